What follows belongs to an exercise in optimizing a design on an open flow for small area, a short achievable clock period and few clock cycles per item; a production flow would make more cautious choices. RTL that was checked went through simulation tests only; none was proved equivalent to the original. Runs are listed by start time; runs that overlapped did not see each other's results, and the first one shown may already differ from the original design. Some runs may be left out. An edit can pass the tests and still lose a function that they never use. No functional check of the RTL was part of runs 2 to 6, 11 to 13 and 18. Power is estimated from default activity; no workload was simulated.

File: design/flow/run.sh
#!/bin/bash
# synth_recipe.tcl (not shown) runs the flow's synth.tcl, then flattens the netlist and writes it again
# the make line also repeats each setting of config.mk as NAME=value (left out here)
make -C /OpenROAD-flow-scripts/flow DESIGN_CONFIG=/design/flow/config.mk WORK_HOME=/design/flow/orfs CLKGATE_MAP_FILE= SYNTH_SCRIPT=/design/flow/synth_recipe.tcl finish
File: design/flow/design.v
package slsi_pkg;
  localparam int IN_VALUE_W = 32;
  localparam int COUNT_W    = 7;
  localparam logic FUNC_INSERT = 1'b0;
  localparam logic FUNC_DELETE = 1'b1;
  typedef struct packed {
    logic                         func;
    logic signed [IN_VALUE_W-1:0] value;
  } in_t;
  typedef struct packed {
    logic               ok;
    logic [COUNT_W-1:0] count;
  } out_t;
  typedef struct packed {
    logic eval;
    logic update;
    logic ins;
  } cell_ctl_t;
endpackage
module sorted_list_insert_delete
#(
  parameter int DEPTH       = 64,
  parameter int VALUE_WIDTH = 32
) (
  input  logic clk,
  input  logic rst,
  input  logic in_valid,
  output logic in_stall,
  input  logic [slsi_pkg::IN_VALUE_W:0] in_data,
  output logic out_valid,
  input  logic out_stall,
  output logic [slsi_pkg::COUNT_W:0] out_data
);
  localparam int VW  = slsi_pkg::IN_VALUE_W;
  localparam int CW  = slsi_pkg::COUNT_W;
  localparam int NPT = 8;               
  localparam int SP  = DEPTH / NPT;     
  localparam int BUF = 4;               
  localparam int NM  = DEPTH + BUF;     
  localparam int NG  = (NM + 7) / 8;    
  logic [VW-1:0]    ring_d [DEPTH];
  logic [DEPTH-1:0] ring_v;
  logic [VW-1:0]    buf_d  [BUF];
  logic [BUF-1:0]   buf_v;
  logic             s_val;       
  logic             s_del;       
  logic [VW-1:0]    s_x;         
  logic [CW:0]      s_res;       
  logic [CW-1:0]    cnt;         
  logic             stall_q;
  logic             ov;
  logic [CW:0]      od;
  logic [1:0]       qn;          
  logic [CW:0]      q0, q1;
  assign in_stall  = stall_q;
  assign out_valid = ov;
  assign out_data  = od;
  logic acc, acc_ins;
  assign acc     = in_valid && !stall_q && !rst;
  assign acc_ins = acc && (in_data[VW] == slsi_pkg::FUNC_INSERT);
  logic [NM-1:0] m;
  for (genvar i = 0; i < DEPTH; i++) begin : g_rcmp
    assign m[i] = ring_v[i] && (ring_d[i] == s_x);
  end
  for (genvar j = 0; j < BUF; j++) begin : g_bcmp
    assign m[DEPTH + j] = buf_v[j] && (buf_d[j] == s_x);
  end
  logic [NM-1:0] first;
  logic [NG-1:0] gany;
  logic [NG-1:0] gpre;
  for (genvar g = 0; g < NG; g++) begin : g_grp
    localparam int LO = 8 * g;
    localparam int HI = (8 * g + 7 < NM) ? 8 * g + 7 : NM - 1;
    assign gany[g] = |m[HI:LO];
    if (g == 0) begin : g_p0
      assign gpre[g] = 1'b0;
    end else begin : g_pn
      assign gpre[g] = |gany[g-1:0];
    end
    for (genvar i = LO; i <= HI; i++) begin : g_bit
      if (i == LO) begin : g_b0
        assign first[i] = m[i] && !gpre[g];
      end else begin : g_bn
        assign first[i] = m[i] && !gpre[g] && !(|m[i-1:LO]);
      end
    end
  end
  logic          is_del;
  logic          found;
  logic [NM-1:0] clr;
  assign is_del = s_val && s_del;
  assign found  = is_del && (|gany);
  assign clr    = is_del ? first : '0;
  logic [CW-1:0] cnt_mid;
  logic          full_mid;
  logic          ins_ok;
  logic [CW-1:0] cnt_ins;
  logic [CW:0]   res;
  assign cnt_mid  = found ? cnt - CW'(1) : cnt;
  assign full_mid = cnt[CW-1] && !found;
  assign ins_ok   = !full_mid;
  assign cnt_ins  = cnt_mid + CW'(1);
  assign res      = s_del ? {found, cnt_mid} : s_res;
  logic [BUF-1:0] dsel;          
  logic [BUF-1:0] wsel;          
  logic [VW-1:0]  hd;
  logic [NPT-1:0] pfree;
  logic [NPT-1:0] dp;            
  logic           drain;
  logic           hd_keep;
  always_comb begin
    dsel = '0;
    wsel = '0;
    for (int j = BUF - 1; j >= 0; j--) begin
      if (buf_v[j])  dsel = BUF'(1) << j;
      if (!buf_v[j]) wsel = BUF'(1) << j;
    end
    hd = '0;
    for (int j = 0; j < BUF; j++) begin
      hd = hd | (buf_d[j] & {VW{dsel[j]}});
    end
  end
  for (genvar k = 0; k < NPT; k++) begin : g_pf
    assign pfree[k] = !ring_v[(k * SP + DEPTH - 1) % DEPTH];
  end
  always_comb begin
    dp = '0;
    for (int k = NPT - 1; k >= 0; k--) begin
      if (pfree[k]) dp = NPT'(1) << k;
    end
    if (buf_v == '0) dp = '0;
  end
  assign drain   = |dp;
  assign hd_keep = !(|(dsel & clr[NM-1:DEPTH]));
  for (genvar i = 0; i < DEPTH; i++) begin : g_ring
    localparam int PV = (i + DEPTH - 1) % DEPTH;
    if (i % SP == 0) begin : g_pt
      always_ff @(posedge clk) begin
        if (dp[i / SP]) begin
          ring_d[i] <= hd;
        end else begin
          ring_d[i] <= ring_d[PV];
        end
        if (rst) begin
          ring_v[i] <= 1'b0;
        end else if (dp[i / SP]) begin
          ring_v[i] <= hd_keep;
        end else begin
          ring_v[i] <= ring_v[PV] && !clr[PV];
        end
      end
    end else begin : g_sh
      always_ff @(posedge clk) begin
        ring_d[i] <= ring_d[PV];
        if (rst) begin
          ring_v[i] <= 1'b0;
        end else begin
          ring_v[i] <= ring_v[PV] && !clr[PV];
        end
      end
    end
  end
  for (genvar j = 0; j < BUF; j++) begin : g_buf
    always_ff @(posedge clk) begin
      if (!buf_v[j]) begin
        buf_d[j] <= in_data[VW-1:0];
      end
      if (rst) begin
        buf_v[j] <= 1'b0;
      end else if (buf_v[j]) begin
        buf_v[j] <= !clr[DEPTH + j] && !(drain && dsel[j]);
      end else begin
        buf_v[j] <= wsel[j] && acc_ins && ins_ok;
      end
    end
  end
  logic          push;
  logic          take;
  logic [1:0]    qn_next;
  logic          ov_next;
  logic [CW:0]   od_next, q0_next, q1_next;
  assign push = s_val;
  assign take = !ov || !out_stall;
  always_comb begin
    ov_next = ov;
    od_next = od;
    q0_next = q0;
    q1_next = q1;
    qn_next = qn;
    if (take) begin
      if (qn != 2'd0) begin
        ov_next = 1'b1;
        od_next = q0;
        q0_next = q1;
        if (push) begin
          if (qn == 2'd1) q0_next = res;
          else            q1_next = res;
          qn_next = qn;
        end else begin
          qn_next = qn - 2'd1;
        end
      end else begin
        ov_next = push;
        od_next = res;
      end
    end else if (push) begin
      if (qn == 2'd0) q0_next = res;
      else            q1_next = res;
      qn_next = qn + 2'd1;
    end
  end
  logic [2:0] bocc;
  logic [2:0] bocc_next;
  logic [2:0] oocc_next;
  always_comb begin
    bocc = '0;
    for (int j = 0; j < BUF; j++) bocc = bocc + 3'(buf_v[j]);
    bocc_next = bocc + 3'(acc_ins) - 3'(drain);
    oocc_next = 3'(ov_next) + 3'(qn_next) + 3'(acc);
  end
  always_ff @(posedge clk) begin
    s_x   <= in_data[VW-1:0];
    s_del <= (in_data[VW] == slsi_pkg::FUNC_DELETE);
    s_res <= {ins_ok, ins_ok ? cnt_ins : cnt_mid};
    od    <= od_next;
    q0    <= q0_next;
    q1    <= q1_next;
    if (rst) begin
      s_val   <= 1'b0;
      cnt     <= '0;
      ov      <= 1'b0;
      qn      <= '0;
      stall_q <= 1'b0;
    end else begin
      s_val   <= acc;
      cnt     <= (acc_ins && ins_ok) ? cnt_ins : cnt_mid;
      ov      <= ov_next;
      qn      <= qn_next;
      stall_q <= (bocc_next >= 3'(BUF)) || (oocc_next >= 3'd3);
    end
  end
endmodule
File: design/flow/constraint.sdc
create_clock -name core_clock -period 6.0 [get_ports {clk}]
set_input_delay 1.2000 -clock core_clock [delete_from_list [all_inputs] [get_ports {clk}]]
set_output_delay 1.2000 -clock core_clock [all_outputs]
set_load 0.01 [all_outputs]
File: design/flow/config.mk
export PLATFORM = sky130hd
export DESIGN_NAME = sorted_list_insert_delete
export DESIGN_NICKNAME = sorted_list_insert_delete
export VERILOG_FILES = /design/flow/design.v
export SDC_FILE = /design/flow/constraint.sdc
export NUM_CORES = 4
export LEC_CHECK = 0
export CAP_MARGIN = 20
export CELL_PAD_IN_SITES_DETAIL_PLACEMENT = 1
export CORE_MARGIN = 2
export CORE_UTILIZATION = 30
export PLACE_DENSITY = 0.4
export SLEW_MARGIN = 20
==> results of run 1 <==
==> power by group through the flow <==
stage / combinational (W) / sequential (W) / clock, W
floorplan: 0.00216 / 0.0176 / 0
global placement: 0.00332 / 0.0183 / 0
detailed placement: 0.00332 / 0.0182 / 0
CTS: 0.00335 / 0.0179 / 0.0169
global route: 0.00355 / 0.0180 / 0.0176
finish: 0.00333 / 0.0179 / 0.0166
==> layout by cell type, fill, tap and decap left out, drive strengths merged, types with 7 or more instances in the layout <==
master and instances:
dfxtp 2169, xnor2 1232, xor2 940, clkbuf 415
nand4 309, nor2 279, nor4 267, a21oi 266
buf 215, edfxtp 152, nand3 128, nand2 115
nor3 87, o21ai 80, and3 72, inv 59
clkdlybuf4s50 45, clkinv 39, a221oi 32, mux2 19
nand2b 19, o211a 18, nor2b 17, or3 16
diode 11, bufinv 10, and2 9, o311a 9
ha 9, or4 7, nor3b 7
==> registers in the layout, summed over array words and instances, names as in the netlist, 2 cells and up <==
| signal | count |
|---|---|
| ring_d | 2048 |
| q0 | 8 |
| s_res | 8 |
| q1 | 8 |
| ring_v | 64 |
| qn | 2 |
| buf_v | 4 |
| buf_d | 128 |
| s_x | 32 |
| cnt | 7 |
| od | 8 |
==> cell type report <==
| cell class | instances | area [um2] | share of cell area [%] |
|---|---|---|---|
| Sequential cell | 2321 | 48100 | 50.9 |
| Multi-Input combinational cell | 4013 | 30100 | 31.9 |
| Clock buffer | 415 | 8320 | 8.81 |
| Tap cell | 3533 | 4420 | 4.68 |
| Timing Repair Buffer | 260 | 2670 | 2.83 |
| Clock inverter | 57 | 572 | 0.606 |
| Inverter | 54 | 204 | 0.216 |
| Antenna cell | 11 | 27.5 | 0.0291 |
==> worst register-to-register path, cell delays in order (launching register included) <==
cell and delay [ns]:
dfxtp_4 0.94, buf_12 0.40, xor2_1 0.45, nor4_1 0.10, nand3_1 0.12, nor4_1 0.10
or2_2 0.34, nor4_2 0.22, buf_4 0.28, nand2_1 0.54, or3_1 0.67, nor3b_1 0.32
nand2b_1 0.23, o31ai_1 0.69, a21oi_1 0.15
==> per-layer routing <==
metal	track usage [%]	vias to the layer above
met5	0	-
met3	3.54	460
met1	33.2	26100
met2	39.6	1310
met4	7.90	4
li1	-	22900
==> how the worst max path moves through the flow <==
stage	from	endpoint	slack [ns]	cells past startpoint
global route	s_x[19]	ring_v[32]	0.22	14
CTS	s_x[19]	ring_v[55]	0.31	15
finish	s_x[19]	ring_v[32]	0.28	14
floorplan	buf_v[0]	stall_q	1.46	18
global placement	buf_v[2]	stall_q	-0.17	19
detailed placement	s_x[19]	ring_v[55]	0.36	15
==> metrics by stage <==
| step | cell area (um2) | utilization [%] | setup TNS (ns) | cells | worst slack, ns |
|---|---|---|---|---|---|
| CTS | 94400 | 35.5 | 0 | 10700 | 0.306 |
| global placement | 85400 | 32.2 | -0.250 | 10200 | -0.173 |
| floorplan | 80200 | - | 0 | 6740 | 1.46 |
| global route | 94400 | 35.6 | 0 | 10700 | 0.215 |
| finish | 94400 | 35.6 | 0 | 10700 | 0.278 |
| detailed placement | 85500 | 32.2 | 0 | 10200 | 0.365 |
==> kinds of logic (layout without fill, tap and decap cells) <==
kind of cell / Yosys count / count (layout) / share of synthesized area [%]
mux: 21 / 21 / 0.292
fa+ha+maj: 11 / 11 / 0.190
flops: 2321 / 2321 / 59.8
other cells: 0 / 11 / 0
compound gates: 455 / 455 / 3.38
buf+inv: 406 / 786 / 3.42
simple gates: 1354 / 1354 / 9.12
xor+xnor: 2172 / 2172 / 23.8
==> run_results.csv, run 1 <==
group,metric,value,unit
logic_synthesis,synth_cells,6740,
setup_path,cp.required,6.76,ns
logic_synthesis,synth-seq-cells,2321,
power,clock_power_share,43.9,%
setup_path,reg2reg_from,"s_x[19]",
floorplan,die_area,271000,um2
clocking,hold_buffers,0,
grt,grt_pass1_wl,458,mm
placed_design,port_buffers,46,
logic_synthesis,yosys-top-cells-count,"2169 x dfxtp_1, 1229 x xnor2_1, 940 x xor2_1, 308 x nand4_1, 279 x nor2_1",
logic_synthesis,seq_area_frac_synth,59.8,%
logic_synthesis,synthFlopType,"dfxtp_1",
final_layout,fillerInstances,28300,
clocking,post_cts_resized,0,
sta,rsz0062_at_grt,"no",
route,final_antenna_net_count,0,
clocking,postCtsSetupRepairBufs,0,
sta,setup_viol,0,
power,leakagePower,35.2,nW
power,ir_worst_vdd,272,uV
setup_path,cpLargestDelayFamily,"simple AND/OR/NAND/NOR gates",
grt,grt_overflow_total,0,
floorplan,die_w,521,um
setup_path,critPathMostFrequentCell,"nor4_1",
power,p_int,0.0281,W
floorplan,initial_core_util,30.2,%
setup_path,r2r-end,"ring_v[32]",
setup_path,critPathBufInv,2,
clocking,clock_latency,0.94,ns
route,viasPerCell,4.76,
logic_synthesis,yosysTopAreaCell,"dfxtp_1",
final_layout,nets,6978,
logic_synthesis,synth_edf_count,152,
sta,fmax,175,MHz
sta,whs,0.311,ns
sta,finalCritPeriodShare,95.4,%
hold_path,min_to,"ring_d[22][27]",
sta,clock-skew-final,0.0574,ns
setup_path,path_cells,"buf_12 > xor2_1 > nor4_1 > nand3_1 > nor4_1 > or2_2 > nor4_2 > buf_4 > nand2_1 > or3_1 > nor3b_1 > nand2b_1 > o31ai_1 > a21oi_1",
floorplan,rows,189,
grt,antenna_found_initial,38,
hold_path,min_path_cells,0,
route,avgRoutedWirePerCell,31.6,um
clocking,cts.clk_slew.worst_paths,0.06,ns
logic_synthesis,synth_warnings,3,
floorplan,ios,47,
floorplan,core_area,266000,um2
grt,grt_pass1_vias,54500,
sta,worst_pin_slew,1.11,ns
sta,slew_viol_final,0,
route,route.detailed.drc,0,
sta,relSlewSlack,25.9,%
logic_synthesis,synth_area_leaders,"dfxtp_1 54%, xnor2_1 13%, xor2_1 10%",
status,status,"no timing/DRC/antenna violations",
route,routed-wl-met2,155,mm
logic_synthesis,synthArstFlopShare,0,%
power,powerDensity,401,nW/um2
route,wl_met3,15.5,mm
floorplan,dieHeight,521,um
logic_synthesis,yosysMostFrequentCell,"dfxtp_1",
clocking,cts.sinks,2321,
route,drt_iter0_drc,3951,
setup_path,r2r_slack,0.28,ns
setup_path,critical_path_class,"reg -> reg",
placed_design,dp_hpwl,241,mm
clocking,cts_buffers,280,
power,totalPowerFinal,0.0379,W
grt,grt_max_degree,66,
logic_synthesis,synthesis.nets,6788,
clocking,cts_tree,"built",
power,comb_power_share,8.8,%
hold_path,min_path_type,"reg -> reg",
clocking,root_buffer,"clkbuf_16",
placed_design,place_congestion,0.856,
sta,hold_viol,0,
flow_run,maxCapViolations,0,
logic_synthesis,ys_types,71,
logic_synthesis,avgSynthCellArea,11.9,um2
setup_path,cp-end-kind,"flip-flop",
power,sw_frac_of_total,25.9,%
route,dr_total_vias,50700,
logic_synthesis,synth_area,80200,um2
setup_path,max_stage_delay,0.94,ns
clocking,clock_path_buffers,4,
grt,grt_util_all_layers,24.4,%
final_layout,layout-drive-gt1-share,10.4,%
setup_path,r2r.worst_path.cells,14,
setup_path,crit_path_top_delay_cell,"dfxtp_4",
setup_path,cp_max_fo,27,
clocking,cts-htree-levels,5,
final_layout,area_delta_synth_final,17.8,%
route,top_layer,"met5",
route,routed_wl,337,mm
power,p_sw,0.00981,W
route,dr.pass1.iters,5,
setup_path,setup.worst_path.start_class,"flip-flop",
setup_path,critPathArrivalTime,6.49,ns
route,wl_met1,155,mm
hold_path,worstHoldStart,"ring_d[21][27]",
sta,min_period,5.72,ns
power,seq_power_share,47.3,%
logic_synthesis,synth_top_cell_area_share,54.2,%
Testbench counts, summed over its fixed seeds: cycles 5,244, items 5,200.
==> run 2, diff against run 1 <==
==> design/flow/design.v (replaced) <==
package slsi_pkg;
  localparam int IN_VALUE_W = 32;
  localparam int COUNT_W    = 7;
  localparam logic FUNC_INSERT = 1'b0;
  localparam logic FUNC_DELETE = 1'b1;
  typedef struct packed {
    logic                         func;
    logic signed [IN_VALUE_W-1:0] value;
  } in_t;
  typedef struct packed {
    logic               ok;
    logic [COUNT_W-1:0] count;
  } out_t;
  typedef struct packed {
    logic eval;
    logic update;
    logic ins;
  } cell_ctl_t;
endpackage
module sorted_list_insert_delete
#(
  parameter int DEPTH       = 64,
  parameter int VALUE_WIDTH = 32
) (
  input  logic clk,
  input  logic rst,
  input  logic in_valid,
  output logic in_stall,
  input  logic [slsi_pkg::IN_VALUE_W:0] in_data,
  output logic out_valid,
  input  logic out_stall,
  output logic [slsi_pkg::COUNT_W:0] out_data
);
  localparam int VW  = slsi_pkg::IN_VALUE_W;
  localparam int CW  = slsi_pkg::COUNT_W;
  localparam int NPT = 8;               
  localparam int SP  = DEPTH / NPT;     
  localparam int BUF = 4;               
  localparam int NM  = DEPTH + BUF;     
  localparam int NG  = (NM + 7) / 8;    
  localparam int QD  = 3;               
  logic [VW-1:0]    ring_d [DEPTH];
  logic [DEPTH-1:0] ring_v;
  logic [VW-1:0]    buf_d  [BUF];
  logic [BUF-1:0]   buf_v;       
  logic [BUF-1:0]   buf_p;       
  logic             a_val;       
  logic             a_del;
  logic [VW-1:0]    a_x;         
  logic             t_val;       
  logic             t_del;
  logic [CW:0]      t_res;       
  logic [NM-1:0]    e_q;         
  logic [CW-1:0]    cnt;         
  logic             stall_q;
  logic             ov;
  logic [CW:0]      od;
  logic [1:0]       qn;
  logic [QD-1:0][CW:0] q;
  assign in_stall  = stall_q;
  assign out_valid = ov;
  assign out_data  = od;
  logic acc, acc_ins;
  assign acc     = in_valid && !stall_q && !rst;
  assign acc_ins = acc && (in_data[VW] == slsi_pkg::FUNC_INSERT);
  logic [BUF-1:0] dsel;          
  logic [BUF-1:0] wsel;          
  logic [BUF-1:0] bfree;
  logic [VW-1:0]  hd;
  logic [NPT-1:0] pfree;
  logic [NPT-1:0] dp;            
  logic           drain;
  assign bfree = ~(buf_v | buf_p);
  always_comb begin
    dsel = '0;
    wsel = '0;
    for (int j = BUF - 1; j >= 0; j--) begin
      if (buf_v[j]) dsel = BUF'(1) << j;
      if (bfree[j]) wsel = BUF'(1) << j;
    end
    hd = '0;
    for (int j = 0; j < BUF; j++) begin
      hd = hd | (buf_d[j] & {VW{dsel[j]}});
    end
  end
  for (genvar k = 0; k < NPT; k++) begin : g_pf
    assign pfree[k] = !ring_v[(k * SP + DEPTH - 1) % DEPTH];
  end
  always_comb begin
    dp = '0;
    for (int k = NPT - 1; k >= 0; k--) begin
      if (pfree[k]) dp = NPT'(1) << k;
    end
    if (buf_v == '0) dp = '0;
  end
  assign drain = |dp;
  logic [DEPTH-1:0] eq_r;
  logic [BUF-1:0]   eq_b;
  logic             eq_h;
  for (genvar i = 0; i < DEPTH; i++) begin : g_rcmp
    assign eq_r[i] = (ring_d[i] == a_x);
  end
  for (genvar j = 0; j < BUF; j++) begin : g_bcmp
    assign eq_b[j] = (buf_d[j] == a_x);
  end
  assign eq_h = |(dsel & eq_b);
  logic [NM-1:0] e_d;
  for (genvar i = 0; i < DEPTH; i++) begin : g_ed
    localparam int PV = (i + DEPTH - 1) % DEPTH;
    if (i % SP == 0) begin : g_pt
      assign e_d[i] = dp[i / SP] ? eq_h : eq_r[PV];
    end else begin : g_sh
      assign e_d[i] = eq_r[PV];
    end
  end
  assign e_d[NM-1:DEPTH] = eq_b & buf_v & ~(dsel & {BUF{drain}});
  logic [NM-1:0] m;
  assign m = e_q & {buf_v, ring_v};
  logic [NM-1:0] first;
  logic [NG-1:0] gany;
  logic [NG-1:0] gpre;
  for (genvar g = 0; g < NG; g++) begin : g_grp
    localparam int LO = 8 * g;
    localparam int HI = (8 * g + 7 < NM) ? 8 * g + 7 : NM - 1;
    assign gany[g] = |m[HI:LO];
    if (g == 0) begin : g_p0
      assign gpre[g] = 1'b0;
    end else begin : g_pn
      assign gpre[g] = |gany[g-1:0];
    end
    for (genvar i = LO; i <= HI; i++) begin : g_bit
      if (i == LO) begin : g_b0
        assign first[i] = m[i] && !gpre[g];
      end else begin : g_bn
        assign first[i] = m[i] && !gpre[g] && !(|m[i-1:LO]);
      end
    end
  end
  logic          is_del;
  logic          found;
  logic [NM-1:0] clr;
  assign is_del = t_val && t_del;
  assign found  = is_del && (|gany);
  assign clr    = is_del ? first : '0;
  logic [CW-1:0] cnt_mid;
  logic          ins_a;
  logic          ins_ok;
  logic [CW-1:0] cnt_ins;
  logic [CW:0]   res;
  logic          hd_keep;
  assign cnt_mid = found ? cnt - CW'(1) : cnt;
  assign ins_a   = a_val && !a_del;
  assign ins_ok  = ins_a && !(cnt[CW-1] && !found);
  assign cnt_ins = cnt_mid + CW'(1);
  assign res     = t_del ? {found, cnt_mid} : t_res;
  assign hd_keep = !(|(dsel & clr[NM-1:DEPTH]));
  for (genvar i = 0; i < DEPTH; i++) begin : g_ring
    localparam int PV = (i + DEPTH - 1) % DEPTH;
    if (i % SP == 0) begin : g_pt
      always_ff @(posedge clk) begin
        if (dp[i / SP]) begin
          ring_d[i] <= hd;
        end else begin
          ring_d[i] <= ring_d[PV];
        end
        if (rst) begin
          ring_v[i] <= 1'b0;
        end else if (dp[i / SP]) begin
          ring_v[i] <= hd_keep;
        end else begin
          ring_v[i] <= ring_v[PV] && !clr[PV];
        end
      end
    end else begin : g_sh
      always_ff @(posedge clk) begin
        ring_d[i] <= ring_d[PV];
        if (rst) begin
          ring_v[i] <= 1'b0;
        end else begin
          ring_v[i] <= ring_v[PV] && !clr[PV];
        end
      end
    end
  end
  for (genvar j = 0; j < BUF; j++) begin : g_buf
    always_ff @(posedge clk) begin
      if (bfree[j]) begin
        buf_d[j] <= in_data[VW-1:0];
      end
      if (rst) begin
        buf_v[j] <= 1'b0;
        buf_p[j] <= 1'b0;
      end else begin
        buf_p[j] <= wsel[j] && acc_ins;
        if (buf_p[j]) begin
          buf_v[j] <= ins_ok;
        end else begin
          buf_v[j] <= buf_v[j] && !clr[DEPTH + j] && !(drain && dsel[j]);
        end
      end
    end
  end
  logic          push;
  logic          take;
  logic [1:0]    qn_next;
  logic          ov_next;
  logic [CW:0]   od_next;
  logic [QD-1:0][CW:0] q_next;
  assign push = t_val;
  assign take = !ov || !out_stall;
  always_comb begin
    ov_next = ov;
    od_next = od;
    q_next  = q;
    qn_next = qn;
    if (take) begin
      if (qn != 2'd0) begin
        ov_next = 1'b1;
        od_next = q[0];
        for (int k = 0; k < QD - 1; k++) q_next[k] = q[k+1];
        if (push) begin
          q_next[qn - 2'd1] = res;
        end else begin
          qn_next = qn - 2'd1;
        end
      end else begin
        ov_next = push;
        od_next = res;
      end
    end else if (push) begin
      q_next[qn] = res;
      qn_next = qn + 2'd1;
    end
  end
  logic [2:0] bocc;
  logic [2:0] bocc_next;
  logic [2:0] oocc_next;
  always_comb begin
    bocc = '0;
    for (int j = 0; j < BUF; j++) bocc = bocc + 3'(!bfree[j]);
    bocc_next = bocc + 3'(acc_ins) - 3'(drain);
    oocc_next = 3'(ov_next) + 3'(qn_next) + 3'(acc) + 3'(a_val);
  end
  always_ff @(posedge clk) begin
    a_x   <= in_data[VW-1:0];
    a_del <= (in_data[VW] == slsi_pkg::FUNC_DELETE);
    t_del <= a_del;
    t_res <= {ins_ok, ins_ok ? cnt_ins : cnt_mid};
    e_q   <= e_d;
    od    <= od_next;
    q     <= q_next;
    if (rst) begin
      a_val   <= 1'b0;
      t_val   <= 1'b0;
      cnt     <= '0;
      ov      <= 1'b0;
      qn      <= '0;
      stall_q <= 1'b0;
    end else begin
      a_val   <= acc;
      t_val   <= a_val;
      cnt     <= ins_ok ? cnt_ins : cnt_mid;
      ov      <= ov_next;
      qn      <= qn_next;
      stall_q <= (bocc_next >= 3'(BUF)) || (oocc_next >= 3'(QD + 1));
    end
  end
endmodule
--- a/design/flow/config.mk
+++ b/design/flow/config.mk
@@ -5,9 +5,11 @@
 export SDC_FILE = /design/flow/constraint.sdc
 export NUM_CORES = 4
 export LEC_CHECK = 0
+export ABC_CLOCK_PERIOD_IN_PS = 2500
 export CAP_MARGIN = 20
 export CELL_PAD_IN_SITES_DETAIL_PLACEMENT = 1
 export CORE_MARGIN = 2
 export CORE_UTILIZATION = 30
 export PLACE_DENSITY = 0.4
+export SETUP_SLACK_MARGIN = 3.3
 export SLEW_MARGIN = 20
==> run 2 against run 1 <==
Non-clock buffer count rose by 74. Critical path type unchanged. Worst setup slack improved by 2.7 ns. Sequential power fell by 4%. Critical path depth fell by 1. Synthesized area rose by 1.1%. Global-route usage fell by 0.80 points. Cell count rose by 2.3%. Sequential cell count rose by 82. Still clean. Core utilization rose by 1.1 points.
==> run_results.csv, run 2 <==
group,metric,value,unit
status,status,"no timing/DRC/antenna violations",
floorplan,ios,47,
placed_design,pre_cts_slack,1.86,ns
clocking,cts_tree,"built",
hold_path,worstHoldStart,"ring_d[16][10]",
grt,grt_pass1_wl,453,mm
clocking,root_buffer,"clkbuf_16",
clocking,cts.sinks,2403,
grt,grt_pass1_vias,55500,
power,powerDensity,371,nW/um2
clocking,cts-htree-levels,5,
power,ir_worst_vdd,190,uV
setup_path,cp.required,6.73,ns
route,dr_total_vias,51800,
power,leakagePower,39.9,nW
placed_design,dp_hpwl,214,mm
logic_synthesis,synth_edf_count,160,
setup_path,crit_path_top_delay_cell,"or4_4",
floorplan,die_area,274000,um2
logic_synthesis,synth_area,81100,um2
sta,slew_viol_final,0,
placed_design,place_inst,10200,
setup_path,critical_path_class,"reg -> reg",
clocking,clock_path_buffers,4,
setup_path,path_cells,"or4_4 > o21ai_4 > inv_2 > ha_4 > inv_2 > fa_1 > ha_1 > o21ai_1 > nand2b_1 > a21oi_2 > xnor2_1 > nor2_1 > o21ai_1",
setup_path,crit_start,"buf_v[2]",
logic_synthesis,synth_warnings,3,
final_layout,fillerInstances,28500,
route,avgRoutedWirePerCell,30.3,um
logic_synthesis,ys_types,67,
sta,hold_viol,0,
route,dr.pass1.iters,5,
clocking,clock_latency,0.85,ns
floorplan,initial_core_util,30.2,%
final_layout,stdcell_count,10900,
logic_synthesis,yosysTopAreaCell,"dfxtp_1",
sta,fmax,332,MHz
sta,clock-skew-final,0.0361,ns
logic_synthesis,avgSynthCellArea,11.8,um2
setup_path,cp_max_fo,7,
logic_synthesis,synth_cells,6886,
final_layout,final_cell_mix,"2197 x dfxtp_1, 1920 x xor2_1, 481 x nor4_1",
floorplan,core_area,268000,um2
final_layout,nets,7181,
placed_design,place_congestion,0.831,
final_layout,reg.largest.list,"ring_d x2048, buf_d x128, e_q x68",
logic_synthesis,yosys-top-cells-count,"2243 x dfxtp_1, 1923 x xor2_1, 496 x nor4_1, 267 x nor2_1, 266 x xnor2_1",
route,viasPerCell,4.75,
clocking,cts_buffers,271,
setup_path,cp-end-kind,"flip-flop",
sta,setup_viol,0,
final_layout,layout-drive-gt1-share,13.0,%
clocking,cts.clk_slew.worst_paths,0.06,ns
hold_path,min_path_type,"reg -> reg",
floorplan,die_w,524,um
route,drt_iter0_drc,3478,
sta,min_period,3.01,ns
final_layout,area_delta_synth_final,21.3,%
logic_synthesis,yosysMostFrequentCell,"dfxtp_1",
final_layout,fin_util,36.6,%
route,route.detailed.drc,0,
sta,worst_pin_slew,0.949,ns
floorplan,dieHeight,524,um
grt,antenna_found_initial,43,
setup_path,cpLargestDelayFamily,"adder cells",
setup_path,max_stage_delay,0.61,ns
placed_design,port_buffers,46,
final_layout,top_register,"ring_d",
setup_path,setup.worst_path.start_class,"flip-flop",
power,totalPowerFinal,0.0365,W
route,routed_wl,331,mm
sta,tns,0,ns
flow_run,maxCapViolations,0,
final_layout,final_common_cell,"dfxtp_1",
logic_synthesis,synth-seq-cells,2403,
sta,fin_ws,2.99,ns
sta,relSlewSlack,36.2,%
logic_synthesis,synthFlopType,"dfxtp_1",
logic_synthesis,seq_area_frac_synth,61.3,%
sta,finalCritPeriodShare,50.1,%
floorplan,rows,190,
setup_path,critPathArrivalTime,3.74,ns
setup_path,reg2reg_from,"buf_v[2]",
grt,grt_overflow_total,0,
setup_path,critPathBufInv,2,
grt,grt_max_degree,69,
final_layout,largest_reg_flops,2048,
clocking,hold_buffers,0,
grt,grt_util_all_layers,23.6,%
route,final_antenna_net_count,0,
sta,rsz0062_at_grt,"yes",
logic_synthesis,synthesis.nets,6935,
logic_synthesis,synth_top_cell_area_share,55.4,%
logic_synthesis,synth_area_leaders,"dfxtp_1 55%, xor2_1 21%, edfxtp_1 5.9%",
logic_synthesis,synthArstFlopShare,0,%
## run 2: cell types whose count changed after synthesis, moves of 81 or more
cell / change
xor2_1: +983
xnor2_1: -963
nor4_1: +233
clkbuf_1: +186
buf_4: -129
nand4_1: -110
nand3_1: -108
nand2_1: +106
buf_6: -87
o21ai_0: +81
## run 2: layout make-up
type                            instances  area [um2]  area share, %
Antenna cell                           29        72.6         0.0738
Clock buffer                          393        8070           8.21
Clock inverter                         79         931          0.947
Inverter                               52         203          0.206
Multi-Input combinational cell       4069       31300           31.9
Sequential cell                      2403       49900           50.7
Tap cell                             3552        4440           4.52
Timing Repair Buffer                  334        3410           3.47
Timing Repair inverter                  1        5.00        0.00509
## run 2: cells by family (layout without fill, tap and decap cells)
family / Yosys count / after routing / share of synthesized area (%)
DFF: 2403 / 2403 / 61.3
muxes: 13 / 13 / 0.177
xor gates and xnor gates: 2189 / 2189 / 23.6
other: 0 / 29 / 0
buffers and inverters: 414 / 859 / 1.93
adders and majority gates: 12 / 12 / 0.204
and+or+nand+nor: 1313 / 1313 / 8.67
AOI/OAI and AO/OA: 542 / 542 / 4.08
## run 2: final timing paths
check                   endpoint  slack, ns  depth (start not counted)
setup reg to reg         stall_q       2.99                         13
hold / removal    ring_d[17][10]       0.34                          0
hold reg to reg   ring_d[17][10]       0.34                          0
setup / recovery         stall_q       2.99                         13
## run 2: where the power goes
group,total [W],internal [W],switching (W)
combinational,0.00247,0.000888,0.00158
clock,0.0170,0.0102,0.00682
sequential,0.0171,0.0166,0.000459
## run 2: timing repair
| item | CTS | global route |
|---|---|---|
| gates cloned | 1 | 0 |
| hold endpoints to repair | 0 | 0 |
| setup buffers | 128 | 44 |
| pin swaps | 31 | 39 |
| resized for setup | 183 | 127 |
| endpoints found under the setup margin | 400 | 153 |
## run 2: through the flow
stage | area [um2] | hold WS, ns
after CTS | 97400 | 0.339
after global placement | 86500 | 0.351
after floorplan | 81100 | 0.336
final | 98300 | 0.340
after global routing | 98300 | 0.346
after detailed placement | 86500 | 0.354
## run 2: layer usage
metal  track usage, %  part of all wire (%)
met4             7.36                   3.5
met1             32.2                    46
met3             3.03                   4.4
met2             38.6                    46
met5                0                 0.020
==> run 3, diff against run 2 <==
==> design/flow/config.mk (replaced) <==
export PLATFORM = sky130hd
export DESIGN_NAME = sorted_list_insert_delete
export DESIGN_NICKNAME = sorted_list_insert_delete
export VERILOG_FILES = /design/flow/design.v
export SDC_FILE = /design/flow/constraint.sdc
export NUM_CORES = 4
export LEC_CHECK = 0
export ABC_CLOCK_PERIOD_IN_PS = 3000
export CAP_MARGIN = 20
export CELL_PAD_IN_SITES_DETAIL_PLACEMENT = 1
export CORE_MARGIN = 2
export CORE_UTILIZATION = 50
export PLACE_DENSITY = 0.65
export SETUP_SLACK_MARGIN = 2.5
export SLEW_MARGIN = 20
==> run 3 against run 2 <==
Global-route usage grew 11 points. Synthesized cell count unchanged. Power shrank 6.4%. Hold slack lost 0.016 ns. Clock-buffer cell count down 54. Combinational power is 15% lower. Synthesized area unchanged. Sequential share of layout area grew 3.2 points.
==> run_results.csv, run 3 <==
group,metric,value,unit
final_layout,largest_reg_flops,2048,
grt,gr-usage-met3,8.03,%
route,final_antenna_net_count,0,
logic_synthesis,synth_cells,6886,
placed_design,placed_cell_area,84500,um2
final_layout,final_cell_mix,"2210 x dfxtp_1, 1923 x xor2_1, 495 x nor4_1",
final_layout,reg.largest.list,"ring_d x2048, buf_d x128, e_q x68",
clocking,cts-htree-levels,4,
logic_synthesis,ys_types,67,
grt,grt_pass1_vias,57900,
logic_synthesis,synthArstFlopShare,0,%
route,viasPerCell,5.85,
floorplan,ios,47,
sta,hold_viol,0,
logic_synthesis,synth_comb_area_leader,"XOR/XNOR gates",
logic_synthesis,yosys-top-cells-count,"2243 x dfxtp_1, 1923 x xor2_1, 496 x nor4_1, 267 x nor2_1, 266 x xnor2_1",
final_layout,nets,6955,
logic_synthesis,synth_top_cell_area_share,55.4,%
route,dr_total_vias,54300,
clocking,cts.sinks,2403,
placed_design,dp_hpwl,184,mm
final_layout,final_common_cell,"dfxtp_1",
sta,slew_viol_final,0,
route,route.detailed.drc,0,
clocking,clock_path_buffers,3,
final_layout,area_delta_synth_final,13.9,%
logic_synthesis,seq_area_frac_synth,61.3,%
grt,grt_use_met2,55.0,%
grt,grt_util_all_layers,34.6,%
clocking,cts_tree,"built",
floorplan,rows,147,
power,leakagePower,37.9,nW
logic_synthesis,synth_warnings,3,
clocking,cts.clk_slew.worst_paths,0.06,ns
grt,antenna_found_initial,27,
final_layout,fillerInstances,16100,
floorplan,dieHeight,407,um
grt,met1_usage,41.9,%
grt,grt_pass1_wl,411,mm
sta,min_period,3.45,ns
floorplan,core_area,161000,um2
grt,grt_overflow_total,0,
setup_path,setup.worst_path.start_class,"flip-flop",
logic_synthesis,synth_fa_ha_area_share,0.204,%
final_layout,fin_util,57.5,%
final_layout,register_area,49800,um2
sta,finalCritPeriodShare,57.5,%
route,drt_iter0_drc,5169,
setup_path,cp.required,6.69,ns
sta,fmax,290,MHz
setup_path,cp-end-kind,"flip-flop",
logic_synthesis,synthMuxAreaShare,0.177,%
final_layout,multiInputGateArea,30400,um2
final_layout,layout-drive-gt1-share,8.12,%
flow_run,maxCapViolations,0,
power,powerDensity,370,nW/um2
setup_path,critical_path_class,"reg -> reg",
logic_synthesis,synthFlopType,"dfxtp_1",
logic_synthesis,yosys.area_share.simple,8.67,%
logic_synthesis,synth_area_leaders,"dfxtp_1 55%, xor2_1 21%, edfxtp_1 5.9%",
power,ir_worst_vdd,327,uV
logic_synthesis,synth_edf_count,160,
final_layout,top_register,"ring_d",
clocking,root_buffer,"clkbuf_16",
sta,setup_viol,0,
final_layout,design_area,92400,um2
sta,clock-skew-final,0.0443,ns
clocking,hold_buffers,0,
logic_synthesis,synth-seq-cells,2403,
sta,worst_pin_slew,1.05,ns
floorplan,die_area,165000,um2
clocking,cts_buffers,223,
sta,rsz0062_at_grt,"yes",
logic_synthesis,synthXorXnorAreaFrac,23.6,%
hold_path,min_path_type,"reg -> reg",
floorplan,initial_core_util,50.4,%
logic_synthesis,yosysTopAreaCell,"dfxtp_1",
logic_synthesis,synth-compound-area-share,4.08,%
clocking,clock_latency,0.88,ns
grt,grt_max_degree,84,
route,avgRoutedWirePerCell,31.3,um
logic_synthesis,avgSynthCellArea,11.8,um2
setup_path,cp_max_fo,35,
sta,relSlewSlack,30.0,%
route,dr.pass1.iters,5,
grt,grt.busiest_layer,"met2",
setup_path,r2r_slack,2.55,ns
placed_design,port_buffers,46,
route,routed_wl,290,mm
logic_synthesis,yosysMostFrequentCell,"dfxtp_1",
floorplan,die_w,407,um
status,status,"no timing/DRC/antenna violations",
logic_synthesis,synth_area,81100,um2
logic_synthesis,synthesis.nets,6935,
sta,tns,0,ns
placed_design,place_congestion,0.938,
setup_path,critPathArrivalTime,4.14,ns
## run 3: cell counts after synthesis
Identical to the previous run, type by type.
## run 3: per-layer routing
layer	part of all wire (%)	vias to the layer above	wire, um
met3	8.4	916	24500
met2	46	2751	133000
met5	0.025	-	73
met4	6.9	12	20100
li1	-	23200	-
met1	39	27500	113000
## run 3: final cells by class
cell class	instances	share of cell area (%)
clock inverter	76	1.08
timing repair buffer	157	1.53
tap	2160	2.93
multi-input combinational	4069	33.0
sequential	2403	53.9
antenna	28	0.0758
inverter	52	0.215
clock buffer	339	7.29
## run 3: path summary, 6_finish.rpt
| check | start | end | cells after the start |
|---|---|---|---|
| setup / recovery | a_x[9] | e_q[2] | 5 |
| hold / removal | ring_d[12][5] | ring_d[13][5] | 0 |
| setup reg to reg | a_x[9] | e_q[2] | 5 |
| hold reg to reg | ring_d[12][5] | ring_d[13][5] | 0 |
## run 3: metrics by stage
stage	total power, W	hold WS (ns)	setup WS, ns	instances
6_report	0.0342	0.324	2.55	9284
5_1_grt	0.0350	0.341	2.46	9271
4_1_cts	0.0341	0.335	2.34	9251
3_5_place_dp	0.0195	0.354	1.98	8834
3_3_place_gp	0.0194	0.350	2.03	8834
2_1_floorplan	0.0186	0.336	2.68	6886
## run 3: report_power, final
group / total (W) / internal (W) / switching (W)
combinational: 0.00209 / 0.000772 / 0.00132
sequential: 0.0172 / 0.0166 / 0.000595
clock: 0.0149 / 0.00846 / 0.00644
total: 0.0342 / 0.0258 / 0.00835
## run 3: cells by family (layout without fill, tap and decap cells)
family                   count (synthesis)  after routing
buffers and inverters                  414            624
AND/OR/NAND/NOR                       1313           1313
flip-flops                            2403           2403
XOR/XNOR                              2189           2189
AO/OA/AOI/OAI                          542            542
adder cells (fa/ha/maj)                 12             12
multiplexers                            13             13
other                                    0             28
## run 3: what timing repair did
action	in CTS	in global routing
gates cloned	0	0
setup buffers	2	4
setup endpoints to repair	27	15
gates resized for setup	3	6
pin swaps	1	2
## run 3: worst max-delay path, stage by stage, from the launching register on
cell     delay (ns)
dfxtp_4        0.84
buf_4          0.86
xor2_1         0.20
nor4_1         0.50
nand4_1        0.21
nor2_1         0.58
==> run 4, diff against run 3 <==
--- a/design/flow/design.v
+++ b/design/flow/design.v
@@ -66,17 +66,19 @@
   logic [BUF-1:0] dsel;          
   logic [BUF-1:0] wsel;          
   logic [BUF-1:0] bfree;
+  logic [BUF-1:0] bwr;           
   logic [VW-1:0]  hd;
   logic [NPT-1:0] pfree;
   logic [NPT-1:0] dp;            
   logic           drain;
   assign bfree = ~(buf_v | buf_p);
+  assign bwr   = bfree | (dsel & {BUF{drain}});
   always_comb begin
     dsel = '0;
     wsel = '0;
     for (int j = BUF - 1; j >= 0; j--) begin
       if (buf_v[j]) dsel = BUF'(1) << j;
-      if (bfree[j]) wsel = BUF'(1) << j;
+      if (bwr[j])   wsel = BUF'(1) << j;
     end
     hd = '0;
     for (int j = 0; j < BUF; j++) begin
@@ -142,17 +144,24 @@
   assign is_del = t_val && t_del;
   assign found  = is_del && (|gany);
   assign clr    = is_del ? first : '0;
-  logic [CW-1:0] cnt_mid;
   logic          ins_a;
+  logic          full;
   logic          ins_ok;
-  logic [CW-1:0] cnt_ins;
+  logic [CW-1:0] cnt_dn, cnt_up;
+  logic [CW-1:0] cnt_f, cnt_nf;      
+  logic [CW:0]   ires_f, ires_nf;    
   logic [CW:0]   res;
   logic          hd_keep;
-  assign cnt_mid = found ? cnt - CW'(1) : cnt;
   assign ins_a   = a_val && !a_del;
-  assign ins_ok  = ins_a && !(cnt[CW-1] && !found);
-  assign cnt_ins = cnt_mid + CW'(1);
-  assign res     = t_del ? {found, cnt_mid} : t_res;
+  assign full    = cnt[CW-1];
+  assign ins_ok  = ins_a && (found || !full);
+  assign cnt_dn  = cnt - CW'(1);
+  assign cnt_up  = cnt + CW'(1);
+  assign cnt_f   = ins_a ? cnt : cnt_dn;
+  assign cnt_nf  = (ins_a && !full) ? cnt_up : cnt;
+  assign ires_f  = {1'b1, cnt};
+  assign ires_nf = full ? {1'b0, cnt} : {1'b1, cnt_up};
+  assign res     = t_del ? {found, found ? cnt_dn : cnt} : t_res;
   assign hd_keep = !(|(dsel & clr[NM-1:DEPTH]));
   for (genvar i = 0; i < DEPTH; i++) begin : g_ring
     localparam int PV = (i + DEPTH - 1) % DEPTH;
@@ -184,7 +193,7 @@
   end
   for (genvar j = 0; j < BUF; j++) begin : g_buf
     always_ff @(posedge clk) begin
-      if (bfree[j]) begin
+      if (bwr[j]) begin
         buf_d[j] <= in_data[VW-1:0];
       end
       if (rst) begin
@@ -232,20 +241,35 @@
       qn_next = qn + 2'd1;
     end
   end
-  logic [2:0] bocc;
-  logic [2:0] bocc_next;
-  logic [2:0] oocc_next;
-  always_comb begin
-    bocc = '0;
-    for (int j = 0; j < BUF; j++) bocc = bocc + 3'(!bfree[j]);
-    bocc_next = bocc + 3'(acc_ins) - 3'(drain);
-    oocc_next = 3'(ov_next) + 3'(qn_next) + 3'(acc) + 3'(a_val);
+  logic [BUF-1:0] bleft;         
+  logic           bfree_n;       
+  logic           pfree2;
+  logic           drain2;
+  logic           stall_b;
+  always_comb begin
+    bleft   = bwr & ~wsel;
+    bfree_n = (|bleft) || ((|bwr) && !acc_ins);
+    pfree2  = 1'b0;
+    for (int k = 0; k < NPT; k++) pfree2 = pfree2 | !ring_v[(k * SP + 2 * DEPTH - 2) % DEPTH];
+    drain2  = pfree2 && (|(buf_v & ~(dsel & {BUF{drain}})));
+    stall_b = !bfree_n && !drain2;
+  end
+  logic [2:0] obase;             
+  logic       hand;
+  logic       stall_o;
+  assign obase = 3'(ov) + 3'(qn) + 3'(t_val) + 3'(a_val);
+  assign hand  = ov && !out_stall;
+  always_comb begin
+    if (obase >= 3'd5)      stall_o = 1'b1;
+    else if (obase == 3'd4) stall_o = !hand || acc;
+    else if (obase == 3'd3) stall_o = acc && !hand;
+    else                    stall_o = 1'b0;
   end
   always_ff @(posedge clk) begin
     a_x   <= in_data[VW-1:0];
     a_del <= (in_data[VW] == slsi_pkg::FUNC_DELETE);
     t_del <= a_del;
-    t_res <= {ins_ok, ins_ok ? cnt_ins : cnt_mid};
+    t_res <= found ? ires_f : ires_nf;
     e_q   <= e_d;
     od    <= od_next;
     q     <= q_next;
@@ -259,10 +283,10 @@
     end else begin
       a_val   <= acc;
       t_val   <= a_val;
-      cnt     <= ins_ok ? cnt_ins : cnt_mid;
+      cnt     <= found ? cnt_f : cnt_nf;
       ov      <= ov_next;
       qn      <= qn_next;
-      stall_q <= (bocc_next >= 3'(BUF)) || (oocc_next >= 3'(QD + 1));
+      stall_q <= stall_b || stall_o;
     end
   end
 endmodule
==> design/flow/config.mk (replaced) <==
export PLATFORM = sky130hd
export DESIGN_NAME = sorted_list_insert_delete
export DESIGN_NICKNAME = sorted_list_insert_delete
export VERILOG_FILES = /design/flow/design.v
export SDC_FILE = /design/flow/constraint.sdc
export NUM_CORES = 4
export LEC_CHECK = 0
export ABC_CLOCK_PERIOD_IN_PS = 2500
export CAP_MARGIN = 20
export CELL_PAD_IN_SITES_DETAIL_PLACEMENT = 1
export CORE_MARGIN = 2
export CORE_UTILIZATION = 30
export PLACE_DENSITY = 0.4
export SETUP_SLACK_MARGIN = 3.4
export SLEW_MARGIN = 20
==> run 4 against run 3 <==
Design area grew 7.1%. Sequential cell count is the same. Die area up 66%. Cell count up 18%. Combinational power is about 20% higher. Via count decreased by 1.5%.
==> run_results.csv, run 4 <==
group,metric,value,unit
route,dr.pass1.iters,6,
sta,relSlewSlack,18.3,%
clocking,cts_tree,"built",
floorplan,rows,191,
power,leakagePower,39.9,nW
clocking,hold_buffers,0,
setup_path,cp_max_fo,4,
final_layout,final_cell_mix,"2195 x dfxtp_1, 1855 x xor2_1, 476 x nor4_1",
logic_synthesis,synthFlopType,"dfxtp_1",
hold_path,worstHoldStart,"ring_d[13][1]",
final_layout,area_delta_synth_final,21.8,%
sta,min_period,3.22,ns
floorplan,die_w,524,um
power,powerDensity,364,nW/um2
sta,tns,0,ns
setup_path,crit_start,"e_q[37]",
setup_path,setup.worst_path.end,"q[0]",
logic_synthesis,synth_top_cell_area_share,55.3,%
route,drt_iter0_drc,4256,
setup_path,reg2reg_from,"e_q[37]",
hold_path,min_path_type,"reg -> reg",
clocking,cts.sinks,2403,
placed_design,placed_cell_area,86800,um2
grt,grt_pass1_wl,481,mm
sta,finalCritPeriodShare,53.6,%
setup_path,r2r_slack,2.78,ns
final_layout,reg.largest.list,"ring_d x2048, buf_d x128, e_q x68",
final_layout,top_register,"ring_d",
clocking,clock_path_buffers,4,
clocking,root_buffer,"clkbuf_16",
grt,antenna_found_initial,37,
clocking,cts-htree-levels,5,
final_layout,fillerInstances,28700,
logic_synthesis,synthArstFlopShare,0,%
route,viasPerCell,4.87,
setup_path,r2r.worst_path.cells,11,
logic_synthesis,synthesis.nets,6961,
logic_synthesis,yosys-top-cells-count,"2243 x dfxtp_1, 1855 x xor2_1, 487 x nor4_1, 330 x xnor2_1, 329 x nor2_1",
setup_path,setup.worst_path.start_class,"flip-flop",
route,final_antenna_net_count,0,
sta,worst_pin_slew,1.22,ns
logic_synthesis,synth_edf_count,160,
sta,clock-skew-final,0.0492,ns
route,dr_total_vias,53500,
clocking,cts.clk_slew.worst_paths,0.06,ns
placed_design,place_congestion,0.865,
route,avgRoutedWirePerCell,32.2,um
final_layout,nets,7240,
setup_path,crit_path_top_delay_cell,"or4_4",
placed_design,dp_hpwl,224,mm
route,route.detailed.drc,0,
logic_synthesis,avgSynthCellArea,11.8,um2
setup_path,path_cells,"a22oi_2 > nand3_1 > or4_4 > o41ai_4 > buf_6 > ha_4 > mux2i_4 > buf_6 > nor3_2 > mux2i_1 > o21ai_1",
setup_path,critical_path_class,"reg -> reg",
grt,grt_util_all_layers,25.3,%
floorplan,ios,47,
status,status,"no timing/DRC/antenna violations",
logic_synthesis,synth_cells,6912,
final_layout,largest_reg_flops,2048,
logic_synthesis,seq_area_frac_synth,61.2,%
setup_path,critPathMostFrequentCell,"buf_6",
setup_path,critPathArrivalTime,3.80,ns
sta,slew_viol_final,0,
floorplan,die_area,275000,um2
route,routed_wl,354,mm
placed_design,port_buffers,46,
logic_synthesis,ys_types,69,
final_layout,final_common_cell,"dfxtp_1",
flow_run,maxCapViolations,0,
sta,whs,0.348,ns
final_layout,design_area,98900,um2
setup_path,max_stage_delay,0.65,ns
grt,grt_pass1_vias,56500,
floorplan,initial_core_util,30.1,%
setup_path,cp.required,6.58,ns
logic_synthesis,synth_area_leaders,"dfxtp_1 55%, xor2_1 20%, edfxtp_1 5.9%",
sta,setup_viol,0,
logic_synthesis,yosysTopAreaCell,"dfxtp_1",
logic_synthesis,synth_area,81200,um2
grt,grt_max_degree,81,
power,ir_worst_vdd,182,uV
sta,fmax,311,MHz
logic_synthesis,synth-seq-cells,2403,
setup_path,cp-end-kind,"flip-flop",
final_layout,layout-drive-gt1-share,13.1,%
grt,grt_overflow_total,0,
logic_synthesis,synth_warnings,3,
sta,hold_viol,0,
clocking,clock_latency,0.86,ns
logic_synthesis,yosysMostFrequentCell,"dfxtp_1",
clocking,cts_buffers,270,
floorplan,dieHeight,524,um
floorplan,core_area,270000,um2
sta,rsz0062_at_grt,"yes",
setup_path,r2r-end,"q[0]",
## run 4: timing repair
| action | 4_1_cts | 5_1_grt |
|---|---|---|
| hold endpoints to repair | 0 | 0 |
| cloned | 8 | 1 |
| endpoints found under the setup margin | 437 | 259 |
| pin swaps | 41 | 40 |
| setup buffers | 148 | 50 |
| resized for setup | 213 | 84 |
## run 4: worst min-delay path by stage
| stage | endpoint | slack (ns) | cells after the start |
|---|---|---|---|
| 2_1_floorplan | t_del | 0.34 | 0 |
| 3_3_place_gp | t_del | 0.35 | 0 |
| 3_5_place_dp | ring_d[60][0] | 0.35 | 0 |
| 4_1_cts | ring_d[14][1] | 0.35 | 0 |
| 5_1_grt | ring_d[14][1] | 0.35 | 0 |
| 6_report | ring_d[14][1] | 0.35 | 0 |
## run 4: report_power, final
part | internal [W] | switching, W
Clock | 0.00997 | 0.00682
Sequential | 0.0164 | 0.000268
Combinational | 0.000866 | 0.00165
Total | 0.0273 | 0.00873
## run 4: layout make-up
class | count | area, um2 | share of cell area [%]
Tap cell | 3570 | 4470 | 4.52
Clock inverter | 73 | 886 | 0.895
Sequential cell | 2403 | 49900 | 50.4
Multi-Input combinational cell | 4100 | 31500 | 31.8
Antenna cell | 18 | 45.0 | 0.0455
Timing Repair Buffer | 365 | 4010 | 4.06
Clock buffer | 402 | 7970 | 8.06
Inverter | 51 | 195 | 0.197
## run 4: cells by family after synthesis
kind of cell	Yosys count	synth area share (%)
xor+xnor	2185	23.6
flops	2403	61.2
buf+inv	413	1.91
compound gates	549	4.22
simple gates	1334	8.71
fa+ha+maj	14	0.228
mux	14	0.182
## run 4: worst max-delay path, delay by kind of cell (launching register included)
family,cells,cell delay [ns]
AND/OR/NAND/NOR,3,0.84
flip-flops,1,0.53
adder cells (fa/ha/maj),1,0.20
buffers and inverters,2,0.31
multiplexers,2,0.37
AO/OA/AOI/OAI,3,0.68
## run 4: per-stage QoR
step / total power, W / util (%) / instances / setup slack, ns
floorplan: 0.0183 / - / 6912 / 2.94
global placement: 0.0192 / 32.1 / 10300 / 2.16
detailed placement: 0.0193 / 32.1 / 10300 / 2.17
CTS: 0.0362 / 36.3 / 10900 / 2.81
global route: 0.0371 / 36.6 / 11000 / 2.63
finish: 0.0360 / 36.6 / 11000 / 2.78
## run 4: layer usage
metal  GRT usage [%]  routed length (um)
met5           0.312                 269
met4            8.93               13600
met3            4.08               19900
met2            40.5              160000
met1            34.4              160000
==> run 5, diff against run 4 <==
--- a/design/flow/design.v
+++ b/design/flow/design.v
@@ -38,7 +38,7 @@
   localparam int BUF = 4;               
   localparam int NM  = DEPTH + BUF;     
   localparam int NG  = (NM + 7) / 8;    
-  localparam int QD  = 3;               
+  localparam int QD  = 4;               
   logic [VW-1:0]    ring_d [DEPTH];
   logic [DEPTH-1:0] ring_v;
   logic [VW-1:0]    buf_d  [BUF];
@@ -55,7 +55,9 @@
   logic             stall_q;
   logic             ov;
   logic [CW:0]      od;
-  logic [1:0]       qn;
+  logic [2:0]       qn;
+  logic             r_val;       
+  logic [CW:0]      r_res;
   logic [QD-1:0][CW:0] q;
   assign in_stall  = stall_q;
   assign out_valid = ov;
@@ -211,11 +213,11 @@
   end
   logic          push;
   logic          take;
-  logic [1:0]    qn_next;
+  logic [2:0]    qn_next;
   logic          ov_next;
   logic [CW:0]   od_next;
   logic [QD-1:0][CW:0] q_next;
-  assign push = t_val;
+  assign push = r_val;
   assign take = !ov || !out_stall;
   always_comb begin
     ov_next = ov;
@@ -228,17 +230,17 @@
         od_next = q[0];
         for (int k = 0; k < QD - 1; k++) q_next[k] = q[k+1];
         if (push) begin
-          q_next[qn - 2'd1] = res;
-        end else begin
-          qn_next = qn - 2'd1;
+          q_next[qn - 3'd1] = r_res;
+        end else begin
+          qn_next = qn - 3'd1;
         end
       end else begin
         ov_next = push;
-        od_next = res;
+        od_next = r_res;
       end
     end else if (push) begin
-      q_next[qn] = res;
-      qn_next = qn + 2'd1;
+      q_next[qn] = r_res;
+      qn_next = qn + 3'd1;
     end
   end
   logic [BUF-1:0] bleft;         
@@ -254,15 +256,15 @@
     drain2  = pfree2 && (|(buf_v & ~(dsel & {BUF{drain}})));
     stall_b = !bfree_n && !drain2;
   end
-  logic [2:0] obase;             
+  logic [3:0] obase;             
   logic       hand;
   logic       stall_o;
-  assign obase = 3'(ov) + 3'(qn) + 3'(t_val) + 3'(a_val);
+  assign obase = 4'(ov) + 4'(qn) + 4'(r_val) + 4'(t_val) + 4'(a_val);
   assign hand  = ov && !out_stall;
   always_comb begin
-    if (obase >= 3'd5)      stall_o = 1'b1;
-    else if (obase == 3'd4) stall_o = !hand || acc;
-    else if (obase == 3'd3) stall_o = acc && !hand;
+    if (obase >= 4'd6)      stall_o = 1'b1;
+    else if (obase == 4'd5) stall_o = !hand || acc;
+    else if (obase == 4'd4) stall_o = acc && !hand;
     else                    stall_o = 1'b0;
   end
   always_ff @(posedge clk) begin
@@ -270,12 +272,14 @@
     a_del <= (in_data[VW] == slsi_pkg::FUNC_DELETE);
     t_del <= a_del;
     t_res <= found ? ires_f : ires_nf;
+    r_res <= res;
     e_q   <= e_d;
     od    <= od_next;
     q     <= q_next;
     if (rst) begin
       a_val   <= 1'b0;
       t_val   <= 1'b0;
+      r_val   <= 1'b0;
       cnt     <= '0;
       ov      <= 1'b0;
       qn      <= '0;
@@ -283,6 +287,7 @@
     end else begin
       a_val   <= acc;
       t_val   <= a_val;
+      r_val   <= t_val;
       cnt     <= found ? cnt_f : cnt_nf;
       ov      <= ov_next;
       qn      <= qn_next;
==> run 5 against run 4 <==
Clock power is essentially flat. Worst setup slack better by 0.35 ns. Still clean on timing, DRC and antenna. Design area increased by 0.36%. Critical path depth is the same. Highest routed layer unchanged. Cell count grew 0.15%. Synthesized cell count up 0.65%. Die area up 1.3%.
==> run_results.csv, run 5 <==
group,metric,value,unit
logic_synthesis,synth_edf_count,168,
placed_design,pre_cts_slack,2.30,ns
clocking,cts.sinks,2421,
logic_synthesis,ys_types,72,
placed_design,dp_hpwl,230,mm
logic_synthesis,seq_area_frac_synth,60.9,%
setup_path,critPathArrivalTime,3.47,ns
grt,grt_pass1_vias,57100,
floorplan,core_area,273000,um2
logic_synthesis,synth-compound-area-share,4.41,%
placed_design,port_buffers,46,
sta,clock-skew-final,0.0540,ns
logic_synthesis,synth_warnings,3,
logic_synthesis,synth_comb_area_leader,"XOR/XNOR gates",
setup_path,cp-end-kind,"flip-flop",
route,routed_wl,356,mm
logic_synthesis,yosysTopAreaCell,"dfxtp_1",
grt,grt_overflow_total,0,
grt,grt_util_all_layers,25.0,%
setup_path,cp.required,6.60,ns
hold_path,min_path_type,"reg -> reg",
clocking,cts.clk_slew.worst_paths,0.06,ns
final_layout,largest_reg_flops,2048,
logic_synthesis,yosys-top-cells-count,"2253 x dfxtp_1, 1902 x xor2_1, 501 x nor4_1, 285 x nand2_1, 282 x xnor2_1",
logic_synthesis,synthMuxAreaShare,0.350,%
power,ir_worst_vdd,227,uV
power,leakagePower,39.7,nW
clocking,clock_latency,0.86,ns
sta,slew_viol_final,0,
final_layout,layout-drive-gt1-share,11.9,%
logic_synthesis,synthXorXnorAreaFrac,23.2,%
logic_synthesis,synth_fa_ha_area_share,0.380,%
status,status,"no timing/DRC/antenna violations",
sta,fin_ws,3.13,ns
clocking,root_buffer,"clkbuf_16",
logic_synthesis,synth_area_leaders,"dfxtp_1 55%, xor2_1 20%, edfxtp_1 6.1%",
sta,fmax,349,MHz
logic_synthesis,synthArstFlopShare,0,%
placed_design,place_congestion,0.846,
sta,rsz0062_at_grt,"yes",
logic_synthesis,synthFlopType,"dfxtp_1",
sta,setup_viol,0,
grt,grt_max_degree,71,
floorplan,die_w,528,um
sta,min_period,2.87,ns
sta,relSlewSlack,31.0,%
clocking,clock_path_buffers,4,
sta,worst_pin_slew,1.04,ns
floorplan,die_area,279000,um2
setup_path,setup.worst_path.start_class,"flip-flop",
route,drt_iter0_drc,4155,
route,viasPerCell,4.89,
sta,tns,0,ns
floorplan,dieHeight,528,um
clocking,cts-htree-levels,5,
final_layout,top_register,"ring_d",
logic_synthesis,synth_cells,6957,
sta,hold_viol,0,
floorplan,initial_core_util,30.1,%
floorplan,rows,192,
route,avgRoutedWirePerCell,32.3,um
flow_run,maxCapViolations,0,
route,dr.pass1.iters,5,
logic_synthesis,synth-seq-cells,2421,
grt,antenna_found_initial,39,
grt,grt_pass1_wl,484,mm
final_layout,final_common_cell,"dfxtp_1",
logic_synthesis,yosysMostFrequentCell,"dfxtp_1",
logic_synthesis,avgSynthCellArea,11.8,um2
floorplan,ios,47,
logic_synthesis,synthesis.nets,7015,
power,powerDensity,371,nW/um2
logic_synthesis,synth_top_cell_area_share,54.8,%
setup_path,cp_max_fo,8,
logic_synthesis,synth_area,82300,um2
route,dr_total_vias,53700,
setup_path,critical_path_class,"reg -> reg",
final_layout,fillerInstances,28900,
clocking,cts_buffers,280,
clocking,cts_tree,"built",
sta,finalCritPeriodShare,47.8,%
logic_synthesis,yosys.area_share.simple,8.66,%
final_layout,final_cell_mix,"2203 x dfxtp_1, 1902 x xor2_1, 482 x nor4_1",
final_layout,area_delta_synth_final,20.6,%
route,final_antenna_net_count,0,
final_layout,reg.largest.list,"ring_d x2048, buf_d x128, e_q x68",
final_layout,nets,7231,
route,route.detailed.drc,0,
-- run 5: cell count changes after synthesis, sizes merged, moves of 15 or more --
cell	delta
xnor2	-48
nor4	+15
o21ai	+150
a21oi	-171
buf	+58
xor2	+47
nor2	-160
nand2	+118
clkbuf	-52
a22oi	+22
-- run 5: layout make-up --
| cell class | count | area (um2) | area share (%) |
|---|---|---|---|
| Antenna cell | 34 | 85.1 | 0.0857 |
| Clock buffer | 402 | 8170 | 8.22 |
| Inverter | 59 | 244 | 0.246 |
| Clock inverter | 83 | 860 | 0.866 |
| Multi-Input combinational cell | 4119 | 31700 | 31.9 |
| Sequential cell | 2421 | 50300 | 50.7 |
| Tap cell | 3589 | 4490 | 4.52 |
| Timing Repair Buffer | 292 | 3420 | 3.45 |
-- run 5: path summary, 6_finish.rpt --
check / from / endpoint / slack, ns / depth (start not counted)
max: qn[0] / q[7] / 3.13 / 11
min: ring_d[6][19] / ring_d[7][19] / 0.34 / 0
max reg2reg: qn[0] / q[7] / 3.13 / 11
min reg2reg: ring_d[6][19] / ring_d[7][19] / 0.34 / 0
-- run 5: layer usage --
| layer | wire, um | global-route usage (%) |
|---|---|---|
| met3 | 14900 | 3.20 |
| met5 | 20 | 0 |
| met4 | 12800 | 8.87 |
| met2 | 170000 | 42.1 |
| met1 | 158000 | 32.7 |
-- run 5: critical path: stages (launching register included) --
cell and delay [ns]:
dfxtp_4 0.36, inv_6 0.04, ha_4 0.15, ha_4 0.28, and3_4 0.18, ha_4 0.21, nor4_4 0.30, nand3_2 0.12
o31a_1 0.12, or4_4 0.54, mux2i_2 0.22, a21oi_1 0.08
-- run 5: logic make-up (layout without fill, tap and decap cells) --
kind of cell,count (synthesis),in the layout
buf+inv,427,836
fa+ha+maj,23,23
flops,2421,2421
simple gates,1310,1320
xor+xnor,2184,2184
other cells,0,34
compound gates,565,565
mux,27,27
-- run 5: timing repair --
item | 4_1_cts | 5_1_grt
endpoints found under the setup margin | 494 | 172
hold buffers | 0 | 0
resized for setup | 201 | 40
pin swaps | 32 | 24
cloned | 10 | 5
setup buffers | 117 | 8
-- run 5: metrics by stage --
stage | utilization, % | cell area (um2) | hold slack, ns | instances | total power (W)
floorplan | - | 82600 | 0.323 | 6957 | 0.0187
global placement | 32.1 | 87700 | 0.340 | 10300 | 0.0197
detailed placement | 32.1 | 87800 | 0.339 | 10300 | 0.0198
CTS | 36.2 | 98900 | 0.336 | 11000 | 0.0370
global route | 36.3 | 99200 | 0.346 | 11000 | 0.0380
finish | 36.3 | 99300 | 0.339 | 11000 | 0.0368
-- run 5: where the power goes --
part	total (W)	switching, W	internal, W
clock	0.0170	0.00697	0.0101
combinational	0.00294	0.00186	0.00108
sequential	0.0168	0.000266	0.0166
total	0.0368	0.00910	0.0277
==> run 6, diff against run 5 <==
--- a/design/flow/config.mk
+++ b/design/flow/config.mk
@@ -10,6 +10,8 @@
 export CELL_PAD_IN_SITES_DETAIL_PLACEMENT = 1
 export CORE_MARGIN = 2
 export CORE_UTILIZATION = 30
+export CTS_BUF_LIST = sky130_fd_sc_hd__clkbuf_8 sky130_fd_sc_hd__clkbuf_16
+export CTS_CLUSTER_SIZE = 24
 export PLACE_DENSITY = 0.4
 export SETUP_SLACK_MARGIN = 3.4
 export SLEW_MARGIN = 20
==> run 6 against run 5 <==
Still clean. Core utilization about the same. Critical path depth unchanged. Clock power about the same. Worst setup slack better by 0.0024 ns. Sequential cell count unchanged. Die area unchanged. Synthesized area unchanged. Sequential share of layout area about the same.
==> run_results.csv, run 6 <==
group,metric,value,unit
sta,clock-skew-final,0.0551,ns
logic_synthesis,seq_area_frac_synth,60.9,%
hold_path,min_path_type,"reg -> reg",
route,viasPerCell,4.89,
logic_synthesis,synthArstFlopShare,0,%
hold_path,min_path_cells,0,
floorplan,ios,47,
floorplan,core_area,273000,um2
sta,setup_viol,0,
clocking,cts_buffers,280,
sta,hold_viol,0,
setup_path,r2r.worst_path.cells,11,
setup_path,r2r-end,"q[7]",
grt,grt_pass1_vias,57100,
grt,grt_max_degree,71,
logic_synthesis,ys_types,72,
route,dr_total_vias,53900,
final_layout,reg.largest.list,"ring_d x2048, buf_d x128, e_q x68",
sta,relSlewSlack,33.5,%
floorplan,die_w,528,um
power,totalPowerFinal,0.0367,W
floorplan,dieHeight,528,um
final_layout,nets,7231,
setup_path,cp_max_fo,8,
clocking,cts.clk_slew.worst_paths,0.06,ns
final_layout,layout-drive-gt1-share,11.9,%
setup_path,critical_path_class,"reg -> reg",
sta,slew_viol_final,0,
setup_path,reg2reg_from,"qn[0]",
grt,grt_util_all_layers,25.0,%
clocking,clock_latency,0.86,ns
grt,antenna_found_initial,39,
logic_synthesis,synth-seq-cells,2421,
logic_synthesis,synth_warnings,3,
power,leakagePower,40.0,nW
final_layout,final_cell_mix,"2203 x dfxtp_1, 1902 x xor2_1, 482 x nor4_1",
route,avgRoutedWirePerCell,32.3,um
final_layout,stdcell_count,11000,
setup_path,crit_start,"qn[0]",
final_layout,area_delta_synth_final,20.7,%
power,powerDensity,369,nW/um2
placed_design,place_inst,10300,
sta,finalCritPeriodShare,47.8,%
logic_synthesis,synth_edf_count,168,
final_layout,final_common_cell,"dfxtp_1",
clocking,root_buffer,"clkbuf_16",
sta,worst_pin_slew,0.998,ns
route,dr.pass1.iters,6,
setup_path,cp.required,6.60,ns
flow_run,maxCapViolations,0,
clocking,cts_tree,"built",
clocking,cts.sinks,2421,
logic_synthesis,synth_area,82300,um2
floorplan,rows,192,
clocking,hold_buffers,0,
power,ir_worst_vdd,228,uV
sta,min_period,2.87,ns
route,drt_iter0_drc,4040,
sta,fmax,349,MHz
grt,grt_pass1_wl,484,mm
placed_design,place_congestion,0.846,
final_layout,largest_reg_flops,2048,
logic_synthesis,yosys-top-cells-count,"2253 x dfxtp_1, 1902 x xor2_1, 501 x nor4_1, 285 x nand2_1, 282 x xnor2_1",
logic_synthesis,synthFlopType,"dfxtp_1",
logic_synthesis,yosysTopAreaCell,"dfxtp_1",
setup_path,setup.worst_path.end,"q[7]",
final_layout,top_register,"ring_d",
floorplan,initial_core_util,30.1,%
placed_design,port_buffers,46,
route,routed_wl,355,mm
grt,grt_overflow_total,0,
logic_synthesis,synth_area_leaders,"dfxtp_1 55%, xor2_1 20%, edfxtp_1 6.1%",
logic_synthesis,synthesis.nets,7015,
route,final_antenna_net_count,0,
placed_design,dp_hpwl,230,mm
logic_synthesis,synth_top_cell_area_share,54.8,%
route,route.detailed.drc,0,
status,status,"no timing/DRC/antenna violations",
setup_path,setup.worst_path.start_class,"flip-flop",
logic_synthesis,avgSynthCellArea,11.8,um2
sta,tns,0,ns
sta,rsz0062_at_grt,"yes",
clocking,cts-htree-levels,5,
logic_synthesis,yosysMostFrequentCell,"dfxtp_1",
floorplan,die_area,279000,um2
clocking,clock_path_buffers,4,
setup_path,r2r_slack,3.13,ns
setup_path,critPathArrivalTime,3.47,ns
logic_synthesis,synth_cells,6957,
setup_path,cp-end-kind,"flip-flop",
sta,whs,0.339,ns
-- run 6: cell counts after synthesis --
No cell type changed its count.
-- run 6: what timing repair did --
| item | 4_1_cts | 5_1_grt |
|---|---|---|
| pin swaps | 32 | 24 |
| endpoints found under the hold margin | 0 | 0 |
| endpoints found under the setup margin | 494 | 172 |
| cloned | 10 | 5 |
| resized for setup | 201 | 40 |
| setup buffers | 117 | 8 |
-- run 6: final cells by class --
cell class / count / area (um2)
Sequential cell: 2421 / 50300
Antenna cell: 47 / 118
Tap cell: 3589 / 4490
Clock buffer: 341 / 7940
Clock inverter: 144 / 1090
Inverter: 59 / 244
Timing Repair Buffer: 292 / 3420
Multi-Input combinational cell: 4119 / 31700
Fill cell: 28900 / 174000
-- run 6: how the worst min path moves through the flow --
stage	start	end	slack (ns)
6_report	ring_d[50][12]	ring_d[51][12]	0.34
5_1_grt	ring_d[52][2]	ring_d[53][2]	0.35
4_1_cts	ring_d[51][5]	ring_d[52][5]	0.34
3_5_place_dp	a_del	t_del	0.34
3_3_place_gp	a_del	t_del	0.34
2_1_floorplan	a_del	t_del	0.32
-- run 6: cells by family (layout without fill, tap and decap cells) --
| kind of cell | count (synthesis) | in the layout | synth area share [%] |
|---|---|---|---|
| flip-flops | 2421 | 2421 | 60.9 |
| buffers and inverters | 427 | 836 | 2.04 |
| adder cells (fa/ha/maj) | 23 | 23 | 0.380 |
| AND/OR/NAND/NOR | 1310 | 1320 | 8.66 |
| AO/OA/AOI/OAI | 565 | 565 | 4.41 |
| multiplexers | 27 | 27 | 0.350 |
| XOR/XNOR | 2184 | 2184 | 23.2 |
| other | 0 | 47 | 0 |
-- run 6: metrics by stage --
step                area (um2)  utilization (%)  setup slack, ns
global placement         87700             32.1             2.37
detailed placement       87800             32.1             2.30
global route             99200             36.3             3.03
CTS                      98900             36.2             3.03
finish                   99300             36.3             3.13
floorplan                82600                -             2.86
-- run 6: worst max-delay path, stage by stage, from the launching register on --
cell and delay [ns]:
dfxtp_4 0.36, inv_6 0.04, ha_4 0.15, ha_4 0.28, and3_4 0.18, ha_4 0.21
nor4_4 0.30, nand3_2 0.12, o31a_1 0.12, or4_4 0.54, mux2i_2 0.22, a21oi_1 0.08
-- run 6: power by group --
part / switching (W) / internal (W)
logic: 0.00186 / 0.00108
clock network: 0.00698 / 0.00995
registers: 0.000266 / 0.0166
total: 0.00910 / 0.0276
-- run 6: per-layer routing --
metal	up-vias	share of wire, %	global-route usage, %
met5	-	0	0
met4	0	3.3	8.87
met3	489	4.1	3.20
met2	1427	48	42.1
met1	27900	44	32.7
li1	24000	-	-
==> run 7, diff against run 6 <==
--- a/design/flow/design.v
+++ b/design/flow/design.v
@@ -55,10 +55,13 @@
   logic             stall_q;
   logic             ov;
   logic [CW:0]      od;
-  logic [2:0]       qn;
   logic             r_val;       
   logic [CW:0]      r_res;
-  logic [QD-1:0][CW:0] q;
+  logic [QD-1:0][CW:0] q;        
+  logic [QD-1:0]    q_wp;        
+  logic [QD-1:0]    q_rp;        
+  logic [QD-1:0]    q_n;         
+  logic [QD:0]      t_n;         
   assign in_stall  = stall_q;
   assign out_valid = ov;
   assign out_data  = od;
@@ -213,34 +216,37 @@
   end
   logic          push;
   logic          take;
-  logic [2:0]    qn_next;
-  logic          ov_next;
-  logic [CW:0]   od_next;
-  logic [QD-1:0][CW:0] q_next;
-  assign push = r_val;
-  assign take = !ov || !out_stall;
-  always_comb begin
-    ov_next = ov;
-    od_next = od;
-    q_next  = q;
-    qn_next = qn;
-    if (take) begin
-      if (qn != 2'd0) begin
-        ov_next = 1'b1;
-        od_next = q[0];
-        for (int k = 0; k < QD - 1; k++) q_next[k] = q[k+1];
-        if (push) begin
-          q_next[qn - 3'd1] = r_res;
-        end else begin
-          qn_next = qn - 3'd1;
-        end
-      end else begin
-        ov_next = push;
-        od_next = r_res;
-      end
-    end else if (push) begin
-      q_next[qn] = r_res;
-      qn_next = qn + 3'd1;
+  logic          q_empty;
+  logic          bypass;         
+  logic          enq;
+  logic          deq;
+  logic [CW:0]   q_head;
+  assign push    = r_val;
+  assign take    = !ov || !out_stall;
+  assign q_empty = !q_n[0];
+  assign bypass  = take && q_empty;
+  assign enq     = push && !bypass;
+  assign deq     = take && !q_empty;
+  always_comb begin
+    q_head = '0;
+    for (int k = 0; k < QD; k++) q_head = q_head | (q[k] & {(CW+1){q_rp[k]}});
+  end
+  always_ff @(posedge clk) begin
+    for (int k = 0; k < QD; k++) begin
+      if (push && q_wp[k]) q[k] <= r_res;
+    end
+    if (take) od <= q_empty ? r_res : q_head;
+    if (rst) begin
+      ov   <= 1'b0;
+      q_wp <= QD'(1);
+      q_rp <= QD'(1);
+      q_n  <= '0;
+    end else begin
+      if (take) ov <= push || !q_empty;
+      if (enq) q_wp <= {q_wp[QD-2:0], q_wp[QD-1]};
+      if (deq) q_rp <= {q_rp[QD-2:0], q_rp[QD-1]};
+      if (enq && !deq)      q_n <= {q_n[QD-2:0], 1'b1};
+      else if (deq && !enq) q_n <= {1'b0, q_n[QD-1:1]};
     end
   end
   logic [BUF-1:0] bleft;         
@@ -256,17 +262,13 @@
     drain2  = pfree2 && (|(buf_v & ~(dsel & {BUF{drain}})));
     stall_b = !bfree_n && !drain2;
   end
-  logic [3:0] obase;             
   logic       hand;
   logic       stall_o;
-  assign obase = 4'(ov) + 4'(qn) + 4'(r_val) + 4'(t_val) + 4'(a_val);
-  assign hand  = ov && !out_stall;
-  always_comb begin
-    if (obase >= 4'd6)      stall_o = 1'b1;
-    else if (obase == 4'd5) stall_o = !hand || acc;
-    else if (obase == 4'd4) stall_o = acc && !hand;
-    else                    stall_o = 1'b0;
-  end
+  logic [QD:0] t_up, t_dn;
+  assign hand    = ov && !out_stall;
+  assign t_up    = {t_n[QD-1:0], 1'b1};
+  assign t_dn    = {1'b0, t_n[QD:1]};
+  assign stall_o = (t_n[QD] && !(hand && !acc)) || (t_n[QD-1] && acc && !hand);
   always_ff @(posedge clk) begin
     a_x   <= in_data[VW-1:0];
     a_del <= (in_data[VW] == slsi_pkg::FUNC_DELETE);
@@ -274,23 +276,20 @@
     t_res <= found ? ires_f : ires_nf;
     r_res <= res;
     e_q   <= e_d;
-    od    <= od_next;
-    q     <= q_next;
     if (rst) begin
       a_val   <= 1'b0;
       t_val   <= 1'b0;
       r_val   <= 1'b0;
       cnt     <= '0;
-      ov      <= 1'b0;
-      qn      <= '0;
+      t_n     <= '0;
       stall_q <= 1'b0;
     end else begin
       a_val   <= acc;
       t_val   <= a_val;
       r_val   <= t_val;
       cnt     <= found ? cnt_f : cnt_nf;
-      ov      <= ov_next;
-      qn      <= qn_next;
+      if (acc && !hand)      t_n <= t_up;
+      else if (hand && !acc) t_n <= t_dn;
       stall_q <= stall_b || stall_o;
     end
   end
--- a/design/flow/config.mk
+++ b/design/flow/config.mk
@@ -10,8 +10,6 @@
 export CELL_PAD_IN_SITES_DETAIL_PLACEMENT = 1
 export CORE_MARGIN = 2
 export CORE_UTILIZATION = 30
-export CTS_BUF_LIST = sky130_fd_sc_hd__clkbuf_8 sky130_fd_sc_hd__clkbuf_16
-export CTS_CLUSTER_SIZE = 24
 export PLACE_DENSITY = 0.4
 export SETUP_SLACK_MARGIN = 3.4
 export SLEW_MARGIN = 20
==> run 7 against run 6 <==
Still clean. Global-route usage decreased by 1.1 points. Fmax increased by 6.1%. Synthesized cell count decreased by 0.59%. Hold slack got worse by 0.020 ns. Via count decreased by 1.9%. Core utilization increased by 0.24 points. Clock-buffer cell count increased by 60. First-iteration DRC count decreased by 0.59%. Power decreased by 2.3%. Worst setup slack improved by 0.16 ns. Routed wire length decreased by 4.8%. Die area decreased by 0.62%. Critical endpoint is now cnt[2].
==> run_results.csv, run 7 <==
group,metric,value,unit
setup_path,r2r_slack,3.30,ns
final_layout,layout-drive-gt1-share,12.1,%
final_layout,multiInputGateArea,31000,um2
logic_synthesis,avgSynthCellArea,11.8,um2
power,seq_power_share,46.5,%
clocking,hold_buffers,0,
logic_synthesis,yosysMostFrequentCell,"dfxtp_1",
sta,fmax,370,MHz
placed_design,placed_cell_area,87400,um2
sta,clock-skew-final,0.0984,ns
placed_design,port_buffers,46,
floorplan,dieHeight,526,um
final_layout,register_area,50600,um2
final_layout,nets,7207,
logic_synthesis,synth-seq-cells,2435,
logic_synthesis,synthArstFlopShare,0,%
sta,tns,0,ns
route,viasPerCell,4.83,
sta,worst_pin_slew,0.955,ns
logic_synthesis,synthesis.nets,6961,
power,leakagePower,39.9,nW
logic_synthesis,synth_top_cell_area_share,55.5,%
setup_path,crit_path_top_delay_cell,"or4b_4",
power,powerDensity,362,nW/um2
setup_path,critPathArrivalTime,3.53,ns
sta,min_period,2.70,ns
status,status,"no timing/DRC/antenna violations",
final_layout,fillerInstances,28700,
floorplan,ios,47,
logic_synthesis,synth_area_leaders,"dfxtp_1 55%, xor2_1 20%, edfxtp_1 6.2%",
final_layout,design_area,99100,um2
clocking,cts_buffers,289,
floorplan,initial_core_util,30.2,%
setup_path,setup.worst_path.start_class,"flip-flop",
route,dr.pass1.iters,7,
route,wl_met1,156,mm
clocking,cts-htree-levels,5,
final_layout,reg.largest.list,"ring_d x2048, buf_d x128, e_q x68",
power,comb_power_share,5.0,%
floorplan,core_area,271000,um2
final_layout,final_cell_mix,"2224 x dfxtp_1, 1905 x xor2_1, 469 x nor4_1",
placed_design,place_congestion,0.841,
placed_design,dp_hpwl,223,mm
final_layout,stdcell_count,10900,
logic_synthesis,yosysTopAreaCell,"dfxtp_1",
sta,slew_viol_final,0,
clocking,clock_latency,0.97,ns
grt,grt_max_degree,66,
grt,grt_pass1_wl,462,mm
logic_synthesis,synth_warnings,3,
route,route.detailed.drc,0,
flow_run,maxCapViolations,0,
route,top_layer,"met5",
floorplan,rows,191,
setup_path,path_cells,"a222oi_1 > buf_4 > nand4_1 > buf_6 > or4b_4 > o31ai_4 > buf_12 > buf_8 > a32oi_2 > mux2_2",
power,p_int,0.0276,W
setup_path,critical_path_class,"reg -> reg",
hold_path,min_path_type,"reg -> reg",
power,ir_worst_vdd,190,uV
grt,grt_overflow_total,0,
setup_path,cp-end-kind,"flip-flop",
grt,antenna_found_initial,34,
final_layout,largest_reg_flops,2048,
clocking,cts.clk_slew.worst_paths,0.06,ns
power,clock_power_share,48.5,%
route,routed-wl-met2,156,mm
sta,hold_viol,0,
placed_design,place_inst,10300,
sta,finalCritPeriodShare,45.0,%
grt,grt_pass1_vias,56100,
logic_synthesis,ys_types,69,
clocking,cts.sinks,2435,
logic_synthesis,synth_edf_count,168,
logic_synthesis,seq_area_frac_synth,61.6,%
final_layout,top_register,"ring_d",
logic_synthesis,synth_area,81800,um2
setup_path,cp.required,6.83,ns
final_layout,area_delta_synth_final,21.2,%
route,wl_met3,15.8,mm
route,drt_iter0_drc,4016,
floorplan,die_w,526,um
logic_synthesis,yosys-top-cells-count,"2267 x dfxtp_1, 1905 x xor2_1, 499 x nor4_1, 317 x nor2_1, 275 x xnor2_1",
route,dr_total_vias,52800,
sta,rsz0062_at_grt,"yes",
clocking,clock_path_buffers,4,
setup_path,max_stage_delay,0.52,ns
route,avgRoutedWirePerCell,30.9,um
route,final_antenna_net_count,0,
clocking,cts_tree,"built",
final_layout,final_common_cell,"dfxtp_1",
grt,grt_util_all_layers,23.8,%
setup_path,cp_max_fo,8,
logic_synthesis,synth_cells,6916,
sta,setup_viol,0,
floorplan,die_area,277000,um2
route,routed_wl,338,mm
clocking,root_buffer,"clkbuf_16",
power,sw_frac_of_total,23.1,%
logic_synthesis,synthFlopType,"dfxtp_1",
power,p_sw,0.00829,W
sta,relSlewSlack,35.7,%
-- run 7: cell types whose count changed after synthesis, moves of 10 or more --
cell,delta
nor2_1,+149
o21ai_0,-127
a21oi_1,+126
nand2_1,-120
clkbuf_1,+59
buf_2,-49
a221oi_1,-17
dfxtp_1,+14
buf_1,-13
mux2_2,-10
-- run 7: critical path: cells and delay by family (launching register included) --
kind | cells | cell delay (ns)
muxes | 1 | 0.28
AOI/OAI and AO/OA | 3 | 0.68
buffers and inverters | 4 | 0.68
DFF | 1 | 0.32
and+or+nand+nor | 2 | 0.63
-- run 7: path summary, 6_finish.rpt --
path         depth (start not counted)           from             to
max                                 10        e_q[43]         cnt[2]
min                                  0  ring_d[0][20]  ring_d[1][20]
max reg2reg                         10        e_q[43]         cnt[2]
min reg2reg                          0  ring_d[0][20]  ring_d[1][20]
-- run 7: timing repair --
action | in CTS | in global routing
setup endpoints to repair | 480 | 225
pin swaps | 22 | 21
resized for setup | 164 | 58
setup buffers | 117 | 17
cloned | 6 | 4
-- run 7: kinds of logic after synthesis --
kind of cell	synth area share [%]
XOR/XNOR	23.3
multiplexers	0.168
AO/OA/AOI/OAI	4.04
adder cells (fa/ha/maj)	0.135
AND/OR/NAND/NOR	8.71
flip-flops	61.6
buffers and inverters	1.96
-- run 7: cell type report --
class,instances,share of cell area (%)
diodes,11,0.0278
clock buffers,401,8.28
clock inverters,85,1.05
inverters,55,0.221
multi-input cells,4068,31.3
flip-flops and latches,2435,51.0
well taps,3570,4.51
repair buffers,312,3.61
repair inverters,1,0.0114
-- run 7: per-stage QoR --
stage	hold WS, ns	setup slack [ns]	total power, W	utilization [%]
floorplan	0.344	3.37	0.0179	-
global placement	0.352	2.07	0.0186	32.2
detailed placement	0.354	2.49	0.0186	32.2
CTS	0.317	3.22	0.0361	36.4
global route	0.314	3.21	0.0369	36.6
finish	0.318	3.30	0.0358	36.6
-- run 7: per-layer routing --
metal,up-vias,global-route usage (%)
met4,2,7.11
li1,23800,-
met1,27300,32.8
met2,1401,38.7
met3,406,3.15
met5,-,0
-- run 7: power by group through the flow --
stage / Sequential (W) / Combinational [W] / Clock, W
6_report: 0.0167 / 0.00178 / 0.0174
5_1_grt: 0.0167 / 0.00187 / 0.0184
4_1_cts: 0.0167 / 0.00175 / 0.0177
3_5_place_dp: 0.0172 / 0.00147 / 0
3_3_place_gp: 0.0172 / 0.00146 / 0
2_1_floorplan: 0.0169 / 0.000975 / 0
Testbench counts for the RTL of run 7, summed over its fixed seeds: cycles 5,297, items 5,200.
==> run 8, diff against run 7 <==
==> design/flow/flow/run.sh (new file) <==
#!/bin/bash
# The standard layout (standard.sh, every step), with the clock tree built without
# dummy balancing loads. Each tool's full output stays in orfs/logs; make's own output goes
# to standard.log here.
set -euo pipefail
bash standard.sh "CTS_ARGS=-sink_clustering_enable -repair_clock_nets -dont_use_dummy_load" finish > standard.log 2>&1
==> design/flow/standard.sh (new file) <==
#!/bin/bash
# synth_recipe.tcl (not shown) runs the flow's synth.tcl, then flattens the netlist and writes it again
# the make line also repeats each setting of config.mk as NAME=value (left out here)
make -C /OpenROAD-flow-scripts/flow DESIGN_CONFIG=/design/flow/config.mk WORK_HOME=/design/flow/orfs CLKGATE_MAP_FILE= SYNTH_SCRIPT=/design/flow/synth_recipe.tcl "${@:-finish}"
removed: design/flow/run.sh
==> run 8 against run 7 <==
Fmax down 0.49%. Via count down 1.0%. Largest cell class unchanged. Still clean on timing, DRC and antenna. Design area down 2.1%. Core utilization fell by 0.78 points.
==> run_results.csv, run 8 <==
group,metric,value,unit
status,status,"no timing/DRC/antenna violations",
clocking,root_buffer,"clkbuf_16",
final_layout,top_register,"ring_d",
clocking,cts.sinks,2435,
clocking,cts_tree,"built",
flow_run,maxCapViolations,0,
sta,worst_pin_slew,0.914,ns
placed_design,port_buffers,46,
floorplan,ios,47,
clocking,cts_buffers,289,
clocking,cts-htree-levels,5,
route,route.detailed.drc,0,
clocking,clock_path_buffers,4,
logic_synthesis,yosysMostFrequentCell,"dfxtp_1",
setup_path,cp-end-kind,"flip-flop",
final_layout,fillerInstances,28700,
final_layout,area_delta_synth_final,18.6,%
floorplan,core_area,271000,um2
placed_design,place_inst,10300,
power,ir_worst_vdd,198,uV
logic_synthesis,ys_types,69,
final_layout,stdcell_count,10700,
sta,setup_viol,0,
sta,hold_viol,0,
grt,grt_overflow_total,0,
logic_synthesis,avgSynthCellArea,11.8,um2
logic_synthesis,synthArstFlopShare,0,%
sta,clock-skew-final,0.103,ns
sta,fin_ws,3.29,ns
logic_synthesis,synth_edf_count,168,
clocking,clock_latency,0.97,ns
floorplan,die_w,526,um
sta,min_period,2.71,ns
clocking,cts.clk_slew.worst_paths,0.06,ns
placed_design,pre_cts_slack,2.49,ns
floorplan,die_area,277000,um2
final_layout,design_area,97000,um2
final_layout,nets,7200,
placed_design,dp_hpwl,223,mm
power,leakagePower,38.8,nW
logic_synthesis,synth_area,81800,um2
logic_synthesis,synth_top_cell_area_share,55.5,%
final_layout,final_common_cell,"dfxtp_1",
grt,grt_pass1_wl,461,mm
floorplan,rows,191,
setup_path,cp.required,6.80,ns
logic_synthesis,yosys-top-cells-count,"2267 x dfxtp_1, 1905 x xor2_1, 499 x nor4_1, 317 x nor2_1, 275 x xnor2_1",
grt,grt_pass1_vias,55700,
clocking,hold_buffers,0,
route,routed_wl,338,mm
setup_path,cp_max_fo,8,
sta,rsz0062_at_grt,"yes",
logic_synthesis,synth-seq-cells,2435,
final_layout,layout-drive-gt1-share,10.4,%
sta,fmax,368,MHz
logic_synthesis,synth_cells,6916,
route,final_antenna_net_count,0,
grt,antenna_found_initial,37,
grt,grt_max_degree,66,
floorplan,dieHeight,526,um
logic_synthesis,synth_area_leaders,"dfxtp_1 55%, xor2_1 20%, edfxtp_1 6.2%",
logic_synthesis,seq_area_frac_synth,61.6,%
sta,slew_viol_final,0,
logic_synthesis,yosysTopAreaCell,"dfxtp_1",
setup_path,setup.worst_path.start_class,"flip-flop",
sta,tns,0,ns
route,drt_iter0_drc,3831,
route,avgRoutedWirePerCell,31.5,um
grt,grt_util_all_layers,23.8,%
logic_synthesis,synth_warnings,3,
route,viasPerCell,4.86,
power,totalPowerFinal,0.0332,W
placed_design,placed_cell_area,87400,um2
final_layout,largest_reg_flops,2048,
route,dr.pass1.iters,5,
floorplan,initial_core_util,30.2,%
route,dr_total_vias,52300,
power,powerDensity,343,nW/um2
logic_synthesis,synthFlopType,"dfxtp_1",
final_layout,reg.largest.list,"ring_d x2048, buf_d x128, e_q x68",
final_layout,final_cell_mix,"2226 x dfxtp_1, 1905 x xor2_1, 472 x nor4_1",
logic_synthesis,synthesis.nets,6961,
sta,relSlewSlack,38.5,%
hold_path,min_path_type,"reg -> reg",
setup_path,critical_path_class,"reg -> reg",
setup_path,critPathArrivalTime,3.52,ns
placed_design,place_congestion,0.841,
sta,finalCritPeriodShare,45.2,%
-- run 8: metal layers --
layer | wire (um) | global-route usage (%) | vias up
met5 | 0 | 0 | -
met4 | 10100 | 6.88 | 0
met3 | 17600 | 3.77 | 437
met2 | 157000 | 39.0 | 1412
met1 | 154000 | 32.3 | 26800
li1 | - | - | 23600
-- run 8: final cells by class --
class	instances	area, um2	share of cell area, %
Sequential cell	2435	50600	52.1
Multi-Input combinational cell	4067	30900	31.9
Clock buffer	289	7230	7.46
Tap cell	3570	4470	4.61
Timing Repair Buffer	306	3500	3.61
Inverter	55	219	0.226
Antenna cell	25	62.6	0.0645
Timing Repair inverter	1	11.3	0.0116
-- run 8: what timing repair did --
action / 4_1_cts / 5_1_grt
gates resized for setup: 164 / 40
endpoints found under the setup margin: 480 / 138
setup buffers: 118 / 9
pin swaps: 23 / 14
hold endpoints to repair: 0 / 0
cloned: 7 / 3
-- run 8: cells by family (layout without fill, tap and decap cells) --
kind of cell / count (synthesis) / count (layout) / share of synthesized area [%]
flip-flops: 2435 / 2435 / 61.6
adder cells (fa/ha/maj): 9 / 9 / 0.135
XOR/XNOR: 2180 / 2180 / 23.3
multiplexers: 13 / 13 / 0.168
other: 0 / 25 / 0
buffers and inverters: 420 / 651 / 1.96
AND/OR/NAND/NOR: 1331 / 1337 / 8.71
AO/OA/AOI/OAI: 528 / 528 / 4.04
-- run 8: worst paths after layout --
kind,cells past startpoint,to,startpoint,slack (ns)
hold reg to reg,0,ring_d[10][4],ring_d[9][4],0.33
setup reg to reg,10,cnt[4],ring_v[43],3.29
hold / removal,0,ring_d[10][4],ring_d[9][4],0.33
setup / recovery,10,cnt[4],ring_v[43],3.29
-- run 8: through the flow --
| step | hold WS [ns] | utilization (%) |
|---|---|---|
| floorplan | 0.344 | - |
| finish | 0.325 | 35.8 |
| CTS | 0.331 | 35.6 |
| global placement | 0.352 | 32.2 |
| detailed placement | 0.354 | 32.2 |
| global route | 0.338 | 35.8 |
-- run 8: critical path, cell delays in order (launching register included) --
cell and delay, ns:
dfxtp_2 0.32, a222oi_1 0.32, buf_4 0.18, nand4_1 0.11, buf_6 0.18, or4b_4 0.55, o31ai_4 0.24, buf_8 0.21
buf_6 0.13, a32oi_1 0.09, mux2_2 0.29
-- run 8: report_power, final --
group,internal (W),leakage (nW),switching (W)
sequential,0.0165,20.0,0.000187
combinational,0.000605,15.2,0.00116
clock,0.00843,3.56,0.00636
==> run 9, diff against run 8 <==
--- a/design/flow/design.v
+++ b/design/flow/design.v
@@ -51,10 +51,12 @@
   logic             t_del;
   logic [CW:0]      t_res;       
   logic [NM-1:0]    e_q;         
+  logic [(NM+7)/8-1:0] gany_q;   
   logic [CW-1:0]    cnt;         
   logic             stall_q;
   logic             ov;
   logic [CW:0]      od;
+  logic [CW:0]      od_h;        
   logic             r_val;       
   logic [CW:0]      r_res;
   logic [QD-1:0][CW:0] q;        
@@ -111,25 +113,29 @@
     assign eq_b[j] = (buf_d[j] == a_x);
   end
   assign eq_h = |(dsel & eq_b);
-  logic [NM-1:0] e_d;
+  logic [DEPTH-1:0] rv_d;        
+  logic [BUF-1:0]   bv_keep;     
+  logic [NM-1:0]    e_d;
+  logic [NG-1:0]    gany_d;
   for (genvar i = 0; i < DEPTH; i++) begin : g_ed
     localparam int PV = (i + DEPTH - 1) % DEPTH;
     if (i % SP == 0) begin : g_pt
-      assign e_d[i] = dp[i / SP] ? eq_h : eq_r[PV];
+      assign e_d[i] = (dp[i / SP] ? eq_h : eq_r[PV]) && rv_d[i];
     end else begin : g_sh
-      assign e_d[i] = eq_r[PV];
-    end
-  end
-  assign e_d[NM-1:DEPTH] = eq_b & buf_v & ~(dsel & {BUF{drain}});
+      assign e_d[i] = eq_r[PV] && rv_d[i];
+    end
+  end
+  assign e_d[NM-1:DEPTH] = eq_b & bv_keep;
   logic [NM-1:0] m;
-  assign m = e_q & {buf_v, ring_v};
+  logic [NG-1:0] gany;
+  assign m    = e_q;
+  assign gany = gany_q;
   logic [NM-1:0] first;
-  logic [NG-1:0] gany;
   logic [NG-1:0] gpre;
   for (genvar g = 0; g < NG; g++) begin : g_grp
     localparam int LO = 8 * g;
     localparam int HI = (8 * g + 7 < NM) ? 8 * g + 7 : NM - 1;
-    assign gany[g] = |m[HI:LO];
+    assign gany_d[g] = |e_d[HI:LO];
     if (g == 0) begin : g_p0
       assign gpre[g] = 1'b0;
     end else begin : g_pn
@@ -177,26 +183,20 @@
         end else begin
           ring_d[i] <= ring_d[PV];
         end
-        if (rst) begin
-          ring_v[i] <= 1'b0;
-        end else if (dp[i / SP]) begin
-          ring_v[i] <= hd_keep;
-        end else begin
-          ring_v[i] <= ring_v[PV] && !clr[PV];
-        end
-      end
+      end
+      assign rv_d[i] = !rst && (dp[i / SP] ? hd_keep : (ring_v[PV] && !clr[PV]));
     end else begin : g_sh
       always_ff @(posedge clk) begin
         ring_d[i] <= ring_d[PV];
-        if (rst) begin
-          ring_v[i] <= 1'b0;
-        end else begin
-          ring_v[i] <= ring_v[PV] && !clr[PV];
-        end
-      end
+      end
+      assign rv_d[i] = !rst && ring_v[PV] && !clr[PV];
+    end
+    always_ff @(posedge clk) begin
+      ring_v[i] <= rv_d[i];
     end
   end
   for (genvar j = 0; j < BUF; j++) begin : g_buf
+    assign bv_keep[j] = buf_v[j] && !clr[DEPTH + j] && !(drain && dsel[j]);
     always_ff @(posedge clk) begin
       if (bwr[j]) begin
         buf_d[j] <= in_data[VW-1:0];
@@ -209,7 +209,7 @@
         if (buf_p[j]) begin
           buf_v[j] <= ins_ok;
         end else begin
-          buf_v[j] <= buf_v[j] && !clr[DEPTH + j] && !(drain && dsel[j]);
+          buf_v[j] <= bv_keep[j];
         end
       end
     end
@@ -235,7 +235,10 @@
     for (int k = 0; k < QD; k++) begin
       if (push && q_wp[k]) q[k] <= r_res;
     end
-    if (take) od <= q_empty ? r_res : q_head;
+    if (take) od_h <= q_empty ? r_res : q_head;
+    if (rst)       od <= '0;
+    else if (take) od <= q_empty ? r_res : q_head;
+    else           od <= od_h;
     if (rst) begin
       ov   <= 1'b0;
       q_wp <= QD'(1);
@@ -276,6 +279,7 @@
     t_res <= found ? ires_f : ires_nf;
     r_res <= res;
     e_q   <= e_d;
+    gany_q <= gany_d;
     if (rst) begin
       a_val   <= 1'b0;
       t_val   <= 1'b0;
==> design/flow/run.sh (new file) <==
#!/bin/bash
# synth_recipe.tcl (not shown) runs the flow's synth.tcl, then flattens the netlist and writes it again
# the make line also repeats each setting of config.mk as NAME=value (left out here)
make -C /OpenROAD-flow-scripts/flow DESIGN_CONFIG=/design/flow/config.mk WORK_HOME=/design/flow/orfs CLKGATE_MAP_FILE= SYNTH_SCRIPT=/design/flow/synth_recipe.tcl finish
removed: design/flow/flow/run.sh
removed: design/flow/standard.sh
==> run 9 against run 8 <==
Still clean. Synthesized cell count hardly changed. Register-to-register slack hardly changed. Design area is 4.5% higher. Via count is 3.4% higher. Cell count is 3.8% higher. Synthesized area is 1.2% higher. Sequential share of layout area is 2.0 points lower. Fmax is 0.49% lower. Largest cell class unchanged.
==> run_results.csv, run 9 <==
group,metric,value,unit
placed_design,place_congestion,0.851,
logic_synthesis,synthXorXnorAreaFrac,23.1,%
setup_path,critPathArrivalTime,3.50,ns
clocking,cts_tree,"built",
sta,relSlewSlack,33.2,%
flow_run,maxCapViolations,0,
logic_synthesis,yosysMostFrequentCell,"dfxtp_1",
logic_synthesis,synthesis.nets,6960,
clocking,cts-htree-levels,5,
setup_path,critical_path_class,"reg -> reg",
clocking,clock_latency,0.94,ns
logic_synthesis,synth_fa_ha_area_share,0.145,%
logic_synthesis,avgSynthCellArea,12.0,um2
setup_path,cp_max_fo,5,
logic_synthesis,synth_area_leaders,"dfxtp_1 55%, xnor2_1 17%, xor2_1 6.4%",
logic_synthesis,synth_cells,6915,
setup_path,cp.required,6.78,ns
logic_synthesis,synth_top_cell_area_share,55.5,%
logic_synthesis,yosys-top-cells-count,"2292 x dfxtp_1, 1583 x xnor2_1, 602 x xor2_1, 434 x nand4_1, 374 x nor2_1",
logic_synthesis,synthFlopType,"dfxtp_1",
placed_design,placed_cell_area,87900,um2
grt,met1_usage,36.2,%
grt,grt_overflow_total,0,
final_layout,design_area,101000,um2
sta,rsz0062_at_grt,"yes",
sta,fmax,367,MHz
placed_design,port_buffers,46,
power,leakagePower,36.0,nW
floorplan,core_area,274000,um2
grt,antenna_found_initial,37,
logic_synthesis,synth-seq-cells,2452,
final_layout,final_cell_mix,"2241 x dfxtp_1, 1583 x xnor2_1, 572 x xor2_1",
clocking,root_buffer,"clkbuf_16",
clocking,cts_buffers,288,
floorplan,dieHeight,529,um
route,routed_wl,367,mm
clocking,cts.clk_slew.worst_paths,0.06,ns
placed_design,dp_hpwl,236,mm
final_layout,top_register,"ring_d",
logic_synthesis,synth_warnings,3,
grt,grt_use_met2,40.2,%
setup_path,setup.worst_path.start_class,"flip-flop",
floorplan,initial_core_util,30.2,%
route,final_antenna_net_count,0,
route,dr.pass1.iters,5,
clocking,clock_path_buffers,4,
logic_synthesis,yosys.area_share.simple,8.91,%
route,viasPerCell,4.85,
grt,grt_pass1_vias,56600,
logic_synthesis,synthMuxAreaShare,0.221,%
floorplan,die_w,529,um
sta,clock-skew-final,0.0456,ns
final_layout,nets,7294,
route,avgRoutedWirePerCell,32.9,um
setup_path,cp-end-kind,"flip-flop",
grt,grt.busiest_layer,"met2",
floorplan,die_area,280000,um2
route,dr_total_vias,54100,
status,status,"no timing/DRC/antenna violations",
hold_path,min_path_type,"reg -> reg",
logic_synthesis,synth_comb_area_leader,"XOR/XNOR gates",
hold_path,min_path_cells,0,
route,drt_iter0_drc,4612,
logic_synthesis,ys_types,69,
sta,slew_viol_final,0,
logic_synthesis,synth_edf_count,160,
final_layout,final_common_cell,"dfxtp_1",
final_layout,largest_reg_flops,2048,
route,route.detailed.drc,0,
sta,finalCritPeriodShare,45.5,%
grt,grt_util_all_layers,25.8,%
clocking,hold_buffers,0,
floorplan,rows,192,
grt,grt_max_degree,68,
logic_synthesis,synthArstFlopShare,0,%
logic_synthesis,yosysTopAreaCell,"dfxtp_1",
final_layout,layout-drive-gt1-share,13.8,%
logic_synthesis,synth_area,82700,um2
sta,worst_pin_slew,1.00,ns
final_layout,area_delta_synth_final,22.5,%
setup_path,r2r.worst_path.cells,9,
final_layout,reg.largest.list,"ring_d x2048, buf_d x128, e_q x68",
power,ir_worst_vdd,308,uV
sta,setup_viol,0,
logic_synthesis,seq_area_frac_synth,61.3,%
sta,hold_viol,0,
grt,grt_pass1_wl,495,mm
floorplan,ios,47,
clocking,cts.sinks,2452,
sta,tns,0,ns
final_layout,fillerInstances,28900,
sta,min_period,2.73,ns
power,powerDensity,361,nW/um2
logic_synthesis,synth-compound-area-share,3.49,%
grt,gr-usage-met3,3.83,%
-- run 9: path summary, 6_finish.rpt --
path | end | startpoint | slack (ns)
worst max-delay path | gany_q[2] | a_x[24] | 3.27
worst min-delay path | ring_d[59][5] | ring_d[58][5] | 0.33
worst max register to register | gany_q[2] | a_x[24] | 3.27
worst min register to register | ring_d[59][5] | ring_d[58][5] | 0.33
-- run 9: cell type report --
type	instances	area [um2]	share of cell area (%)
flip-flops and latches	2452	50800	50.2
multi-input cells	4040	31300	30.9
clock buffers	416	8260	8.15
repair buffers	409	5220	5.15
well taps	3686	4610	4.55
clock inverters	76	828	0.817
inverters	58	226	0.223
diodes	18	45.0	0.0444
-- run 9: repair_timing --
item / in CTS / in global routing
resized for setup: 293 / 85
setup endpoints to repair: 487 / 109
endpoints found under the hold margin: 0 / 0
pin swaps: 19 / 18
cloned: 15 / 1
setup buffers: 184 / 8
-- run 9: logic make-up (layout without fill, tap and decap cells) --
| logic type | after synthesis | count (layout) |
|---|---|---|
| flops | 2452 | 2452 |
| xor+xnor | 2185 | 2185 |
| simple gates | 1348 | 1349 |
| compound gates | 478 | 478 |
| buf+inv | 424 | 959 |
| mux | 18 | 18 |
| fa+ha+maj | 10 | 10 |
| other cells | 0 | 18 |
-- run 9: where the power goes --
part           total, W  switching [W]  internal (W)
Combinational   0.00233        0.00140      0.000932
Clock            0.0172        0.00701        0.0102
Sequential       0.0171       0.000361        0.0168
Total            0.0366        0.00877        0.0279
-- run 9: critical path: stages (launching register included) --
cell and delay, ns:
dfxtp_4 0.43, buf_6 0.15, xor2_2 0.18, nor4_1 0.08, nand4_1 0.25, nor3_2 0.10, o41ai_4 0.51, buf_6 0.24
o32ai_2 0.10, or4b_1 0.52
-- run 9: layer usage --
layer	share of wire, %	vias up
met4	3.8	12
met3	4.9	540
li1	-	23900
met1	47	28000
met5	0.019	-
met2	44	1572
-- run 9: metrics by stage --
stage | cells | utilization (%) | setup WS [ns] | hold slack (ns) | total power [W]
after floorplan | 6915 | - | 3.40 | 0.323 | 0.0186
after global placement | 10400 | 32.1 | 2.27 | 0.337 | 0.0194
after detailed placement | 10400 | 32.1 | 2.21 | 0.344 | 0.0194
after CTS | 11100 | 36.8 | 3.20 | 0.335 | 0.0369
after global routing | 11100 | 37.0 | 3.23 | 0.343 | 0.0377
final | 11200 | 37.0 | 3.27 | 0.331 | 0.0366
Testbench counts for the RTL of run 9, summed over its fixed seeds: cycles 5,297, items 5,200.
==> run 10, diff against run 9 <==
==> design/flow/flow/run.sh (new file) <==
#!/bin/bash
# The standard layout (standard.sh, every step), with the clock tree built from
# larger sink clusters and without dummy balancing loads. Each tool's full output stays in
# orfs/logs; make's own output goes to standard.log here.
set -euo pipefail
bash standard.sh "CTS_ARGS=-sink_clustering_enable -repair_clock_nets -dont_use_dummy_load -sink_clustering_size 30 -sink_clustering_max_diameter 100" finish > standard.log 2>&1
==> design/flow/standard.sh (new file) <==
#!/bin/bash
# synth_recipe.tcl (not shown) runs the flow's synth.tcl, then flattens the netlist and writes it again
# the make line also repeats each setting of config.mk as NAME=value (left out here)
make -C /OpenROAD-flow-scripts/flow DESIGN_CONFIG=/design/flow/config.mk WORK_HOME=/design/flow/orfs CLKGATE_MAP_FILE= SYNTH_SCRIPT=/design/flow/synth_recipe.tcl "${@:-finish}"
removed: design/flow/run.sh
==> run 10 against run 9 <==
Global-route usage fell by 0.81 points. Clock skew increased by 0.076 ns. Power down 24%. Synthesized cell count is the same. Critical endpoint unchanged.
==> run_results.csv, run 10 <==
group,metric,value,unit
status,status,"no timing/DRC/antenna violations",
placed_design,port_buffers,46,
final_layout,fillerInstances,29200,
floorplan,die_w,529,um
logic_synthesis,synthesis.nets,6960,
sta,hold_viol,0,
final_layout,register_area,50800,um2
power,leakagePower,32.8,nW
setup_path,critPathMostFrequentCell,"buf_6",
sta,slew_viol_final,0,
sta,relSlewSlack,32.0,%
setup_path,setup.worst_path.start_class,"flip-flop",
route,drt_iter0_drc,4397,
logic_synthesis,synth-seq-cells,2452,
sta,min_period,2.74,ns
logic_synthesis,seq_area_frac_synth,61.3,%
route,avgRoutedWirePerCell,33.4,um
clocking,cts_tree,"built",
clocking,cts.sinks,2452,
power,powerDensity,293,nW/um2
grt,grt_util_all_layers,25.0,%
setup_path,critical_path_class,"reg -> reg",
final_layout,top_register,"ring_d",
logic_synthesis,yosys-top-cells-count,"2292 x dfxtp_1, 1583 x xnor2_1, 602 x xor2_1, 434 x nand4_1, 374 x nor2_1",
logic_synthesis,yosysMostFrequentCell,"dfxtp_1",
floorplan,core_area,274000,um2
sta,fmax,365,MHz
floorplan,initial_core_util,30.2,%
floorplan,ios,47,
route,dr_total_vias,52600,
grt,antenna_found_initial,38,
route,viasPerCell,4.88,
placed_design,pre_cts_slack,2.21,ns
sta,finalCritPeriodShare,45.6,%
sta,clock-skew-final,0.122,ns
final_layout,layout-drive-gt1-share,10.4,%
clocking,clock_path_buffers,3,
logic_synthesis,synthFlopType,"dfxtp_1",
clocking,cts-htree-levels,3,
logic_synthesis,synth_edf_count,160,
clocking,clock_latency,0.83,ns
floorplan,dieHeight,529,um
logic_synthesis,synth_cells,6915,
logic_synthesis,yosysTopAreaCell,"dfxtp_1",
logic_synthesis,ys_types,69,
setup_path,path_cells,"buf_6 > xor2_4 > nor4_2 > nand4_1 > nor3_2 > o41ai_4 > buf_6 > o32ai_4 > or4b_1",
clocking,root_buffer,"clkbuf_16",
final_layout,multiInputGateArea,31400,um2
setup_path,cp-end-kind,"flip-flop",
setup_path,cpLargestDelayFamily,"simple AND/OR/NAND/NOR gates",
route,dr.pass1.iters,5,
final_layout,largest_reg_flops,2048,
flow_run,maxCapViolations,0,
final_layout,reg.largest.list,"ring_d x2048, buf_d x128, e_q x68",
setup_path,critPathBufInv,2,
logic_synthesis,synthArstFlopShare,0,%
logic_synthesis,synth_area,82700,um2
route,routed_wl,360,mm
setup_path,max_stage_delay,0.51,ns
grt,grt_overflow_total,0,
hold_path,min_path_type,"reg -> reg",
placed_design,place_congestion,0.851,
setup_path,critPathArrivalTime,3.42,ns
floorplan,die_area,280000,um2
power,totalPowerFinal,0.0278,W
logic_synthesis,synth_warnings,3,
floorplan,rows,192,
grt,grt_pass1_wl,481,mm
setup_path,cp.required,6.68,ns
final_layout,final_common_cell,"dfxtp_1",
grt,grt_pass1_vias,54300,
final_layout,area_delta_synth_final,14.6,%
clocking,hold_buffers,0,
placed_design,dp_hpwl,236,mm
sta,tns,0,ns
sta,worst_pin_slew,1.02,ns
setup_path,cp_max_fo,6,
logic_synthesis,synth_area_leaders,"dfxtp_1 55%, xnor2_1 17%, xor2_1 6.4%",
final_layout,final_cell_mix,"2242 x dfxtp_1, 1583 x xnor2_1, 583 x xor2_1",
logic_synthesis,avgSynthCellArea,12.0,um2
logic_synthesis,synth_top_cell_area_share,55.5,%
clocking,cts_buffers,105,
grt,grt_max_degree,68,
power,ir_worst_vdd,243,uV
route,route.detailed.drc,0,
final_layout,nets,7116,
setup_path,crit_path_top_delay_cell,"o41ai_4",
clocking,cts.clk_slew.worst_paths,0.12,ns
sta,rsz0062_at_grt,"yes",
sta,fin_ws,3.26,ns
route,final_antenna_net_count,0,
sta,setup_viol,0,
run 10: cells by family (layout without fill, tap and decap cells):
family / count (synthesis) / after routing / synth area share (%)
other: 0 / 20 / 0
and+or+nand+nor: 1348 / 1349 / 8.91
AOI/OAI and AO/OA: 478 / 478 / 3.49
buffers and inverters: 424 / 577 / 2.85
xor gates and xnor gates: 2185 / 2185 / 23.1
muxes: 18 / 18 / 0.221
adders and majority gates: 10 / 10 / 0.145
DFF: 2452 / 2452 / 61.3
run 10: repair_timing:
action | CTS | global route
setup buffers | 162 | 38
resized for setup | 277 | 104
pin swaps | 19 | 32
setup endpoints to repair | 490 | 87
cloned | 9 | 4
run 10: final timing paths:
check | cells past startpoint | end | start | slack (ns)
max | 9 | gany_q[2] | a_x[24] | 3.26
min | 0 | ring_d[33][17] | ring_d[32][17] | 0.32
max reg2reg | 9 | gany_q[2] | a_x[24] | 3.26
min reg2reg | 0 | ring_d[33][17] | ring_d[32][17] | 0.32
run 10: through the flow:
| stage | cell area [um2] | cells | util (%) | hold WS [ns] |
|---|---|---|---|---|
| finish | 94800 | 10800 | 34.6 | 0.319 |
| global route | 94800 | 10800 | 34.6 | 0.328 |
| CTS | 93800 | 10700 | 34.2 | 0.326 |
| detailed placement | 87900 | 10400 | 32.1 | 0.344 |
| global placement | 87900 | 10400 | 32.1 | 0.337 |
| floorplan | 82800 | 6915 | - | 0.323 |
run 10: metal layers:
metal  global-route usage (%)  routed length (um)  up-vias
met3                     2.58               16000      369
met5                        0                  55        -
met1                     35.7              172000    27600
li1                         -                   -    23300
met4                     6.77               11000       10
met2                     39.8              161000     1339
run 10: report_power, final:
part / total (W) / internal (W) / switching (W)
Clock: 0.00842 / 0.00314 / 0.00528
Combinational: 0.00230 / 0.000912 / 0.00139
Sequential: 0.0171 / 0.0167 / 0.000358
run 10: layout make-up:
cell class                 count  share of cell area (%)
tap                         3686                    4.87
timing repair buffer         414                    5.33
antenna                       20                  0.0528
sequential                  2452                    53.6
clock buffer                 105                    2.77
inverter                      58                   0.242
multi-input combinational   4040                    33.1
==> run 11, diff against run 10 <==
--- a/design/flow/design.v
+++ b/design/flow/design.v
@@ -51,7 +51,6 @@
   logic             t_del;
   logic [CW:0]      t_res;       
   logic [NM-1:0]    e_q;         
-  logic [(NM+7)/8-1:0] gany_q;   
   logic [CW-1:0]    cnt;         
   logic             stall_q;
   logic             ov;
@@ -116,7 +115,6 @@
   logic [DEPTH-1:0] rv_d;        
   logic [BUF-1:0]   bv_keep;     
   logic [NM-1:0]    e_d;
-  logic [NG-1:0]    gany_d;
   for (genvar i = 0; i < DEPTH; i++) begin : g_ed
     localparam int PV = (i + DEPTH - 1) % DEPTH;
     if (i % SP == 0) begin : g_pt
@@ -129,13 +127,12 @@
   logic [NM-1:0] m;
   logic [NG-1:0] gany;
   assign m    = e_q;
-  assign gany = gany_q;
   logic [NM-1:0] first;
   logic [NG-1:0] gpre;
   for (genvar g = 0; g < NG; g++) begin : g_grp
     localparam int LO = 8 * g;
     localparam int HI = (8 * g + 7 < NM) ? 8 * g + 7 : NM - 1;
-    assign gany_d[g] = |e_d[HI:LO];
+    assign gany[g] = |m[HI:LO];
     if (g == 0) begin : g_p0
       assign gpre[g] = 1'b0;
     end else begin : g_pn
@@ -279,7 +276,6 @@
     t_res <= found ? ires_f : ires_nf;
     r_res <= res;
     e_q   <= e_d;
-    gany_q <= gany_d;
     if (rst) begin
       a_val   <= 1'b0;
       t_val   <= 1'b0;
--- a/design/flow/config.mk
+++ b/design/flow/config.mk
@@ -11,5 +11,5 @@
 export CORE_MARGIN = 2
 export CORE_UTILIZATION = 30
 export PLACE_DENSITY = 0.4
-export SETUP_SLACK_MARGIN = 3.4
+export SETUP_SLACK_MARGIN = 3.6
 export SLEW_MARGIN = 20
==> run 11 against run 10 <==
Still clean. Via count shrank 0.39%. Sequential cell count shrank 9. Synthesized cell count is essentially flat. Core utilization grew 0.23 points. Non-clock buffer count shrank 8. Die area shrank 1.0%.
==> run_results.csv, run 11 <==
group,metric,value,unit
status,status,"no timing/DRC/antenna violations",
placed_design,dp_hpwl,241,mm
sta,fmax,337,MHz
final_layout,top_register,"ring_d",
clocking,cts.sinks,2443,
route,final_antenna_net_count,0,
placed_design,port_buffers,46,
sta,rsz0062_at_grt,"yes",
logic_synthesis,synthArstFlopShare,0,%
floorplan,die_area,277000,um2
flow_run,maxCapViolations,0,
sta,clock-skew-final,0.0859,ns
logic_synthesis,seq_area_frac_synth,61.7,%
power,ir_worst_vdd,197,uV
clocking,cts-htree-levels,3,
hold_path,min_path_cells,0,
sta,setup_viol,0,
clocking,hold_buffers,0,
final_layout,design_area,94400,um2
clocking,root_buffer,"clkbuf_16",
setup_path,r2r.worst_path.cells,8,
setup_path,r2r_slack,3.03,ns
final_layout,fillerInstances,28900,
sta,hold_viol,0,
final_layout,layout-drive-gt1-share,11.3,%
setup_path,setup.worst_path.start_class,"flip-flop",
floorplan,die_w,527,um
clocking,cts_tree,"built",
logic_synthesis,yosysTopAreaCell,"dfxtp_1",
hold_path,worstHoldStart,"ring_d[52][20]",
power,sw_frac_of_total,24.8,%
final_layout,reg.largest.list,"ring_d x2048, buf_d x128, e_q x68",
floorplan,core_area,271000,um2
logic_synthesis,avgSynthCellArea,11.9,um2
final_layout,final_cell_mix,"2223 x dfxtp_1, 2022 x xnor2_1, 520 x nand4_1",
logic_synthesis,ys_types,75,
logic_synthesis,synthFlopType,"dfxtp_1",
power,seq_power_share,61.8,%
power,leakagePower,30.9,nW
power,comb_power_share,7.7,%
hold_path,min_to,"ring_d[53][20]",
clocking,clock_path_buffers,3,
clocking,cts.clk_slew.worst_paths,0.12,ns
route,route.detailed.drc,0,
setup_path,r2r-end,"cnt[0]",
sta,relSlewSlack,31.5,%
final_layout,largest_reg_flops,2048,
sta,min_period,2.97,ns
route,dr.pass1.iters,5,
placed_design,pre_cts_slack,2.34,ns
logic_synthesis,synth_top_cell_area_share,55.8,%
logic_synthesis,yosysMostFrequentCell,"dfxtp_1",
power,p_int,0.0206,W
power,totalPowerFinal,0.0274,W
setup_path,cp.required,6.74,ns
floorplan,rows,191,
logic_synthesis,yosys-top-cells-count,"2283 x dfxtp_1, 2026 x xnor2_1, 520 x nand4_1, 342 x nor2_1, 279 x clkbuf_1",
clocking,cts_buffers,105,
route,drt_iter0_drc,4291,
logic_synthesis,synth_cells,6912,
grt,grt_max_degree,68,
floorplan,ios,47,
setup_path,path_cells,"nor4_1 > nand4_4 > o41ai_4 > buf_6 > buf_12 > mux2i_4 > mux2_4 > nor2_1",
final_layout,final_common_cell,"dfxtp_1",
sta,finalCritPeriodShare,49.5,%
setup_path,max_stage_delay,0.89,ns
final_layout,area_delta_synth_final,15.3,%
setup_path,critical_path_class,"reg -> reg",
power,clock_power_share,30.6,%
logic_synthesis,synth_edf_count,160,
route,dr_total_vias,52400,
sta,fin_ws,3.03,ns
placed_design,placed_cell_area,87600,um2
clocking,clock_latency,0.83,ns
logic_synthesis,synth_warnings,3,
sta,slew_viol_final,0,
final_layout,nets,7106,
route,avgRoutedWirePerCell,33.6,um
grt,grt_overflow_total,0,
floorplan,initial_core_util,30.2,%
grt,grt_util_all_layers,25.2,%
grt,grt_pass1_vias,54900,
setup_path,crit_path_top_delay_cell,"nor4_1",
logic_synthesis,synth_area_leaders,"dfxtp_1 56%, xnor2_1 22%, edfxtp_1 5.9%",
power,powerDensity,290,nW/um2
route,routed_wl,357,mm
sta,worst_pin_slew,1.02,ns
hold_path,min_path_type,"reg -> reg",
power,p_sw,0.00678,W
logic_synthesis,synthesis.nets,6957,
logic_synthesis,synth-seq-cells,2443,
route,viasPerCell,4.92,
setup_path,reg2reg_from,"e_q[48]",
grt,grt_pass1_wl,482,mm
setup_path,critPathArrivalTime,3.71,ns
sta,tns,0,ns
grt,antenna_found_initial,29,
setup_path,cp_max_fo,6,
logic_synthesis,synth_area,81900,um2
setup_path,cp-end-kind,"flip-flop",
floorplan,dieHeight,527,um
placed_design,place_congestion,0.859,
==> run 11: power groups by stage <==
stage | clock [W] | sequential (W) | combinational [W]
4_1_cts | 0.00854 | 0.0169 | 0.00208
5_1_grt | 0.00909 | 0.0169 | 0.00220
3_3_place_gp | 0 | 0.0174 | 0.00176
3_5_place_dp | 0 | 0.0174 | 0.00176
2_1_floorplan | 0 | 0.0171 | 0.00121
6_report | 0.00836 | 0.0169 | 0.00210
==> run 11: critical path, delay by kind of cell, from the launching register on <==
family | cells | cell delay, ns
buffers and inverters | 2 | 0.32
AND/OR/NAND/NOR | 3 | 1.25
flip-flops | 1 | 0.40
AO/OA/AOI/OAI | 1 | 0.40
multiplexers | 2 | 0.55
==> run 11: how the worst max path moves through the flow <==
stage	cells past startpoint	from	end
final	8	e_q[48]	cnt[0]
after floorplan	8	e_q[1]	r_res[0]
after detailed placement	8	e_q[33]	cnt[0]
after global routing	10	e_q[36]	cnt[5]
after CTS	9	e_q[0]	cnt[0]
after global placement	8	e_q[25]	cnt[5]
==> run 11: cell families after synthesis <==
logic type                 synth area share, %
DFF                                       61.7
xor gates and xnor gates                  23.4
and+or+nand+nor                           8.99
AOI/OAI and AO/OA                         3.65
buffers and inverters                     1.97
muxes                                    0.225
adders and majority gates                0.134
==> run 11: timing repair <==
item | 4_1_cts | 5_1_grt
pin swaps | 72 | 31
gates cloned | 10 | 2
setup endpoints to repair | 501 | 198
resized for setup | 351 | 91
setup buffers | 178 | 38
==> run 11: area by class of cell <==
| type | instances | area, um2 | area share, % |
|---|---|---|---|
| Sequential cell | 2443 | 50700 | 53.7 |
| Multi-Input combinational cell | 4050 | 31900 | 33.8 |
| Timing Repair Buffer | 406 | 4520 | 4.79 |
| Tap cell | 3570 | 4470 | 4.73 |
| Clock buffer | 105 | 2630 | 2.78 |
| Inverter | 54 | 213 | 0.225 |
| Antenna cell | 14 | 35.0 | 0.0371 |
| Timing Repair inverter | 1 | 7.51 | 0.00795 |
==> run 11: per-stage QoR <==
| step | hold slack [ns] | utilization (%) | cells |
|---|---|---|---|
| 2_1_floorplan | 0.344 | - | 6912 |
| 3_3_place_gp | 0.353 | 32.3 | 10300 |
| 3_5_place_dp | 0.355 | 32.3 | 10300 |
| 4_1_cts | 0.314 | 34.5 | 10600 |
| 5_1_grt | 0.313 | 34.8 | 10600 |
| 6_report | 0.312 | 34.8 | 10600 |
==> run 11: layer usage <==
metal / vias to the layer above / part of all wire [%] / wire [um] / GRT usage (%)
met2: 1431 / 47 / 168000 / 42.0
met4: 12 / 3.7 / 13300 / 7.81
met3: 399 / 4.9 / 17400 / 3.30
li1: 23300 / - / - / -
met1: 27300 / 45 / 159000 / 33.7
met5: - / 0.022 / 77 / 0
==> run 12, diff against run 11 <==
==> design/flow/flow/run.sh (replaced) <==
#!/bin/bash
# The standard layout (standard.sh, every step), with the clock tree built from
# larger sink clusters and without dummy balancing loads. Each tool's full output stays in
# orfs/logs; make's own output goes to standard.log here.
set -euo pipefail
bash standard.sh "CTS_ARGS=-sink_clustering_enable -repair_clock_nets -dont_use_dummy_load -sink_clustering_size 24 -sink_clustering_max_diameter 100" finish > standard.log 2>&1
--- a/design/flow/config.mk
+++ b/design/flow/config.mk
@@ -11,5 +11,5 @@
 export CORE_MARGIN = 2
 export CORE_UTILIZATION = 30
 export PLACE_DENSITY = 0.4
-export SETUP_SLACK_MARGIN = 3.6
+export SETUP_SLACK_MARGIN = 3.4
 export SLEW_MARGIN = 20
==> run 12 against run 11 <==
Still clean on timing, DRC and antenna. Clock skew increased by 0.0041 ns. Via count is 1.5% lower. Hold slack better by 0.022 ns.
==> run_results.csv, run 12 <==
group,metric,value,unit
route,dr.pass1.iters,5,
sta,tns,0,ns
clocking,root_buffer,"clkbuf_16",
final_layout,final_cell_mix,"2225 x dfxtp_1, 2025 x xnor2_1, 520 x nand4_1",
setup_path,cp-end-kind,"flip-flop",
sta,min_period,3.04,ns
logic_synthesis,yosysTopAreaCell,"dfxtp_1",
hold_path,min_path_type,"reg -> reg",
clocking,hold_buffers,0,
sta,setup_viol,0,
setup_path,cp_max_fo,8,
sta,worst_pin_slew,0.914,ns
sta,clock-skew-final,0.0900,ns
route,dr_total_vias,51600,
grt,grt_pass1_wl,473,mm
floorplan,rows,191,
setup_path,cp.required,6.71,ns
setup_path,cpLargestDelayFamily,"simple AND/OR/NAND/NOR gates",
setup_path,max_stage_delay,0.56,ns
grt,gr-usage-met3,2.78,%
route,avgRoutedWirePerCell,33.2,um
status,status,"no timing/DRC/antenna violations",
setup_path,setup.worst_path.start_class,"flip-flop",
logic_synthesis,synth_edf_count,160,
grt,met1_usage,32.3,%
logic_synthesis,synthesis.nets,6957,
logic_synthesis,synth_area,81900,um2
setup_path,critPathArrivalTime,3.75,ns
clocking,cts_buffers,116,
floorplan,initial_core_util,30.2,%
floorplan,die_area,277000,um2
setup_path,path_cells,"or4_4 > nor4_4 > buf_4 > nand4b_1 > a2111oi_4 > buf_6 > a31oi_4 > buf_6 > nand4b_1 > o21ai_1",
floorplan,dieHeight,527,um
final_layout,fillerInstances,28800,
clocking,cts_tree,"built",
grt,grt_pass1_vias,54400,
power,leakagePower,30.7,nW
final_layout,largest_reg_flops,2048,
route,routed_wl,352,mm
route,viasPerCell,4.87,
clocking,clock_path_buffers,3,
sta,rsz0062_at_grt,"yes",
sta,slew_viol_final,0,
logic_synthesis,synth_warnings,3,
power,powerDensity,295,nW/um2
final_layout,final_common_cell,"dfxtp_1",
grt,grt_max_degree,81,
logic_synthesis,synthArstFlopShare,0,%
floorplan,die_w,527,um
final_layout,reg.largest.list,"ring_d x2048, buf_d x128, e_q x68",
floorplan,core_area,271000,um2
route,final_antenna_net_count,0,
clocking,cts.clk_slew.worst_paths,0.11,ns
sta,hold_viol,0,
logic_synthesis,yosysMostFrequentCell,"dfxtp_1",
setup_path,critPathBufInv,3,
floorplan,ios,47,
logic_synthesis,synthFlopType,"dfxtp_1",
placed_design,place_inst,10300,
final_layout,area_delta_synth_final,14.5,%
logic_synthesis,synth-seq-cells,2443,
route,route.detailed.drc,0,
logic_synthesis,avgSynthCellArea,11.9,um2
logic_synthesis,ys_types,75,
route,drt_iter0_drc,3963,
placed_design,port_buffers,46,
sta,fmax,329,MHz
grt,grt_use_met2,42.1,%
clocking,cts-htree-levels,3,
final_layout,layout-drive-gt1-share,10.3,%
final_layout,top_register,"ring_d",
placed_design,place_congestion,0.847,
final_layout,nets,7060,
power,ir_worst_vdd,308,uV
grt,grt_util_all_layers,24.7,%
logic_synthesis,seq_area_frac_synth,61.7,%
grt,antenna_found_initial,32,
setup_path,crit_path_top_delay_cell,"or4_4",
sta,finalCritPeriodShare,50.7,%
clocking,cts.sinks,2443,
flow_run,maxCapViolations,0,
placed_design,dp_hpwl,232,mm
logic_synthesis,synth_top_cell_area_share,55.8,%
logic_synthesis,synth_area_leaders,"dfxtp_1 56%, xnor2_1 22%, edfxtp_1 5.9%",
logic_synthesis,synth_cells,6912,
clocking,clock_latency,0.81,ns
setup_path,critical_path_class,"reg -> reg",
sta,relSlewSlack,38.6,%
grt,grt.busiest_layer,"met2",
logic_synthesis,yosys-top-cells-count,"2283 x dfxtp_1, 2026 x xnor2_1, 520 x nand4_1, 342 x nor2_1, 279 x clkbuf_1",
grt,grt_overflow_total,0,
final_layout,stdcell_count,10600,
## run 12: cell types whose count changed in the layout (fill, tap and decap cells not counted), moves of 8 or more
cell / previous run / this run
buf_4: 219 / 186
buf_6: 65 / 48
buf_12: 62 / 50
clkbuf_16: 106 / 117
a21oi_1: 252 / 260
nor2_1: 323 / 331
## run 12: routing by layer
layer	share of wire, %	routed length [um]
met5	0.016	55
met4	4.1	14500
met3	4.3	15000
met2	48	169000
met1	44	153000
## run 12: through the flow
| stage | setup slack (ns) | hold WS, ns | util (%) | power (W) | instance area [um2] |
|---|---|---|---|---|---|
| 2_1_floorplan | 3.18 | 0.344 | - | 0.0183 | 82000 |
| 3_3_place_gp | 2.00 | 0.353 | 32.2 | 0.0191 | 87400 |
| 3_5_place_dp | 2.18 | 0.355 | 32.2 | 0.0191 | 87400 |
| 4_1_cts | 2.95 | 0.331 | 34.2 | 0.0279 | 92800 |
| 5_1_grt | 2.89 | 0.337 | 34.6 | 0.0286 | 93800 |
| 6_report | 2.96 | 0.334 | 34.6 | 0.0277 | 93800 |
## run 12: cell type report
type,count,area (um2),share of cell area (%)
Antenna cell,20,50.0,0.0534
Clock buffer,116,2900,3.09
Inverter,54,213,0.227
Multi-Input combinational cell,4048,31600,33.7
Sequential cell,2443,50700,54.0
Tap cell,3570,4470,4.76
Timing Repair Buffer,351,3880,4.14
Timing Repair inverter,1,7.51,0.00800
## run 12: logic make-up after synthesis
group                    share of synthesized area (%)
flip-flops                                        61.7
XOR/XNOR                                          23.4
AND/OR/NAND/NOR                                   8.99
AO/OA/AOI/OAI                                     3.65
buffers and inverters                             1.97
multiplexers                                     0.225
adder cells (fa/ha/maj)                          0.134
## run 12: what timing repair did
item,4_1_cts,5_1_grt
gates resized for setup,243,117
pin swaps,46,49
endpoints found under the setup margin,458,152
setup buffers,116,54
gates cloned,7,1
## run 12: final timing paths
check | start | end | slack [ns] | depth (start not counted)
worst max-delay path | e_q[14] | e_q[40] | 2.96 | 10
worst min-delay path | ring_d[1][5] | ring_d[2][5] | 0.33 | 0
worst max register to register | e_q[14] | e_q[40] | 2.96 | 10
worst min register to register | ring_d[1][5] | ring_d[2][5] | 0.33 | 0
## run 12: where the power goes
| part | switching, W | internal (W) | leakage (nW) |
|---|---|---|---|
| registers | 0.000291 | 0.0166 | 20.1 |
| clock network | 0.00531 | 0.00344 | 1.43 |
| logic | 0.00124 | 0.000820 | 9.16 |
| total | 0.00684 | 0.0209 | 30.7 |
==> run 13, diff against run 12 <==
==> design/flow/flow/run.sh (replaced) <==
#!/bin/bash
# The standard layout (standard.sh, every step), with the clock tree built from
# larger sink clusters and without dummy balancing loads. Each tool's full output stays in
# orfs/logs; make's own output goes to standard.log here.
set -euo pipefail
bash standard.sh "CTS_ARGS=-sink_clustering_enable -repair_clock_nets -dont_use_dummy_load -sink_clustering_size 30 -sink_clustering_max_diameter 100" finish > standard.log 2>&1
--- a/design/flow/config.mk
+++ b/design/flow/config.mk
@@ -5,7 +5,7 @@
 export SDC_FILE = /design/flow/constraint.sdc
 export NUM_CORES = 4
 export LEC_CHECK = 0
-export ABC_CLOCK_PERIOD_IN_PS = 2500
+export ABC_CLOCK_PERIOD_IN_PS = 1700
 export CAP_MARGIN = 20
 export CELL_PAD_IN_SITES_DETAIL_PLACEMENT = 1
 export CORE_MARGIN = 2
==> run 13 against run 12 <==
Largest power group unchanged. Register-to-register slack got worse by 0.04 ns. Cell count fell by 0.40%. First-iteration DRC count fell by 0.28%. Synthesized cell count did not move. Still clean on timing, DRC and antenna. Sequential cell count did not move. Highest routed layer unchanged. Sequential power barely moved.
==> run_results.csv, run 13 <==
group,metric,value,unit
logic_synthesis,synthXorXnorAreaFrac,23.4,%
logic_synthesis,synth_warnings,3,
grt,grt_pass1_wl,472,mm
sta,tns,0,ns
setup_path,crit_path_top_delay_cell,"or4_4",
sta,min_period,3.08,ns
route,drt_iter0_drc,3952,
sta,fin_ws,2.92,ns
setup_path,critPathMostFrequentCell,"buf_4",
logic_synthesis,yosys.area_share.simple,8.99,%
logic_synthesis,synthArstFlopShare,0,%
floorplan,core_area,271000,um2
final_layout,final_cell_mix,"2223 x dfxtp_1, 2025 x xnor2_1, 520 x nand4_1",
floorplan,initial_core_util,30.2,%
logic_synthesis,yosys-top-cells-count,"2283 x dfxtp_1, 2026 x xnor2_1, 520 x nand4_1, 342 x nor2_1, 279 x clkbuf_1",
logic_synthesis,synth-seq-cells,2443,
setup_path,path_cells,"or4_4 > nor4_4 > buf_4 > nand2_1 > o41ai_4 > buf_4 > buf_12 > nor3_1 > a31oi_1 > mux2_1",
setup_path,critPathArrivalTime,3.72,ns
final_layout,top_register,"ring_d",
logic_synthesis,synth_comb_area_leader,"XOR/XNOR gates",
clocking,cts_tree,"built",
sta,rsz0062_at_grt,"yes",
setup_path,critPathBufInv,3,
final_layout,nets,7027,
logic_synthesis,synth_edf_count,160,
clocking,clock_path_buffers,3,
logic_synthesis,ys_types,75,
clocking,clock_latency,0.81,ns
sta,clock-skew-final,0.109,ns
final_layout,final_common_cell,"dfxtp_1",
logic_synthesis,synth_cells,6912,
setup_path,cp.required,6.64,ns
logic_synthesis,yosysMostFrequentCell,"dfxtp_1",
route,dr.pass1.iters,5,
logic_synthesis,synthMuxAreaShare,0.225,%
route,route.detailed.drc,0,
power,ir_worst_vdd,233,uV
placed_design,dp_hpwl,232,mm
power,comb_power_share,7.4,%
setup_path,setup.worst_path.start_class,"flip-flop",
route,final_antenna_net_count,0,
floorplan,ios,47,
sta,hold_viol,0,
power,leakagePower,30.5,nW
clocking,cts.clk_slew.worst_paths,0.12,ns
setup_path,cp_max_fo,7,
logic_synthesis,synth-compound-area-share,3.65,%
final_layout,fin_util,34.4,%
route,viasPerCell,4.87,
logic_synthesis,synthesis.nets,6957,
clocking,cts.sinks,2443,
power,seq_power_share,62.0,%
grt,grt_overflow_total,0,
sta,slew_viol_final,0,
route,dr_total_vias,51500,
final_layout,reg.largest.list,"ring_d x2048, buf_d x128, e_q x68",
flow_run,maxCapViolations,0,
power,p_sw,0.00677,W
power,clock_power_share,30.5,%
grt,grt_max_degree,81,
route,avgRoutedWirePerCell,33.2,um
logic_synthesis,synthFlopType,"dfxtp_1",
sta,finalCritPeriodShare,51.4,%
grt,grt_pass1_vias,54400,
setup_path,cp-end-kind,"flip-flop",
power,sw_frac_of_total,24.8,%
power,p_int,0.0205,W
setup_path,critical_path_class,"reg -> reg",
power,powerDensity,292,nW/um2
clocking,cts-htree-levels,3,
grt,grt_util_all_layers,24.6,%
floorplan,die_w,527,um
logic_synthesis,synth_area,81900,um2
sta,setup_viol,0,
logic_synthesis,synth_area_leaders,"dfxtp_1 56%, xnor2_1 22%, edfxtp_1 5.9%",
floorplan,rows,191,
floorplan,dieHeight,527,um
status,status,"no timing/DRC/antenna violations",
logic_synthesis,yosysTopAreaCell,"dfxtp_1",
hold_path,min_path_type,"reg -> reg",
logic_synthesis,avgSynthCellArea,11.9,um2
final_layout,layout-drive-gt1-share,9.93,%
setup_path,cpLargestDelayFamily,"simple AND/OR/NAND/NOR gates",
sta,worst_pin_slew,1.11,ns
floorplan,die_area,277000,um2
placed_design,pre_cts_slack,2.18,ns
sta,relSlewSlack,25.5,%
final_layout,largest_reg_flops,2048,
clocking,cts_buffers,103,
sta,fmax,324,MHz
logic_synthesis,seq_area_frac_synth,61.7,%
placed_design,port_buffers,46,
clocking,hold_buffers,0,
setup_path,max_stage_delay,0.55,ns
route,routed_wl,350,mm
clocking,root_buffer,"clkbuf_16",
logic_synthesis,synth_top_cell_area_share,55.8,%
grt,antenna_found_initial,32,
placed_design,place_congestion,0.847,
logic_synthesis,synth_fa_ha_area_share,0.134,%
final_layout,area_delta_synth_final,13.9,%
run 13: area by class of cell:
| cell class | instances | area, um2 |
|---|---|---|
| Antenna cell | 11 | 27.5 |
| Clock buffer | 103 | 2580 |
| Fill cell | 28900 | 178000 |
| Inverter | 54 | 213 |
| Multi-Input combinational cell | 4048 | 31700 |
| Sequential cell | 2443 | 50700 |
| Tap cell | 3570 | 4470 |
| Timing Repair Buffer | 331 | 3670 |
| Timing Repair inverter | 1 | 7.51 |
run 13: power groups by stage:
stage               Sequential (W)  Clock [W]  Combinational [W]
global placement            0.0174          0            0.00172
finish                      0.0169    0.00833            0.00203
CTS                         0.0169    0.00852            0.00201
detailed placement          0.0174          0            0.00172
floorplan                   0.0171          0            0.00121
global route                0.0169    0.00906            0.00213
run 13: per-stage QoR:
| stage | hold slack, ns | cells | cell area [um2] | total power, W |
|---|---|---|---|---|
| 2_1_floorplan | 0.344 | 6912 | 82000 | 0.0183 |
| 3_3_place_gp | 0.353 | 10300 | 87400 | 0.0191 |
| 3_5_place_dp | 0.355 | 10300 | 87400 | 0.0191 |
| 4_1_cts | 0.302 | 10500 | 92400 | 0.0274 |
| 5_1_grt | 0.314 | 10600 | 93300 | 0.0281 |
| 6_report | 0.314 | 10600 | 93300 | 0.0273 |
run 13: cells by family (layout without fill, tap and decap cells):
kind of cell / after synthesis / in the layout
AOI/OAI and AO/OA: 496 / 496
xor gates and xnor gates: 2185 / 2185
adders and majority gates: 9 / 9
buffers and inverters: 422 / 489
DFF: 2443 / 2443
muxes: 18 / 18
other: 0 / 11
and+or+nand+nor: 1339 / 1340
run 13: final timing paths:
| path | slack (ns) | cells past startpoint | end | start |
|---|---|---|---|---|
| setup / recovery | 2.92 | 10 | cnt[5] | e_q[8] |
| hold / removal | 0.31 | 0 | ring_d[3][4] | ring_d[2][4] |
| setup reg to reg | 2.92 | 10 | cnt[5] | e_q[8] |
| hold reg to reg | 0.31 | 0 | ring_d[3][4] | ring_d[2][4] |
run 13: per-layer routing:
metal	track usage (%)	wire length (um)	vias to the layer above
met3	3.10	14600	416
met5	0	68	-
li1	-	-	23100
met2	41.6	166000	1200
met1	32.2	154000	26700
met4	8.94	14900	10
run 13: timing repair:
| action | 4_1_cts | 5_1_grt |
|---|---|---|
| setup buffers | 115 | 35 |
| pin swaps | 39 | 54 |
| cloned | 7 | 1 |
| endpoints found under the setup margin | 460 | 208 |
| gates resized for setup | 238 | 142 |
==> run 14, diff against run 13 <==
--- a/design/flow/design.v
+++ b/design/flow/design.v
@@ -51,6 +51,7 @@
   logic             t_del;
   logic [CW:0]      t_res;       
   logic [NM-1:0]    e_q;         
+  logic [(NM+7)/8-1:0] gany_q;   
   logic [CW-1:0]    cnt;         
   logic             stall_q;
   logic             ov;
@@ -115,6 +116,7 @@
   logic [DEPTH-1:0] rv_d;        
   logic [BUF-1:0]   bv_keep;     
   logic [NM-1:0]    e_d;
+  logic [NG-1:0]    gany_d;
   for (genvar i = 0; i < DEPTH; i++) begin : g_ed
     localparam int PV = (i + DEPTH - 1) % DEPTH;
     if (i % SP == 0) begin : g_pt
@@ -127,12 +129,13 @@
   logic [NM-1:0] m;
   logic [NG-1:0] gany;
   assign m    = e_q;
+  assign gany = gany_q;
   logic [NM-1:0] first;
   logic [NG-1:0] gpre;
   for (genvar g = 0; g < NG; g++) begin : g_grp
     localparam int LO = 8 * g;
     localparam int HI = (8 * g + 7 < NM) ? 8 * g + 7 : NM - 1;
-    assign gany[g] = |m[HI:LO];
+    assign gany_d[g] = |e_d[HI:LO];
     if (g == 0) begin : g_p0
       assign gpre[g] = 1'b0;
     end else begin : g_pn
@@ -276,6 +279,7 @@
     t_res <= found ? ires_f : ires_nf;
     r_res <= res;
     e_q   <= e_d;
+    gany_q <= gany_d;
     if (rst) begin
       a_val   <= 1'b0;
       t_val   <= 1'b0;
==> design/flow/flow/run.sh (replaced) <==
#!/bin/bash
# The standard layout (standard.sh, every step), with the clock tree built from
# larger sink clusters and without dummy balancing loads. Each tool's full output stays in
# orfs/logs; make's own output goes to standard.log here.
set -euo pipefail
bash standard.sh "CTS_ARGS=-sink_clustering_enable -repair_clock_nets -dont_use_dummy_load -sink_clustering_size 24 -sink_clustering_max_diameter 100" finish > standard.log 2>&1
--- a/design/flow/config.mk
+++ b/design/flow/config.mk
@@ -5,7 +5,7 @@
 export SDC_FILE = /design/flow/constraint.sdc
 export NUM_CORES = 4
 export LEC_CHECK = 0
-export ABC_CLOCK_PERIOD_IN_PS = 1700
+export ABC_CLOCK_PERIOD_IN_PS = 2500
 export CAP_MARGIN = 20
 export CELL_PAD_IN_SITES_DETAIL_PLACEMENT = 1
 export CORE_MARGIN = 2
==> run 14 against run 13 <==
Still clean on timing, DRC and antenna. Clock skew shrank 0.017 ns. Global-route usage grew 0.49 points. Routed wire length rose by 3.4%. Clock-buffer cell count up 15. Design area up 2.2%. Register-to-register slack better by 0.35 ns. Core utilization up 0.38 points. Critical path type unchanged. Critical endpoint is now gany_q[2].
==> run_results.csv, run 14 <==
group,metric,value,unit
status,status,"no timing/DRC/antenna violations",
sta,fmax,365,MHz
placed_design,dp_hpwl,236,mm
final_layout,fin_util,34.8,%
clocking,root_buffer,"clkbuf_16",
logic_synthesis,synth_comb_area_leader,"XOR/XNOR gates",
sta,fin_ws,3.26,ns
route,viasPerCell,4.88,
setup_path,critical_path_class,"reg -> reg",
clocking,cts.sinks,2452,
logic_synthesis,synthXorXnorAreaFrac,23.1,%
logic_synthesis,synth_top_cell_area_share,55.5,%
route,drt_iter0_drc,4682,
sta,relSlewSlack,30.7,%
logic_synthesis,yosysMostFrequentCell,"dfxtp_1",
flow_run,maxCapViolations,0,
logic_synthesis,synthArstFlopShare,0,%
grt,grt_max_degree,68,
hold_path,min_path_cells,0,
logic_synthesis,synth_area_leaders,"dfxtp_1 55%, xnor2_1 17%, xor2_1 6.4%",
grt,grt_pass1_wl,484,mm
power,leakagePower,33.1,nW
logic_synthesis,synthesis.nets,6960,
route,avgRoutedWirePerCell,33.6,um
setup_path,cp.required,6.67,ns
floorplan,rows,192,
placed_design,pre_cts_slack,2.21,ns
setup_path,crit_path_top_delay_cell,"o41ai_4",
final_layout,layout-drive-gt1-share,10.6,%
floorplan,die_area,280000,um2
sta,setup_viol,0,
sta,min_period,2.74,ns
route,final_antenna_net_count,0,
setup_path,path_cells,"xor2_1 > nor4_1 > nand4_1 > nor3_4 > o41ai_4 > buf_6 > o32ai_4 > or4b_1",
grt,grt_overflow_total,0,
final_layout,top_register,"ring_d",
final_layout,final_cell_mix,"2243 x dfxtp_1, 1583 x xnor2_1, 584 x xor2_1",
power,seq_power_share,60.4,%
logic_synthesis,synth-seq-cells,2452,
logic_synthesis,synth-compound-area-share,3.49,%
setup_path,cp_max_fo,7,
final_layout,multiInputGateArea,31500,um2
final_layout,stdcell_count,10800,
power,clock_power_share,31.4,%
sta,rsz0062_at_grt,"yes",
logic_synthesis,synthFlopType,"dfxtp_1",
power,totalPowerFinal,0.0283,W
setup_path,max_stage_delay,0.50,ns
sta,worst_pin_slew,1.04,ns
logic_synthesis,synthMuxAreaShare,0.221,%
sta,clock-skew-final,0.0919,ns
floorplan,dieHeight,529,um
logic_synthesis,seq_area_frac_synth,61.3,%
final_layout,area_delta_synth_final,15.2,%
clocking,clock_path_buffers,3,
setup_path,r2r.worst_path.cells,8,
setup_path,critPathArrivalTime,3.41,ns
route,dr_total_vias,52600,
setup_path,setup.worst_path.start_class,"flip-flop",
sta,tns,0,ns
logic_synthesis,yosys-top-cells-count,"2292 x dfxtp_1, 1583 x xnor2_1, 602 x xor2_1, 434 x nand4_1, 374 x nor2_1",
hold_path,min_path_type,"reg -> reg",
logic_synthesis,yosysTopAreaCell,"dfxtp_1",
setup_path,cpLargestDelayFamily,"simple AND/OR/NAND/NOR gates",
logic_synthesis,synth_fa_ha_area_share,0.145,%
clocking,cts_tree,"built",
power,p_sw,0.00714,W
logic_synthesis,synth_edf_count,160,
final_layout,largest_reg_flops,2048,
sta,finalCritPeriodShare,45.6,%
route,route.detailed.drc,0,
grt,grt_pass1_vias,54300,
route,routed_wl,362,mm
power,powerDensity,297,nW/um2
setup_path,crit_cells,8,
sta,slew_viol_final,0,
sta,hold_viol,0,
clocking,cts.clk_slew.worst_paths,0.10,ns
logic_synthesis,synth_warnings,3,
logic_synthesis,synth_area,82700,um2
route,dr.pass1.iters,5,
setup_path,cp-end-kind,"flip-flop",
floorplan,initial_core_util,30.2,%
clocking,cts-htree-levels,3,
clocking,cts_buffers,118,
logic_synthesis,ys_types,69,
power,ir_worst_vdd,252,uV
power,sw_frac_of_total,25.2,%
power,p_int,0.0212,W
placed_design,port_buffers,46,
floorplan,ios,47,
grt,antenna_found_initial,38,
logic_synthesis,yosys.area_share.simple,8.91,%
grt,grt_util_all_layers,25.1,%
placed_design,place_congestion,0.851,
floorplan,core_area,274000,um2
final_layout,reg.largest.list,"ring_d x2048, buf_d x128, e_q x68",
clocking,clock_latency,0.83,ns
floorplan,die_w,529,um
final_layout,register_area,50800,um2
logic_synthesis,synth_cells,6915,
final_layout,final_common_cell,"dfxtp_1",
setup_path,critPathBufInv,1,
final_layout,fillerInstances,29200,
placed_design,place_inst,10400,
power,comb_power_share,8.2,%
logic_synthesis,avgSynthCellArea,12.0,um2
final_layout,nets,7125,
==> run 14: timing repair <==
item	4_1_cts	5_1_grt
setup buffers	154	40
pin swaps	11	33
gates resized for setup	253	149
hold buffers	0	0
gates cloned	10	5
setup endpoints to repair	489	90
==> run 14: path summary, 6_finish.rpt <==
check | start | to | slack, ns
worst max register to register | a_x[12] | gany_q[2] | 3.26
worst min register to register | ring_d[17][19] | ring_d[18][19] | 0.32
worst max-delay path | a_x[12] | gany_q[2] | 3.26
worst min-delay path | ring_d[17][19] | ring_d[18][19] | 0.32
==> run 14: area by class of cell <==
cell class / instances / area share [%]
sequential: 2452 / 53.3
timing repair buffer: 410 / 5.42
tap: 3686 / 4.84
clock buffer: 118 / 3.10
inverter: 58 / 0.240
antenna: 18 / 0.0473
multi-input combinational: 4040 / 33.0
==> run 14: kinds of logic (layout without fill, tap and decap cells) <==
family	after synthesis	in the layout
other	0	18
muxes	18	18
buffers and inverters	424	586
xor gates and xnor gates	2185	2185
adders and majority gates	10	10
DFF	2452	2452
and+or+nand+nor	1348	1349
AOI/OAI and AO/OA	478	478
==> run 14: per-stage QoR <==
stage                     hold WS [ns]  instance area (um2)
after floorplan                  0.323                82800
after global placement           0.337                87900
after detailed placement         0.344                87900
after CTS                        0.329                93900
after global routing             0.333                95300
final                            0.325                95300
==> run 14: routing by layer <==
layer / track usage [%] / vias to the layer above / wire, um
met1: 36.0 / 27500 / 173000
li1: - / 23300 / -
met3: 2.37 / 354 / 15800
met5: 0 / - / 39
met2: 40.2 / 1420 / 163000
met4: 6.55 / 6 / 10500
==> run 14: power by group through the flow <==
stage                     clock (W)  combinational (W)  sequential (W)
after floorplan                   0            0.00129          0.0173
after global routing        0.00961            0.00243          0.0171
after detailed placement          0            0.00178          0.0176
final                       0.00888            0.00233          0.0171
after global placement            0            0.00178          0.0176
after CTS                   0.00904            0.00223          0.0171
Testbench counts for the RTL of run 14, summed over its fixed seeds: cycles 5,297, items 5,200.
==> run 15, diff against run 14 <==
--- a/design/flow/config.mk
+++ b/design/flow/config.mk
@@ -9,7 +9,7 @@
 export CAP_MARGIN = 20
 export CELL_PAD_IN_SITES_DETAIL_PLACEMENT = 1
 export CORE_MARGIN = 2
-export CORE_UTILIZATION = 30
-export PLACE_DENSITY = 0.4
-export SETUP_SLACK_MARGIN = 3.4
+export CORE_UTILIZATION = 45
+export PLACE_DENSITY = 0.6
+export SETUP_SLACK_MARGIN = 3.6
 export SLEW_MARGIN = 20
==> run 15 against run 14 <==
Sequential share of layout area increased by 0.40 points. Routed wire length decreased by 7.7%. Die area decreased by 33%. Register-to-register slack improved by 0.03 ns. First-iteration DRC count increased by 44%. Core utilization increased by 17 points. Synthesized area unchanged. Clock power decreased by 4.3%.
==> run_results.csv, run 15 <==
group,metric,value,unit
route,viasPerCell,5.82,
setup_path,cp.required,6.79,ns
route,avgRoutedWirePerCell,34.8,um
placed_design,placed_cell_area,86300,um2
logic_synthesis,yosysTopAreaCell,"dfxtp_1",
floorplan,rows,157,
setup_path,crit_start,"a_x[31]",
power,powerDensity,296,nW/um2
grt,grt_util_all_layers,34.1,%
floorplan,dieHeight,433,um
sta,fin_ws,3.29,ns
clocking,cts.sinks,2452,
final_layout,fin_util,51.7,%
logic_synthesis,avgSynthCellArea,12.0,um2
floorplan,die_area,187000,um2
placed_design,dp_hpwl,207,mm
grt,antenna_found_initial,37,
sta,fmax,369,MHz
final_layout,top_register,"ring_d",
grt,grt_pass1_wl,447,mm
sta,clock-skew-final,0.0732,ns
clocking,hold_buffers,0,
placed_design,pre_cts_slack,1.93,ns
power,ir_worst_vdd,262,uV
route,dr.pass1.iters,6,
final_layout,nets,7173,
route,dr_total_vias,55900,
clocking,cts-htree-levels,3,
logic_synthesis,synthArstFlopShare,0,%
route,top_layer,"met5",
sta,whs,0.340,ns
setup_path,cp-end-kind,"flip-flop",
logic_synthesis,yosysMostFrequentCell,"dfxtp_1",
sta,tns,0,ns
route,routed-wl-met2,145,mm
logic_synthesis,synth-seq-cells,2452,
grt,grt_max_degree,68,
floorplan,die_w,433,um
setup_path,critical_path_class,"reg -> reg",
logic_synthesis,synthesis.nets,6960,
final_layout,largest_reg_flops,2048,
hold_path,worstHoldStart,"a_del",
sta,hold_viol,0,
route,route.detailed.drc,0,
sta,setup_viol,0,
logic_synthesis,seq_area_frac_synth,61.3,%
final_layout,area_delta_synth_final,14.3,%
final_layout,layout-drive-gt1-share,11.8,%
logic_synthesis,synth_area,82700,um2
logic_synthesis,synth_cells,6915,
route,drt_iter0_drc,6762,
status,status,"no timing/DRC/antenna violations",
sta,rsz0062_at_grt,"yes",
setup_path,reg2reg_from,"a_x[31]",
logic_synthesis,yosys-top-cells-count,"2292 x dfxtp_1, 1583 x xnor2_1, 602 x xor2_1, 434 x nand4_1, 374 x nor2_1",
placed_design,place_congestion,0.957,
final_layout,design_area,94600,um2
clocking,clock_latency,0.86,ns
setup_path,setup.worst_path.start_class,"flip-flop",
placed_design,port_buffers,46,
grt,grt_overflow_total,0,
sta,relSlewSlack,39.6,%
floorplan,core_area,183000,um2
route,final_antenna_net_count,0,
logic_synthesis,synthFlopType,"dfxtp_1",
logic_synthesis,synth_warnings,3,
final_layout,reg.largest.list,"ring_d x2048, buf_d x128, e_q x68",
clocking,clock_path_buffers,3,
final_layout,final_cell_mix,"2246 x dfxtp_1, 1582 x xnor2_1, 567 x xor2_1",
grt,grt_pass1_vias,56800,
sta,slew_viol_final,0,
floorplan,initial_core_util,45.2,%
floorplan,ios,47,
setup_path,cp_max_fo,7,
logic_synthesis,synth_area_leaders,"dfxtp_1 55%, xnor2_1 17%, xor2_1 6.4%",
clocking,root_buffer,"clkbuf_16",
clocking,cts_buffers,112,
clocking,cts_tree,"built",
hold_path,min_path_type,"reg -> reg",
final_layout,final_common_cell,"dfxtp_1",
clocking,cts.clk_slew.worst_paths,0.12,ns
setup_path,critPathArrivalTime,3.50,ns
route,wl_met3,30.0,mm
logic_synthesis,synth_top_cell_area_share,55.5,%
power,leakagePower,33.4,nW
logic_synthesis,synth_edf_count,160,
route,routed_wl,334,mm
sta,finalCritPeriodShare,45.1,%
sta,worst_pin_slew,0.905,ns
route,wl_met1,132,mm
sta,min_period,2.71,ns
logic_synthesis,ys_types,69,
flow_run,maxCapViolations,0,
-- run 15: area by class of cell --
cell class | count | area (um2)
clock buffers | 112 | 2800
repair buffers | 464 | 5730
repair inverters | 1 | 7.51
multi-input cells | 4039 | 31900
flip-flops and latches | 2452 | 50800
diodes | 18 | 45.0
fillers | 18500 | 88300
inverters | 58 | 241
well taps | 2464 | 3080
-- run 15: kinds of logic after synthesis --
logic type                 after synthesis  synth area share, %
xor gates and xnor gates              2185                 23.1
buffers and inverters                  424                 2.85
DFF                                   2452                 61.3
and+or+nand+nor                       1348                 8.91
adders and majority gates               10                0.145
AOI/OAI and AO/OA                      478                 3.49
muxes                                   18                0.221
-- run 15: through the flow --
step | power (W) | instances
floorplan | 0.0186 | 6915
global placement | 0.0193 | 9194
detailed placement | 0.0193 | 9196
CTS | 0.0277 | 9525
global route | 0.0286 | 9592
finish | 0.0280 | 9608
-- run 15: repair_timing --
action                                  4_1_cts  5_1_grt
endpoints found under the setup margin      521      138
setup buffers                               203       59
pin swaps                                    57       44
gates resized for setup                     309      144
gates cloned                                 14        6
-- run 15: routing by layer --
layer / vias to the layer above / global-route usage, %
met5: - / 0
met1: 28500 / 44.3
met2: 3057 / 52.0
met4: 12 / 22.4
met3: 982 / 6.27
li1: 23400 / -
-- run 15: final timing paths --
| kind | end | slack, ns | depth (start not counted) |
|---|---|---|---|
| worst max-delay path | gany_q[6] | 3.29 | 10 |
| worst max register to register | gany_q[6] | 3.29 | 10 |
| worst min-delay path | t_del | 0.34 | 0 |
| worst min register to register | t_del | 0.34 | 0 |
-- run 15: where the power goes --
part	internal [W]	leakage (nW)	switching (W)
clock	0.00333	1.38	0.00517
sequential	0.0167	20.2	0.000352
combinational	0.000951	11.8	0.00142
total	0.0210	33.4	0.00695
-- run 15: critical path: stages, from the launching register on --
cell       delay [ns]
dfxtp_4          0.43
buf_4            0.15
xor2_1           0.19
nor4_2           0.41
nand4_1          0.32
nor3_4           0.34
o41ai_4          0.09
buf_6            0.15
buf_8            0.14
o32ai_4          0.26
nand4bb_1        0.15
==> run 16, diff against run 15 <==
--- a/design/flow/design.v
+++ b/design/flow/design.v
@@ -35,23 +35,27 @@
   localparam int CW  = slsi_pkg::COUNT_W;
   localparam int NPT = 8;               
   localparam int SP  = DEPTH / NPT;     
-  localparam int BUF = 4;               
+  localparam int BUF = 5;               
   localparam int NM  = DEPTH + BUF;     
   localparam int NG  = (NM + 7) / 8;    
-  localparam int QD  = 4;               
+  localparam int QD  = 5;               
   logic [VW-1:0]    ring_d [DEPTH];
   logic [DEPTH-1:0] ring_v;
   logic [VW-1:0]    buf_d  [BUF];
   logic [BUF-1:0]   buf_v;       
-  logic [BUF-1:0]   buf_p;       
+  logic [BUF-1:0]   buf_p1;      
+  logic [BUF-1:0]   buf_p2;      
   logic             a_val;       
   logic             a_del;
   logic [VW-1:0]    a_x;         
+  logic             p_val;       
+  logic             p_del;
   logic             t_val;       
   logic             t_del;
   logic [CW:0]      t_res;       
+  logic [NM-1:0]    e1_q;        
   logic [NM-1:0]    e_q;         
-  logic [(NM+7)/8-1:0] gany_q;   
+  logic [NG-1:0]    gany_q;      
   logic [CW-1:0]    cnt;         
   logic             stall_q;
   logic             ov;
@@ -78,7 +82,7 @@
   logic [NPT-1:0] pfree;
   logic [NPT-1:0] dp;            
   logic           drain;
-  assign bfree = ~(buf_v | buf_p);
+  assign bfree = ~(buf_v | buf_p1 | buf_p2);
   assign bwr   = bfree | (dsel & {BUF{drain}});
   always_comb begin
     dsel = '0;
@@ -106,6 +110,7 @@
   logic [DEPTH-1:0] eq_r;
   logic [BUF-1:0]   eq_b;
   logic             eq_h;
+  logic [NM-1:0]    e1_d;
   for (genvar i = 0; i < DEPTH; i++) begin : g_rcmp
     assign eq_r[i] = (ring_d[i] == a_x);
   end
@@ -113,23 +118,30 @@
     assign eq_b[j] = (buf_d[j] == a_x);
   end
   assign eq_h = |(dsel & eq_b);
+  for (genvar i = 0; i < DEPTH; i++) begin : g_e1
+    localparam int PV = (i + DEPTH - 1) % DEPTH;
+    if (i % SP == 0) begin : g_pt
+      assign e1_d[i] = dp[i / SP] ? eq_h : eq_r[PV];
+    end else begin : g_sh
+      assign e1_d[i] = eq_r[PV];
+    end
+  end
+  assign e1_d[NM-1:DEPTH] = eq_b & (buf_v | buf_p2) & ~(dsel & {BUF{drain}});
   logic [DEPTH-1:0] rv_d;        
   logic [BUF-1:0]   bv_keep;     
+  logic             e1_h;
   logic [NM-1:0]    e_d;
   logic [NG-1:0]    gany_d;
+  assign e1_h = |(dsel & e1_q[NM-1:DEPTH]);
   for (genvar i = 0; i < DEPTH; i++) begin : g_ed
     localparam int PV = (i + DEPTH - 1) % DEPTH;
     if (i % SP == 0) begin : g_pt
-      assign e_d[i] = (dp[i / SP] ? eq_h : eq_r[PV]) && rv_d[i];
+      assign e_d[i] = (dp[i / SP] ? e1_h : e1_q[PV]) && rv_d[i];
     end else begin : g_sh
-      assign e_d[i] = eq_r[PV] && rv_d[i];
+      assign e_d[i] = e1_q[PV] && rv_d[i];
     end
   end
-  assign e_d[NM-1:DEPTH] = eq_b & bv_keep;
-  logic [NM-1:0] m;
-  logic [NG-1:0] gany;
-  assign m    = e_q;
-  assign gany = gany_q;
+  assign e_d[NM-1:DEPTH] = e1_q[NM-1:DEPTH] & bv_keep;
   logic [NM-1:0] first;
   logic [NG-1:0] gpre;
   for (genvar g = 0; g < NG; g++) begin : g_grp
@@ -139,13 +151,13 @@
     if (g == 0) begin : g_p0
       assign gpre[g] = 1'b0;
     end else begin : g_pn
-      assign gpre[g] = |gany[g-1:0];
+      assign gpre[g] = |gany_q[g-1:0];
     end
     for (genvar i = LO; i <= HI; i++) begin : g_bit
       if (i == LO) begin : g_b0
-        assign first[i] = m[i] && !gpre[g];
+        assign first[i] = e_q[i] && !gpre[g];
       end else begin : g_bn
-        assign first[i] = m[i] && !gpre[g] && !(|m[i-1:LO]);
+        assign first[i] = e_q[i] && !gpre[g] && !(|e_q[i-1:LO]);
       end
     end
   end
@@ -153,9 +165,9 @@
   logic          found;
   logic [NM-1:0] clr;
   assign is_del = t_val && t_del;
-  assign found  = is_del && (|gany);
+  assign found  = is_del && (|gany_q);
   assign clr    = is_del ? first : '0;
-  logic          ins_a;
+  logic          ins_p;
   logic          full;
   logic          ins_ok;
   logic [CW-1:0] cnt_dn, cnt_up;
@@ -163,13 +175,13 @@
   logic [CW:0]   ires_f, ires_nf;    
   logic [CW:0]   res;
   logic          hd_keep;
-  assign ins_a   = a_val && !a_del;
+  assign ins_p   = p_val && !p_del;
   assign full    = cnt[CW-1];
-  assign ins_ok  = ins_a && (found || !full);
+  assign ins_ok  = ins_p && (found || !full);
   assign cnt_dn  = cnt - CW'(1);
   assign cnt_up  = cnt + CW'(1);
-  assign cnt_f   = ins_a ? cnt : cnt_dn;
-  assign cnt_nf  = (ins_a && !full) ? cnt_up : cnt;
+  assign cnt_f   = ins_p ? cnt : cnt_dn;
+  assign cnt_nf  = (ins_p && !full) ? cnt_up : cnt;
   assign ires_f  = {1'b1, cnt};
   assign ires_nf = full ? {1'b0, cnt} : {1'b1, cnt_up};
   assign res     = t_del ? {found, found ? cnt_dn : cnt} : t_res;
@@ -202,11 +214,13 @@
         buf_d[j] <= in_data[VW-1:0];
       end
       if (rst) begin
-        buf_v[j] <= 1'b0;
-        buf_p[j] <= 1'b0;
+        buf_v[j]  <= 1'b0;
+        buf_p1[j] <= 1'b0;
+        buf_p2[j] <= 1'b0;
       end else begin
-        buf_p[j] <= wsel[j] && acc_ins;
-        if (buf_p[j]) begin
+        buf_p1[j] <= wsel[j] && acc_ins;
+        buf_p2[j] <= buf_p1[j];
+        if (buf_p2[j]) begin
           buf_v[j] <= ins_ok;
         end else begin
           buf_v[j] <= bv_keep[j];
@@ -265,23 +279,26 @@
     drain2  = pfree2 && (|(buf_v & ~(dsel & {BUF{drain}})));
     stall_b = !bfree_n && !drain2;
   end
-  logic       hand;
-  logic       stall_o;
+  logic        hand;
+  logic        stall_o;
   logic [QD:0] t_up, t_dn;
   assign hand    = ov && !out_stall;
   assign t_up    = {t_n[QD-1:0], 1'b1};
   assign t_dn    = {1'b0, t_n[QD:1]};
   assign stall_o = (t_n[QD] && !(hand && !acc)) || (t_n[QD-1] && acc && !hand);
   always_ff @(posedge clk) begin
-    a_x   <= in_data[VW-1:0];
-    a_del <= (in_data[VW] == slsi_pkg::FUNC_DELETE);
-    t_del <= a_del;
-    t_res <= found ? ires_f : ires_nf;
-    r_res <= res;
-    e_q   <= e_d;
+    a_x    <= in_data[VW-1:0];
+    a_del  <= (in_data[VW] == slsi_pkg::FUNC_DELETE);
+    p_del  <= a_del;
+    t_del  <= p_del;
+    t_res  <= found ? ires_f : ires_nf;
+    r_res  <= res;
+    e1_q   <= e1_d;
+    e_q    <= e_d;
     gany_q <= gany_d;
     if (rst) begin
       a_val   <= 1'b0;
+      p_val   <= 1'b0;
       t_val   <= 1'b0;
       r_val   <= 1'b0;
       cnt     <= '0;
@@ -289,7 +306,8 @@
       stall_q <= 1'b0;
     end else begin
       a_val   <= acc;
-      t_val   <= a_val;
+      p_val   <= a_val;
+      t_val   <= p_val;
       r_val   <= t_val;
       cnt     <= found ? cnt_f : cnt_nf;
       if (acc && !hand)      t_n <= t_up;
--- a/design/flow/config.mk
+++ b/design/flow/config.mk
@@ -9,7 +9,7 @@
 export CAP_MARGIN = 20
 export CELL_PAD_IN_SITES_DETAIL_PLACEMENT = 1
 export CORE_MARGIN = 2
-export CORE_UTILIZATION = 45
-export PLACE_DENSITY = 0.6
-export SETUP_SLACK_MARGIN = 3.6
+export CORE_UTILIZATION = 30
+export PLACE_DENSITY = 0.4
+export SETUP_SLACK_MARGIN = 3.4
 export SLEW_MARGIN = 20
==> run 16 against run 15 <==
Via count is 4.1% lower. Fmax increased by 1.4%. Largest power group unchanged. Sequential power up 4%. Register-to-register slack gained 0.04 ns. Global-route usage is 11 points lower. Combinational power decreased by 22%.
==> run_results.csv, run 16 <==
group,metric,value,unit
logic_synthesis,yosysTopAreaCell,"dfxtp_1",
clocking,clock_path_buffers,4,
grt,grt_pass1_wl,477,mm
final_layout,final_common_cell,"dfxtp_1",
floorplan,dieHeight,541,um
setup_path,cp_max_fo,8,
sta,fmax,374,MHz
grt,grt_max_degree,77,
setup_path,r2r-end,"gany_q[7]",
logic_synthesis,synth_edf_count,200,
final_layout,top_register,"ring_d",
route,routed_wl,350,mm
clocking,clock_latency,0.87,ns
setup_path,setup.worst_path.start_class,"flip-flop",
clocking,cts_tree,"built",
route,viasPerCell,4.81,
clocking,cts.sinks,2575,
logic_synthesis,synthesis.nets,7289,
final_layout,multiInputGateArea,31600,um2
clocking,cts.clk_slew.worst_paths,0.11,ns
sta,rsz0062_at_grt,"yes",
logic_synthesis,synth_area,86300,um2
logic_synthesis,synth_warnings,3,
clocking,root_buffer,"clkbuf_16",
setup_path,cp-end-kind,"flip-flop",
final_layout,area_delta_synth_final,12.9,%
floorplan,ios,47,
final_layout,largest_reg_flops,2048,
sta,slew_viol_final,0,
flow_run,maxCapViolations,0,
logic_synthesis,synth_top_cell_area_share,55.1,%
logic_synthesis,synthFlopType,"dfxtp_1",
hold_path,worstHoldStart,"a_del",
floorplan,initial_core_util,30.2,%
hold_path,min_path_type,"reg -> reg",
logic_synthesis,seq_area_frac_synth,62.0,%
floorplan,die_w,541,um
placed_design,place_congestion,0.826,
final_layout,fin_util,34.1,%
sta,relSlewSlack,42.2,%
logic_synthesis,synthArstFlopShare,0,%
setup_path,critPathArrivalTime,3.37,ns
placed_design,dp_hpwl,234,mm
route,dr_total_vias,53600,
logic_synthesis,synth_cells,7244,
sta,worst_pin_slew,0.865,ns
logic_synthesis,avgSynthCellArea,11.9,um2
setup_path,r2r.worst_path.cells,6,
status,status,"no timing/DRC/antenna violations",
power,leakagePower,38.6,nW
logic_synthesis,synth_area_leaders,"dfxtp_1 55%, xor2_1 19%, edfxtp_1 7.0%",
placed_design,port_buffers,46,
logic_synthesis,ys_types,82,
sta,setup_viol,0,
setup_path,critical_path_class,"reg -> reg",
grt,grt_util_all_layers,23.4,%
route,route.detailed.drc,0,
sta,min_period,2.67,ns
sta,tns,0,ns
hold_path,min_path_cells,0,
logic_synthesis,yosysMostFrequentCell,"dfxtp_1",
setup_path,cp.required,6.69,ns
clocking,cts-htree-levels,4,
power,powerDensity,301,nW/um2
final_layout,register_area,53700,um2
setup_path,reg2reg_from,"gany_q[1]",
logic_synthesis,synth-seq-cells,2575,
hold_path,min_to,"p_del",
clocking,cts_buffers,138,
route,drt_iter0_drc,3945,
floorplan,die_area,292000,um2
route,avgRoutedWirePerCell,31.4,um
final_layout,nets,7392,
sta,clock-skew-final,0.0844,ns
floorplan,core_area,286000,um2
sta,hold_viol,0,
logic_synthesis,yosys-top-cells-count,"2375 x dfxtp_1, 1900 x xor2_1, 502 x nor4_1, 318 x xnor2_1, 245 x nor2_1",
final_layout,reg.largest.list,"ring_d x2048, buf_d x160",
sta,finalCritPeriodShare,44.5,%
power,ir_worst_vdd,153,uV
final_layout,final_cell_mix,"2333 x dfxtp_1, 1900 x xor2_1, 484 x nor4_1",
final_layout,fillerInstances,30500,
route,dr.pass1.iters,6,
grt,antenna_found_initial,44,
floorplan,rows,196,
route,final_antenna_net_count,0,
grt,grt_overflow_total,0,
grt,grt_pass1_vias,56900,
setup_path,r2r_slack,3.33,ns
final_layout,layout-drive-gt1-share,7.88,%
## run 16: cell count changes after synthesis, moves of 129 or more
cell and delta:
xnor2_1 -1265, o21ai_0 +174, nor4_1 +236, nor2_1 -129, buf_4 -142, a21oi_1 -156
nand4_1 -229, xor2_1 +1298, nand2_1 +179
## run 16: logic make-up after synthesis
logic type	after synthesis	share of synthesized area, %
AO/OA/AOI/OAI	523	3.83
XOR/XNOR	2218	22.5
adder cells (fa/ha/maj)	9	0.128
buffers and inverters	440	2.01
flip-flops	2575	62.0
multiplexers	22	0.258
AND/OR/NAND/NOR	1457	9.27
## run 16: final cells by class
| class | count | area share [%] |
|---|---|---|
| Clock buffer | 138 | 3.54 |
| Inverter | 62 | 0.249 |
| Antenna cell | 32 | 0.0822 |
| Sequential cell | 2575 | 55.1 |
| Multi-Input combinational cell | 4230 | 32.4 |
| Timing Repair Buffer | 340 | 3.79 |
| Tap cell | 3762 | 4.83 |
## run 16: per-layer routing
layer,up-vias,GRT usage (%),part of all wire (%)
met5,-,0,0.0089
met4,4,6.68,3.0
met3,341,2.74,4.4
met1,27600,31.0,45
met2,1280,39.8,48
li1,24400,-,-
## run 16: repair_timing
item | CTS | global route
setup buffers | 124 | 32
hold buffers | 0 | 0
endpoints found under the setup margin | 547 | 118
pin swaps | 11 | 18
gates resized for setup | 121 | 44
gates cloned | 1 | 2
## run 16: through the flow
step | hold slack [ns] | cells | instance area, um2 | setup slack (ns) | power (W)
2_1_floorplan | 0.310 | 7244 | 86400 | 3.35 | 0.0190
3_5_place_dp | 0.327 | 10800 | 91600 | 2.15 | 0.0198
4_1_cts | 0.319 | 11100 | 96900 | 3.31 | 0.0296
5_1_grt | 0.318 | 11100 | 97400 | 3.25 | 0.0303
3_3_place_gp | 0.314 | 10800 | 91500 | 2.22 | 0.0198
6_report | 0.312 | 11100 | 97400 | 3.33 | 0.0294
## run 16: worst max path at each step
stage / from / to / cells past startpoint
global route: gany_q[1] / gany_q[7] / 6
CTS: gany_q[3] / gany_q[8] / 6
finish: gany_q[1] / gany_q[7] / 6
detailed placement: rst / gany_q[0] / 7
global placement: a_x[16] / e1_q[16] / 6
floorplan: buf_v[2] / stall_q / 5
## run 16: power breakdown
group / total, W / leakage (nW) / switching, W / internal, W
clock network: 0.00981 / 1.70 / 0.00567 / 0.00414
logic: 0.00186 / 15.7 / 0.00120 / 0.000658
registers: 0.0177 / 21.2 / 0.000220 / 0.0175
total: 0.0294 / 38.6 / 0.00710 / 0.0223
## run 16: worst max-delay path: stages, from the launching register on
cell and delay, ns:
dfxtp_2 0.34, or4_4 0.63, or4_4 0.68, nor3_4 0.29, a31oi_4 0.14, a2111oi_4 0.30, nand4b_1 0.12
Testbench counts for the RTL of run 16, summed over its fixed seeds: cycles 5,276, items 5,200.
==> run 17, diff against run 16 <==
--- a/design/flow/config.mk
+++ b/design/flow/config.mk
@@ -5,7 +5,7 @@
 export SDC_FILE = /design/flow/constraint.sdc
 export NUM_CORES = 4
 export LEC_CHECK = 0
-export ABC_CLOCK_PERIOD_IN_PS = 2500
+export ABC_CLOCK_PERIOD_IN_PS = 2000
 export CAP_MARGIN = 20
 export CELL_PAD_IN_SITES_DETAIL_PLACEMENT = 1
 export CORE_MARGIN = 2
==> run 17 against run 16 <==
Sequential power barely moved. Design area did not move. Largest power group unchanged. Combinational power barely moved. Clock power barely moved. Still clean on timing, DRC and antenna. Global-route usage did not move. Clock skew did not move. Critical path type unchanged. Fmax did not move. Sequential share of layout area did not move. Synthesized cell count did not move. First-iteration DRC count did not move. Clock-buffer cell count did not move.
==> run_results.csv, run 17 <==
group,metric,value,unit
status,status,"no timing/DRC/antenna violations",
sta,finalCritPeriodShare,44.5,%
hold_path,min_path_type,"reg -> reg",
final_layout,stdcell_count,11100,
grt,grt_pass1_vias,56900,
route,dr_total_vias,53600,
grt,grt_max_degree,77,
floorplan,die_w,541,um
clocking,cts.clk_slew.worst_paths,0.11,ns
route,routed_wl,350,mm
final_layout,design_area,97400,um2
logic_synthesis,synthArstFlopShare,0,%
sta,clock-skew-final,0.0844,ns
logic_synthesis,seq_area_frac_synth,62.0,%
clocking,root_buffer,"clkbuf_16",
clocking,cts.sinks,2575,
floorplan,ios,47,
final_layout,reg.largest.list,"ring_d x2048, buf_d x160",
sta,setup_viol,0,
clocking,cts-htree-levels,4,
logic_synthesis,synth-seq-cells,2575,
logic_synthesis,avgSynthCellArea,11.9,um2
setup_path,critPathArrivalTime,3.37,ns
floorplan,die_area,292000,um2
hold_path,min_to,"p_del",
setup_path,critical_path_class,"reg -> reg",
final_layout,final_cell_mix,"2333 x dfxtp_1, 1900 x xor2_1, 484 x nor4_1",
floorplan,dieHeight,541,um
clocking,clock_latency,0.87,ns
flow_run,maxCapViolations,0,
placed_design,placed_cell_area,91600,um2
logic_synthesis,synthesis.nets,7289,
route,viasPerCell,4.81,
sta,tns,0,ns
placed_design,place_inst,10800,
route,avgRoutedWirePerCell,31.4,um
logic_synthesis,yosysMostFrequentCell,"dfxtp_1",
floorplan,rows,196,
logic_synthesis,synthFlopType,"dfxtp_1",
power,ir_worst_vdd,153,uV
logic_synthesis,synth_area_leaders,"dfxtp_1 55%, xor2_1 19%, edfxtp_1 7.0%",
logic_synthesis,synth_area,86300,um2
logic_synthesis,synth_edf_count,200,
final_layout,layout-drive-gt1-share,7.88,%
hold_path,worstHoldStart,"a_del",
sta,min_period,2.67,ns
final_layout,largest_reg_flops,2048,
placed_design,dp_hpwl,234,mm
sta,fmax,374,MHz
floorplan,core_area,286000,um2
route,dr.pass1.iters,6,
sta,hold_viol,0,
logic_synthesis,synth_warnings,3,
logic_synthesis,synth_top_cell_area_share,55.1,%
grt,grt_util_all_layers,23.4,%
logic_synthesis,synth_cells,7244,
sta,worst_pin_slew,0.865,ns
grt,grt_overflow_total,0,
grt,grt_pass1_wl,477,mm
placed_design,place_congestion,0.826,
sta,relSlewSlack,42.2,%
setup_path,cp_max_fo,8,
route,drt_iter0_drc,3945,
sta,slew_viol_final,0,
setup_path,cp.required,6.69,ns
power,leakagePower,38.6,nW
logic_synthesis,ys_types,82,
final_layout,nets,7392,
clocking,cts_tree,"built",
route,final_antenna_net_count,0,
grt,antenna_found_initial,44,
setup_path,r2r-end,"gany_q[7]",
setup_path,cp-end-kind,"flip-flop",
final_layout,final_common_cell,"dfxtp_1",
logic_synthesis,yosysTopAreaCell,"dfxtp_1",
clocking,clock_path_buffers,4,
setup_path,reg2reg_from,"gany_q[1]",
power,powerDensity,301,nW/um2
sta,rsz0062_at_grt,"yes",
hold_path,min_path_cells,0,
floorplan,initial_core_util,30.2,%
route,route.detailed.drc,0,
setup_path,r2r_slack,3.33,ns
setup_path,r2r.worst_path.cells,6,
placed_design,port_buffers,46,
logic_synthesis,yosys-top-cells-count,"2375 x dfxtp_1, 1900 x xor2_1, 502 x nor4_1, 318 x xnor2_1, 245 x nor2_1",
final_layout,area_delta_synth_final,12.9,%
clocking,hold_buffers,0,
clocking,cts_buffers,138,
final_layout,top_register,"ring_d",
setup_path,setup.worst_path.start_class,"flip-flop",
-- run 17: cell counts after synthesis --
Identical to the previous run, type by type.
-- run 17: report_power, final --
group	internal [W]	switching, W	leakage (nW)
registers	0.0175	0.000220	21.2
clock network	0.00414	0.00567	1.70
logic	0.000658	0.00120	15.7
total	0.0223	0.00710	38.6
-- run 17: metal layers --
layer  share of wire [%]  GRT usage (%)  vias up  wire [um]
li1                    -              -    24400          -
met1                  45           31.0    27600     156000
met2                  48           39.8     1280     168000
met3                 4.4           2.74      341      15300
met4                 3.0           6.68        4      10600
met5              0.0089              0        -         31
-- run 17: logic make-up (layout without fill, tap and decap cells) --
kind of cell | after synthesis | after routing | synth area share [%]
fa+ha+maj | 9 | 9 | 0.128
compound gates | 523 | 523 | 3.83
mux | 22 | 22 | 0.258
other cells | 0 | 32 | 0
buf+inv | 440 | 540 | 2.01
simple gates | 1457 | 1458 | 9.27
flops | 2575 | 2575 | 62.0
xor+xnor | 2218 | 2218 | 22.5
-- run 17: through the flow --
step	hold WS (ns)	utilization, %	setup slack [ns]	total power, W
2_1_floorplan	0.310	-	3.35	0.0190
3_3_place_gp	0.314	32.0	2.22	0.0198
3_5_place_dp	0.327	32.1	2.15	0.0198
4_1_cts	0.319	33.9	3.31	0.0296
5_1_grt	0.318	34.1	3.25	0.0303
6_report	0.312	34.1	3.33	0.0294
-- run 17: layout make-up --
| type | count | area (um2) |
|---|---|---|
| Fill cell | 30500 | 188000 |
| Antenna cell | 32 | 80.1 |
| Timing Repair Buffer | 340 | 3690 |
| Sequential cell | 2575 | 53700 |
| Clock buffer | 138 | 3450 |
| Inverter | 62 | 243 |
| Tap cell | 3762 | 4710 |
| Multi-Input combinational cell | 4230 | 31600 |
-- run 17: worst max-delay path by stage --
stage          startpoint         to  slack, ns  depth (start not counted)
4_1_cts         gany_q[3]  gany_q[8]       3.31                          6
6_report        gany_q[1]  gany_q[7]       3.33                          6
5_1_grt         gany_q[1]  gany_q[7]       3.25                          6
3_3_place_gp      a_x[16]   e1_q[16]       2.22                          6
2_1_floorplan    buf_v[2]    stall_q       3.35                          5
3_5_place_dp          rst  gany_q[0]       2.15                          7
-- run 17: what timing repair did --
action / 4_1_cts / 5_1_grt
gates resized for setup: 121 / 44
pin swaps: 11 / 18
setup buffers: 124 / 32
setup endpoints to repair: 547 / 118
cloned: 1 / 2
-- run 17: critical path: stages (launching register included) --
cell and delay, ns:
dfxtp_2 0.34, or4_4 0.63, or4_4 0.68, nor3_4 0.29
a31oi_4 0.14, a2111oi_4 0.30, nand4b_1 0.12
==> run 18, diff against run 17 <==
--- a/design/flow/design.v
+++ b/design/flow/design.v
@@ -56,6 +56,7 @@
   logic [NM-1:0]    e1_q;        
   logic [NM-1:0]    e_q;         
   logic [NG-1:0]    gany_q;      
+  logic [NG-1:0]    gpre_q;      
   logic [CW-1:0]    cnt;         
   logic             stall_q;
   logic             ov;
@@ -132,6 +133,7 @@
   logic             e1_h;
   logic [NM-1:0]    e_d;
   logic [NG-1:0]    gany_d;
+  logic [NG-1:0]    gpre_d;
   assign e1_h = |(dsel & e1_q[NM-1:DEPTH]);
   for (genvar i = 0; i < DEPTH; i++) begin : g_ed
     localparam int PV = (i + DEPTH - 1) % DEPTH;
@@ -143,21 +145,20 @@
   end
   assign e_d[NM-1:DEPTH] = e1_q[NM-1:DEPTH] & bv_keep;
   logic [NM-1:0] first;
-  logic [NG-1:0] gpre;
   for (genvar g = 0; g < NG; g++) begin : g_grp
     localparam int LO = 8 * g;
     localparam int HI = (8 * g + 7 < NM) ? 8 * g + 7 : NM - 1;
     assign gany_d[g] = |e_d[HI:LO];
     if (g == 0) begin : g_p0
-      assign gpre[g] = 1'b0;
+      assign gpre_d[g] = 1'b0;
     end else begin : g_pn
-      assign gpre[g] = |gany_q[g-1:0];
+      assign gpre_d[g] = |gany_d[g-1:0];
     end
     for (genvar i = LO; i <= HI; i++) begin : g_bit
       if (i == LO) begin : g_b0
-        assign first[i] = e_q[i] && !gpre[g];
+        assign first[i] = e_q[i] && !gpre_q[g];
       end else begin : g_bn
-        assign first[i] = e_q[i] && !gpre[g] && !(|e_q[i-1:LO]);
+        assign first[i] = e_q[i] && !gpre_q[g] && !(|e_q[i-1:LO]);
       end
     end
   end
@@ -296,6 +297,7 @@
     e1_q   <= e1_d;
     e_q    <= e_d;
     gany_q <= gany_d;
+    gpre_q <= gpre_d;
     if (rst) begin
       a_val   <= 1'b0;
       p_val   <= 1'b0;
==> run 18 against run 17 <==
Largest power group unchanged. Die area up 0.41%. Combinational power about the same. Core utilization down 0.31 points. Still clean.
==> run_results.csv, run 18 <==
group,metric,value,unit
hold_path,min_path_type,"reg -> reg",
logic_synthesis,synthFlopType,"dfxtp_1",
setup_path,cpLargestDelayFamily,"simple AND/OR/NAND/NOR gates",
logic_synthesis,synth_area_leaders,"dfxtp_1 55%, xor2_1 18%, edfxtp_1 6.9%",
hold_path,min_path_cells,0,
sta,setup_viol,0,
route,dr_total_vias,53300,
logic_synthesis,synth_warnings,3,
status,status,"no timing/DRC/antenna violations",
power,totalPowerFinal,0.0288,W
sta,tns,0,ns
setup_path,max_stage_delay,0.47,ns
route,final_antenna_net_count,0,
route,route.detailed.drc,0,
setup_path,crit_path_top_delay_cell,"dfxtp_4",
route,routed_wl,344,mm
clocking,hold_buffers,0,
floorplan,dieHeight,542,um
logic_synthesis,yosys-top-cells-count,"2382 x dfxtp_1, 1809 x xor2_1, 487 x nor4_1, 410 x xnor2_1, 350 x nor2_1",
power,powerDensity,296,nW/um2
setup_path,setup.worst_path.start_class,"flip-flop",
final_layout,final_common_cell,"dfxtp_1",
logic_synthesis,yosysMostFrequentCell,"dfxtp_1",
floorplan,die_area,293000,um2
setup_path,critPathBufInv,1,
logic_synthesis,synth-seq-cells,2582,
clocking,cts.clk_slew.worst_paths,0.10,ns
setup_path,critPathMostFrequentCell,"nor4_4",
final_layout,fillerInstances,30800,
logic_synthesis,synth_edf_count,200,
grt,grt_pass1_vias,56500,
clocking,clock_path_buffers,3,
setup_path,cp-end-kind,"flip-flop",
grt,grt_pass1_wl,470,mm
clocking,root_buffer,"clkbuf_16",
clocking,cts_tree,"built",
logic_synthesis,synthesis.nets,7329,
logic_synthesis,synthArstFlopShare,0,%
grt,grt_overflow_total,0,
sta,clock-skew-final,0.0774,ns
clocking,cts.sinks,2582,
flow_run,maxCapViolations,0,
logic_synthesis,avgSynthCellArea,11.9,um2
grt,antenna_found_initial,30,
final_layout,register_area,53800,um2
final_layout,final_cell_mix,"2334 x dfxtp_1, 1809 x xor2_1, 466 x nor4_1",
setup_path,r2r_slack,3.15,ns
clocking,cts_buffers,120,
placed_design,place_congestion,0.833,
sta,finalCritPeriodShare,47.4,%
power,leakagePower,38.2,nW
route,drt_iter0_drc,4180,
setup_path,cp.required,6.69,ns
route,dr.pass1.iters,7,
floorplan,rows,197,
sta,worst_pin_slew,0.911,ns
setup_path,crit_cells,8,
sta,min_period,2.85,ns
route,avgRoutedWirePerCell,30.9,um
floorplan,ios,47,
logic_synthesis,ys_types,80,
placed_design,placed_cell_area,91900,um2
setup_path,critPathArrivalTime,3.53,ns
final_layout,largest_reg_flops,2048,
final_layout,nets,7363,
placed_design,port_buffers,46,
setup_path,r2r.worst_path.cells,8,
logic_synthesis,yosysTopAreaCell,"dfxtp_1",
power,ir_worst_vdd,319,uV
logic_synthesis,synth_cells,7284,
sta,whs,0.322,ns
setup_path,critical_path_class,"reg -> reg",
floorplan,initial_core_util,30.1,%
route,viasPerCell,4.79,
floorplan,die_w,542,um
clocking,clock_latency,0.84,ns
setup_path,cp_max_fo,7,
final_layout,reg.largest.list,"ring_d x2048, buf_d x160",
sta,fmax,351,MHz
sta,slew_viol_final,0,
logic_synthesis,seq_area_frac_synth,61.9,%
grt,grt_max_degree,70,
final_layout,area_delta_synth_final,12.2,%
grt,grt_util_all_layers,22.8,%
sta,relSlewSlack,38.7,%
final_layout,top_register,"ring_d",
final_layout,layout-drive-gt1-share,7.60,%
logic_synthesis,synth_area,86700,um2
setup_path,path_cells,"buf_12 > nand4bb_4 > nor4_4 > a2bb2oi_2 > or4b_1 > a2111o_1 > nor4_4 > nand3_1",
placed_design,dp_hpwl,227,mm
final_layout,design_area,97300,um2
clocking,cts-htree-levels,3,
floorplan,core_area,288000,um2
logic_synthesis,synth_top_cell_area_share,55.0,%
final_layout,multiInputGateArea,31900,um2
sta,hold_viol,0,
sta,rsz0062_at_grt,"yes",
run 18: layout make-up:
class / instances / area share [%]
diodes: 23 / 0.0591
clock buffers: 120 / 3.09
inverters: 75 / 0.289
multi-input cells: 4241 / 32.8
flip-flops and latches: 2582 / 55.3
well taps: 3781 / 4.86
repair buffers: 298 / 3.56
run 18: path summary, 6_finish.rpt:
check,from,endpoint
setup / recovery,t_del,gpre_q[8]
setup reg to reg,t_del,gpre_q[8]
hold / removal,ring_d[6][29],ring_d[7][29]
hold reg to reg,ring_d[6][29],ring_d[7][29]
run 18: routing by layer:
metal	wire length (um)	up-vias	track usage, %	part of all wire [%]
li1	-	24300	-	-
met1	161000	27400	31.8	47
met2	159000	1170	37.7	46
met3	13200	309	2.25	3.8
met4	9750	4	5.82	2.8
met5	25	-	0	0.0073
run 18: where the power goes:
group	leakage (nW)	switching [W]	internal, W	total, W
registers	21.3	0.000243	0.0175	0.0178
clock network	1.48	0.00559	0.00356	0.00915
logic	15.4	0.00120	0.000677	0.00188
total	38.2	0.00703	0.0218	0.0288
run 18: cell families after synthesis:
group                    after synthesis  share of synthesized area (%)
multiplexers                          20                          0.232
AO/OA/AOI/OAI                        538                           3.95
XOR/XNOR                            2219                           22.4
adder cells (fa/ha/maj)                9                          0.127
buffers and inverters                461                           2.03
flip-flops                          2582                           61.9
AND/OR/NAND/NOR                     1455                           9.32
run 18: per-stage QoR:
step | cells | worst slack (ns) | util, %
final | 11100 | 3.15 | 33.8
after global routing | 11100 | 3.06 | 33.8
after CTS | 11100 | 3.20 | 33.6
after detailed placement | 10800 | 2.02 | 31.9
after global placement | 10800 | 2.06 | 31.9
after floorplan | 7284 | 2.97 | -
run 18: repair_timing:
item	CTS	global route
endpoints found under the setup margin	496	46
resized for setup	167	51
gates cloned	4	2
pin swaps	16	18
setup buffers	109	18
==> run 19, diff against run 18 <==
--- a/design/flow/design.v
+++ b/design/flow/design.v
@@ -56,7 +56,6 @@
   logic [NM-1:0]    e1_q;        
   logic [NM-1:0]    e_q;         
   logic [NG-1:0]    gany_q;      
-  logic [NG-1:0]    gpre_q;      
   logic [CW-1:0]    cnt;         
   logic             stall_q;
   logic             ov;
@@ -133,7 +132,6 @@
   logic             e1_h;
   logic [NM-1:0]    e_d;
   logic [NG-1:0]    gany_d;
-  logic [NG-1:0]    gpre_d;
   assign e1_h = |(dsel & e1_q[NM-1:DEPTH]);
   for (genvar i = 0; i < DEPTH; i++) begin : g_ed
     localparam int PV = (i + DEPTH - 1) % DEPTH;
@@ -145,20 +143,21 @@
   end
   assign e_d[NM-1:DEPTH] = e1_q[NM-1:DEPTH] & bv_keep;
   logic [NM-1:0] first;
+  logic [NG-1:0] gpre;
   for (genvar g = 0; g < NG; g++) begin : g_grp
     localparam int LO = 8 * g;
     localparam int HI = (8 * g + 7 < NM) ? 8 * g + 7 : NM - 1;
     assign gany_d[g] = |e_d[HI:LO];
     if (g == 0) begin : g_p0
-      assign gpre_d[g] = 1'b0;
+      assign gpre[g] = 1'b0;
     end else begin : g_pn
-      assign gpre_d[g] = |gany_d[g-1:0];
+      assign gpre[g] = |gany_q[g-1:0];
     end
     for (genvar i = LO; i <= HI; i++) begin : g_bit
       if (i == LO) begin : g_b0
-        assign first[i] = e_q[i] && !gpre_q[g];
+        assign first[i] = e_q[i] && !gpre[g];
       end else begin : g_bn
-        assign first[i] = e_q[i] && !gpre_q[g] && !(|e_q[i-1:LO]);
+        assign first[i] = e_q[i] && !gpre[g] && !(|e_q[i-1:LO]);
       end
     end
   end
@@ -297,7 +296,6 @@
     e1_q   <= e1_d;
     e_q    <= e_d;
     gany_q <= gany_d;
-    gpre_q <= gpre_d;
     if (rst) begin
       a_val   <= 1'b0;
       p_val   <= 1'b0;
--- a/design/flow/config.mk
+++ b/design/flow/config.mk
@@ -5,11 +5,11 @@
 export SDC_FILE = /design/flow/constraint.sdc
 export NUM_CORES = 4
 export LEC_CHECK = 0
-export ABC_CLOCK_PERIOD_IN_PS = 2000
+export ABC_CLOCK_PERIOD_IN_PS = 2500
 export CAP_MARGIN = 20
 export CELL_PAD_IN_SITES_DETAIL_PLACEMENT = 1
 export CORE_MARGIN = 2
 export CORE_UTILIZATION = 30
 export PLACE_DENSITY = 0.4
-export SETUP_SLACK_MARGIN = 3.4
+export SETUP_SLACK_MARGIN = 3.7
 export SLEW_MARGIN = 20
==> run 19 against run 18 <==
Sequential share of layout area shrank 2.2 points. Die area decreased by 0.41%. Highest routed layer unchanged. Core utilization rose by 1.6 points. First-iteration DRC count down 2.6%. Synthesized area is 0.41% lower. Clock-buffer cell count rose by 20. Register-to-register slack better by 0.28 ns. Worst setup slack improved by 0.28 ns. Via count up 2.4%. Largest cell class unchanged. Design area rose by 3.8%. Sequential cell count is 7 lower. Non-clock buffer count is 153 higher. Largest power group unchanged.
==> run_results.csv, run 19 <==
group,metric,value,unit
setup_path,cp_max_fo,6,
sta,min_period,2.57,ns
hold_path,min_path_cells,0,
final_layout,largest_reg_flops,2048,
logic_synthesis,yosys-top-cells-count,"2375 x dfxtp_1, 1900 x xor2_1, 502 x nor4_1, 318 x xnor2_1, 245 x nor2_1",
sta,hold_viol,0,
clocking,clock_latency,0.82,ns
route,route.detailed.drc,0,
sta,whs,0.304,ns
grt,grt_pass1_wl,490,mm
sta,tns,0,ns
setup_path,max_stage_delay,0.61,ns
setup_path,setup.worst_path.start_class,"flip-flop",
floorplan,dieHeight,541,um
floorplan,rows,196,
placed_design,dp_hpwl,235,mm
logic_synthesis,yosysTopAreaCell,"dfxtp_1",
setup_path,r2r-end,"gany_q[7]",
setup_path,critPathArrivalTime,3.30,ns
setup_path,cp-end-kind,"flip-flop",
final_layout,reg.largest.list,"ring_d x2048, buf_d x160",
logic_synthesis,synth_warnings,3,
sta,setup_viol,0,
setup_path,r2r_slack,3.43,ns
setup_path,critical_path_class,"reg -> reg",
setup_path,r2r.worst_path.cells,8,
power,leakagePower,40.3,nW
setup_path,path_cells,"or4_4 > buf_6 > nor4_4 > buf_4 > o221ai_4 > buf_4 > a31oi_2 > nand4b_1",
floorplan,die_w,541,um
route,viasPerCell,4.85,
route,final_antenna_net_count,0,
logic_synthesis,synth_cells,7244,
power,powerDensity,293,nW/um2
route,routed_wl,366,mm
setup_path,critPathMostFrequentCell,"buf_4",
floorplan,ios,47,
floorplan,die_area,292000,um2
sta,clock-skew-final,0.0590,ns
sta,fmax,389,MHz
clocking,root_buffer,"clkbuf_16",
flow_run,maxCapViolations,0,
logic_synthesis,synth_area_leaders,"dfxtp_1 55%, xor2_1 19%, edfxtp_1 7.0%",
final_layout,area_delta_synth_final,17.0,%
power,ir_worst_vdd,212,uV
setup_path,setup.worst_path.end,"gany_q[7]",
floorplan,initial_core_util,30.2,%
floorplan,core_area,286000,um2
sta,finalCritPeriodShare,42.8,%
placed_design,placed_cell_area,91700,um2
sta,worst_pin_slew,0.890,ns
final_layout,top_register,"ring_d",
route,avgRoutedWirePerCell,32.5,um
logic_synthesis,synthArstFlopShare,0,%
logic_synthesis,synth-seq-cells,2575,
placed_design,port_buffers,46,
route,drt_iter0_drc,4072,
status,status,"no timing/DRC/antenna violations",
placed_design,place_congestion,0.839,
sta,rsz0062_at_grt,"yes",
logic_synthesis,synth_area,86300,um2
route,dr.pass1.iters,7,
logic_synthesis,synth_top_cell_area_share,55.1,%
clocking,cts.clk_slew.worst_paths,0.09,ns
logic_synthesis,seq_area_frac_synth,62.0,%
hold_path,min_path_type,"reg -> reg",
setup_path,crit_start,"gany_q[1]",
logic_synthesis,yosysMostFrequentCell,"dfxtp_1",
setup_path,cpLargestDelayFamily,"simple AND/OR/NAND/NOR gates",
clocking,cts-htree-levels,4,
final_layout,nets,7507,
sta,relSlewSlack,40.7,%
logic_synthesis,synth_edf_count,200,
clocking,cts.sinks,2575,
final_layout,fin_util,35.4,%
grt,antenna_found_initial,20,
clocking,clock_path_buffers,4,
final_layout,final_cell_mix,"2323 x dfxtp_1, 1899 x xor2_1, 453 x nor4_1",
final_layout,layout-drive-gt1-share,11.7,%
setup_path,cp.required,6.73,ns
grt,grt_util_all_layers,24.2,%
logic_synthesis,ys_types,82,
setup_path,critPathBufInv,3,
setup_path,reg2reg_from,"gany_q[1]",
grt,grt_max_degree,70,
logic_synthesis,synthesis.nets,7289,
setup_path,crit_cells,8,
final_layout,stdcell_count,11200,
final_layout,fillerInstances,30300,
clocking,cts_tree,"built",
grt,grt_overflow_total,0,
placed_design,place_inst,10800,
logic_synthesis,avgSynthCellArea,11.9,um2
grt,grt_pass1_vias,57100,
final_layout,final_common_cell,"dfxtp_1",
final_layout,design_area,101000,um2
clocking,cts_buffers,140,
sta,slew_viol_final,0,
logic_synthesis,synthFlopType,"dfxtp_1",
route,dr_total_vias,54600,
setup_path,crit_path_top_delay_cell,"or4_4",
## run 19: changes by cell type after synthesis, moves of 85 or more
| cell | before | now |
|---|---|---|
| xor2_1 | 1809 | 1900 |
| a21oi_1 | 238 | 153 |
| nand2_1 | 125 | 242 |
| nor2_1 | 350 | 245 |
| o21ai_0 | 108 | 201 |
| xnor2_1 | 410 | 318 |
## run 19: where the power goes
group / switching (W) / leakage, nW / internal (W)
registers: 0.000207 / 21.3 / 0.0175
clock network: 0.00573 / 1.73 / 0.00420
logic: 0.00128 / 17.3 / 0.000728
## run 19: cells by family (layout without fill, tap and decap cells)
group | count (synthesis) | in the layout | synth area share (%)
adders and majority gates | 9 | 9 | 0.128
AOI/OAI and AO/OA | 523 | 525 | 3.83
xor gates and xnor gates | 2218 | 2218 | 22.5
DFF | 2575 | 2575 | 62.0
and+or+nand+nor | 1457 | 1458 | 9.27
other | 0 | 26 | 0
muxes | 22 | 22 | 0.258
buffers and inverters | 440 | 653 | 2.01
## run 19: metrics by stage
| stage | power, W | setup slack [ns] |
|---|---|---|
| CTS | 0.0298 | 3.42 |
| global route | 0.0306 | 3.38 |
| global placement | 0.0198 | 2.67 |
| finish | 0.0296 | 3.43 |
| detailed placement | 0.0198 | 2.65 |
| floorplan | 0.0190 | 3.48 |
## run 19: layout make-up
class	count	area (um2)	area share [%]
Sequential cell	2575	53700	53.2
Multi-Input combinational cell	4232	32600	32.3
Timing Repair Buffer	451	6190	6.13
Tap cell	3762	4710	4.66
Clock buffer	140	3500	3.47
Inverter	62	249	0.246
Antenna cell	26	65.1	0.0644
## run 19: layer usage
| metal | track usage [%] | share of wire, % |
|---|---|---|
| met1 | 32.0 | 45 |
| met2 | 41.3 | 48 |
| met3 | 2.52 | 3.9 |
| met4 | 7.30 | 3.4 |
| met5 | 0 | 0.035 |
## run 19: worst min path at each step
stage | slack, ns | end | start
2_1_floorplan | 0.31 | p_del | a_del
3_3_place_gp | 0.32 | p_del | a_del
3_5_place_dp | 0.32 | p_del | a_del
4_1_cts | 0.30 | ring_d[59][24] | ring_d[58][24]
5_1_grt | 0.30 | ring_d[59][2] | ring_d[58][2]
6_report | 0.30 | ring_d[59][24] | ring_d[58][24]
## run 19: worst register-to-register path, cell delays in order (launching register included)
cell,delay (ns)
dfxtp_2,0.34
or4_4,0.61
buf_6,0.17
nor4_4,0.35
buf_4,0.20
o221ai_4,0.22
buf_4,0.24
a31oi_2,0.22
nand4b_1,0.11
## run 19: timing repair
action,in CTS,in global routing
pin swaps,50,84
endpoints found under the setup margin,587,318
hold buffers,0,0
resized for setup,373,261
cloned,19,7
setup buffers,189,48
Testbench counts for the RTL of run 19, summed over its fixed seeds: cycles 5,276, items 5,200.
==> run 20, diff against run 19 <==
--- a/design/flow/config.mk
+++ b/design/flow/config.mk
@@ -9,7 +9,7 @@
 export CAP_MARGIN = 20
 export CELL_PAD_IN_SITES_DETAIL_PLACEMENT = 1
 export CORE_MARGIN = 2
-export CORE_UTILIZATION = 30
-export PLACE_DENSITY = 0.4
-export SETUP_SLACK_MARGIN = 3.7
+export CORE_UTILIZATION = 40
+export PLACE_DENSITY = 0.55
+export SETUP_SLACK_MARGIN = 3.4
 export SLEW_MARGIN = 20
==> run 20 against run 19 <==
Still clean. First-iteration DRC count up 37%. Combinational power down about 10%. Routed wire length down 9.0%. Critical path type unchanged. Critical endpoint unchanged.
==> run_results.csv, run 20 <==
group,metric,value,unit
logic_synthesis,synth_area,86300,um2
logic_synthesis,yosysTopAreaCell,"dfxtp_1",
final_layout,layout-drive-gt1-share,7.25,%
setup_path,crit_cells,7,
sta,whs,0.316,ns
power,clock_power_share,31.4,%
route,route.detailed.drc,0,
route,dr.pass1.iters,7,
placed_design,pre_cts_slack,2.31,ns
setup_path,path_cells,"or4_4 > buf_12 > or4_4 > nor3_4 > a31oi_4 > a2111oi_4 > nand4b_1",
setup_path,cpLargestDelayFamily,"simple AND/OR/NAND/NOR gates",
route,final_antenna_net_count,0,
final_layout,final_common_cell,"dfxtp_1",
sta,finalCritPeriodShare,45.7,%
logic_synthesis,synthesis.nets,7289,
power,sw_frac_of_total,24.0,%
floorplan,dieHeight,469,um
power,p_sw,0.00683,W
setup_path,r2r_slack,3.26,ns
sta,hold_viol,0,
power,ir_worst_vdd,257,uV
logic_synthesis,synthArstFlopShare,0,%
clocking,cts-htree-levels,3,
sta,rsz0062_at_grt,"yes",
final_layout,largest_reg_flops,2048,
setup_path,setup.worst_path.start_class,"flip-flop",
logic_synthesis,seq_area_frac_synth,62.0,%
final_layout,reg.largest.list,"ring_d x2048, buf_d x160",
route,avgRoutedWirePerCell,32.8,um
logic_synthesis,synthFlopType,"dfxtp_1",
route,viasPerCell,5.51,
setup_path,cp_max_fo,5,
setup_path,critPathMostFrequentCell,"or4_4",
clocking,cts_buffers,119,
power,seq_power_share,62.3,%
sta,relSlewSlack,41.8,%
logic_synthesis,synth-seq-cells,2575,
final_layout,final_cell_mix,"2332 x dfxtp_1, 1900 x xor2_1, 486 x nor4_1",
clocking,clock_latency,0.84,ns
power,powerDensity,298,nW/um2
setup_path,critical_path_class,"reg -> reg",
route,routed-wl-met2,152,mm
sta,worst_pin_slew,0.865,ns
grt,grt_max_degree,68,
power,leakagePower,38.2,nW
floorplan,core_area,215000,um2
clocking,cts.sinks,2575,
clocking,cts.clk_slew.worst_paths,0.10,ns
route,routed_wl,333,mm
placed_design,port_buffers,46,
logic_synthesis,yosys-top-cells-count,"2375 x dfxtp_1, 1900 x xor2_1, 502 x nor4_1, 318 x xnor2_1, 245 x nor2_1",
sta,setup_viol,0,
route,dr_total_vias,56000,
flow_run,maxCapViolations,0,
route,top_layer,"met5",
setup_path,crit_path_top_delay_cell,"or4_4",
power,comb_power_share,6.3,%
final_layout,fin_util,44.5,%
logic_synthesis,synth_area_leaders,"dfxtp_1 55%, xor2_1 19%, edfxtp_1 7.0%",
hold_path,min_path_type,"reg -> reg",
setup_path,r2r.worst_path.cells,7,
final_layout,nets,7330,
setup_path,cp-end-kind,"flip-flop",
setup_path,r2r-end,"gany_q[7]",
final_layout,top_register,"ring_d",
sta,slew_viol_final,0,
power,p_int,0.0216,W
grt,grt_overflow_total,0,
logic_synthesis,ys_types,82,
sta,fin_ws,3.26,ns
setup_path,setup.worst_path.end,"gany_q[7]",
floorplan,ios,47,
logic_synthesis,synth_top_cell_area_share,55.1,%
floorplan,die_area,220000,um2
clocking,root_buffer,"clkbuf_16",
clocking,hold_buffers,0,
grt,grt_pass1_wl,454,mm
setup_path,crit_start,"gany_q[3]",
setup_path,reg2reg_from,"gany_q[3]",
placed_design,place_congestion,0.934,
sta,min_period,2.74,ns
setup_path,cp.required,6.68,ns
sta,fmax,364,MHz
floorplan,die_w,469,um
clocking,cts_tree,"built",
status,status,"no timing/DRC/antenna violations",
setup_path,max_stage_delay,0.58,ns
sta,clock-skew-final,0.0811,ns
grt,grt_util_all_layers,29.4,%
logic_synthesis,synth_edf_count,200,
setup_path,critPathBufInv,1,
route,drt_iter0_drc,5594,
clocking,clock_path_buffers,3,
final_layout,area_delta_synth_final,10.7,%
logic_synthesis,avgSynthCellArea,11.9,um2
floorplan,initial_core_util,40.2,%
logic_synthesis,yosysMostFrequentCell,"dfxtp_1",
grt,antenna_found_initial,40,
route,wl_met3,24.4,mm
route,wl_met1,140,mm
floorplan,rows,170,
logic_synthesis,synth_cells,7244,
setup_path,critPathArrivalTime,3.43,ns
grt,grt_pass1_vias,57500,
placed_design,dp_hpwl,216,mm
sta,tns,0,ns
logic_synthesis,synth_warnings,3,
[run 20: cell counts after synthesis]
Identical to the previous run, type by type.
[run 20: per-layer routing]
layer | vias up | track usage [%]
li1 | 24300 | -
met1 | 28800 | 38.6
met2 | 2344 | 47.3
met3 | 631 | 5.41
met4 | 6 | 13.1
met5 | - | 0
[run 20: cell type report]
class,instances,area (um2)
Fill cell,22300,119000
Sequential cell,2575,53700
Multi-Input combinational cell,4233,31600
Tap cell,2838,3550
Timing Repair Buffer,294,3390
Clock buffer,119,2980
Inverter,62,235
Antenna cell,43,108
[run 20: power groups by stage]
stage / sequential [W] / clock, W / combinational [W]
global placement: 0.0182 / 0 / 0.00144
CTS: 0.0177 / 0.00900 / 0.00174
global route: 0.0177 / 0.00960 / 0.00188
floorplan: 0.0180 / 0 / 0.00104
finish: 0.0177 / 0.00894 / 0.00180
detailed placement: 0.0182 / 0 / 0.00148
[run 20: cells by family (layout without fill, tap and decap cells)]
family	after synthesis	in the layout	synth area share, %
XOR/XNOR	2218	2218	22.5
multiplexers	22	22	0.258
other	0	43	0
adder cells (fa/ha/maj)	9	9	0.128
AND/OR/NAND/NOR	1457	1461	9.27
flip-flops	2575	2575	62.0
buffers and inverters	440	475	2.01
AO/OA/AOI/OAI	523	523	3.83
[run 20: metrics by stage]
step | std cells | area [um2] | total power [W]
4_1_cts | 10100 | 95000 | 0.0285
6_report | 10200 | 95600 | 0.0285
2_1_floorplan | 7244 | 86400 | 0.0190
5_1_grt | 10100 | 95500 | 0.0292
3_3_place_gp | 9881 | 90400 | 0.0197
3_5_place_dp | 9884 | 90400 | 0.0197
[run 20: worst min-delay path by stage]
stage,start,slack (ns),to,cells after the start
CTS,ring_d[62][16],0.31,ring_d[63][16],0
floorplan,a_del,0.31,p_del,0
global placement,a_del,0.31,p_del,0
global route,ring_d[62][16],0.31,ring_d[63][16],0
finish,ring_d[13][5],0.32,ring_d[14][5],0
detailed placement,a_del,0.31,p_del,0
[run 20: timing repair]
item	in CTS	in global routing
setup buffers	92	17
resized for setup	129	49
pin swaps	22	21
gates cloned	5	4
setup endpoints to repair	466	121

-- what the ideal ports hide --
No port has a modelled driver above. Below, the same layouts with a new extraction and two added sets of constraints. Step 1: set_driving_cell puts a clkbuf_16 on clk and a buf_2 on each other input, an assumption about the parent block. Step 2 also shifts input and output timing later by t, the mid clock arrival at the registers, as if the neighbouring blocks saw the same clock. a / b / c = ideal / step 1 / step 2; a / b = the first two.
run | t (ns) | setup slack, ns | hold slack, ns
run 1 | 1.008 | 0.278 / 0.278 / 0.278 | 0.311 / 0.311 / 0.311
run 2 | 0.925 | 2.992 / 2.992 / 2.300 | 0.340 / 0.340 / 0.340
run 3 | 0.946 | 2.552 / 2.552 / 2.107 | 0.324 / 0.324 / 0.324
run 4 | 0.946 | 2.784 / 2.784 / 2.441 | 0.348 / 0.348 / 0.348
run 5 | 0.920 | 3.131 / 3.131 / 2.389 | 0.339 / 0.339 / 0.339
run 6 | 0.923 | 3.134 / 3.134 / 2.406 | 0.339 / 0.339 / 0.339
run 7 | 1.015 | 3.298 / 3.212 / 2.664 | 0.318 / 0.318 / 0.318
run 8 | 1.007 | 3.285 / 3.221 / 2.600 | 0.325 / 0.325 / 0.325
run 9 | 1.004 | 3.272 / 3.272 / 2.533 | 0.331 / 0.331 / 0.331
run 10 | 0.859 | 3.263 / 3.263 / 2.617 | 0.319 / 0.319 / 0.319
run 11 | 0.869 | 3.031 / 3.031 / 2.956 | 0.312 / 0.312 / 0.312
run 12 | 0.862 | 2.960 / 2.960 / 2.759 | 0.334 / 0.334 / 0.334
run 13 | 0.860 | 2.915 / 2.915 / 2.719 | 0.314 / 0.314 / 0.314
run 14 | 0.870 | 3.261 / 3.261 / 2.595 | 0.325 / 0.325 / 0.325
run 15 | 0.904 | 3.291 / 3.291 / 2.773 | 0.340 / 0.340 / 0.340
run 16 | 0.911 | 3.328 / 3.328 / 2.675 | 0.312 / 0.312 / 0.312
run 17 | 0.911 | 3.328 / 3.328 / 2.675 | 0.312 / 0.312 / 0.312
run 18 | 0.887 | 3.154 / 2.976 / 2.089 | 0.322 / 0.322 / 0.322
run 19 | 0.909 | 3.431 / 3.406 / 2.836 | 0.304 / 0.304 / 0.304
run 20 | 0.885 | 3.256 / 3.256 / 2.725 | 0.316 / 0.316 / 0.316
After both steps setup and hold are still met in every run listed. The setup slack of run 18, which loses most, moves by -0.178 ns with the drivers and by -1.065 ns with both steps.
